This is an optimization exercise on Yosys and OpenROAD, whose aim is small area, a short achievable clock period and few clock cycles per item, not a production implementation.
Only simulation tests tie the RTL to the original design; equivalence was not proved.
Order is by start time. A run may have started before the one above it ended, and the first run may already hold edits.
The series may have gaps, and a smaller design here may also do less where the tests do not look.
Power is estimated from default activity; no workload was simulated.

[config.mk]
export PLATFORM = sky130hd
export DESIGN_NAME = mcu_exec_core
export DESIGN_NICKNAME = mcu_exec_core
export VERILOG_FILES = /design/flow/design.v
export SDC_FILE = /design/flow/constraint.sdc
export NUM_CORES = 4
export LEC_CHECK = 0
export CAP_MARGIN = 20
export CORE_MARGIN = 2
export CORE_UTILIZATION = 40
export SLEW_MARGIN = 20
[constraint.sdc]
create_clock -name core_clock -period 5.0 [get_ports {clk}]
set_input_delay 1.0000 -clock core_clock [delete_from_list [all_inputs] [get_ports {clk}]]
set_output_delay 1.0000 -clock core_clock [all_outputs]
set_load 0.01 [all_outputs]
[design.v]
module mcu_exec_core #(
  parameter int OP_SZ  = 32,
  parameter int MEM_SZ = 4
) (
  input  logic              clk,
  input  logic              reset,
  input  logic              in_valid,
  output logic              in_ready,
  input  logic [3:0]        op_code,
  input  logic [MEM_SZ-1:0] op0,
  input  logic [MEM_SZ-1:0] op1,
  input  logic [MEM_SZ-1:0] op2,
  input  logic [OP_SZ-1:0]  wdata,
  output logic [OP_SZ-1:0]  out,
  output logic              done,
  output logic              carry,
  output logic              zero,
  output logic              err
);
  localparam int DEPTH = 2 ** MEM_SZ;
  localparam int SHW   = $clog2(OP_SZ);
  logic [OP_SZ-1:0]  mem_q [DEPTH];
  logic              v_q;
  logic [3:0]        opc_q;
  logic [MEM_SZ-1:0] dst_q;
  logic [OP_SZ-1:0]  a_q, b_q;
  logic              done_q, carry_q, err_q;
  logic [OP_SZ-1:0]  out_q;
  logic [OP_SZ:0]    sum, diff;
  logic [OP_SZ-1:0]  res;
  logic              res_c, res_err, res_wr, wr;
  logic              acc;
  logic [OP_SZ-1:0]  rd_a, rd_b, wd;
  assign in_ready = 1'b1;
  assign acc      = in_valid & reset;
  always_comb begin
    sum     = {1'b0, a_q} + {1'b0, b_q};
    diff    = {1'b0, a_q} - {1'b0, b_q};
    res     = '0;
    res_c   = 1'b0;
    res_err = 1'b0;
    res_wr  = 1'b1;
    case (opc_q)
      4'd0: begin res = sum[OP_SZ-1:0];  res_c = sum[OP_SZ];  end
      4'd1: begin res = diff[OP_SZ-1:0]; res_c = diff[OP_SZ]; end
      4'd2: res = a_q << b_q[SHW-1:0];
      4'd3: res = a_q >> b_q[SHW-1:0];
      4'd4: res = a_q & b_q;
      4'd5: res = a_q | b_q;
      4'd6: res = a_q ^ b_q;
      4'd7: res = ~a_q;
      4'd8: res = b_q;               
      4'd9: begin res = a_q; res_wr = 1'b0; end
      default: begin res_err = 1'b1; res_wr = 1'b0; end
    endcase
  end
  assign wr = v_q & res_wr;
  always_comb begin
    rd_a = mem_q[op0];
    rd_b = mem_q[op2];
    if (wr && dst_q == op0) rd_a = res;
    if (wr && dst_q == op2) rd_b = res;
    if (op_code == 4'd8)    rd_b = wdata;
  end
  always_ff @(posedge clk) begin
    if (!reset) begin
      v_q    <= 1'b0;
      done_q <= 1'b0;
    end else begin
      v_q    <= acc;
      done_q <= v_q;
    end
  end
  always_ff @(posedge clk) begin
    opc_q   <= op_code;
    dst_q   <= op1;
    a_q     <= rd_a;
    b_q     <= rd_b;
    out_q   <= res;
    carry_q <= res_c;
    err_q   <= res_err;
  end
  assign wd = res & {OP_SZ{reset}};
  always_ff @(posedge clk) begin
    for (int i = 0; i < DEPTH; i++) begin
      if (!reset || (wr && dst_q == MEM_SZ'(i)))
        mem_q[i] <= wd;
    end
  end
  assign out   = out_q;
  assign done  = done_q;
  assign carry = carry_q;
  assign err   = err_q;
  assign zero  = (out_q == '0);
endmodule
[run.sh]
#!/bin/bash
# synth_recipe.tcl (not shown) runs the flow's synth.tcl, then flattens the netlist and writes it again
# the make line also repeats each setting of config.mk as NAME=value (left out here)
make -C /OpenROAD-flow-scripts/flow DESIGN_CONFIG=/design/flow/config.mk WORK_HOME=/design/flow/orfs CLKGATE_MAP_FILE= SYNTH_SCRIPT=/design/flow/synth_recipe.tcl finish
==> flow_metrics.tcl, run 1 <==
set metrics [dict create \
    grt_setup_unrepaired "no" \
    synthesis.area_sq_um 34500 \
    clk_pin_slew_worst_paths_ps 70 \
    relSlewSlack 0.180 \
    synthTopCellsByArea "edfxtp_1 45%, a22oi_1 7.5%, dfxtp_1 6.3%" \
    synth_comb_area_leader "compound AO/OA/AOI/OAI gates" \
    whs_ps 488 \
    synth.most_common_cell "edfxtp_1" \
    p_sw_frac 0.382 \
    p_leak_uw 0.0145 \
    final_cell_area_sq_um 40300 \
    hold_path_class "reg -> reg" \
    peakVddDrop_mv 0.241 \
    synthesis.nets 3366 \
    synth_edf_count 512 \
    multi_input_area_sq_um 15900 \
    synth_top_area_cell "edfxtp_1" \
    async_reset_ff_frac 0 \
    status "timing/DRC/antenna clean" \
    worst_clock_skew_ps 28.4 \
    post-route-worst-setup-slack_ps 255 \
    place_hpwl_mm 103 \
    numCtsBuffers 69 \
    cts_setup_buffers 0 \
    grt_max_degree 67 \
    ys.flop_type "edfxtp_1" \
    hold_depth 1 \
    insertion_delay_ps 630 \
    core.rowCount 107 \
    met1_length_mm 56.3 \
    worstSetupPathType "reg -> reg" \
    clock_sinks 620 \
    fmaxAchievable_mhz 211 \
    synth_top_area_frac 0.446 \
    setup_tns_ps 0 \
    syn_avg_cell_area_sq_um 10.7 \
    setup_viol_count_final 0 \
    avgRoutedWirePerCell_microns 34.7 \
    synthAdderAreaFrac 0.0396 \
    vias 31318 \
    p_seq_frac 0.387 \
    track_usage 0.342 \
    route.top_layer_used "met5" \
    start_util 0.404 \
    period_share 0.949 \
    maxCapViolCount 0 \
    synth-seq-cells 620 \
    p_sw_uw 7500 \
    grt_pass1_wl_mm 221 \
    end_kind "register" \
    first_pass_iters 6 \
    worstPathArrival_ps 5020 \
    seq_area_sq_um 17500 \
    required_ps 5270 \
    wirelength_mm 156 \
    fillCellCount 7852 \
    cts_root_buf "clkbuf_16" \
    gp_congestion 1.04 \
    cts_resized 0 \
    synth_commonest_cells "512 x edfxtp_1, 342 x a22oi_1, 232 x a21oi_1" \
    postRouteAntennaNets 0 \
    syn_inst 3207 \
    port_buffers 86 \
    dieWidth_microns 298 \
    drt_iter0_markers 5257 \
    cts_max_path_buffers 3 \
    dr_wl_met3_mm 19.7 \
    die_area_sq_um 88500 \
    hold_viol_final 0 \
    synthMuxAreaShare 0.0555 \
    tritoncts "done" \
    synthSimpleGateAreaFrac 0.108 \
    drc 0 \
    antenna_found_initial 1 \
    ctsHoldBuffers 0 \
    power_density_nw_per_um2 488 \
    wl_met2_mm 69.5 \
    synth-xor-area-share 0.00254 \
    critPathLaunchType "register" \
    place_ws_ps 452 \
    nets 3463 \
    power.internal_uw 12200 \
    rr_worst_depth 14 \
    cts_htree_levels 3 \
    grt_pass1_vias 30043 \
    drive_gt1_frac 0.140 \
    ios 88 \
    ys_types 97 \
    synth_compound_area_frac 0.242 \
    tightest_slew_ps 1220 \
    place_area_sq_um 38000 \
    avgViaCountPerCell 6.95 \
    die_h_microns 298 \
    ys_seq_area_frac 0.509 \
    overflow 0 \
    combinationalPowerShare 0.349 \
    slew_viol_final 0 \
    clockPowerShare 0.264 \
    period_needed_ps 4740 \
    area_delta_synth_final_pct 16.8 \
    coreArea_sq_um 85300 \
    yosysWarningCount 2 \
    crit_path_max_fanout 16 \
]
==> registers in the layout, summed over array words and instances (netlist names) <==
signal	flops
a_q	32
b_q	32
done_q	1
carry_q	1
opc_q	4
err_q	1
out_q	32
dst_q	4
mem_q	512
v_q	1
==> cells by family after synthesis <==
family / count (synthesis)
xor gates and xnor gates: 10
adders and majority gates: 108
buffers and inverters: 368
DFF: 620
AOI/OAI and AO/OA: 1194
other: 1
and+or+nand+nor: 761
muxes: 145
==> metal layers <==
layer | vias to the layer above | GRT usage
met5 | - | 0
met4 | 6 | 0.196
met3 | 691 | 0.0793
met2 | 2640 | 0.538
met1 | 15063 | 0.433
li1 | 12918 | -
==> path summary, 6_finish.rpt <==
kind / start / to / slack [ps]
min reg2reg: v_q / done_q / 490
min: v_q / done_q / 490
max reg2reg: a_q[0] / mem_q[2][30] / 260
max: a_q[0] / mem_q[2][30] / 260
==> layout by cell type, fill, tap and decap left out, drive strengths merged, types with 20 or more instances in the layout <==
cell           count
edfxtp           512
a22oi            342
a21oi            233
nor2             215
buf              204
nand2            163
o21ai            135
inv              112
dfxtp            108
ha               106
nand3             99
mux2i             90
clkdlybuf4s50     85
nand4             84
a221oi            83
o22ai             82
clkbuf            81
a22o              60
nor3              51
o211ai            41
mux4              35
and2              35
a21o              29
nand2b            27
clkinv            26
a211oi            23
nor2b             23
nor4              22
mux2              20
==> layout make-up <==
cell class              count  share of cell area
repair buffers            289              0.0666
well taps                1144              0.0356
clock buffers              81              0.0455
diodes                      1           0.0000622
clock inverters            44              0.0115
multi-input cells        2219               0.395
flip-flops and latches    620               0.436
inverters                 105             0.00979
==> worst max-delay path, stage by stage, from the launching register on <==
cell       delay [ps]
dfxtp_1           490
ha_1              270
inv_1              70
fa_1              400
nand2b_1          200
a21o_1            250
a211o_1           330
a2111oi_2         510
buf_4             200
nor4bb_1           80
o31ai_1           280
buf_4             160
mux2i_1           210
a21oi_2           150
nor2b_1           810
==> through the flow <==
step	instances	utilization	power (uW)
finish	4503	0.472	19700
global route	4502	0.472	20300
CTS	4502	0.472	19400
detailed placement	4377	0.445	14200
global placement	4377	0.445	14200
floorplan	3207	-	11200
==> power by group through the flow <==
stage | combinational [uW] | clock, uW | sequential (uW)
floorplan | 3710 | 0 | 7540
global placement | 6560 | 0 | 7680
detailed placement | 6520 | 0 | 7690
CTS | 6550 | 5220 | 7590
global route | 7150 | 5420 | 7700
finish | 6860 | 5190 | 7620
Testbench counts, summed over its fixed seeds: cycles 12,016, items 12,000.
==> run 2: changes to the inputs <==
==> design.v (replaced) <==
module mcu_exec_core #(
  parameter int OP_SZ  = 32,
  parameter int MEM_SZ = 4
) (
  input  logic              clk,
  input  logic              reset,
  input  logic              in_valid,
  output logic              in_ready,
  input  logic [3:0]        op_code,
  input  logic [MEM_SZ-1:0] op0,
  input  logic [MEM_SZ-1:0] op1,
  input  logic [MEM_SZ-1:0] op2,
  input  logic [OP_SZ-1:0]  wdata,
  output logic [OP_SZ-1:0]  out,
  output logic              done,
  output logic              carry,
  output logic              zero,
  output logic              err
);
  localparam int DEPTH = 2 ** MEM_SZ;
  localparam int SHW   = $clog2(OP_SZ);
  localparam int LVL   = $clog2(OP_SZ);
  logic [OP_SZ-1:0]  mem_q [DEPTH];
  logic              v_q, wr_q;
  logic [MEM_SZ-1:0] dst_q;
  logic [OP_SZ-1:0]  a_q, b_q;
  logic              add_q, sub_q, shl_q, shr_q, err_d_q;
  logic [3:0]        lut_q;       
  logic              done_q, carry_q, err_q, wb_we_q;
  logic [MEM_SZ-1:0] wb_dst_q;
  logic [OP_SZ-1:0]  out_q;
  logic [OP_SZ-1:0]  res, sum, lres;
  logic              res_c, wr;
  logic [OP_SZ-1:0]  rd_a, rd_b, wd;
  assign in_ready = 1'b1;
  logic       add_d, sub_d, shl_d, shr_d, err_dd, wr_d;
  logic [3:0] lut_d;
  always_comb begin
    add_d  = 1'b0; sub_d = 1'b0; shl_d = 1'b0; shr_d = 1'b0;
    err_dd = 1'b0; wr_d  = 1'b1;
    lut_d  = 4'b0000;
    case (op_code)
      4'd0: add_d = 1'b1;
      4'd1: begin add_d = 1'b1; sub_d = 1'b1; end
      4'd2: shl_d = 1'b1;
      4'd3: shr_d = 1'b1;
      4'd4: lut_d = 4'b1000;        
      4'd5: lut_d = 4'b1110;        
      4'd6: lut_d = 4'b0110;        
      4'd7: lut_d = 4'b0011;        
      4'd8: lut_d = 4'b1010;        
      4'd9: begin lut_d = 4'b1100; wr_d = 1'b0; end    
      default: begin err_dd = 1'b1; wr_d = 1'b0; end
    endcase
  end
  logic [OP_SZ-1:0] bx, g0, p0;
  logic [OP_SZ-1:0] gl [LVL+1];
  logic [OP_SZ-1:0] pl [LVL+1];
  logic [OP_SZ:0]   c;
  always_comb begin
    bx = b_q ^ {OP_SZ{sub_q}};
    p0 = a_q ^ bx;
    g0 = a_q & bx;
    gl[0] = g0;
    gl[0][0] = g0[0] | (p0[0] & sub_q);
    pl[0] = p0;
    for (int l = 0; l < LVL; l++) begin
      for (int i = 0; i < OP_SZ; i++) begin
        if (i >= (1 << l)) begin
          gl[l+1][i] = gl[l][i] | (pl[l][i] & gl[l][i - (1 << l)]);
          pl[l+1][i] = pl[l][i] & pl[l][i - (1 << l)];
        end else begin
          gl[l+1][i] = gl[l][i];
          pl[l+1][i] = pl[l][i];
        end
      end
    end
    c[0] = sub_q;
    for (int i = 0; i < OP_SZ; i++) c[i+1] = gl[LVL][i];
    sum = p0 ^ c[OP_SZ-1:0];
  end
  logic [OP_SZ-1:0] shl_r, shr_r;
  assign shl_r = a_q << b_q[SHW-1:0];
  assign shr_r = a_q >> b_q[SHW-1:0];
  always_comb begin
    for (int i = 0; i < OP_SZ; i++)
      lres[i] = lut_q[{a_q[i], b_q[i]}];
  end
  assign res   = ({OP_SZ{add_q}} & sum) | ({OP_SZ{shl_q}} & shl_r) |
                 ({OP_SZ{shr_q}} & shr_r) | lres;
  assign res_c = add_q & (c[OP_SZ] ^ sub_q);
  assign wr    = wr_q;
  always_comb begin
    rd_a = '0;
    rd_b = '0;
    for (int i = 0; i < DEPTH; i++) begin
      rd_a = rd_a | (mem_q[i] & {OP_SZ{op0 == MEM_SZ'(i)}});
      rd_b = rd_b | (mem_q[i] & {OP_SZ{op2 == MEM_SZ'(i)}});
    end
    if (wb_we_q && wb_dst_q == op0) rd_a = out_q;
    if (wb_we_q && wb_dst_q == op2) rd_b = out_q;
    if (wr && dst_q == op0)         rd_a = res;
    if (wr && dst_q == op2)         rd_b = res;
    if (op_code == 4'd8)            rd_b = wdata;
  end
  always_ff @(posedge clk) begin
    if (!reset) begin
      v_q     <= 1'b0;
      wr_q    <= 1'b0;
      done_q  <= 1'b0;
      wb_we_q <= 1'b0;
    end else begin
      v_q     <= in_valid;
      wr_q    <= in_valid & wr_d;
      done_q  <= v_q;
      wb_we_q <= wr_q;
    end
  end
  always_ff @(posedge clk) begin
    add_q    <= add_d;
    sub_q    <= sub_d;
    shl_q    <= shl_d;
    shr_q    <= shr_d;
    err_d_q  <= err_dd;
    lut_q    <= lut_d;
    dst_q    <= op1;
    a_q      <= rd_a;
    b_q      <= rd_b;
    wb_dst_q <= dst_q;
    out_q    <= res;
    carry_q  <= res_c;
    err_q    <= err_d_q;
  end
  assign wd = out_q & {OP_SZ{reset}};
  always_ff @(posedge clk) begin
    for (int i = 0; i < DEPTH; i++) begin
      if (!reset || (wb_we_q && wb_dst_q == MEM_SZ'(i)))
        mem_q[i] <= wd;
    end
  end
  assign out   = out_q;
  assign done  = done_q;
  assign carry = carry_q;
  assign err   = err_q;
  assign zero  = (out_q == '0);
endmodule
--- a/config.mk
+++ b/config.mk
@@ -10,2 +10,3 @@
 export CORE_UTILIZATION = 40
+export SETUP_SLACK_MARGIN = 3
 export SLEW_MARGIN = 20
==> flow_metrics.tcl, run 2 <==
set metrics [dict create \
    nets 3048 \
    synth_top_area_cell "edfxtp_1" \
    period_needed_ps 3420 \
    async_reset_ff_frac 0 \
    place_hpwl_mm 90.4 \
    postRouteAntennaNets 0 \
    port_buffers 86 \
    core.rowCount 104 \
    wirelength_mm 148 \
    dieWidth_microns 289 \
    p_leak_uw 0.0154 \
    syn_avg_cell_area_sq_um 12.0 \
    synth_top_area_frac 0.474 \
    fmaxAchievable_mhz 292 \
    ys_types 83 \
    grt_pass1_wl_mm 208 \
    clock_sinks 631 \
    power.internal_uw 11800 \
    largest_reg_flops 512 \
    combinationalPowerShare 0.326 \
    worst_path_max_delay_cell "dfxtp_1" \
    cts_htree_levels 2 \
    critPathLaunchType "register" \
    largest-register "mem_q" \
    p_sw_frac 0.343 \
    ios 88 \
    path_cells "ha_2 -> a311oi_1 -> nand2_1 -> o22ai_1 -> buf_4 -> a211oi_4 -> buf_4 -> buf_6 -> o311ai_2 -> nand3b_1 -> a221o_1" \
    hold_depth 0 \
    grt_max_degree 54 \
    die_h_microns 289 \
    vias 28657 \
    coreArea_sq_um 80400 \
    syn_inst 2699 \
    hold_path_class "reg -> reg" \
    maxCapViolCount 0 \
    cpPeakStageDelay_ps 800 \
    cts_root_buf "clkbuf_16" \
    required_ps 5510 \
    worst_clock_skew_ps 32.6 \
    critPathLaunch "a_q[19]" \
    synthTopCellsByArea "edfxtp_1 47%, dfxtp_1 7.3%, a221oi_1 5.1%" \
    status "timing/DRC/antenna clean" \
    crit_path_max_fanout 9 \
    yosysWarningCount 4 \
    setup_viol_count_final 0 \
    insertion_delay_ps 650 \
    slew_viol_final 0 \
    cts_max_path_buffers 3 \
    synth_commonest_cells "512 x edfxtp_1, 212 x nor2_1, 188 x a221oi_1" \
    die_area_sq_um 83400 \
    synth-seq-cells 631 \
    ys.flop_type "edfxtp_1" \
    final_cell_mix "512 x edfxtp_1, 200 x buf_4, 193 x nor2_1, 182 x a22o_1, 162 x a22oi_1" \
    drive_gt1_frac 0.296 \
    final_cell_area_sq_um 41800 \
    numCtsBuffers 60 \
    gp_congestion 1.05 \
    ys_seq_area_frac 0.547 \
    synth_edf_count 512 \
    synthesis.nets 2785 \
    tightest_slew_ps 1060 \
    clk_pin_slew_worst_paths_ps 70 \
    antenna_found_initial 6 \
    place_area_sq_um 35900 \
    power_density_nw_per_um2 428 \
    relSlewSlack 0.290 \
    rr_startpoint "a_q[19]" \
    grt_setup_unrepaired "yes" \
    avgViaCountPerCell 7.03 \
    p_sw_uw 6140 \
    setup_tns_ps 0 \
    fillCellCount 6755 \
    critical_path.most_common_cell "buf_4" \
    hold_viol_final 0 \
    rr_worst_depth 11 \
    first_pass_iters 8 \
    grt_pass1_vias 27736 \
    hp-start "err_d_q" \
    drc 0 \
    synthesis.area_sq_um 32400 \
    end_kind "register" \
    start_util 0.403 \
    tritoncts "done" \
    synth.most_common_cell "edfxtp_1" \
    drt_iter0_markers 4216 \
    period_share 0.684 \
    worstSetupPathType "reg -> reg" \
    peakVddDrop_mv 0.280 \
    track_usage 0.349 \
    p_seq_frac 0.412 \
    final_common_cell "edfxtp_1" \
    worstPathArrival_ps 3930 \
    clockPowerShare 0.263 \
    area_delta_synth_final_pct 28.8 \
    avgRoutedWirePerCell_microns 36.4 \
    overflow 0 \
]
-- run 2: power by group through the flow --
stage	Sequential (uW)	Combinational [uW]	Clock [uW]
2_1_floorplan	7110	2650	0
3_3_place_gp	7500	4110	0
3_5_place_dp	7500	4130	0
4_1_cts	7320	5380	4730
5_1_grt	7420	6030	4940
6_report	7370	5830	4700
-- run 2: area by class of cell --
type	instances	area [sq um]	area share
inverter	50	199	0.00476
antenna	1	2.50	0.0000599
tap	1060	1330	0.0317
clock inverter	27	328	0.00785
timing repair buffer	415	4420	0.106
sequential	631	17900	0.428
multi-input combinational	1804	15900	0.381
clock buffer	87	1680	0.0403
-- run 2: worst paths after layout --
check	end	slack [ps]
max reg2reg	b_q[28]	1580
max	b_q[28]	1580
min reg2reg	err_q	330
min	err_q	330
-- run 2: layer usage --
metal  share of wire  wire length, microns  global-route usage  up-vias
met2            0.44                 64900               0.538     2472
met5         0.00011                    16                   0        -
met1            0.35                 52300               0.431    13962
met3            0.13                 18700              0.0975      731
li1                -                     -                   -    11488
met4           0.084                 12500               0.227        4
-- run 2: kinds of logic (layout without fill, tap and decap cells) --
kind of cell	after synthesis	count (layout)	synth area share
AOI/OAI and AO/OA	929	929	0.214
DFF	631	631	0.547
and+or+nand+nor	580	581	0.0905
buffers and inverters	265	579	0.0330
muxes	197	197	0.0851
xor gates and xnor gates	61	61	0.0165
adders and majority gates	35	35	0.0137
other	1	2	0.000116
-- run 2: timing repair --
item / 4_1_cts / 5_1_grt
resized for setup: 591 / 101
cloned: 8 / 1
setup endpoints to repair: 949 / 809
hold buffers: 0 / 0
pin swaps: 74 / 42
setup buffers: 158 / 32
-- run 2: worst max-delay path: cells and delay by family, from the launching register on --
kind / cells / cell delay [ps]
flops: 1 / 800
fa+ha+maj: 1 / 500
compound gates: 5 / 1170
simple gates: 2 / 300
buf+inv: 3 / 520
-- run 2: through the flow --
stage	power, uW	hold WS, ps	cells	setup slack [ps]	util
after floorplan	9770	310	2699	1490	-
after global placement	11600	312	3761	790	0.446
after detailed placement	11600	312	3761	793	0.446
after CTS	17400	327	4041	1580	0.511
after global routing	18400	350	4074	1500	0.520
final	17900	327	4075	1580	0.520
Testbench counts for the RTL of run 2, summed over its fixed seeds: cycles 12,016, items 12,000.
==> run 3: changes to the inputs <==
--- a/config.mk
+++ b/config.mk
@@ -9,3 +9,3 @@
 export CORE_MARGIN = 2
-export CORE_UTILIZATION = 40
+export CORE_UTILIZATION = 60
 export SETUP_SLACK_MARGIN = 3
==> flow_metrics.tcl, run 3 <==
set metrics [dict create \
    core.rowCount 85 \
    power.internal_uw 11900 \
    grt_pass1_vias 29021 \
    period_share 0.712 \
    period_needed_ps 3560 \
    postRouteAntennaNets 0 \
    grt_setup_unrepaired "yes" \
    grt_max_degree 56 \
    fin_util 0.774 \
    syn_avg_cell_area_sq_um 12.0 \
    worst_clock_skew_ps 26.8 \
    hold_viol_final 0 \
    power_density_nw_per_um2 439 \
    ctsHoldBuffers 0 \
    p_leak_uw 0.0154 \
    synth_commonest_cells "512 x edfxtp_1, 212 x nor2_1, 188 x a221oi_1" \
    die_area_sq_um 55900 \
    maxCapViolCount 0 \
    synth-seq-cells 631 \
    worstSetupPathType "reg -> reg" \
    insertion_delay_ps 670 \
    relSlewSlack 0.313 \
    async_reset_ff_frac 0 \
    largest_reg_flops 512 \
    die_h_microns 237 \
    peakVddDrop_mv 0.455 \
    synth.most_common_cell "edfxtp_1" \
    port_buffers 86 \
    ys.flop_type "edfxtp_1" \
    drc 0 \
    avgRoutedWirePerCell_microns 40.3 \
    antenna_found_initial 8 \
    synthesis.nets 2785 \
    fmaxAchievable_mhz 281 \
    slew_viol_final 0 \
    vias 30227 \
    ys_types 83 \
    nets 3035 \
    status "timing/DRC/antenna clean" \
    drive_gt1_frac 0.303 \
    ys_seq_area_frac 0.547 \
    place_hpwl_mm 84.7 \
    synthTopCellsByArea "edfxtp_1 47%, dfxtp_1 7.3%, a221oi_1 5.1%" \
    area_delta_synth_final_pct 27.9 \
    cts_htree_levels 2 \
    numCtsBuffers 60 \
    critPathLaunchType "register" \
    final_common_cell "edfxtp_1" \
    overflow 0 \
    track_usage 0.521 \
    setup_viol_count_final 0 \
    avgViaCountPerCell 8.17 \
    start_util 0.605 \
    crit_path_max_fanout 6 \
    end_kind "register" \
    synthesis.area_sq_um 32400 \
    first_pass_iters 12 \
    required_ps 5590 \
    p_seq_frac 0.407 \
    clock_sinks 631 \
    ios 88 \
    synth_edf_count 512 \
    yosysWarningCount 4 \
    syn_inst 2699 \
    worstPathArrival_ps 4140 \
    clockPowerShare 0.263 \
    tritoncts "done" \
    p_sw_frac 0.350 \
    final_cell_mix "512 x edfxtp_1, 196 x nor2_1, 189 x buf_4, 183 x a22o_1, 162 x a22oi_1" \
    p_sw_uw 6380 \
    hold_path_class "reg -> reg" \
    regToRegSetupSlack_ps 1440 \
    synth_top_area_cell "edfxtp_1" \
    largest-register "mem_q" \
    setup_tns_ps 0 \
    gp_congestion 1.06 \
    coreArea_sq_um 53600 \
    grt_pass1_wl_mm 207 \
    wirelength_mm 149 \
    cts_root_buf "clkbuf_16" \
    cts_max_path_buffers 3 \
    synth_top_area_frac 0.474 \
    combinationalPowerShare 0.330 \
    dieWidth_microns 237 \
    tightest_slew_ps 1030 \
    clk_pin_slew_worst_paths_ps 70 \
    drt_iter0_markers 5885 \
]
-- run 3: cell count changes in the layout (fill, tap and decap cells not counted), moves of 5 or more --
cell and delta:
mux2_2 +5, mux2_4 -5, mux2i_1 +6, and2_2 +15, buf_4 -11, a21oi_1 -8
xor2_4 +5, clkinvlp_4 +6, clkbuf_2 -5, buf_8 -10, and2_1 -15, clkbuf_1 -7
mux2i_4 -6, a21oi_4 +7
-- run 3: cell families after synthesis --
logic type,count (synthesis),share of synthesized area
buffers and inverters,265,0.0330
multiplexers,197,0.0851
flip-flops,631,0.547
AND/OR/NAND/NOR,580,0.0905
adder cells (fa/ha/maj),35,0.0137
other,1,0.000116
XOR/XNOR,61,0.0165
AO/OA/AOI/OAI,929,0.214
-- run 3: cell type report --
class	instances	area [sq um]
Sequential cell	631	17900
Multi-Input combinational cell	1807	16100
Fill cell	3213	12100
Timing Repair Buffer	399	4300
Clock buffer	73	1570
Tap cell	696	871
Clock inverter	38	504
Inverter	50	201
Antenna cell	5	12.5
-- run 3: final timing paths --
kind,from,endpoint,cells after the start
setup / recovery,sub_q,a_q[8],15
hold / removal,err_d_q,err_q,0
setup reg to reg,sub_q,a_q[8],15
hold reg to reg,err_d_q,err_q,0
-- run 3: per-stage QoR --
stage          cell area, sq um  power, uW  cells  setup WS [ps]  hold slack (ps)
2_1_floorplan             34100       9770   2699           1490              310
3_3_place_gp              35400      11500   3381            799              313
3_5_place_dp              35400      11500   3382            814              323
4_1_cts                   40400      17300   3642           1520              337
5_1_grt                   41500      18600   3695           1400              341
6_report                  41500      18200   3699           1440              334
-- run 3: critical path, stage by stage (launching register included) --
cell	delay, ps
dfxtp_4	390
buf_12	170
xor2_4	200
inv_2	60
fa_2	380
nor2b_4	170
o2111ai_4	170
buf_4	180
buf_6	110
buf_4	150
nand2_4	80
a31oi_2	100
xnor2_2	710
a21o_1	380
nor2_1	80
a21oi_1	130
-- run 3: layer usage --
layer / global-route usage / vias to the layer above / wire [microns]
met4: 0.417 / 10 / 16100
li1: - / 11485 / -
met5: 0 / - / 164
met2: 0.741 / 3446 / 61400
met1: 0.618 / 14130 / 45500
met3: 0.224 / 1156 / 26100
-- run 3: what timing repair did --
item / CTS / global route
setup endpoints to repair: 661 / 610
cloned: 15 / 1
resized for setup: 575 / 136
setup buffers: 134 / 51
pin swaps: 86 / 61
-- run 3: power by group through the flow --
stage | logic (uW) | clock network, uW | registers, uW
after global routing | 6110 | 5000 | 7450
after global placement | 4050 | 0 | 7450
final | 6010 | 4800 | 7420
after floorplan | 2650 | 0 | 7110
after CTS | 5220 | 4780 | 7340
after detailed placement | 4080 | 0 | 7470
==> run 4: changes to the inputs <==
--- a/design.v
+++ b/design.v
@@ -25,4 +25,4 @@
   logic [MEM_SZ-1:0] dst_q;
-  logic [OP_SZ-1:0]  a_q, b_q;
-  logic              add_q, sub_q, shl_q, shr_q, err_d_q;
+  logic [OP_SZ-1:0]  a_q, b_q;    
+  logic              ar_q, sub_q, shl_q, shr_q, err_d_q;
   logic [3:0]        lut_q;       
@@ -31,10 +31,12 @@
   logic [OP_SZ-1:0]  out_q;
-  logic [OP_SZ-1:0]  res, sum, lres;
-  logic              res_c, wr;
+  logic [OP_SZ/4-1:0] zp_q;       
+  logic [OP_SZ-1:0]  res, r0, r1, oth, lres, p, g;
+  logic [OP_SZ:0]    c;
+  logic              res_c;
   logic [OP_SZ-1:0]  rd_a, rd_b, wd;
   assign in_ready = 1'b1;
-  logic       add_d, sub_d, shl_d, shr_d, err_dd, wr_d;
+  logic       ar_d, sub_d, shl_d, shr_d, err_dd, wr_d;
   logic [3:0] lut_d;
   always_comb begin
-    add_d  = 1'b0; sub_d = 1'b0; shl_d = 1'b0; shr_d = 1'b0;
+    ar_d   = 1'b0; sub_d = 1'b0; shl_d = 1'b0; shr_d = 1'b0;
     err_dd = 1'b0; wr_d  = 1'b1;
@@ -42,4 +44,4 @@
     case (op_code)
-      4'd0: add_d = 1'b1;
-      4'd1: begin add_d = 1'b1; sub_d = 1'b1; end
+      4'd0: ar_d = 1'b1;
+      4'd1: begin ar_d = 1'b1; sub_d = 1'b1; end
       4'd2: shl_d = 1'b1;
@@ -55,13 +57,9 @@
   end
-  logic [OP_SZ-1:0] bx, g0, p0;
-  logic [OP_SZ-1:0] gl [LVL+1];
-  logic [OP_SZ-1:0] pl [LVL+1];
-  logic [OP_SZ:0]   c;
   always_comb begin
-    bx = b_q ^ {OP_SZ{sub_q}};
-    p0 = a_q ^ bx;
-    g0 = a_q & bx;
-    gl[0] = g0;
-    gl[0][0] = g0[0] | (p0[0] & sub_q);
-    pl[0] = p0;
+    logic [OP_SZ-1:0] gg, pp, gn, pn;
+    p  = a_q ^ b_q;
+    g  = a_q & b_q;
+    gg = g;
+    pp = p;
+    gg[0] = g[0] | (p[0] & sub_q);
     for (int l = 0; l < LVL; l++) begin
@@ -69,17 +67,15 @@
         if (i >= (1 << l)) begin
-          gl[l+1][i] = gl[l][i] | (pl[l][i] & gl[l][i - (1 << l)]);
-          pl[l+1][i] = pl[l][i] & pl[l][i - (1 << l)];
+          gn[i] = gg[i] | (pp[i] & gg[i - (1 << l)]);
+          pn[i] = pp[i] & pp[i - (1 << l)];
         end else begin
-          gl[l+1][i] = gl[l][i];
-          pl[l+1][i] = pl[l][i];
+          gn[i] = gg[i];
+          pn[i] = pp[i];
         end
       end
+      gg = gn;
+      pp = pn;
     end
     c[0] = sub_q;
-    for (int i = 0; i < OP_SZ; i++) c[i+1] = gl[LVL][i];
-    sum = p0 ^ c[OP_SZ-1:0];
+    for (int i = 0; i < OP_SZ; i++) c[i+1] = gg[i];
   end
-  logic [OP_SZ-1:0] shl_r, shr_r;
-  assign shl_r = a_q << b_q[SHW-1:0];
-  assign shr_r = a_q >> b_q[SHW-1:0];
   always_comb begin
@@ -88,6 +84,12 @@
   end
-  assign res   = ({OP_SZ{add_q}} & sum) | ({OP_SZ{shl_q}} & shl_r) |
-                 ({OP_SZ{shr_q}} & shr_r) | lres;
-  assign res_c = add_q & (c[OP_SZ] ^ sub_q);
-  assign wr    = wr_q;
+  assign oth = ({OP_SZ{shl_q}} & (a_q << b_q[SHW-1:0])) |
+               ({OP_SZ{shr_q}} & (a_q >> b_q[SHW-1:0])) | lres;
+  assign r0  = ({OP_SZ{ar_q}} &  p) | oth;
+  assign r1  = ({OP_SZ{ar_q}} & ~p) | oth;
+  always_comb begin
+    for (int i = 0; i < OP_SZ; i++) res[i] = c[i] ? r1[i] : r0[i];
+  end
+  assign res_c = ar_q & (c[OP_SZ] ^ sub_q);
+  logic hit_a, hit_b, ld_d;
+  logic [OP_SZ-1:0] a0, a1, b0, b1;
   always_comb begin
@@ -101,5 +103,9 @@
     if (wb_we_q && wb_dst_q == op2) rd_b = out_q;
-    if (wr && dst_q == op0)         rd_a = res;
-    if (wr && dst_q == op2)         rd_b = res;
-    if (op_code == 4'd8)            rd_b = wdata;
+    hit_a = wr_q && dst_q == op0;
+    hit_b = wr_q && dst_q == op2;
+    ld_d  = (op_code == 4'd8);
+    a0 = hit_a ? r0 : rd_a;
+    a1 = hit_a ? r1 : rd_a;
+    b0 = ld_d ? wdata : ((hit_b ? r0 : rd_b) ^ {OP_SZ{sub_d}});
+    b1 = ld_d ? wdata : ((hit_b ? r1 : rd_b) ^ {OP_SZ{sub_d}});
   end
@@ -119,3 +125,3 @@
   always_ff @(posedge clk) begin
-    add_q    <= add_d;
+    ar_q     <= ar_d;
     sub_q    <= sub_d;
@@ -126,6 +132,9 @@
     dst_q    <= op1;
-    a_q      <= rd_a;
-    b_q      <= rd_b;
+    for (int i = 0; i < OP_SZ; i++) begin
+      a_q[i] <= c[i] ? a1[i] : a0[i];
+      b_q[i] <= c[i] ? b1[i] : b0[i];
+    end
     wb_dst_q <= dst_q;
     out_q    <= res;
+    for (int k = 0; k < OP_SZ/4; k++) zp_q[k] <= (res[4*k +: 4] == 4'd0);
     carry_q  <= res_c;
@@ -144,3 +153,3 @@
   assign err   = err_q;
-  assign zero  = (out_q == '0);
+  assign zero  = &zp_q;
 endmodule
--- a/config.mk
+++ b/config.mk
@@ -9,4 +9,4 @@
 export CORE_MARGIN = 2
-export CORE_UTILIZATION = 60
-export SETUP_SLACK_MARGIN = 3
+export CORE_UTILIZATION = 40
+export SETUP_SLACK_MARGIN = 2.0
 export SLEW_MARGIN = 20
==> flow_metrics.tcl, run 4 <==
set metrics [dict create \
    status "timing/DRC/antenna clean" \
    place_area_sq_um 35400 \
    critPathBufInv 0 \
    die_area_sq_um 83200 \
    synth_edf_count 512 \
    async_reset_ff_frac 0 \
    wirelength_mm 138 \
    seq_area_sq_um 18000 \
    post-route-worst-setup-slack_ps 1770 \
    numCtsBuffers 60 \
    worstPathArrival_ps 3750 \
    core.rowCount 104 \
    syn_avg_cell_area_sq_um 12.1 \
    overflow 0 \
    ys_seq_area_frac 0.554 \
    grt_max_degree 67 \
    yosysWarningCount 2 \
    final_cell_mix "512 x edfxtp_1, 178 x nor2_1, 170 x a22o_1, 165 x buf_4, 162 x a22oi_1" \
    power_density_nw_per_um2 438 \
    final_common_cell "edfxtp_1" \
    p_leak_uw 0.0142 \
    drt_iter0_markers 4358 \
    end_kind "register" \
    coreArea_sq_um 80300 \
    multi_input_area_sq_um 14700 \
    synthesis.area_sq_um 32400 \
    synth_top_area_cell "edfxtp_1" \
    place_ws_ps 778 \
    antenna_found_initial 3 \
    clk_pin_slew_worst_paths_ps 70 \
    tritoncts "done" \
    grt_pass1_vias 26859 \
    synth_top_area_frac 0.475 \
    maxCapViolCount 0 \
    port_buffers 86 \
    relSlewSlack 0.193 \
    worst_clock_skew_ps 23.4 \
    hold_viol_final 0 \
    critPathLaunchType "register" \
    whs_ps 333 \
    syn_inst 2675 \
    area_delta_synth_final_pct 21.7 \
    postRouteAntennaNets 0 \
    fin_util 0.491 \
    slew_viol_final 0 \
    start_util 0.403 \
    synthTopCellsByArea "edfxtp_1 48%, dfxtp_1 7.9%, mux4_2 5.6%" \
    worst_path_max_delay_cell "a221o_1" \
    gp_congestion 1.02 \
    synthesis.nets 2761 \
    drc 0 \
    crit_family "compound AO/OA/AOI/OAI gates" \
    synth_commonest_cells "512 x edfxtp_1, 202 x nor2_1, 175 x a221oi_1" \
    cts_htree_levels 2 \
    worstSetupPathType "reg -> reg" \
    period_share 0.646 \
    largest_reg_flops 512 \
    setup_tns_ps 0 \
    required_ps 5520 \
    first_pass_iters 10 \
    avgRoutedWirePerCell_microns 35.0 \
    ctsHoldBuffers 0 \
    synth.most_common_cell "edfxtp_1" \
    period_needed_ps 3230 \
    insertion_delay_ps 660 \
    fmaxAchievable_mhz 310 \
    track_usage 0.325 \
    tightest_slew_ps 1210 \
    dieWidth_microns 288 \
    num_antenna_cells 0 \
    nets 2926 \
    cpPeakStageDelay_ps 400 \
    ios 88 \
    avgViaCountPerCell 7.01 \
    clock_sinks 639 \
    vias 27687 \
    die_h_microns 288 \
    fillCellCount 6929 \
    grt_pass1_wl_mm 195 \
    ys_types 82 \
    cts_max_path_buffers 3 \
    final_cell_area_sq_um 39400 \
    grt_setup_unrepaired "yes" \
    cts_root_buf "clkbuf_16" \
    crit_path_max_fanout 4 \
    peakVddDrop_mv 0.288 \
    synth-seq-cells 639 \
    hold_path_class "reg -> reg" \
    place_hpwl_mm 82.0 \
    path_cells "ha_4 -> a211oi_2 -> o211ai_1 -> nor3_4 -> a21oi_4 -> a211o_4 -> and3_4 -> mux2_4 -> a221o_1 -> a21oi_2 -> xor2_1 -> o21ai_1" \
    drive_gt1_frac 0.233 \
    largest-register "mem_q" \
    setup_viol_count_final 0 \
    ys.flop_type "edfxtp_1" \
]
run 4: layout make-up:
cell class	count	area share
inverter	21	0.00245
timing repair buffer	314	0.0809
sequential	639	0.457
clock inverter	42	0.0109
multi-input combinational	1804	0.374
clock buffer	72	0.0411
tap	1060	0.0337
run 4: repair_timing:
item                                    4_1_cts  5_1_grt
endpoints found under the setup margin      103       67
gates resized for setup                     152      122
cloned                                        2        1
pin swaps                                    50       80
setup buffers                                71       41
run 4: final timing paths:
path / endpoint / slack, ps / depth (start not counted) / start
worst max register to register: b_q[24] / 1770 / 12 / a_q[7]
worst min register to register: err_q / 330 / 0 / err_d_q
worst min-delay path: err_q / 330 / 0 / err_d_q
worst max-delay path: b_q[24] / 1770 / 12 / a_q[7]
run 4: stage by stage:
stage,instances,total power [uW]
floorplan,2675,9800
global placement,3723,11500
detailed placement,3723,11600
CTS,3910,16800
global route,3952,17800
finish,3952,17200
run 4: metal layers:
metal  global-route usage  routed length [microns]  up-vias
met5                    0                       17        -
met4                0.169                     9580        2
met3               0.0924                    17700      662
met2                0.507                    61600     2386
met1                0.412                    49500    13498
li1                     -                        -    11139
run 4: cells by family (layout without fill, tap and decap cells):
group / after synthesis / after routing / share of synthesized area
AOI/OAI and AO/OA: 882 / 882 / 0.203
DFF: 639 / 639 / 0.554
and+or+nand+nor: 631 / 631 / 0.0927
buffers and inverters: 232 / 449 / 0.0287
muxes: 190 / 190 / 0.0909
xor gates and xnor gates: 65 / 65 / 0.0176
adders and majority gates: 35 / 35 / 0.0135
other: 1 / 1 / 0.000116
run 4: where the power goes:
group	internal (uW)	leakage [uW]	switching, uW
sequential	6720	0.00634	800
combinational	2050	0.00685	2870
clock	2690	0.00101	2110
total	11500	0.0142	5790
Testbench counts for the RTL of run 4, summed over its fixed seeds: cycles 12,016, items 12,000.
==> run 5: changes to the inputs <==
--- a/design.v
+++ b/design.v
@@ -84,4 +84,15 @@
   end
-  assign oth = ({OP_SZ{shl_q}} & (a_q << b_q[SHW-1:0])) |
-               ({OP_SZ{shr_q}} & (a_q >> b_q[SHW-1:0])) | lres;
+  logic [SHW-1:0]   amt;
+  logic [OP_SZ-1:0] rot, sh_l, sh_r;
+  assign amt = b_q[SHW-1:0];
+  always_comb begin
+    rot = a_q;
+    for (int l = 0; l < SHW; l++)
+      if (amt[l]) rot = (rot >> (1 << l)) | (rot << (OP_SZ - (1 << l)));
+    for (int i = 0; i < OP_SZ; i++) begin
+      sh_r[i] = rot[i] & ({1'b0, amt} <= (SHW+1)'(OP_SZ - 1 - i));
+      sh_l[i] = rot[(i + 1) % OP_SZ] & ({1'b0, amt} >= (SHW+1)'(OP_SZ - 1 - i));
+    end
+  end
+  assign oth = ({OP_SZ{shl_q}} & sh_l) | ({OP_SZ{shr_q}} & sh_r) | lres;
   assign r0  = ({OP_SZ{ar_q}} &  p) | oth;
@@ -93,3 +104,4 @@
   logic hit_a, hit_b, ld_d;
-  logic [OP_SZ-1:0] a0, a1, b0, b1;
+  logic [OP_SZ-1:0] a0, a1, b0, b1, binv;
+  assign binv = {{(OP_SZ-SHW){sub_d}}, {SHW{sub_d | shl_d}}};
   always_comb begin
@@ -108,4 +120,4 @@
     a1 = hit_a ? r1 : rd_a;
-    b0 = ld_d ? wdata : ((hit_b ? r0 : rd_b) ^ {OP_SZ{sub_d}});
-    b1 = ld_d ? wdata : ((hit_b ? r1 : rd_b) ^ {OP_SZ{sub_d}});
+    b0 = ld_d ? wdata : ((hit_b ? r0 : rd_b) ^ binv);
+    b1 = ld_d ? wdata : ((hit_b ? r1 : rd_b) ^ binv);
   end
==> flow_metrics.tcl, run 5 <==
set metrics [dict create \
    status "timing/DRC/antenna clean" \
    crit_path_max_fanout 6 \
    cts_root_buf "clkbuf_16" \
    synthesis.nets 2695 \
    cpPeakStageDelay_ps 660 \
    track_usage 0.354 \
    hold_viol_final 0 \
    fmaxAchievable_mhz 312 \
    first_pass_iters 11 \
    gp_congestion 1.05 \
    rr_worst_depth 10 \
    cts_htree_levels 3 \
    port_buffers 86 \
    place_hpwl_mm 94.9 \
    drive_gt1_frac 0.246 \
    syn_inst 2609 \
    ys_seq_area_frac 0.558 \
    peakVddDrop_mv 0.194 \
    maxCapViolCount 0 \
    required_ps 5500 \
    numCtsBuffers 70 \
    vias 28234 \
    period_needed_ps 3210 \
    hold_depth 0 \
    period_share 0.641 \
    synth_top_area_frac 0.479 \
    final_common_cell "edfxtp_1" \
    core.rowCount 103 \
    ios 88 \
    postRouteAntennaNets 0 \
    relSlewSlack 0.338 \
    post-route-worst-setup-slack_ps 1790 \
    grt_setup_unrepaired "yes" \
    power_uw 18000 \
    path_cells "ha_4 -> nand2_1 -> or3_1 -> a2111o_1 -> and2_4 -> a211oi_4 -> o21bai_4 -> buf_6 -> a211o_1 -> a32o_1" \
    drc 0 \
    yosysWarningCount 2 \
    final_cell_mix "512 x edfxtp_1, 185 x a22oi_1, 181 x buf_4, 151 x a22o_1, 150 x a221oi_1" \
    cts_max_path_buffers 3 \
    area_delta_synth_final_pct 23.5 \
    hold_path_class "reg -> reg" \
    synth.most_common_cell "edfxtp_1" \
    clock_sinks 639 \
    slew_viol_final 0 \
    die_area_sq_um 82500 \
    synthesis.area_sq_um 32100 \
    clk_pin_slew_worst_paths_ps 60 \
    worst_clock_skew_ps 24.9 \
    dieWidth_microns 287 \
    min_to "err_q" \
    worstSetupPathType "reg -> reg" \
    place_area_sq_um 35000 \
    coreArea_sq_um 79300 \
    grt_pass1_vias 27185 \
    start_util 0.405 \
    antenna_found_initial 12 \
    critPathBufInv 1 \
    end_kind "register" \
    regToRegSetupSlack_ps 1790 \
    worst_path_max_delay_cell "dfxtp_1" \
    synth_edf_count 512 \
    setup_tns_ps 0 \
    syn_avg_cell_area_sq_um 12.3 \
    rr_startpoint "a_q[23]" \
    largest_reg_flops 512 \
    async_reset_ff_frac 0 \
    grt_max_degree 49 \
    ctsHoldBuffers 0 \
    grt_pass1_wl_mm 207 \
    ys_types 91 \
    crit_family "compound AO/OA/AOI/OAI gates" \
    fin_util 0.500 \
    avgViaCountPerCell 7.23 \
    tritoncts "done" \
    nets 2878 \
    synthTopCellsByArea "edfxtp_1 48%, dfxtp_1 7.9%, a22oi_1 4.3%" \
    setup_viol_count_final 0 \
    rr_endpoint "b_q[30]" \
    avgRoutedWirePerCell_microns 38.3 \
    synth_top_area_cell "edfxtp_1" \
    ys.flop_type "edfxtp_1" \
    wirelength_mm 149 \
    place_ws_ps 701 \
    worstPathArrival_ps 3700 \
    largest-register "mem_q" \
    final_cell_area_sq_um 39600 \
    critPathLaunchType "register" \
    p_leak_uw 0.0140 \
    die_h_microns 287 \
    hp-start "err_d_q" \
    power_density_nw_per_um2 456 \
    tightest_slew_ps 994 \
    drt_iter0_markers 4652 \
    synth-seq-cells 639 \
    path_depth 10 \
    insertion_delay_ps 630 \
    synth_commonest_cells "512 x edfxtp_1, 185 x a22oi_1, 158 x clkbuf_1" \
    overflow 0 \
]
run 5: cells by family after synthesis:
family / after synthesis / share of synthesized area
AOI/OAI and AO/OA: 901 / 0.208
xor gates and xnor gates: 48 / 0.0131
adders and majority gates: 35 / 0.0136
buffers and inverters: 236 / 0.0324
DFF: 639 / 0.558
muxes: 173 / 0.0844
other: 1 / 0.000117
and+or+nand+nor: 576 / 0.0903
run 5: stage by stage:
step,hold slack [ps],cells
2_1_floorplan,310,2609
3_3_place_gp,310,3677
3_5_place_dp,333,3678
4_1_cts,346,3873
5_1_grt,348,3898
6_report,343,3905
run 5: area by class of cell:
cell class	count	area [sq um]
antenna	7	17.5
clock buffer	87	1910
clock inverter	41	423
fill	6827	39600
inverter	35	136
multi-input combinational	1735	14900
sequential	639	18000
tap	1050	1310
timing repair buffer	311	2960
run 5: what timing repair did:
item                                    in CTS  in global routing
pin swaps                                   52                 38
setup buffers                               66                 23
gates resized for setup                    229                140
cloned                                       1                  2
endpoints found under the setup margin     106                 71
run 5: routing by layer:
metal | vias up | part of all wire | track usage
met5 | - | 0.00020 | 0
met4 | 4 | 0.081 | 0.228
met3 | 787 | 0.13 | 0.108
met2 | 2677 | 0.44 | 0.544
met1 | 13737 | 0.35 | 0.432
li1 | 11029 | - | -
run 5: worst max path at each step:
stage            start           end  slack [ps]
3_5_place_dp    op2[2]       b_q[20]         700
3_3_place_gp    op2[2]       b_q[20]         680
6_report       a_q[23]       b_q[30]        1790
2_1_floorplan  wb_we_q  mem_q[10][0]        1370
4_1_cts         b_q[3]       b_q[13]        1880
5_1_grt         b_q[1]       b_q[21]        1760
run 5: worst reg2reg max path, delay by kind of cell (launching register included):
| family | cells | cell delay [ps] |
|---|---|---|
| buffers and inverters | 1 | 160 |
| DFF | 1 | 660 |
| adders and majority gates | 1 | 250 |
| and+or+nand+nor | 3 | 710 |
| AOI/OAI and AO/OA | 5 | 1300 |
run 5: power by group:
part | internal [uW] | switching (uW)
clock | 3100 | 2210
sequential | 6670 | 827
combinational | 2110 | 3130
total | 11900 | 6160
Testbench counts for the RTL of run 5, summed over its fixed seeds: cycles 12,016, items 12,000.
==> run 6: changes to the inputs <==
==> flow/run.sh (new file) <==
#!/bin/bash
# Own layout flow: the standard ORFS flow (standard.sh, unchanged
# synthesis script) with more cells left unused. Besides the platform's own
# don't-use list, slow cells are kept out of synthesis and repair: 3- and
# 4-input OR/NOR/AND and the complex gates with long series stacks, 3-input
# XOR, mux4, and the delay cells that port buffering would otherwise pick
# (so each port gets a plain buffer).
set -euo pipefail
PLATFORM_DONT_USE="sky130_fd_sc_hd__probe_p_8 sky130_fd_sc_hd__probec_p_8 sky130_fd_sc_hd__lpflow_bleeder_1 sky130_fd_sc_hd__lpflow_clkbufkapwr_1 sky130_fd_sc_hd__lpflow_clkbufkapwr_16 sky130_fd_sc_hd__lpflow_clkbufkapwr_2 sky130_fd_sc_hd__lpflow_clkbufkapwr_4 sky130_fd_sc_hd__lpflow_clkbufkapwr_8 sky130_fd_sc_hd__lpflow_clkinvkapwr_1 sky130_fd_sc_hd__lpflow_clkinvkapwr_16 sky130_fd_sc_hd__lpflow_clkinvkapwr_2 sky130_fd_sc_hd__lpflow_clkinvkapwr_4 sky130_fd_sc_hd__lpflow_clkinvkapwr_8 sky130_fd_sc_hd__lpflow_decapkapwr_12 sky130_fd_sc_hd__lpflow_decapkapwr_3 sky130_fd_sc_hd__lpflow_decapkapwr_4 sky130_fd_sc_hd__lpflow_decapkapwr_6 sky130_fd_sc_hd__lpflow_decapkapwr_8 sky130_fd_sc_hd__lpflow_inputiso0n_1 sky130_fd_sc_hd__lpflow_inputiso0p_1 sky130_fd_sc_hd__lpflow_inputiso1n_1 sky130_fd_sc_hd__lpflow_inputiso1p_1 sky130_fd_sc_hd__lpflow_inputisolatch_1 sky130_fd_sc_hd__lpflow_isobufsrc_1 sky130_fd_sc_hd__lpflow_isobufsrc_16 sky130_fd_sc_hd__lpflow_isobufsrc_2 sky130_fd_sc_hd__lpflow_isobufsrc_4 sky130_fd_sc_hd__lpflow_isobufsrc_8 sky130_fd_sc_hd__lpflow_isobufsrckapwr_16 sky130_fd_sc_hd__lpflow_lsbuf_lh_hl_isowell_tap_1 sky130_fd_sc_hd__lpflow_lsbuf_lh_hl_isowell_tap_2 sky130_fd_sc_hd__lpflow_lsbuf_lh_hl_isowell_tap_4 sky130_fd_sc_hd__lpflow_lsbuf_lh_isowell_4 sky130_fd_sc_hd__lpflow_lsbuf_lh_isowell_tap_1 sky130_fd_sc_hd__lpflow_lsbuf_lh_isowell_tap_2 sky130_fd_sc_hd__lpflow_lsbuf_lh_isowell_tap_4 "
EXTRA_DONT_USE="$(tr '\n' ' ' < flow/dont_use.txt)"
bash standard.sh "DONT_USE_CELLS=$PLATFORM_DONT_USE $EXTRA_DONT_USE" finish > standard_flow.log 2>&1
==> flow/dont_use.txt (new file) <==
sky130_fd_sc_hd__or4*
sky130_fd_sc_hd__nor4*
sky130_fd_sc_hd__and4*
sky130_fd_sc_hd__o41*
sky130_fd_sc_hd__a41*
sky130_fd_sc_hd__o311*
sky130_fd_sc_hd__a311*
sky130_fd_sc_hd__o2111*
sky130_fd_sc_hd__a2111*
sky130_fd_sc_hd__or3*
sky130_fd_sc_hd__xor3*
sky130_fd_sc_hd__xnor3*
sky130_fd_sc_hd__clkdlybuf4s*
sky130_fd_sc_hd__dlygate*
sky130_fd_sc_hd__dlymetal*
sky130_fd_sc_hd__mux4*
sky130_fd_sc_hd__o32*
sky130_fd_sc_hd__a32*
sky130_fd_sc_hd__nor3*
sky130_fd_sc_hd__and3*
sky130_fd_sc_hd__a2bb2*
sky130_fd_sc_hd__o2bb2*
sky130_fd_sc_hd__a222*
==> standard.sh (new file) <==
#!/bin/bash
# synth_recipe.tcl (not shown) runs the flow's synth.tcl, then flattens the netlist and writes it again
# the make line also repeats each setting of config.mk as NAME=value (left out here)
make -C /OpenROAD-flow-scripts/flow DESIGN_CONFIG=/design/flow/config.mk WORK_HOME=/design/flow/orfs CLKGATE_MAP_FILE= SYNTH_SCRIPT=/design/flow/synth_recipe.tcl "${@:-finish}"
removed: run.sh
==> flow_metrics.tcl, run 6 <==
set metrics [dict create \
    avgViaCountPerCell 6.98 \
    ys_types 68 \
    dieWidth_microns 290 \
    syn_avg_cell_area_sq_um 11.3 \
    synth_top_area_frac 0.469 \
    synthMuxAreaShare 0.0574 \
    place_inst 3977 \
    fmaxAchievable_mhz 315 \
    power.internal_uw 11600 \
    synthAdderAreaFrac 0.0134 \
    tritoncts "done" \
    p_leak_uw 0.0138 \
    synthSimpleGateAreaFrac 0.105 \
    grt_max_degree 60 \
    final_cell_mix "512 x edfxtp_1, 197 x nand2_1, 162 x nor2_1, 161 x a22o_1, 160 x buf_1" \
    wirelength_mm 155 \
    status "timing/DRC/antenna clean" \
    largest-register "mem_q" \
    track_usage 0.354 \
    cts_root_buf "clkbuf_16" \
    end_kind "register" \
    hold_path_class "reg -> reg" \
    async_reset_ff_frac 0 \
    syn_inst 2889 \
    fin_cells 4214 \
    vias 29417 \
    synthesis.area_sq_um 32800 \
    synth_compound_area_frac 0.230 \
    worst_clock_skew_ps 28.7 \
    port_buffers 86 \
    ys_seq_area_frac 0.547 \
    clock_sinks 639 \
    combinationalPowerShare 0.296 \
    first_pass_iters 7 \
    gp_congestion 1.10 \
    slew_viol_final 0 \
    path_cells "buf_1 -> mux2i_1 -> a22oi_1 -> nand2_1 -> nor2_1 -> a22o_1 -> a221o_1 -> a21oi_1 -> xnor2_1 -> o21ai_1" \
    tightest_slew_ps 1210 \
    start_util 0.405 \
    antenna_found_initial 4 \
    synth_commonest_cells "512 x edfxtp_1, 204 x nor2_1, 203 x nand2_1" \
    worstSetupPathType "reg -> reg" \
    synthesis.nets 2975 \
    synthTopCellsByArea "edfxtp_1 47%, dfxtp_1 7.8%, mux2i_1 4.6%" \
    critPathLaunchType "register" \
    p_sw_frac 0.363 \
    postRouteAntennaNets 0 \
    synth-xor-area-share 0.0126 \
    cts_max_path_buffers 3 \
    setup_tns_ps 0 \
    yosysWarningCount 2 \
    clockPowerShare 0.276 \
    setup_viol_count_final 0 \
    drt_iter0_markers 4886 \
    crit_path_max_fanout 4 \
    area_delta_synth_final_pct 18.8 \
    avgRoutedWirePerCell_microns 36.7 \
    ios 88 \
    ys.flop_type "edfxtp_1" \
    required_ps 5440 \
    relSlewSlack 0.196 \
    period_needed_ps 3180 \
    period_share 0.635 \
    synth_top_area_cell "edfxtp_1" \
    final_common_cell "edfxtp_1" \
    worstPathArrival_ps 3610 \
    synth_edf_count 512 \
    synth.most_common_cell "edfxtp_1" \
    drive_gt1_frac 0.182 \
    overflow 0 \
    numCtsBuffers 66 \
    place_hpwl_mm 103 \
    worst_path_max_delay_cell "nor2_1" \
    synth-seq-cells 639 \
    peakVddDrop_mv 0.272 \
    clk_pin_slew_worst_paths_ps 70 \
    coreArea_sq_um 80800 \
    ctsHoldBuffers 0 \
    p_seq_frac 0.428 \
    die_area_sq_um 84200 \
    cts_htree_levels 3 \
    nets 3187 \
    cpPeakStageDelay_ps 540 \
    die_h_microns 290 \
    drc 0 \
    hold_viol_final 0 \
    power_density_nw_per_um2 468 \
    synth_comb_area_leader "compound AO/OA/AOI/OAI gates" \
    grt_pass1_vias 28178 \
    core.rowCount 104 \
    grt_pass1_wl_mm 214 \
    insertion_delay_ps 610 \
    largest_reg_flops 512 \
    power_uw 18200 \
    p_sw_uw 6610 \
    maxCapViolCount 0 \
    grt_setup_unrepaired "yes" \
]
[run 6: cell count changes in the layout (fill, tap and decap cells not counted), moves of 33 or more]
| cell | delta |
|---|---|
| a221o_1 | +54 |
| a22oi_1 | -33 |
| buf_1 | +160 |
| buf_2 | +80 |
| buf_4 | -145 |
| clkdlybuf4s50_1 | -76 |
| mux2i_1 | +76 |
| mux4_2 | -60 |
| nand2_1 | +50 |
| nor2_1 | +50 |
[run 6: power by group through the flow]
stage	Combinational [uW]	Sequential, uW	Clock, uW
3_3_place_gp	4430	7840	0
2_1_floorplan	2780	7360	0
4_1_cts	4820	7720	5050
6_report	5390	7800	5030
5_1_grt	5580	7830	5250
3_5_place_dp	4440	7830	0
[run 6: final cells by class]
class                   count  area (sq um)
diodes                      3          7.51
clock buffers              87          1930
clock inverters            31           259
fillers                  7196         41900
inverters                  67           263
multi-input cells        1983         15000
flip-flops and latches    639         18000
well taps                1060          1330
repair buffers            344          2090
[run 6: path summary, 6_finish.rpt]
check        depth (start not counted)    start       to  slack [ps]
max reg2reg                         10   a_q[0]  b_q[14]        1820
min reg2reg                          0  err_d_q    err_q         330
max                                 10   a_q[0]  b_q[14]        1820
min                                  0  err_d_q    err_q         330
[run 6: critical path: cells and delay by family (launching register included)]
family	cells	cell delay, ps
buffers and inverters	1	340
and+or+nand+nor	2	740
AOI/OAI and AO/OA	5	1060
DFF	1	380
muxes	1	260
xor gates and xnor gates	1	240
[run 6: repair_timing]
action                                  in CTS  in global routing
setup buffers                               72                 41
pin swaps                                   27                 24
cloned                                       2                  1
resized for setup                          150                145
endpoints found under the setup margin     104                 73
[run 6: kinds of logic after synthesis]
| group | after synthesis |
|---|---|
| AO/OA/AOI/OAI | 1006 |
| XOR/XNOR | 47 |
| buffers and inverters | 269 |
| adder cells (fa/ha/maj) | 35 |
| flip-flops | 639 |
| multiplexers | 182 |
| other | 1 |
| AND/OR/NAND/NOR | 710 |
[run 6: through the flow]
step                      setup WS (ps)  hold slack (ps)   util  instance area (sq um)
after floorplan                    1560              310      -                  32800
after global placement              880              313  0.430                  34700
after detailed placement            889              316  0.430                  34800
final                              1820              329  0.482                  38900
after global routing               1900              337  0.482                  38900
after CTS                          1910              331  0.471                  38000
[run 6: layer usage]
layer | routed length, microns | vias to the layer above | track usage
li1 | - | 11932 | -
met1 | 53400 | 14218 | 0.420
met2 | 69400 | 2569 | 0.566
met3 | 18700 | 696 | 0.0902
met4 | 13300 | 2 | 0.245
met5 | 12 | - | 0
==> run 7: changes to the inputs <==
--- a/config.mk
+++ b/config.mk
@@ -9,3 +9,3 @@
 export CORE_MARGIN = 2
-export CORE_UTILIZATION = 40
+export CORE_UTILIZATION = 50
 export SETUP_SLACK_MARGIN = 2.0
==> flow_metrics.tcl, run 7 <==
set metrics [dict create \
    synthTopCellsByArea "edfxtp_1 47%, dfxtp_1 7.8%, mux2i_1 4.6%" \
    cts_root_buf "clkbuf_16" \
    num_antenna_cells 0 \
    whs_ps 347 \
    clock_sinks 639 \
    power.internal_uw 11700 \
    ys_seq_area_frac 0.547 \
    slew_viol_final 0 \
    hold_viol_final 0 \
    synth-seq-cells 639 \
    synthesis.area_sq_um 32800 \
    drc 0 \
    tightest_slew_ps 1150 \
    tritoncts "done" \
    first_pass_iters 7 \
    postRouteAntennaNets 0 \
    track_usage 0.463 \
    p_sw_uw 6880 \
    synth_top_area_frac 0.469 \
    start_util 0.507 \
    die_h_microns 260 \
    clockPowerShare 0.269 \
    overflow 0 \
    syn_inst 2889 \
    ys_types 68 \
    final_cell_mix "512 x edfxtp_1, 196 x nand2_1, 187 x buf_1, 166 x nor2_1, 161 x a22o_1" \
    avgRoutedWirePerCell_microns 38.9 \
    yosysWarningCount 2 \
    nets 3280 \
    synth_top_area_cell "edfxtp_1" \
    period_needed_ps 3040 \
    setup_viol_count_final 0 \
    largest-register "mem_q" \
    final_common_cell "edfxtp_1" \
    cts_max_path_buffers 3 \
    hold_path_class "reg -> reg" \
    synthesis.nets 2975 \
    largest_reg_flops 512 \
    grt_pass1_wl_mm 219 \
    antenna_found_initial 6 \
    p_seq_frac 0.425 \
    cts_htree_levels 3 \
    syn_avg_cell_area_sq_um 11.3 \
    numCtsBuffers 68 \
    synth.most_common_cell "edfxtp_1" \
    drt_iter0_markers 5107 \
    area_delta_synth_final_pct 20.1 \
    async_reset_ff_frac 0 \
    critPathLaunchType "input port" \
    worst_clock_skew_ps 28.5 \
    port_buffers 86 \
    place_inst 3816 \
    grt_max_degree 51 \
    status "timing/DRC/antenna clean" \
    fin_cells 4101 \
    required_ps 5490 \
    worstSetupPathType "in -> reg" \
    avgViaCountPerCell 7.41 \
    maxCapViolCount 0 \
    gp_congestion 1.13 \
    peakVddDrop_mv 0.397 \
    p_leak_uw 0.0142 \
    synth_edf_count 512 \
    wirelength_mm 160 \
    clk_pin_slew_worst_paths_ps 60 \
    place_hpwl_mm 107 \
    end_kind "register" \
    p_sw_frac 0.371 \
    ios 88 \
    power_uw 18500 \
    period_share 0.607 \
    setup_tns_ps 0 \
    ctsHoldBuffers 0 \
    worstPathArrival_ps 3530 \
    crit_path_max_fanout 18 \
    grt_setup_unrepaired "yes" \
    fmaxAchievable_mhz 329 \
    ys.flop_type "edfxtp_1" \
    drive_gt1_frac 0.208 \
    grt_pass1_vias 28695 \
    core.rowCount 93 \
    die_area_sq_um 67600 \
    insertion_delay_ps 620 \
    power_density_nw_per_um2 471 \
    coreArea_sq_um 64600 \
    relSlewSlack 0.229 \
    dieWidth_microns 260 \
    synth_commonest_cells "512 x edfxtp_1, 204 x nor2_1, 203 x nand2_1" \
    vias 30369 \
    combinationalPowerShare 0.306 \
]
-- run 7: logic make-up (layout without fill, tap and decap cells) --
family,count (synthesis),after routing,synth area share
and+or+nand+nor,710,712,0.105
buffers and inverters,269,624,0.0343
adders and majority gates,35,35,0.0134
xor gates and xnor gates,47,47,0.0126
other,1,1,0.000114
muxes,182,182,0.0574
AOI/OAI and AO/OA,1006,1006,0.230
DFF,639,639,0.547
-- run 7: worst max-delay path, stage by stage --
cell      delay [ps]
clkbuf_4         180
buf_6            190
nand2_4          120
nor2_4           100
buf_6            210
a22o_1           260
a221oi_1         710
nand4_1          200
o21ai_0          180
mux2i_1          240
nand3_1           90
-- run 7: repair_timing --
item	4_1_cts	5_1_grt
pin swaps	31	35
setup endpoints to repair	104	84
resized for setup	212	144
setup buffers	82	79
cloned	1	1
-- run 7: worst paths after layout --
| check | slack [ps] | cells past startpoint | endpoint | startpoint |
|---|---|---|---|---|
| max | 1960 | 11 | b_q[6] | op2[0] |
| min | 350 | 0 | err_q | err_d_q |
| max reg2reg | 1960 | 3 | mem_q[15][21] | wb_dst_q[2] |
| min reg2reg | 350 | 0 | err_q | err_d_q |
-- run 7: final cells by class --
type | instances | area (sq um)
Clock buffer | 91 | 1910
Fill cell | 5233 | 25200
Tap cell | 855 | 1070
Clock inverter | 31 | 268
Sequential cell | 639 | 18000
Inverter | 67 | 256
Timing Repair Buffer | 435 | 2590
Multi-Input combinational cell | 1983 | 15200
-- run 7: power by group through the flow --
| stage | Clock [uW] | Combinational (uW) | Sequential, uW |
|---|---|---|---|
| 4_1_cts | 4980 | 5020 | 7770 |
| 5_1_grt | 5180 | 5830 | 7900 |
| 3_3_place_gp | 0 | 4420 | 7900 |
| 2_1_floorplan | 0 | 2780 | 7360 |
| 3_5_place_dp | 0 | 4420 | 7900 |
| 6_report | 4990 | 5670 | 7880 |
-- run 7: per-stage QoR --
step | setup slack, ps | instance area, sq um | util
2_1_floorplan | 1560 | 32800 | -
3_3_place_gp | 868 | 34700 | 0.537
3_5_place_dp | 805 | 34800 | 0.538
4_1_cts | 1980 | 38300 | 0.593
5_1_grt | 1930 | 39400 | 0.609
6_report | 1960 | 39400 | 0.609
-- run 7: per-layer routing --
| metal | track usage | share of wire | wire [microns] |
|---|---|---|---|
| met3 | 0.151 | 0.14 | 21800 |
| met4 | 0.346 | 0.093 | 14800 |
| met5 | 0 | 0.00038 | 60 |
| met2 | 0.704 | 0.44 | 69700 |
| met1 | 0.548 | 0.33 | 53300 |
==> run 8: changes to the inputs <==
--- a/config.mk
+++ b/config.mk
@@ -9,3 +9,5 @@
 export CORE_MARGIN = 2
-export CORE_UTILIZATION = 50
+export CORE_UTILIZATION = 40
+export CTS_CLUSTER_DIAMETER = 80
+export CTS_CLUSTER_SIZE = 30
 export SETUP_SLACK_MARGIN = 2.0
==> flow_metrics.tcl, run 8 <==
set metrics [dict create \
    status "timing/DRC/antenna clean" \
    start_util 0.405 \
    rr_endpoint "mem_q[0][11]" \
    dieWidth_microns 290 \
    antenna_found_initial 5 \
    cts_root_buf "clkbuf_16" \
    worst_path_max_delay_cell "buf_6" \
    largest-register "mem_q" \
    overflow 0 \
    synth_commonest_cells "512 x edfxtp_1, 204 x nor2_1, 203 x nand2_1" \
    regToRegSetupSlack_ps 1970 \
    synth.most_common_cell "edfxtp_1" \
    track_usage 0.349 \
    area_delta_synth_final_pct 15.7 \
    cpPeakStageDelay_ps 430 \
    nets 3173 \
    fmaxAchievable_mhz 324 \
    crit_path_max_fanout 25 \
    syn_inst 2889 \
    insertion_delay_ps 660 \
    synthesis.nets 2975 \
    relSlewSlack 0.202 \
    grt_setup_unrepaired "yes" \
    die_area_sq_um 84200 \
    grt_max_degree 60 \
    synth_top_area_frac 0.469 \
    setup_viol_count_final 0 \
    grt_pass1_vias 28002 \
    period_needed_ps 3090 \
    end_kind "register" \
    synth_comb_area_leader "compound AO/OA/AOI/OAI gates" \
    critical_path.most_common_cell "o21ai_0" \
    clock_sinks 639 \
    setup_tns_ps 0 \
    rr_worst_depth 4 \
    synthSimpleGateAreaFrac 0.105 \
    min_to "err_q" \
    place_hpwl_mm 103 \
    ys.flop_type "edfxtp_1" \
    fillCellCount 7329 \
    synth_compound_area_frac 0.230 \
    vias 29167 \
    postRouteAntennaNets 0 \
    avgViaCountPerCell 6.99 \
    tritoncts "done" \
    slew_viol_final 0 \
    core.rowCount 104 \
    yosysWarningCount 2 \
    tightest_slew_ps 1190 \
    hold_viol_final 0 \
    hold_depth 0 \
    path_cells "buf_1 -> nand2_1 -> nor2_4 -> buf_6 -> a221oi_1 -> nand4b_1 -> o21ai_0 -> o21ai_0" \
    p_leak_uw 0.0133 \
    numCtsBuffers 29 \
    ios 88 \
    clk_pin_slew_worst_paths_ps 120 \
    drive_gt1_frac 0.177 \
    wirelength_mm 154 \
    rr_startpoint "wb_we_q" \
    required_ps 5530 \
    worstPathArrival_ps 3610 \
    critPathLaunchType "input port" \
    gp_congestion 1.10 \
    port_buffers 86 \
    hold_path_class "reg -> reg" \
    drc 0 \
    async_reset_ff_frac 0 \
    maxCapViolCount 0 \
    peakVddDrop_mv 0.275 \
    synthesis.area_sq_um 32800 \
    hp-start "err_d_q" \
    largest_reg_flops 512 \
    die_h_microns 290 \
    final_common_cell "edfxtp_1" \
    ys_seq_area_frac 0.547 \
    synthAdderAreaFrac 0.0134 \
    drt_iter0_markers 4580 \
    ctsHoldBuffers 0 \
    worstSetupPathType "in -> reg" \
    first_pass_iters 7 \
    synth_top_area_cell "edfxtp_1" \
    power_uw 16400 \
    synth-xor-area-share 0.0126 \
    avgRoutedWirePerCell_microns 36.8 \
    cts_max_path_buffers 3 \
    period_share 0.617 \
    worst_clock_skew_ps 51.7 \
    synthMuxAreaShare 0.0574 \
    final_cell_mix "512 x edfxtp_1, 194 x nand2_1, 169 x buf_1, 161 x a22o_1, 160 x nor2_1" \
    cts_htree_levels 1 \
    synth-seq-cells 639 \
    grt_pass1_wl_mm 211 \
    coreArea_sq_um 80800 \
    syn_avg_cell_area_sq_um 11.3 \
    synthTopCellsByArea "edfxtp_1 47%, dfxtp_1 7.8%, mux2i_1 4.6%" \
    ys_types 68 \
    power_density_nw_per_um2 432 \
    synth_edf_count 512 \
]
run 8: cell counts after synthesis:
No cell type changed its count.
run 8: kinds of logic after synthesis:
| family | count (synthesis) |
|---|---|
| compound gates | 1006 |
| simple gates | 710 |
| xor+xnor | 47 |
| fa+ha+maj | 35 |
| mux | 182 |
| buf+inv | 269 |
| flops | 639 |
| other cells | 1 |
run 8: cell type report:
| cell class | instances | area (sq um) | area share |
|---|---|---|---|
| clock buffers | 37 | 756 | 0.0199 |
| clock inverters | 17 | 249 | 0.00657 |
| repair buffers | 367 | 2210 | 0.0583 |
| inverters | 67 | 259 | 0.00684 |
| flip-flops and latches | 639 | 18000 | 0.475 |
| well taps | 1060 | 1330 | 0.0350 |
| multi-input cells | 1983 | 15100 | 0.398 |
| diodes | 2 | 5.00 | 0.000132 |
run 8: per-layer routing:
| metal | routed length (microns) | GRT usage |
|---|---|---|
| met5 | 11 | 0.00284 |
| met1 | 53700 | 0.417 |
| met4 | 13800 | 0.247 |
| met3 | 17600 | 0.0828 |
| met2 | 68500 | 0.555 |
run 8: repair_timing:
item                       in CTS  in global routing
setup buffers                  74                 60
hold endpoints to repair        0                  0
resized for setup             147                164
gates cloned                    2                  2
setup endpoints to repair     104                 72
pin swaps                      25                 31
run 8: power breakdown:
group | total, uW | switching (uW) | internal (uW)
Clock | 3080 | 1800 | 1280
Combinational | 5500 | 3580 | 1920
Sequential | 7780 | 960 | 6820
Total | 16400 | 6350 | 10000
run 8: metrics by stage:
| step | std cells | utilization | worst slack [ps] | hold slack [ps] | area [sq um] |
|---|---|---|---|---|---|
| global placement | 3976 | 0.430 | 880 | 313 | 34700 |
| global route | 4170 | 0.469 | 1900 | 349 | 37900 |
| floorplan | 2889 | - | 1560 | 310 | 32800 |
| detailed placement | 3977 | 0.430 | 889 | 316 | 34800 |
| CTS | 4107 | 0.456 | 1920 | 343 | 36800 |
| finish | 4172 | 0.469 | 1910 | 341 | 37900 |
run 8: worst max-delay path: cells and delay by family:
kind	cells	cell delay, ps
simple gates	3	1140
buf+inv	2	820
compound gates	3	570
run 8: how the worst max path moves through the flow:
stage	from	end	slack [ps]	cells past startpoint
after floorplan	wb_dst_q[1]	mem_q[1][0]	1560	2
after global placement	op0[1]	a_q[5]	880	8
after detailed placement	op0[1]	a_q[5]	890	8
after CTS	a_q[0]	b_q[13]	1920	10
after global routing	b_q[13]	b_q[29]	1900	11
final	op0[0]	a_q[7]	1910	8
==> run 9: changes to the inputs <==
--- a/config.mk
+++ b/config.mk
@@ -9,3 +9,3 @@
 export CORE_MARGIN = 2
-export CORE_UTILIZATION = 40
+export CORE_UTILIZATION = 50
 export CTS_CLUSTER_DIAMETER = 80
==> flow_metrics.tcl, run 9 <==
set metrics [dict create \
    status "timing/DRC/antenna clean" \
    clock_sinks 639 \
    start_util 0.507 \
    hold_path_class "reg -> reg" \
    syn_inst 2889 \
    cts_htree_levels 1 \
    largest_reg_flops 512 \
    seq_area_sq_um 18000 \
    drive_gt1_frac 0.191 \
    yosysWarningCount 2 \
    grt_setup_unrepaired "yes" \
    synth_top_area_frac 0.469 \
    period_needed_ps 3140 \
    synthesis.nets 2975 \
    met1_length_mm 52.7 \
    power_density_nw_per_um2 439 \
    dr_wl_met3_mm 21.1 \
    cts_max_path_buffers 3 \
    grt_pass1_wl_mm 217 \
    crit_path_max_fanout 5 \
    critPathLaunchType "register" \
    synth_commonest_cells "512 x edfxtp_1, 204 x nor2_1, 203 x nand2_1" \
    numCtsBuffers 31 \
    multi_input_area_sq_um 15100 \
    slew_viol_final 0 \
    ys.flop_type "edfxtp_1" \
    vias 30091 \
    setup_tns_ps 0 \
    place_hpwl_mm 107 \
    fillCellCount 5329 \
    route.top_layer_used "met5" \
    antenna_found_initial 4 \
    grt_max_degree 51 \
    setup_viol_count_final 0 \
    period_share 0.628 \
    ios 88 \
    coreArea_sq_um 64600 \
    power_uw 16700 \
    cts_root_buf "clkbuf_16" \
    drt_iter0_markers 5200 \
    grt_pass1_vias 28043 \
    die_h_microns 260 \
    synth_top_area_cell "edfxtp_1" \
    avgRoutedWirePerCell_microns 39.3 \
    synthesis.area_sq_um 32800 \
    synth_edf_count 512 \
    core.rowCount 93 \
    tightest_slew_ps 1280 \
    end_kind "register" \
    overflow 0 \
    worstPathArrival_ps 3690 \
    die_area_sq_um 67600 \
    syn_avg_cell_area_sq_um 11.3 \
    fmaxAchievable_mhz 318 \
    ys_seq_area_frac 0.547 \
    required_ps 5550 \
    path_cells "nand2b_1 -> nor2_2 -> nand2_1 -> o31ai_1 -> a221o_1 -> a221o_1 -> a21oi_2 -> xnor2_1 -> o21ai_1" \
    first_pass_iters 8 \
    drc 0 \
    critical_path.most_common_cell "a221o_1" \
    final_cell_mix "512 x edfxtp_1, 198 x nand2_1, 185 x buf_1, 166 x nor2_1, 161 x a22o_1" \
    track_usage 0.457 \
    crit_family "simple AND/OR/NAND/NOR gates" \
    p_leak_uw 0.0136 \
    synth.most_common_cell "edfxtp_1" \
    dieWidth_microns 260 \
    wl_met2_mm 69.4 \
    worstSetupPathType "reg -> reg" \
    synth-seq-cells 639 \
    final_common_cell "edfxtp_1" \
    worst_path_max_delay_cell "dfxtp_1" \
    synthTopCellsByArea "edfxtp_1 47%, dfxtp_1 7.8%, mux2i_1 4.6%" \
    worst_clock_skew_ps 30.1 \
    tritoncts "done" \
    insertion_delay_ps 660 \
    avgViaCountPerCell 7.48 \
    ys_types 68 \
    largest-register "mem_q" \
    port_buffers 86 \
    peakVddDrop_mv 0.441 \
    postRouteAntennaNets 0 \
    nets 3232 \
    critPathBufInv 0 \
    cpPeakStageDelay_ps 740 \
    wirelength_mm 158 \
    clk_pin_slew_worst_paths_ps 90 \
    area_delta_synth_final_pct 16.3 \
    gp_congestion 1.13 \
    maxCapViolCount 0 \
    hold_viol_final 0 \
    async_reset_ff_frac 0 \
    relSlewSlack 0.149 \
]
-- run 9: cell counts after synthesis --
Identical to the previous run, type by type.
-- run 9: kinds of logic (layout without fill, tap and decap cells) --
kind of cell,count (synthesis),after routing,synth area share
and+or+nand+nor,710,712,0.105
DFF,639,639,0.547
other,1,6,0.000114
xor gates and xnor gates,47,47,0.0126
AOI/OAI and AO/OA,1006,1006,0.230
buffers and inverters,269,543,0.0343
muxes,182,182,0.0574
adders and majority gates,35,35,0.0134
-- run 9: layout make-up --
type | instances | share of cell area
timing repair buffer | 424 | 0.0650
sequential | 639 | 0.473
multi-input combinational | 1983 | 0.397
clock buffer | 31 | 0.0204
tap | 855 | 0.0281
clock inverter | 21 | 0.00920
inverter | 67 | 0.00680
antenna | 5 | 0.000328
-- run 9: path summary, 6_finish.rpt --
| path | slack [ps] | to | depth (start not counted) | from |
|---|---|---|---|---|
| setup / recovery | 1860 | b_q[29] | 9 | shr_q |
| hold / removal | 350 | err_q | 0 | err_d_q |
| setup reg to reg | 1860 | b_q[29] | 9 | shr_q |
| hold reg to reg | 350 | err_q | 0 | err_d_q |
-- run 9: metal layers --
metal	global-route usage	vias up
met5	0	-
met4	0.325	4
met3	0.134	798
met2	0.704	2820
met1	0.550	14480
li1	-	11989
-- run 9: power by group --
group | internal, uW | total [uW] | switching, uW
clock network | 1420 | 3290 | 1870
logic | 1910 | 5600 | 3690
registers | 6830 | 7840 | 1010
-- run 9: repair_timing --
item                                    4_1_cts  5_1_grt
gates cloned                                  1        1
pin swaps                                    23       49
endpoints found under the setup margin      103       98
hold buffers                                  0        0
setup buffers                                53       97
gates resized for setup                     172      180
-- run 9: stage by stage --
stage	instance area, sq um	util	setup slack, ps	std cells	hold slack (ps)
after floorplan	32800	-	1560	2889	310
after global placement	34700	0.537	868	3813	313
after detailed placement	34800	0.538	805	3816	344
after CTS	36800	0.570	1920	3922	357
after global routing	38100	0.590	1890	4021	368
final	38100	0.590	1860	4025	353
==> run 10: changes to the inputs <==
--- a/config.mk
+++ b/config.mk
@@ -12,3 +12,3 @@
 export CTS_CLUSTER_SIZE = 30
-export SETUP_SLACK_MARGIN = 2.0
+export SETUP_SLACK_MARGIN = 2.2
 export SLEW_MARGIN = 20
==> flow_metrics.tcl, run 10 <==
set metrics [dict create \
    status "timing/DRC/antenna clean" \
    period_needed_ps 2950 \
    synthTopCellsByArea "edfxtp_1 47%, dfxtp_1 7.8%, mux2i_1 4.6%" \
    die_area_sq_um 67600 \
    yosysWarningCount 2 \
    gp_congestion 1.08 \
    combinationalPowerShare 0.360 \
    crit_family "compound AO/OA/AOI/OAI gates" \
    clockPowerShare 0.186 \
    syn_avg_cell_area_sq_um 11.3 \
    ys.flop_type "edfxtp_1" \
    worst_path_max_delay_cell "dfxtp_4" \
    required_ps 5480 \
    numCtsBuffers 31 \
    slew_viol_final 0 \
    final_common_cell "edfxtp_1" \
    insertion_delay_ps 660 \
    post-route-worst-setup-slack_ps 2050 \
    die_h_microns 260 \
    dieWidth_microns 260 \
    relSlewSlack 0.269 \
    synth_edf_count 512 \
    largest_reg_flops 512 \
    p_sw_uw 6760 \
    critPathBufInv 2 \
    drc 0 \
    coreArea_sq_um 64600 \
    synthesis.nets 2975 \
    place_area_sq_um 34700 \
    whs_ps 338 \
    final_cell_mix "512 x edfxtp_1, 195 x buf_1, 192 x nand2_1, 160 x a22o_1, 158 x nor2_1" \
    cts_htree_levels 1 \
    p_leak_uw 0.0140 \
    synth_top_area_frac 0.469 \
    clock_sinks 639 \
    fmaxAchievable_mhz 339 \
    avgViaCountPerCell 7.38 \
    synth_commonest_cells "512 x edfxtp_1, 204 x nor2_1, 203 x nand2_1" \
    synth.most_common_cell "edfxtp_1" \
    grt_pass1_wl_mm 218 \
    multi_input_area_sq_um 15800 \
    final_cell_area_sq_um 39400 \
    tightest_slew_ps 1100 \
    vias 30138 \
    tritoncts "done" \
    seq_area_sq_um 18000 \
    crit_path_max_fanout 7 \
    antenna_found_initial 9 \
    hold_path_class "reg -> reg" \
    start_util 0.507 \
    port_buffers 86 \
    core.rowCount 93 \
    place_ws_ps 752 \
    worst_clock_skew_ps 32.3 \
    clk_pin_slew_worst_paths_ps 110 \
    ctsHoldBuffers 0 \
    avgRoutedWirePerCell_microns 38.5 \
    maxCapViolCount 0 \
    period_share 0.590 \
    fin_util 0.610 \
    power.internal_uw 10400 \
    grt_setup_unrepaired "yes" \
    p_seq_frac 0.454 \
    drive_gt1_frac 0.228 \
    worstPathArrival_ps 3430 \
    overflow 0 \
    place_hpwl_mm 107 \
    synth_top_area_cell "edfxtp_1" \
    largest-register "mem_q" \
    power_density_nw_per_um2 435 \
    fillCellCount 5182 \
    synth-seq-cells 639 \
    wirelength_mm 157 \
    regToRegSetupSlack_ps 2050 \
    hold_viol_final 0 \
    critPathLaunchType "register" \
    p_sw_frac 0.394 \
    track_usage 0.457 \
    cts_max_path_buffers 3 \
    ios 88 \
    cts_root_buf "clkbuf_16" \
    ys_types 68 \
    nets 3287 \
    peakVddDrop_mv 0.339 \
    path_cells "buf_12 -> mux2i_4 -> a22oi_2 -> a31oi_4 -> a211oi_1 -> buf_2 -> a21o_1 -> a221o_2 -> a21oi_4 -> xnor2_2 -> o21ai_1" \
    syn_inst 2889 \
    worstSetupPathType "reg -> reg" \
    ys_seq_area_frac 0.547 \
    first_pass_iters 9 \
    async_reset_ff_frac 0 \
    setup_tns_ps 0 \
    area_delta_synth_final_pct 20.3 \
    grt_pass1_vias 29107 \
    setup_viol_count_final 0 \
    synthesis.area_sq_um 32800 \
    postRouteAntennaNets 0 \
    end_kind "register" \
    cpPeakStageDelay_ps 490 \
    drt_iter0_markers 4601 \
    grt_max_degree 60 \
]
-- run 10: cells by family (layout without fill, tap and decap cells) --
group / count (synthesis) / count (layout) / share of synthesized area
compound gates: 1006 / 1006 / 0.230
xor+xnor: 47 / 47 / 0.0126
fa+ha+maj: 35 / 35 / 0.0134
buf+inv: 269 / 602 / 0.0343
flops: 639 / 639 / 0.547
mux: 182 / 182 / 0.0574
other cells: 1 / 9 / 0.000114
simple gates: 710 / 711 / 0.105
-- run 10: power by group through the flow --
stage          Clock (uW)  Sequential (uW)  Combinational, uW
3_5_place_dp            0             7840               4480
5_1_grt              3360             7820               6350
2_1_floorplan           0             7360               2790
4_1_cts              3180             7730               5400
3_3_place_gp            0             7840               4500
6_report             3190             7790               6180
-- run 10: timing repair --
action / in CTS / in global routing
setup buffers: 142 / 80
gates resized for setup: 335 / 180
pin swaps: 64 / 64
cloned: 1 / 1
setup endpoints to repair: 151 / 140
-- run 10: layout make-up --
class                   count  area share
well taps                 855      0.0271
clock inverters            21     0.00759
clock buffers              34      0.0200
diodes                      8    0.000508
flip-flops and latches    639       0.458
inverters                  67     0.00651
multi-input cells        1982       0.401
repair buffers            480      0.0795
-- run 10: worst register-to-register path, cell delays in order, from the launching register on --
cell      delay [ps]
dfxtp_4          490
buf_12           190
mux2i_4          360
a22oi_2          160
a31oi_4          250
a211oi_1          70
buf_2            190
a21o_1           180
a221o_2          440
a21oi_4          180
xnor2_2          180
o21ai_1          110
-- run 10: per-stage QoR --
step / power (uW) / std cells
after floorplan: 10100 / 2889
after global placement: 12300 / 3795
after detailed placement: 12300 / 3798
after CTS: 16300 / 3996
after global routing: 17500 / 4079
final: 17200 / 4086
-- run 10: worst paths after layout --
| check | cells past startpoint | from | to |
|---|---|---|---|
| hold / removal | 0 | err_d_q | err_q |
| hold reg to reg | 0 | err_d_q | err_q |
| setup reg to reg | 11 | b_q[3] | b_q[9] |
| setup / recovery | 11 | b_q[3] | b_q[9] |
-- run 10: layer usage --
layer	routed length, microns	GRT usage
met1	51400	0.525
met2	69700	0.709
met3	19600	0.140
met4	16400	0.367
met5	77	0
==> run 11: changes to the inputs <==
--- a/config.mk
+++ b/config.mk
@@ -9,3 +9,3 @@
 export CORE_MARGIN = 2
-export CORE_UTILIZATION = 50
+export CORE_UTILIZATION = 40
 export CTS_CLUSTER_DIAMETER = 80
==> flow_metrics.tcl, run 11 <==
set metrics [dict create \
    gp_congestion 1.05 \
    fillCellCount 7119 \
    wl_met2_mm 66.8 \
    drive_gt1_frac 0.223 \
    clock_sinks 639 \
    clk_pin_slew_worst_paths_ps 110 \
    grt_max_degree 60 \
    power_density_nw_per_um2 419 \
    period_share 0.578 \
    cts_root_buf "clkbuf_16" \
    overflow 0 \
    grt_pass1_vias 27971 \
    core.rowCount 104 \
    hold_viol_final 0 \
    path_cells "buf_12 -> buf_6 -> clkbuf_16 -> mux2i_2 -> mux2i_2 -> buf_6 -> buf_1 -> nand2_1 -> a31oi_2 -> o21ai_2 -> a21oi_1 -> xnor2_1 -> a21oi_1" \
    insertion_delay_ps 640 \
    p_leak_uw 0.0140 \
    ios 88 \
    synthAdderAreaFrac 0.0134 \
    numCtsBuffers 27 \
    relSlewSlack 0.205 \
    synth_top_area_cell "edfxtp_1" \
    synth-xor-area-share 0.0126 \
    synth_compound_area_frac 0.230 \
    synth_comb_area_leader "compound AO/OA/AOI/OAI gates" \
    largest-register "mem_q" \
    grt_pass1_wl_mm 207 \
    synthesis.area_sq_um 32800 \
    synthesis.nets 2975 \
    fmaxAchievable_mhz 346 \
    yosysWarningCount 2 \
    worst_clock_skew_ps 25.9 \
    cts_max_path_buffers 3 \
    hold_path_class "reg -> reg" \
    cpPeakStageDelay_ps 470 \
    synth_commonest_cells "512 x edfxtp_1, 204 x nor2_1, 203 x nand2_1" \
    ctsHoldBuffers 0 \
    synth.most_common_cell "edfxtp_1" \
    first_pass_iters 7 \
    postRouteAntennaNets 0 \
    worstPathArrival_ps 3450 \
    setup_tns_ps 0 \
    synthTopCellsByArea "edfxtp_1 47%, dfxtp_1 7.8%, mux2i_1 4.6%" \
    worstSetupPathType "reg -> reg" \
    setup_viol_count_final 0 \
    final_common_cell "edfxtp_1" \
    syn_inst 2889 \
    slew_viol_final 0 \
    synth_edf_count 512 \
    maxCapViolCount 0 \
    grt_setup_unrepaired "yes" \
    required_ps 5560 \
    synth_top_area_frac 0.469 \
    synthMuxAreaShare 0.0574 \
    nets 3308 \
    dr_wl_met3_mm 19.2 \
    tightest_slew_ps 1190 \
    status "timing/DRC/antenna clean" \
    area_delta_synth_final_pct 20.9 \
    critPathLaunchType "register" \
    async_reset_ff_frac 0 \
    wirelength_mm 151 \
    crit_path_max_fanout 13 \
    peakVddDrop_mv 0.262 \
    dieWidth_microns 290 \
    die_area_sq_um 84200 \
    start_util 0.405 \
    die_h_microns 290 \
    avgViaCountPerCell 6.93 \
    antenna_found_initial 3 \
    ys_seq_area_frac 0.547 \
    end_kind "register" \
    place_hpwl_mm 99.1 \
    drc 0 \
    coreArea_sq_um 80800 \
    route.top_layer_used "met5" \
    largest_reg_flops 512 \
    port_buffers 86 \
    synth-seq-cells 639 \
    syn_avg_cell_area_sq_um 11.3 \
    cts_htree_levels 1 \
    worst_path_max_delay_cell "dfxtp_4" \
    ys.flop_type "edfxtp_1" \
    tritoncts "done" \
    vias 29842 \
    met1_length_mm 51.6 \
    final_cell_mix "512 x edfxtp_1, 217 x buf_1, 193 x nand2_1, 161 x a22o_1, 159 x nor2_1" \
    ys_types 68 \
    period_needed_ps 2890 \
    fin_util 0.490 \
    track_usage 0.339 \
    synthSimpleGateAreaFrac 0.105 \
    drt_iter0_markers 5175 \
    avgRoutedWirePerCell_microns 35.0 \
]
==> run 11: cell counts after synthesis <==
Identical to the previous run, type by type.
==> run 11: where the power goes <==
group          switching, uW  internal [uW]
Clock                   1730           1060
Sequential               939           6830
Combinational           3750           2300
Total                   6420          10200
==> run 11: per-layer routing <==
layer / vias to the layer above / GRT usage
met1: 14223 / 0.412
met5: - / 0
met2: 2698 / 0.539
met4: 2 / 0.222
li1: 12120 / -
met3: 799 / 0.0787
==> run 11: cells by family after synthesis <==
kind of cell,Yosys count
buf+inv,269
other cells,1
xor+xnor,47
compound gates,1006
mux,182
flops,639
fa+ha+maj,35
simple gates,710
==> run 11: area by class of cell <==
type,instances,area [sq um],share of cell area
flip-flops and latches,639,18000,0.456
multi-input cells,1982,15800,0.400
repair buffers,505,3310,0.0836
well taps,1060,1330,0.0335
clock buffers,38,717,0.0181
inverters,67,256,0.00648
clock inverters,12,113,0.00284
diodes,3,7.51,0.000190
==> run 11: final timing paths <==
path / slack (ps) / start / cells after the start / endpoint
hold reg to reg: 340 / err_d_q / 0 / err_q
setup reg to reg: 2110 / b_q[3] / 13 / b_q[2]
hold / removal: 340 / err_d_q / 0 / err_q
setup / recovery: 2110 / b_q[3] / 13 / b_q[2]
==> run 11: repair_timing <==
| action | 4_1_cts | 5_1_grt |
|---|---|---|
| endpoints found under the hold margin | 0 | 0 |
| endpoints found under the setup margin | 232 | 100 |
| pin swaps | 56 | 87 |
| gates cloned | 1 | 3 |
| setup buffers | 140 | 138 |
| resized for setup | 229 | 296 |
==> run 11: critical path, delay by kind of cell (launching register included) <==
family,cells,cell delay (ps)
AO/OA/AOI/OAI,4,830
XOR/XNOR,1,140
buffers and inverters,5,710
flip-flops,1,470
multiplexers,2,440
AND/OR/NAND/NOR,1,200
==> run 11: per-stage QoR <==
| stage | power (uW) | hold WS (ps) | std cells | setup WS, ps | cell area (sq um) |
|---|---|---|---|---|---|
| floorplan | 10100 | 310 | 2889 | 1560 | 32900 |
| global placement | 12100 | 312 | 3968 | 726 | 34800 |
| detailed placement | 12100 | 313 | 3970 | 827 | 34900 |
| CTS | 15400 | 342 | 4161 | 2120 | 37600 |
| global route | 17000 | 357 | 4304 | 2080 | 39600 |
| finish | 16600 | 339 | 4306 | 2110 | 39600 |
==> run 12: changes to the inputs <==
--- a/flow/run.sh
+++ b/flow/run.sh
@@ -5,3 +5,3 @@
 # 4-input OR/NOR/AND and the complex gates with long series stacks, 3-input
-# XOR, mux4, and the delay cells that port buffering would otherwise pick
+# XOR, mux4, the non-inverting and-or / or-and gates, and the delay cells that port buffering would otherwise pick
 # (so each port gets a plain buffer).
--- a/flow/dont_use.txt
+++ b/flow/dont_use.txt
@@ -23 +23,13 @@
 sky130_fd_sc_hd__a222*
+sky130_fd_sc_hd__a221o_*
+sky130_fd_sc_hd__o221a_*
+sky130_fd_sc_hd__a211o_*
+sky130_fd_sc_hd__o211a_*
+sky130_fd_sc_hd__a22o_*
+sky130_fd_sc_hd__o22a_*
+sky130_fd_sc_hd__a21o_*
+sky130_fd_sc_hd__o21a_*
+sky130_fd_sc_hd__a31o_*
+sky130_fd_sc_hd__o31a_*
+sky130_fd_sc_hd__a21bo_*
+sky130_fd_sc_hd__o21ba_*
--- a/config.mk
+++ b/config.mk
@@ -9,3 +9,3 @@
 export CORE_MARGIN = 2
-export CORE_UTILIZATION = 40
+export CORE_UTILIZATION = 50
 export CTS_CLUSTER_DIAMETER = 80
==> flow_metrics.tcl, run 12 <==
set metrics [dict create \
    vias 30685 \
    crit_path_max_fanout 6 \
    drc 0 \
    tightest_slew_ps 1180 \
    synth_commonest_cells "517 x a22oi_1, 512 x edfxtp_1, 234 x nor2_1" \
    avgRoutedWirePerCell_microns 38.2 \
    synth_top_area_frac 0.472 \
    p_seq_frac 0.450 \
    fillCellCount 5260 \
    setup_viol_count_final 0 \
    synthesis.nets 3050 \
    postRouteAntennaNets 0 \
    grt_max_degree 65 \
    place_area_sq_um 34600 \
    clockPowerShare 0.186 \
    peakVddDrop_mv 0.444 \
    tritoncts "done" \
    place_ws_ps 843 \
    ios 88 \
    worst_clock_skew_ps 38.8 \
    first_pass_iters 9 \
    setup_tns_ps 0 \
    area_delta_synth_final_pct 20.3 \
    largest_reg_flops 512 \
    p_leak_uw 0.0137 \
    cts_htree_levels 1 \
    ys_seq_area_frac 0.550 \
    hold_depth 0 \
    synth_top_area_cell "edfxtp_1" \
    antenna_found_initial 10 \
    post-route-worst-setup-slack_ps 1760 \
    die_area_sq_um 67200 \
    ys.flop_type "edfxtp_1" \
    final_common_cell "edfxtp_1" \
    wirelength_mm 159 \
    worstPathArrival_ps 3790 \
    grt_setup_unrepaired "yes" \
    port_buffers 86 \
    final_cell_area_sq_um 39200 \
    ys_types 56 \
    synthTopCellsByArea "edfxtp_1 47%, a22oi_1 12%, dfxtp_1 7.8%" \
    hold_viol_final 0 \
    power_density_nw_per_um2 445 \
    die_h_microns 259 \
    grt_pass1_vias 28994 \
    nets 3364 \
    relSlewSlack 0.211 \
    core.rowCount 93 \
    maxCapViolCount 0 \
    ctsHoldBuffers 0 \
    synth_edf_count 512 \
    synthesis.area_sq_um 32600 \
    end_kind "register" \
    syn_inst 2964 \
    yosysWarningCount 2 \
    clk_pin_slew_worst_paths_ps 100 \
    final_cell_mix "512 x edfxtp_1, 506 x a22oi_1, 184 x buf_1, 178 x nor2_1, 176 x nand2_1" \
    start_util 0.505 \
    numCtsBuffers 30 \
    clock_sinks 639 \
    cts_max_path_buffers 3 \
    period_needed_ps 3240 \
    power_uw 17400 \
    cts_root_buf "clkbuf_16" \
    critPathLaunchType "register" \
    worstSetupPathType "reg -> reg" \
    avgViaCountPerCell 7.38 \
    period_share 0.648 \
    overflow 0 \
    largest-register "mem_q" \
    drive_gt1_frac 0.227 \
    dieWidth_microns 259 \
    status "timing/DRC/antenna clean" \
    async_reset_ff_frac 0 \
    fmaxAchievable_mhz 309 \
    coreArea_sq_um 64500 \
    track_usage 0.459 \
    gp_congestion 1.17 \
    grt_pass1_wl_mm 218 \
    slew_viol_final 0 \
    p_sw_uw 6930 \
    syn_avg_cell_area_sq_um 11.0 \
    rr_worst_depth 11 \
    insertion_delay_ps 650 \
    synth-seq-cells 639 \
    synth.most_common_cell "a22oi_1" \
    hold_path_class "reg -> reg" \
    power.internal_uw 10500 \
    p_sw_frac 0.397 \
    combinationalPowerShare 0.364 \
    place_hpwl_mm 106 \
    drt_iter0_markers 5549 \
    required_ps 5540 \
]
## run 12: power groups by stage
stage	Sequential [uW]	Combinational, uW	Clock (uW)
final	7840	6350	3240
after global routing	7870	6520	3400
after CTS	7740	5440	3210
after detailed placement	7860	4600	0
after global placement	7870	4590	0
after floorplan	7390	2780	0
## run 12: path summary, 6_finish.rpt
kind	startpoint	to	slack [ps]
worst max-delay path	a_q[8]	b_q[11]	1760
worst min-delay path	err_d_q	err_q	340
worst max register to register	a_q[8]	b_q[11]	1760
worst min register to register	err_d_q	err_q	340
## run 12: cell type report
type	count	area (sq um)	area share
antenna	2	5.00	0.000128
clock buffer	38	802	0.0205
clock inverter	15	285	0.00728
inverter	46	180	0.00460
multi-input combinational	2072	15700	0.400
sequential	639	18000	0.460
tap	855	1070	0.0273
timing repair buffer	489	3160	0.0805
## run 12: cells by family after synthesis
logic type / count (synthesis) / synth area share
AO/OA/AOI/OAI: 1016 / 0.213
XOR/XNOR: 55 / 0.0148
adder cells (fa/ha/maj): 35 / 0.0134
buffers and inverters: 255 / 0.0317
flip-flops: 639 / 0.550
multiplexers: 190 / 0.0600
other: 1 / 0.000115
AND/OR/NAND/NOR: 773 / 0.116
## run 12: critical path: stages (launching register included)
cell	delay, ps
dfxtp_2	480
buf_2	280
mux2i_1	190
a22oi_1	240
o221ai_2	180
buf_1	130
o22ai_1	850
a21oi_1	180
o211ai_1	170
buf_6	190
mux2i_1	180
nand2_1	70
## run 12: timing repair
action	4_1_cts	5_1_grt
gates cloned	0	3
setup buffers	128	100
endpoints found under the setup margin	276	120
pin swaps	61	70
gates resized for setup	300	201
## run 12: metrics by stage
step / std cells / utilization / hold WS, ps
global route: 4155 / 0.608 / 350
global placement: 3861 / 0.534 / 311
finish: 4156 / 0.608 / 341
floorplan: 2964 / - / 310
CTS: 4051 / 0.586 / 337
detailed placement: 3870 / 0.536 / 314
## run 12: per-layer routing
layer  vias to the layer above  GRT usage  part of all wire
met2                      2887      0.721              0.44
met4                        12      0.342              0.10
met3                       923      0.120              0.13
li1                      12223          -                 -
met5                         -          0           0.00054
met1                     14640      0.543              0.32
==> run 13: changes to the inputs <==
--- a/flow/run.sh
+++ b/flow/run.sh
@@ -5,3 +5,3 @@
 # 4-input OR/NOR/AND and the complex gates with long series stacks, 3-input
-# XOR, mux4, the non-inverting and-or / or-and gates, and the delay cells that port buffering would otherwise pick
+# XOR, mux4, and the delay cells that port buffering would otherwise pick
 # (so each port gets a plain buffer).
--- a/flow/dont_use.txt
+++ b/flow/dont_use.txt
@@ -23,13 +23 @@
 sky130_fd_sc_hd__a222*
-sky130_fd_sc_hd__a221o_*
-sky130_fd_sc_hd__o221a_*
-sky130_fd_sc_hd__a211o_*
-sky130_fd_sc_hd__o211a_*
-sky130_fd_sc_hd__a22o_*
-sky130_fd_sc_hd__o22a_*
-sky130_fd_sc_hd__a21o_*
-sky130_fd_sc_hd__o21a_*
-sky130_fd_sc_hd__a31o_*
-sky130_fd_sc_hd__o31a_*
-sky130_fd_sc_hd__a21bo_*
-sky130_fd_sc_hd__o21ba_*
--- a/config.mk
+++ b/config.mk
@@ -9,6 +9,6 @@
 export CORE_MARGIN = 2
-export CORE_UTILIZATION = 50
+export CORE_UTILIZATION = 40
 export CTS_CLUSTER_DIAMETER = 80
 export CTS_CLUSTER_SIZE = 30
-export SETUP_SLACK_MARGIN = 2.2
+export SETUP_SLACK_MARGIN = 2.3
 export SLEW_MARGIN = 20
==> flow_metrics.tcl, run 13 <==
set metrics [dict create \
    port_buffers 86 \
    power_density_nw_per_um2 427 \
    clk_pin_slew_worst_paths_ps 120 \
    synthesis.area_sq_um 32800 \
    rr_worst_depth 13 \
    grt_setup_unrepaired "yes" \
    path_cells "buf_12 -> buf_12 -> mux2i_4 -> mux2i_2 -> mux2i_4 -> buf_6 -> mux2i_1 -> mux2i_2 -> buf_6 -> o221ai_4 -> a221o_1 -> nand2_1 -> o211ai_1" \
    synthTopCellsByArea "edfxtp_1 47%, dfxtp_1 7.8%, mux2i_1 4.6%" \
    drive_gt1_frac 0.226 \
    synth_top_area_frac 0.469 \
    cpPeakStageDelay_ps 410 \
    nets 3306 \
    hold_viol_final 0 \
    tightest_slew_ps 1200 \
    setup_viol_count_final 0 \
    peakVddDrop_mv 0.272 \
    overflow 0 \
    ys.flop_type "edfxtp_1" \
    cts_htree_levels 1 \
    synth.most_common_cell "edfxtp_1" \
    seq_area_sq_um 18000 \
    period_needed_ps 2830 \
    area_delta_synth_final_pct 21.9 \
    track_usage 0.349 \
    ys_seq_area_frac 0.547 \
    antenna_found_initial 7 \
    fillCellCount 7058 \
    worstSetupPathType "reg -> reg" \
    die_h_microns 290 \
    dieWidth_microns 290 \
    synth_compound_area_frac 0.230 \
    synthSimpleGateAreaFrac 0.105 \
    largest_reg_flops 512 \
    synth_commonest_cells "512 x edfxtp_1, 204 x nor2_1, 203 x nand2_1" \
    grt_max_degree 60 \
    place_hpwl_mm 97.6 \
    yosysWarningCount 2 \
    coreArea_sq_um 80800 \
    period_share 0.567 \
    syn_inst 2889 \
    whs_ps 344 \
    synthMuxAreaShare 0.0574 \
    syn_avg_cell_area_sq_um 11.3 \
    gp_congestion 1.07 \
    avgRoutedWirePerCell_microns 35.6 \
    drc 0 \
    cts_max_path_buffers 3 \
    vias 29938 \
    critPathLaunchType "register" \
    drt_iter0_markers 5306 \
    synth_comb_area_leader "compound AO/OA/AOI/OAI gates" \
    final_common_cell "edfxtp_1" \
    fmaxAchievable_mhz 353 \
    ios 88 \
    grt_pass1_vias 28809 \
    ys_types 68 \
    tritoncts "done" \
    core.rowCount 104 \
    setup_tns_ps 0 \
    relSlewSlack 0.201 \
    synth_edf_count 512 \
    start_util 0.405 \
    insertion_delay_ps 650 \
    end_kind "register" \
    ctsHoldBuffers 0 \
    hold_depth 0 \
    first_pass_iters 10 \
    die_area_sq_um 84200 \
    cts_root_buf "clkbuf_16" \
    slew_viol_final 0 \
    grt_pass1_wl_mm 213 \
    hold_path_class "reg -> reg" \
    postRouteAntennaNets 0 \
    synthAdderAreaFrac 0.0134 \
    worst_clock_skew_ps 31.8 \
    worst_path_max_delay_cell "dfxtp_4" \
    largest-register "mem_q" \
    synthesis.nets 2975 \
    synth-xor-area-share 0.0126 \
    async_reset_ff_frac 0 \
    final_cell_mix "512 x edfxtp_1, 215 x buf_1, 192 x nand2_1, 161 x a22o_1, 155 x nor2_1" \
    synth_top_area_cell "edfxtp_1" \
    maxCapViolCount 0 \
    required_ps 5500 \
    wirelength_mm 153 \
    crit_path_max_fanout 7 \
    synth-seq-cells 639 \
    clock_sinks 639 \
    worstPathArrival_ps 3340 \
    p_leak_uw 0.0141 \
    multi_input_area_sq_um 16000 \
    status "timing/DRC/antenna clean" \
    numCtsBuffers 28 \
    avgViaCountPerCell 6.95 \
]
[run 13: logic make-up after synthesis]
| family | count (synthesis) |
|---|---|
| AOI/OAI and AO/OA | 1006 |
| and+or+nand+nor | 710 |
| DFF | 639 |
| buffers and inverters | 269 |
| muxes | 182 |
| xor gates and xnor gates | 47 |
| adders and majority gates | 35 |
| other | 1 |
[run 13: power by group]
part | total [uW] | internal (uW) | switching, uW
Combinational | 6170 | 2400 | 3780
Clock | 3030 | 1280 | 1750
Sequential | 7840 | 6830 | 1010
Total | 17000 | 10500 | 6540
[run 13: metal layers]
layer  track usage  wire length, microns  vias up
met1         0.417                 52500    14353
met5             0                    36        -
met3        0.0830                 18800      830
met2         0.550                 67400     2607
li1              -                     -    12142
met4         0.258                 14700        6
[run 13: area by class of cell]
type,instances,area share
Inverter,67,0.00652
Multi-Input combinational cell,1987,0.401
Sequential cell,639,0.451
Tap cell,1060,0.0332
Timing Repair Buffer,497,0.0828
Antenna cell,3,0.000188
Clock inverter,10,0.00410
Clock buffer,42,0.0205
[run 13: critical path: cells and delay by family (launching register included)]
kind / cells / cell delay (ps)
compound gates: 3 / 580
buf+inv: 4 / 620
flops: 1 / 410
mux: 5 / 940
simple gates: 1 / 110
[run 13: path summary, 6_finish.rpt]
kind            from  endpoint  slack, ps
min          err_d_q     err_q        340
min reg2reg  err_d_q     err_q        340
max reg2reg   b_q[3]   b_q[10]       2170
max           b_q[3]   b_q[10]       2170
[run 13: what timing repair did]
item | in CTS | in global routing
cloned | 8 | 1
pin swaps | 72 | 67
resized for setup | 363 | 195
setup buffers | 191 | 94
setup endpoints to repair | 718 | 84
[run 13: metrics by stage]
stage	util	worst slack (ps)	power [uW]	instances	instance area, sq um
floorplan	-	1560	10200	2889	33000
global placement	0.430	1020	12100	3956	34700
detailed placement	0.430	989	12100	3956	34700
CTS	0.479	2180	16200	4207	38700
global route	0.494	2130	17500	4303	39900
finish	0.494	2170	17000	4305	39900
==> run 14: changes to the inputs <==
--- a/design.v
+++ b/design.v
@@ -31,3 +31,2 @@
   logic [OP_SZ-1:0]  out_q;
-  logic [OP_SZ/4-1:0] zp_q;       
   logic [OP_SZ-1:0]  res, r0, r1, oth, lres, p, g;
@@ -150,3 +149,2 @@
     out_q    <= res;
-    for (int k = 0; k < OP_SZ/4; k++) zp_q[k] <= (res[4*k +: 4] == 4'd0);
     carry_q  <= res_c;
@@ -165,3 +163,3 @@
   assign err   = err_q;
-  assign zero  = &zp_q;
+  assign zero  = (out_q == '0);
 endmodule
==> flow_metrics.tcl, run 14 <==
set metrics [dict create \
    power_uw 16900 \
    fmaxAchievable_mhz 325 \
    synth-seq-cells 631 \
    final_cell_mix "512 x edfxtp_1, 234 x a22oi_1, 202 x buf_1, 190 x nor2_1, 160 x buf_2" \
    postRouteAntennaNets 0 \
    yosysWarningCount 2 \
    relSlewSlack 0.268 \
    die_area_sq_um 80700 \
    grt_pass1_vias 27144 \
    status "timing/DRC/antenna clean" \
    area_delta_synth_final_pct 23.9 \
    power_density_nw_per_um2 435 \
    setup_viol_count_final 0 \
    period_needed_ps 3080 \
    hold_path_class "reg -> reg" \
    gp_congestion 1.01 \
    core.rowCount 102 \
    drt_iter0_markers 4705 \
    coreArea_sq_um 77600 \
    rr_worst_depth 13 \
    vias 28509 \
    ys_types 62 \
    hp-start "err_d_q" \
    fillCellCount 6783 \
    synthesis.area_sq_um 31400 \
    ys_seq_area_frac 0.566 \
    largest-register "mem_q" \
    critPathLaunchType "register" \
    largest_reg_flops 512 \
    p_leak_uw 0.0137 \
    ys.flop_type "edfxtp_1" \
    async_reset_ff_frac 0 \
    track_usage 0.345 \
    ios 88 \
    synthTopCellsByArea "edfxtp_1 49%, dfxtp_1 7.6%, a22oi_1 5.7%" \
    wirelength_mm 145 \
    clk_pin_slew_worst_paths_ps 110 \
    start_util 0.404 \
    synth_edf_count 512 \
    avgRoutedWirePerCell_microns 35.2 \
    dieWidth_microns 284 \
    critPathBufInv 3 \
    setup_tns_ps 0 \
    antenna_found_initial 5 \
    drc 0 \
    synth_commonest_cells "512 x edfxtp_1, 242 x nor2_1, 237 x a22oi_1" \
    cts_max_path_buffers 3 \
    cts_root_buf "clkbuf_16" \
    path_cells "buf_12 -> buf_12 -> mux2_4 -> mux2_2 -> mux2i_4 -> and2_4 -> a211oi_1 -> a31o_1 -> a221oi_4 -> inv_2 -> a21oi_4 -> xnor2_2 -> a21oi_2" \
    tritoncts "done" \
    place_area_sq_um 33700 \
    synth.most_common_cell "edfxtp_1" \
    drive_gt1_frac 0.269 \
    crit_family "compound AO/OA/AOI/OAI gates" \
    synth_top_area_cell "edfxtp_1" \
    worst_path_max_delay_cell "dfxtp_4" \
    rr_startpoint "b_q[3]" \
    final_common_cell "edfxtp_1" \
    rr_endpoint "b_q[22]" \
    critical_path.most_common_cell "buf_12" \
    worst_clock_skew_ps 59.4 \
    crit_path_max_fanout 9 \
    cts_htree_levels 1 \
    grt_max_degree 58 \
    regToRegSetupSlack_ps 1920 \
    die_h_microns 284 \
    required_ps 5510 \
    port_buffers 86 \
    grt_pass1_wl_mm 201 \
    syn_avg_cell_area_sq_um 11.7 \
    first_pass_iters 9 \
    overflow 0 \
    min_to "err_q" \
    cpPeakStageDelay_ps 400 \
    numCtsBuffers 31 \
    period_share 0.615 \
    insertion_delay_ps 680 \
    nets 3141 \
    synthesis.nets 2758 \
    worstPathArrival_ps 3580 \
    syn_inst 2672 \
    end_kind "register" \
    final_cell_area_sq_um 38900 \
    peakVddDrop_mv 0.282 \
    clock_sinks 631 \
    slew_viol_final 0 \
    grt_setup_unrepaired "yes" \
    avgViaCountPerCell 6.91 \
    synth_top_area_frac 0.490 \
    maxCapViolCount 0 \
    place_hpwl_mm 89.9 \
    worstSetupPathType "reg -> reg" \
    hold_viol_final 0 \
    tightest_slew_ps 1100 \
    hold_depth 0 \
]
-- run 14: what timing repair did --
action,4_1_cts,5_1_grt
hold buffers,0,0
endpoints found under the setup margin,196,113
pin swaps,94,87
gates cloned,7,3
setup buffers,224,87
resized for setup,305,241
-- run 14: metal layers --
| metal | global-route usage | vias up | routed length, microns |
|---|---|---|---|
| li1 | - | 11415 | - |
| met1 | 0.421 | 13844 | 50500 |
| met2 | 0.538 | 2499 | 63700 |
| met3 | 0.0915 | 747 | 18400 |
| met4 | 0.228 | 4 | 12400 |
| met5 | 0.0155 | - | 133 |
-- run 14: cell type report --
type	instances	area (sq um)	share of cell area
clock buffer	40	820	0.0211
multi-input combinational	1817	14900	0.383
timing repair buffer	532	3460	0.0891
sequential	631	17900	0.461
inverter	42	169	0.00434
antenna	4	10.0	0.000257
tap	1040	1300	0.0335
clock inverter	18	294	0.00756
-- run 14: worst max-delay path by stage --
| stage | from | to | slack [ps] | cells after the start |
|---|---|---|---|---|
| floorplan | wb_dst_q[1] | mem_q[1][0] | 1560 | 2 |
| global placement | b_q[3] | b_q[0] | 880 | 11 |
| detailed placement | op2[1] | b_q[21] | 890 | 13 |
| CTS | b_q[3] | b_q[22] | 2000 | 13 |
| global route | b_q[3] | b_q[21] | 1880 | 14 |
| finish | b_q[3] | b_q[22] | 1920 | 13 |
-- run 14: metrics by stage --
step,util,instances,hold WS [ps],setup slack [ps]
floorplan,-,2672,310,1560
global placement,0.434,3740,315,879
detailed placement,0.434,3741,320,892
CTS,0.481,4030,345,2000
global route,0.501,4121,348,1880
finish,0.501,4124,343,1920
-- run 14: power breakdown --
group	switching, uW	total [uW]	internal [uW]	leakage, uW
combinational	3550	5910	2360	0.00692
clock	1900	3270	1370	0.000534
sequential	931	7730	6800	0.00627
-- run 14: kinds of logic after synthesis --
logic type | after synthesis | share of synthesized area
xor+xnor | 73 | 0.0204
flops | 631 | 0.566
buf+inv | 231 | 0.0304
other cells | 1 | 0.000120
compound gates | 935 | 0.219
fa+ha+maj | 35 | 0.0140
mux | 177 | 0.0589
simple gates | 589 | 0.0911
Testbench counts for the RTL of run 14, summed over its fixed seeds: cycles 12,016, items 12,000.
==> run 15: changes to the inputs <==
--- a/design.v
+++ b/design.v
@@ -31,2 +31,3 @@
   logic [OP_SZ-1:0]  out_q;
+  logic [OP_SZ/4-1:0] zp_q;       
   logic [OP_SZ-1:0]  res, r0, r1, oth, lres, p, g;
@@ -83,15 +84,4 @@
   end
-  logic [SHW-1:0]   amt;
-  logic [OP_SZ-1:0] rot, sh_l, sh_r;
-  assign amt = b_q[SHW-1:0];
-  always_comb begin
-    rot = a_q;
-    for (int l = 0; l < SHW; l++)
-      if (amt[l]) rot = (rot >> (1 << l)) | (rot << (OP_SZ - (1 << l)));
-    for (int i = 0; i < OP_SZ; i++) begin
-      sh_r[i] = rot[i] & ({1'b0, amt} <= (SHW+1)'(OP_SZ - 1 - i));
-      sh_l[i] = rot[(i + 1) % OP_SZ] & ({1'b0, amt} >= (SHW+1)'(OP_SZ - 1 - i));
-    end
-  end
-  assign oth = ({OP_SZ{shl_q}} & sh_l) | ({OP_SZ{shr_q}} & sh_r) | lres;
+  assign oth = ({OP_SZ{shl_q}} & (a_q << b_q[SHW-1:0])) |
+               ({OP_SZ{shr_q}} & (a_q >> b_q[SHW-1:0])) | lres;
   assign r0  = ({OP_SZ{ar_q}} &  p) | oth;
@@ -103,4 +93,3 @@
   logic hit_a, hit_b, ld_d;
-  logic [OP_SZ-1:0] a0, a1, b0, b1, binv;
-  assign binv = {{(OP_SZ-SHW){sub_d}}, {SHW{sub_d | shl_d}}};
+  logic [OP_SZ-1:0] a0, a1, b0, b1;
   always_comb begin
@@ -119,4 +108,4 @@
     a1 = hit_a ? r1 : rd_a;
-    b0 = ld_d ? wdata : ((hit_b ? r0 : rd_b) ^ binv);
-    b1 = ld_d ? wdata : ((hit_b ? r1 : rd_b) ^ binv);
+    b0 = ld_d ? wdata : ((hit_b ? r0 : rd_b) ^ {OP_SZ{sub_d}});
+    b1 = ld_d ? wdata : ((hit_b ? r1 : rd_b) ^ {OP_SZ{sub_d}});
   end
@@ -149,2 +138,3 @@
     out_q    <= res;
+    for (int k = 0; k < OP_SZ/4; k++) zp_q[k] <= (res[4*k +: 4] == 4'd0);
     carry_q  <= res_c;
@@ -163,3 +153,3 @@
   assign err   = err_q;
-  assign zero  = (out_q == '0);
+  assign zero  = &zp_q;
 endmodule
==> flow_metrics.tcl, run 15 <==
set metrics [dict create \
    status "timing/DRC/antenna clean" \
    dieWidth_microns 290 \
    setup_tns_ps 0 \
    cpPeakStageDelay_ps 510 \
    synthTopCellsByArea "edfxtp_1 47%, dfxtp_1 7.8%, mux2i_1 7.1%" \
    synthSimpleGateAreaFrac 0.0962 \
    cts_htree_levels 1 \
    peakVddDrop_mv 0.372 \
    post-route-worst-setup-slack_ps 1980 \
    drive_gt1_frac 0.236 \
    power_density_nw_per_um2 420 \
    synth_commonest_cells "512 x edfxtp_1, 232 x mux2i_1, 229 x a22oi_1" \
    period_share 0.605 \
    first_pass_iters 8 \
    synth_edf_count 512 \
    insertion_delay_ps 640 \
    grt_max_degree 65 \
    synth_top_area_cell "edfxtp_1" \
    setup_viol_count_final 0 \
    synth.most_common_cell "edfxtp_1" \
    required_ps 5540 \
    drc 0 \
    crit_path_max_fanout 6 \
    clock_sinks 639 \
    worst_clock_skew_ps 21.6 \
    tightest_slew_ps 1390 \
    postRouteAntennaNets 0 \
    largest_reg_flops 512 \
    core.rowCount 105 \
    relSlewSlack 0.0730 \
    period_needed_ps 3020 \
    hold_viol_final 0 \
    path_cells "buf_6 -> buf_12 -> mux2i_1 -> mux2i_2 -> mux2_2 -> o21ai_1 -> o21ai_1 -> a221o_2 -> o21ai_1 -> mux2i_1 -> nor2_1" \
    syn_avg_cell_area_sq_um 11.5 \
    place_hpwl_mm 95.6 \
    track_usage 0.339 \
    slew_viol_final 0 \
    numCtsBuffers 29 \
    hold_path_class "reg -> reg" \
    tritoncts "done" \
    clk_pin_slew_worst_paths_ps 120 \
    cts_max_path_buffers 3 \
    ios 88 \
    async_reset_ff_frac 0 \
    worstSetupPathType "reg -> reg" \
    synthesis.area_sq_um 32800 \
    synthMuxAreaShare 0.0821 \
    ys_seq_area_frac 0.546 \
    critPathLaunchType "register" \
    grt_pass1_wl_mm 209 \
    yosysWarningCount 2 \
    start_util 0.402 \
    ys.flop_type "edfxtp_1" \
    place_ws_ps 780 \
    avgViaCountPerCell 6.89 \
    synth_comb_area_leader "compound AO/OA/AOI/OAI gates" \
    drt_iter0_markers 4785 \
    final_cell_mix "512 x edfxtp_1, 225 x a22oi_1, 209 x buf_1, 178 x nor2_1, 169 x mux2i_1" \
    avgRoutedWirePerCell_microns 34.6 \
    end_kind "register" \
    antenna_found_initial 10 \
    ys_types 57 \
    maxCapViolCount 0 \
    p_leak_uw 0.0143 \
    overflow 0 \
    power_uw 16800 \
    wirelength_mm 150 \
    largest-register "mem_q" \
    coreArea_sq_um 81600 \
    syn_inst 2853 \
    critical_path.most_common_cell "o21ai_1" \
    synth-seq-cells 639 \
    port_buffers 86 \
    worstPathArrival_ps 3560 \
    fmaxAchievable_mhz 331 \
    die_area_sq_um 84300 \
    area_delta_synth_final_pct 21.9 \
    synth-xor-area-share 0.0136 \
    cts_root_buf "clkbuf_16" \
    final_common_cell "edfxtp_1" \
    synth_top_area_frac 0.469 \
    grt_setup_unrepaired "yes" \
    worst_path_max_delay_cell "dfxtp_4" \
    grt_pass1_vias 28522 \
    synth_compound_area_frac 0.216 \
    synthesis.nets 2939 \
    die_h_microns 290 \
    nets 3316 \
    synthAdderAreaFrac 0.0134 \
    vias 29809 \
    gp_congestion 1.00 \
]
==> run 15: critical path, delay by kind of cell (launching register included) <==
family	cells	cell delay (ps)
multiplexers	4	950
flip-flops	1	510
AO/OA/AOI/OAI	4	1090
buffers and inverters	2	300
AND/OR/NAND/NOR	1	60
==> run 15: layer usage <==
metal,track usage,share of wire
met5,0,0.000080
met4,0.212,0.081
met3,0.0675,0.12
met2,0.545,0.45
met1,0.420,0.35
==> run 15: area by class of cell <==
cell class	instances	area [sq um]
inverters	47	195
flip-flops and latches	639	18000
clock inverters	14	185
repair buffers	548	3650
clock buffers	39	763
fillers	7208	41600
well taps	1070	1340
repair inverters	1	8.76
multi-input cells	1964	15800
diodes	3	7.51
==> run 15: worst paths after layout <==
| path | slack [ps] | cells after the start | to | from |
|---|---|---|---|---|
| worst max-delay path | 1980 | 11 | b_q[6] | b_q[1] |
| worst max register to register | 1980 | 11 | b_q[6] | b_q[1] |
| worst min register to register | 340 | 0 | err_q | err_d_q |
| worst min-delay path | 340 | 0 | err_q | err_d_q |
==> run 15: report_power, final <==
part,total [uW],switching [uW],internal [uW],leakage (uW)
clock network,3000,1820,1180,0.000461
registers,7770,925,6850,0.00633
logic,6040,3670,2370,0.00752
total,16800,6410,10400,0.0143
==> run 15: stage by stage <==
step	util	area, sq um	hold slack, ps	cells
floorplan	-	33100	310	2853
global placement	0.429	35000	311	3950
detailed placement	0.431	35100	314	3955
CTS	0.476	38900	341	4242
global route	0.490	40000	358	4324
finish	0.490	40000	339	4325
==> run 15: repair_timing <==
item,in CTS,in global routing
hold buffers,0,0
pin swaps,101,95
setup buffers,229,77
gates cloned,5,3
setup endpoints to repair,257,107
gates resized for setup,318,195
hold endpoints to repair,0,0
==> run 15: cells by family after synthesis <==
kind of cell,after synthesis
compound gates,961
xor+xnor,51
fa+ha+maj,35
buf+inv,255
flops,639
mux,265
other cells,1
simple gates,646
Testbench counts for the RTL of run 15, summed over its fixed seeds: cycles 12,016, items 12,000.
==> run 16: changes to the inputs <==
--- a/design.v
+++ b/design.v
@@ -84,4 +84,15 @@
   end
-  assign oth = ({OP_SZ{shl_q}} & (a_q << b_q[SHW-1:0])) |
-               ({OP_SZ{shr_q}} & (a_q >> b_q[SHW-1:0])) | lres;
+  logic [SHW-1:0]   amt;
+  logic [OP_SZ-1:0] rot, sh_l, sh_r;
+  assign amt = b_q[SHW-1:0];
+  always_comb begin
+    rot = a_q;
+    for (int l = 0; l < SHW; l++)
+      if (amt[l]) rot = (rot >> (1 << l)) | (rot << (OP_SZ - (1 << l)));
+    for (int i = 0; i < OP_SZ; i++) begin
+      sh_r[i] = rot[i] & ({1'b0, amt} <= (SHW+1)'(OP_SZ - 1 - i));
+      sh_l[i] = rot[(i + 1) % OP_SZ] & ({1'b0, amt} >= (SHW+1)'(OP_SZ - 1 - i));
+    end
+  end
+  assign oth = ({OP_SZ{shl_q}} & sh_l) | ({OP_SZ{shr_q}} & sh_r) | lres;
   assign r0  = ({OP_SZ{ar_q}} &  p) | oth;
@@ -93,3 +104,4 @@
   logic hit_a, hit_b, ld_d;
-  logic [OP_SZ-1:0] a0, a1, b0, b1;
+  logic [OP_SZ-1:0] a0, a1, b0, b1, binv;
+  assign binv = {{(OP_SZ-SHW){sub_d}}, {SHW{sub_d | shl_d}}};
   always_comb begin
@@ -108,4 +120,4 @@
     a1 = hit_a ? r1 : rd_a;
-    b0 = ld_d ? wdata : ((hit_b ? r0 : rd_b) ^ {OP_SZ{sub_d}});
-    b1 = ld_d ? wdata : ((hit_b ? r1 : rd_b) ^ {OP_SZ{sub_d}});
+    b0 = ld_d ? wdata : ((hit_b ? r0 : rd_b) ^ binv);
+    b1 = ld_d ? wdata : ((hit_b ? r1 : rd_b) ^ binv);
   end
--- a/config.mk
+++ b/config.mk
@@ -9,3 +9,3 @@
 export CORE_MARGIN = 2
-export CORE_UTILIZATION = 40
+export CORE_UTILIZATION = 35
 export CTS_CLUSTER_DIAMETER = 80
==> flow_metrics.tcl, run 16 <==
set metrics [dict create \
    status "timing/DRC/antenna clean" \
    synth_commonest_cells "512 x edfxtp_1, 204 x nor2_1, 203 x nand2_1" \
    async_reset_ff_frac 0 \
    cts_root_buf "clkbuf_16" \
    grt_pass1_wl_mm 217 \
    syn_inst 2889 \
    end_kind "register" \
    insertion_delay_ps 660 \
    nets 3357 \
    ys_seq_area_frac 0.547 \
    setup_viol_count_final 0 \
    path_cells "buf_12 -> buf_4 -> mux2i_1 -> o22ai_1 -> a21oi_2 -> buf_1 -> buf_2 -> a211oi_1 -> a211o_1 -> a22o_1 -> nor2_2 -> xnor2_1 -> a21oi_1" \
    power_density_nw_per_um2 423 \
    synth_top_area_cell "edfxtp_1" \
    place_hpwl_mm 98.6 \
    syn_avg_cell_area_sq_um 11.3 \
    cts_max_path_buffers 3 \
    ctsHoldBuffers 0 \
    postRouteAntennaNets 0 \
    clock_sinks 639 \
    drive_gt1_frac 0.250 \
    clk_pin_slew_worst_paths_ps 110 \
    critPathLaunchType "register" \
    largest_reg_flops 512 \
    crit_path_max_fanout 13 \
    die_area_sq_um 96100 \
    gp_congestion 1.03 \
    antenna_found_initial 8 \
    period_share 0.582 \
    first_pass_iters 11 \
    drc 0 \
    dieWidth_microns 310 \
    core.rowCount 112 \
    hold_path_class "reg -> reg" \
    drt_iter0_markers 5179 \
    worst_clock_skew_ps 26.3 \
    yosysWarningCount 2 \
    synth-seq-cells 639 \
    port_buffers 86 \
    p_leak_uw 0.0142 \
    place_area_sq_um 35000 \
    worstPathArrival_ps 3460 \
    numCtsBuffers 29 \
    hold_viol_final 0 \
    overflow 0 \
    period_needed_ps 2910 \
    setup_tns_ps 0 \
    required_ps 5540 \
    tightest_slew_ps 1230 \
    avgRoutedWirePerCell_microns 34.7 \
    worst_path_max_delay_cell "dfxtp_4" \
    synthesis.nets 2975 \
    ys_types 68 \
    grt_setup_unrepaired "yes" \
    start_util 0.352 \
    synth.most_common_cell "edfxtp_1" \
    largest-register "mem_q" \
    cts_htree_levels 1 \
    slew_viol_final 0 \
    ios 88 \
    ys.flop_type "edfxtp_1" \
    cpPeakStageDelay_ps 480 \
    synthesis.area_sq_um 32800 \
    relSlewSlack 0.180 \
    fmaxAchievable_mhz 344 \
    final_common_cell "edfxtp_1" \
    peakVddDrop_mv 0.300 \
    grt_max_degree 37 \
    track_usage 0.317 \
    synth_top_area_frac 0.469 \
    worstSetupPathType "reg -> reg" \
    grt_pass1_vias 28528 \
    wirelength_mm 158 \
    area_delta_synth_final_pct 23.7 \
    synth_edf_count 512 \
    power_uw 17200 \
    vias 30398 \
    coreArea_sq_um 93000 \
    final_cell_area_sq_um 40500 \
    maxCapViolCount 0 \
    final_cell_mix "512 x edfxtp_1, 206 x buf_1, 190 x nand2_1, 161 x a22o_1, 156 x nor2_1" \
    tritoncts "done" \
    avgViaCountPerCell 6.68 \
    die_h_microns 310 \
    synthTopCellsByArea "edfxtp_1 47%, dfxtp_1 7.8%, mux2i_1 4.6%" \
]
## run 16: cell types whose count changed after synthesis, sizes merged, moves of 12 or more
cell,previous run,this run
a22o,137,161
a22oi,229,156
a221oi,142,159
nand2,145,204
o31ai,5,17
o211ai,43,26
mux2,33,21
nand3,34,61
mux2i,232,161
o22ai,9,35
inv,47,63
a221o,30,54
nor2,224,206
nand4,83,69
## run 16: cells by family after synthesis
kind of cell,count (synthesis),share of synthesized area
simple gates,710,0.105
buf+inv,269,0.0343
compound gates,1006,0.230
other cells,1,0.000114
fa+ha+maj,35,0.0134
flops,639,0.547
xor+xnor,47,0.0126
mux,182,0.0574
## run 16: cell type report
type	count	area, sq um
clock inverters	15	190
multi-input cells	1989	16200
diodes	2	5.00
well taps	1254	1570
clock buffers	39	763
flip-flops and latches	639	18000
inverters	67	260
repair buffers	545	3540
fillers	8626	52500
## run 16: timing repair
item | in CTS | in global routing
gates resized for setup | 382 | 236
pin swaps | 82 | 94
gates cloned | 7 | 2
setup buffers | 238 | 91
setup endpoints to repair | 360 | 252
## run 16: layer usage
layer,global-route usage,share of wire,routed length (microns),up-vias
met2,0.498,0.43,68400,2702
met1,0.389,0.35,54700,14664
met4,0.202,0.092,14500,4
met3,0.0781,0.13,20300,796
li1,-,-,-,12232
met5,0,0.00015,24,-
## run 16: where the power goes
group	internal, uW	total [uW]	switching, uW
registers	6830	7840	1010
logic	2430	6330	3890
clock network	1160	3000	1840
total	10400	17200	6740
## run 16: path summary, 6_finish.rpt
kind,startpoint,endpoint,slack [ps],cells after the start
setup / recovery,b_q[3],b_q[20],2090,13
hold / removal,err_d_q,err_q,330,0
setup reg to reg,b_q[3],b_q[20],2090,13
hold reg to reg,err_d_q,err_q,330,0
## run 16: worst max-delay path: cells and delay by family (launching register included)
family | cells | cell delay [ps]
compound gates | 6 | 1120
xor+xnor | 1 | 130
buf+inv | 4 | 700
flops | 1 | 480
mux | 1 | 220
simple gates | 1 | 130
## run 16: stage by stage
step | instances | utilization | setup slack (ps) | hold slack [ps]
6_report | 4550 | 0.436 | 2090 | 334
4_1_cts | 4454 | 0.420 | 2100 | 337
3_3_place_gp | 4155 | 0.376 | 797 | 314
5_1_grt | 4549 | 0.435 | 2080 | 343
3_5_place_dp | 4155 | 0.376 | 789 | 315
2_1_floorplan | 2889 | - | 1560 | 310
Testbench counts for the RTL of run 16, summed over its fixed seeds: cycles 12,016, items 12,000.
==> run 17: changes to the inputs <==
--- a/config.mk
+++ b/config.mk
@@ -9,6 +9,6 @@
 export CORE_MARGIN = 2
-export CORE_UTILIZATION = 35
-export CTS_CLUSTER_DIAMETER = 80
-export CTS_CLUSTER_SIZE = 30
-export SETUP_SLACK_MARGIN = 2.3
+export CORE_UTILIZATION = 40
+export CTS_CLUSTER_DIAMETER = 60
+export CTS_CLUSTER_SIZE = 25
+export SETUP_SLACK_MARGIN = 2.2
 export SLEW_MARGIN = 20
==> flow_metrics.tcl, run 17 <==
set metrics [dict create \
    gp_congestion 1.05 \
    avgRoutedWirePerCell_microns 35.3 \
    drc 0 \
    cts_root_buf "clkbuf_16" \
    worstSetupPathType "reg -> reg" \
    regToRegSetupSlack_ps 2140 \
    dr_wl_met3_mm 19.2 \
    synth.most_common_cell "edfxtp_1" \
    wl_met2_mm 66.9 \
    power.internal_uw 10800 \
    avgViaCountPerCell 6.96 \
    place_hpwl_mm 99.1 \
    grt_pass1_vias 28298 \
    tightest_slew_ps 1210 \
    final_cell_mix "512 x edfxtp_1, 196 x nand2_1, 196 x buf_1, 163 x nor2_1, 160 x a22o_1" \
    period_share 0.573 \
    drive_gt1_frac 0.232 \
    overflow 0 \
    clk_pin_slew_worst_paths_ps 90 \
    combinationalPowerShare 0.344 \
    syn_avg_cell_area_sq_um 11.3 \
    synth_edf_count 512 \
    synth_top_area_frac 0.469 \
    route.top_layer_used "met5" \
    power_density_nw_per_um2 436 \
    rr_endpoint "b_q[6]" \
    grt_setup_unrepaired "yes" \
    ys.flop_type "edfxtp_1" \
    setup_viol_count_final 0 \
    p_seq_frac 0.447 \
    grt_pass1_wl_mm 210 \
    met1_length_mm 51.8 \
    port_buffers 86 \
    drt_iter0_markers 5461 \
    synthTopCellsByArea "edfxtp_1 47%, dfxtp_1 7.8%, mux2i_1 4.6%" \
    hp-start "err_d_q" \
    die_area_sq_um 84200 \
    clock_sinks 639 \
    area_delta_synth_final_pct 21.9 \
    synth-seq-cells 639 \
    p_sw_frac 0.379 \
    cts_max_path_buffers 3 \
    tritoncts "done" \
    synth_commonest_cells "512 x edfxtp_1, 204 x nor2_1, 203 x nand2_1" \
    synth_top_area_cell "edfxtp_1" \
    first_pass_iters 11 \
    crit_path_max_fanout 11 \
    largest-register "mem_q" \
    grt_max_degree 60 \
    yosysWarningCount 2 \
    fmaxAchievable_mhz 349 \
    fin_util 0.494 \
    peakVddDrop_mv 0.210 \
    rr_startpoint "b_q[1]" \
    critPathLaunchType "register" \
    fillCellCount 7058 \
    synthesis.nets 2975 \
    hold_path_class "reg -> reg" \
    coreArea_sq_um 80800 \
    setup_tns_ps 0 \
    clockPowerShare 0.210 \
    synthesis.area_sq_um 32800 \
    worstPathArrival_ps 3340 \
    wirelength_mm 152 \
    dieWidth_microns 290 \
    hold_depth 0 \
    antenna_found_initial 2 \
    vias 29953 \
    end_kind "register" \
    core.rowCount 104 \
    die_h_microns 290 \
    insertion_delay_ps 610 \
    ios 88 \
    period_needed_ps 2860 \
    numCtsBuffers 38 \
    async_reset_ff_frac 0 \
    required_ps 5470 \
    hold_viol_final 0 \
    ys_seq_area_frac 0.547 \
    maxCapViolCount 0 \
    critPathLaunch "b_q[1]" \
    ys_types 68 \
    cts_htree_levels 2 \
    start_util 0.405 \
    p_sw_uw 6590 \
    syn_inst 2889 \
    p_leak_uw 0.0142 \
    slew_viol_final 0 \
    cp-endpoint "b_q[6]" \
    status "timing/DRC/antenna clean" \
    worst_clock_skew_ps 22.5 \
    final_common_cell "edfxtp_1" \
    relSlewSlack 0.191 \
    nets 3303 \
    postRouteAntennaNets 0 \
    rr_worst_depth 12 \
    largest_reg_flops 512 \
    track_usage 0.345 \
]
## run 17: cell count changes in the layout (fill, tap and decap cells not counted), moves of 11 or more
cell	change
buf_6	-26
buf_2	-22
o21ai_0	+12
nor2_4	-11
## run 17: routing by layer
layer	vias up	GRT usage
met5	-	0
met4	4	0.236
met3	828	0.0899
met2	2657	0.548
met1	14336	0.411
li1	12128	-
## run 17: layout make-up
class	count	area, sq um	share of cell area
Multi-Input combinational cell	1984	15800	0.395
Inverter	67	256	0.00642
Timing Repair Buffer	487	3210	0.0803
Clock buffer	41	1030	0.0257
Sequential cell	639	18000	0.451
Clock inverter	24	300	0.00752
Antenna cell	2	5.00	0.000125
Tap cell	1060	1330	0.0332
## run 17: worst min-delay path by stage
stage             to  slack [ps]
5_1_grt        err_q         350
2_1_floorplan  err_q         310
3_3_place_gp   err_q         310
6_report       err_q         330
3_5_place_dp   err_q         310
4_1_cts        err_q         330
## run 17: repair_timing
| item | 4_1_cts | 5_1_grt |
|---|---|---|
| cloned | 2 | 3 |
| pin swaps | 67 | 71 |
| gates resized for setup | 273 | 228 |
| setup buffers | 152 | 109 |
| endpoints found under the setup margin | 388 | 89 |
| hold buffers | 0 | 0 |
## run 17: cell families after synthesis
group                      Yosys count  synth area share
buffers and inverters              269            0.0343
AOI/OAI and AO/OA                 1006             0.230
adders and majority gates           35            0.0134
xor gates and xnor gates            47            0.0126
DFF                                639             0.547
and+or+nand+nor                    710             0.105
muxes                              182            0.0574
other                                1          0.000114
## run 17: per-stage QoR
step	setup slack (ps)	power, uW	instances	hold WS [ps]	cell area (sq um)
floorplan	1560	10100	2889	310	32900
global placement	726	12100	3968	312	34800
detailed placement	827	12100	3970	313	34900
CTS	2120	16300	4189	333	38300
global route	1980	17800	4302	353	39900
finish	2140	17400	4304	333	39900
## run 17: worst max-delay path, stage by stage, from the launching register on
cell      delay, ps
dfxtp_4         450
buf_12          180
buf_1           130
buf_1           180
mux2i_1         100
mux2i_1         260
mux2i_1         160
buf_2           160
mux2_2          280
mux2_2          290
o221ai_4        220
mux2i_1         240
nand3_1          90
## run 17: power groups by stage
stage               sequential, uW  combinational, uW  clock, uW
floorplan                     7360               2790          0
global placement              7840               4230          0
detailed placement            7830               4250          0
CTS                           7700               4990       3660
global route                  7810               6190       3850
finish                        7770               5980       3650
==> run 18: changes to the inputs <==
--- a/config.mk
+++ b/config.mk
@@ -12,3 +12,3 @@
 export CTS_CLUSTER_SIZE = 25
-export SETUP_SLACK_MARGIN = 2.2
+export SETUP_SLACK_MARGIN = 2.3
 export SLEW_MARGIN = 20
==> flow_metrics.tcl, run 18 <==
set metrics [dict create \
    cts_root_buf "clkbuf_16" \
    path_cells "buf_12 -> buf_4 -> mux2i_4 -> mux2i_4 -> mux2i_4 -> buf_4 -> o21ai_2 -> nand3_1 -> a21boi_2 -> a211oi_4 -> buf_6 -> buf_2 -> a21oi_1" \
    critPathBufInv 5 \
    slew_viol_final 0 \
    setup_tns_ps 0 \
    p_seq_frac 0.435 \
    track_usage 0.354 \
    syn_inst 2889 \
    cpPeakStageDelay_ps 420 \
    final_common_cell "edfxtp_1" \
    synth-seq-cells 639 \
    worst_path_max_delay_cell "dfxtp_4" \
    grt_pass1_vias 29086 \
    avgRoutedWirePerCell_microns 35.3 \
    required_ps 5510 \
    first_pass_iters 9 \
    largest-register "mem_q" \
    clock_sinks 639 \
    post-route-worst-setup-slack_ps 2100 \
    period_share 0.580 \
    drive_gt1_frac 0.255 \
    async_reset_ff_frac 0 \
    synth_top_area_cell "edfxtp_1" \
    critPathLaunchType "register" \
    synth_commonest_cells "512 x edfxtp_1, 204 x nor2_1, 203 x nand2_1" \
    tritoncts "done" \
    wirelength_mm 155 \
    synthesis.nets 2975 \
    port_buffers 86 \
    crit_family "compound AO/OA/AOI/OAI gates" \
    die_area_sq_um 84200 \
    status "timing/DRC/antenna clean" \
    critical_path.most_common_cell "mux2i_4" \
    p_leak_uw 0.0146 \
    antenna_found_initial 3 \
    ctsHoldBuffers 0 \
    grt_max_degree 60 \
    worstPathArrival_ps 3410 \
    synth_edf_count 512 \
    combinationalPowerShare 0.360 \
    ys.flop_type "edfxtp_1" \
    setup_viol_count_final 0 \
    relSlewSlack 0.205 \
    crit_path_max_fanout 8 \
    synth_top_area_frac 0.469 \
    nets 3396 \
    clockPowerShare 0.205 \
    hold_viol_final 0 \
    grt_pass1_wl_mm 215 \
    numCtsBuffers 39 \
    vias 30565 \
    postRouteAntennaNets 0 \
    largest_reg_flops 512 \
    synth.most_common_cell "edfxtp_1" \
    drc 0 \
    peakVddDrop_mv 0.239 \
    ys_types 68 \
    avgViaCountPerCell 6.95 \
    synthesis.area_sq_um 32800 \
    area_delta_synth_final_pct 25.3 \
    dieWidth_microns 290 \
    clk_pin_slew_worst_paths_ps 90 \
    power.internal_uw 11100 \
    place_area_sq_um 34700 \
    end_kind "register" \
    insertion_delay_ps 610 \
    cts_htree_levels 2 \
    gp_congestion 1.07 \
    die_h_microns 290 \
    worst_clock_skew_ps 37.2 \
    power_uw 17900 \
    p_sw_frac 0.381 \
    p_sw_uw 6820 \
    place_hpwl_mm 97.6 \
    cts_max_path_buffers 3 \
    period_needed_ps 2900 \
    core.rowCount 104 \
    yosysWarningCount 2 \
    place_ws_ps 989 \
    grt_setup_unrepaired "yes" \
    hold_path_class "reg -> reg" \
    syn_avg_cell_area_sq_um 11.3 \
    final_cell_mix "512 x edfxtp_1, 233 x buf_1, 188 x nand2_1, 160 x a22o_1, 153 x nor2_1" \
    coreArea_sq_um 80800 \
    start_util 0.405 \
    synthTopCellsByArea "edfxtp_1 47%, dfxtp_1 7.8%, mux2i_1 4.6%" \
    tightest_slew_ps 1190 \
    ys_seq_area_frac 0.547 \
    drt_iter0_markers 5164 \
    worstSetupPathType "reg -> reg" \
    overflow 0 \
    final_cell_area_sq_um 41000 \
    fmaxAchievable_mhz 345 \
    power_density_nw_per_um2 437 \
    ios 88 \
    maxCapViolCount 0 \
]
[run 18: power groups by stage]
stage	registers [uW]	logic (uW)	clock network, uW
2_1_floorplan	7360	2800	0
3_3_place_gp	7890	4190	0
3_5_place_dp	7880	4210	0
4_1_cts	7740	5450	3700
5_1_grt	7840	6670	3870
6_report	7800	6450	3680
[run 18: timing repair]
action                     4_1_cts  5_1_grt
setup endpoints to repair      734       97
resized for setup              373      276
hold endpoints to repair         0        0
pin swaps                       92      131
setup buffers                  224      138
gates cloned                     8        3
[run 18: worst paths after layout]
kind	from	end	slack (ps)	cells after the start
worst min-delay path	err_d_q	err_q	340	0
worst max-delay path	b_q[3]	a_q[22]	2100	13
worst min register to register	err_d_q	err_q	340	0
worst max register to register	b_q[3]	a_q[22]	2100	13
[run 18: cell type report]
type,count,area (sq um)
sequential,639,18000
clock buffer,45,1040
tap,1060,1330
clock inverter,22,323
fill,6979,39800
timing repair buffer,576,3820
inverter,67,260
multi-input combinational,1987,16200
antenna,3,7.51
[run 18: per-layer routing]
metal / vias to the layer above / share of wire / global-route usage
li1: 12335 / - / -
met5: - / 0.00078 / 0.000567
met2: 2721 / 0.44 / 0.558
met4: 4 / 0.097 / 0.251
met1: 14674 / 0.34 / 0.423
met3: 831 / 0.12 / 0.0887
[run 18: per-stage QoR]
stage               hold slack (ps)  std cells  utilization
finish                          338       4399        0.508
global route                    361       4396        0.508
CTS                             340       4255        0.486
detailed placement              319       3956        0.430
global placement                315       3956        0.430
floorplan                       310       2889            -
[run 18: worst register-to-register path: stages, from the launching register on]
cell and delay, ps:
dfxtp_4 420, buf_12 160, buf_4 140, mux2i_4 210, mux2i_4 280, mux2i_4 130
buf_4 170, o21ai_2 380, nand3_1 180, a21boi_2 240, a211oi_4 60, buf_6 170
buf_2 130, a21oi_1 130
[run 18: cell families after synthesis]
| group | synth area share |
|---|---|
| buffers and inverters | 0.0343 |
| AO/OA/AOI/OAI | 0.230 |
| multiplexers | 0.0574 |
| XOR/XNOR | 0.0126 |
| other | 0.000114 |
| AND/OR/NAND/NOR | 0.105 |
| flip-flops | 0.547 |
| adder cells (fa/ha/maj) | 0.0134 |

-- re-timing with driven ports --
No port has a modelled driver above. Below, the same layouts with a new extraction and two added sets of constraints. Step 1 assumes that a clkbuf_16 drives the clock port and a buf_2 every other input. Step 2, shift: input delay + t, output delay - t, t = (earliest + latest rising clock arrival at the registers) / 2. This alone moves slack from input paths to output paths. a / b / c = ideal ports / drivers / drivers and shift; a / b = the first two.
| run | shift t [ns] | setup slack, ns | worst hold slack (ns) |
|---|---|---|---|
| run 1 | 0.677 | 0.255 / 0.255 / 0.255 | 0.488 / 0.488 / 0.488 |
| run 2 | 0.698 | 1.579 / 1.579 / 1.501 | 0.327 / 0.327 / 0.327 |
| run 3 | 0.719 | 1.442 / 1.442 / 1.442 | 0.334 / 0.334 / 0.334 |
| run 4 | 0.704 | 1.770 / 1.770 / 1.205 | 0.333 / 0.333 / 0.333 |
| run 5 | 0.682 | 1.794 / 1.794 / 1.252 | 0.343 / 0.343 / 0.343 |
| run 6 | 0.663 | 1.824 / 1.824 / 1.385 | 0.329 / 0.329 / 0.329 |
| run 7 | 0.671 | 1.964 / 1.965 / 1.328 | 0.347 / 0.347 / 0.347 |
| run 8 | 0.707 | 1.913 / 1.947 / 1.240 | 0.341 / 0.341 / 0.341 |
| run 9 | 0.717 | 1.860 / 1.860 / 1.201 | 0.353 / 0.353 / 0.353 |
| run 10 | 0.711 | 2.051 / 2.051 / 1.443 | 0.338 / 0.338 / 0.338 |
| run 11 | 0.696 | 2.109 / 2.109 / 1.494 | 0.339 / 0.339 / 0.339 |
| run 12 | 0.700 | 1.759 / 1.759 / 1.334 | 0.341 / 0.341 / 0.341 |
| run 13 | 0.698 | 2.167 / 2.167 / 1.530 | 0.344 / 0.344 / 0.344 |
| run 14 | 0.727 | 1.925 / 1.925 / 1.382 | 0.343 / 0.343 / 0.343 |
| run 15 | 0.697 | 1.975 / 1.975 / 1.485 | 0.339 / 0.339 / 0.339 |
| run 16 | 0.716 | 2.089 / 2.089 / 1.496 | 0.334 / 0.334 / 0.334 |
| run 17 | 0.659 | 2.136 / 2.136 / 1.545 | 0.333 / 0.333 / 0.333 |
| run 18 | 0.663 | 2.101 / 2.101 / 1.438 | 0.338 / 0.338 / 0.338 |
After both steps setup and hold are still met in every run listed. The setup slack of run 8, which loses most, moves by +0.034 ns with the drivers and by -0.673 ns with both steps.
